This is an optimization exercise on Yosys and OpenROAD, whose aim is small area, not a production implementation. In this exercise RTL edits were held to simulation tests only and were not proved equivalent to the original. The runs stand in the order in which they began. Some may have run side by side, so a run need not build on the results above it, and the first need not be the original design. The series may have gaps, and a smaller design here may also do less where the tests do not look. In runs 7 to 17 the design's own scripts or RTL, not TritonCTS, make the clock network. No driver is modelled on the clock port, so clock power and skew are understated where the tree is cut down; a real chip needs a root buffer or a tree.

==> flow/design.v <==
package core_pkg;
    typedef logic [16-1:0]  word_t;      
    typedef logic [3-1:0] reg_addr_t;  
    typedef enum logic [1:0] {
        CLASS_LOAD = 2'b00, CLASS_STORE = 2'b01, CLASS_LOADI = 2'b10, CLASS_REGOP = 2'b11
    } inst_class_e;
    typedef enum logic [3:0] {
        ALU_ADD = 4'd0, ALU_SUB = 4'd1, ALU_AND = 4'd2, ALU_OR = 4'd3,
        ALU_XOR = 4'd4, ALU_SLL = 4'd8, ALU_SRL = 4'd9,
        ALU_PASS_IMM = 4'd15  
    } alu_op_e;
    typedef enum logic [1:0] {WB_ALU = 2'd0, WB_MEM = 2'd1, WB_IMM = 2'd2} wb_src_e;
    typedef enum logic [1:0] {FWD_REG = 2'd0, FWD_EXMEM = 2'd1, FWD_WB = 2'd2} fwd_sel_e;
    typedef struct packed {
        word_t inst;
    } if_id_t;
    typedef struct packed {
        reg_addr_t                ra;
        reg_addr_t                rb;
        word_t                    a_val;        
        word_t                    b_val;        
        word_t                    imm;          
        logic [4-1:0] shamt;
        alu_op_e                  alu_op;
        logic                     alu_src_imm;  
        reg_addr_t                dest;
        logic                     reg_write;
        logic                     mem_write;
        logic                     mem_read;
        wb_src_e                  wb_src;
    } id_ex_t;
    typedef struct packed {
        word_t     result;      
        word_t     store_data;
        reg_addr_t dest;
        logic      reg_write;
        logic      mem_write;
        logic      mem_read;
        wb_src_e   wb_src;
    } ex_mem_t;
    typedef struct packed {
        word_t     result;
        word_t     mem_data;
        word_t     imm;
        reg_addr_t dest;
        logic      reg_write;
        wb_src_e   wb_src;
    } mem_wb_t;
endpackage
module fetch_stage (
    input  logic   clock,
    input  logic   reset_ALUop_2_3,
    input  logic   load_stall,
    input  core_pkg::word_t  inst,
    output core_pkg::word_t  pc_addr,
    output core_pkg::if_id_t if_id
);
    core_pkg::word_t pc;
    assign pc_addr = pc;  
    always_ff @(posedge clock or posedge reset_ALUop_2_3) begin
        if (reset_ALUop_2_3) begin
            pc <= core_pkg::word_t'(0);
        end else if (!load_stall) begin
            pc <= pc + 1'b1;
        end
    end
    always_ff @(posedge clock or posedge reset_ALUop_2_3) begin
        if (reset_ALUop_2_3) begin
            if_id <= '0;  
        end else if (!load_stall) begin
            if_id.inst <= inst;
        end
    end
endmodule
module decode_stage (
    input  logic      clock,
    input  logic      reset_ALUop_2_3,
    input  core_pkg::if_id_t    if_id,
    output core_pkg::reg_addr_t rd_addr_a,
    output core_pkg::reg_addr_t rd_addr_b,
    input  core_pkg::word_t     rd_data_a,
    input  core_pkg::word_t     rd_data_b,
    output logic      load_stall,
    output core_pkg::id_ex_t    id_ex
);
    core_pkg::inst_class_e cls;
    core_pkg::reg_addr_t   ra;
    core_pkg::reg_addr_t   rb;
    logic [3:0]  funct;
    logic        reads_a;
    logic        reads_b;
    core_pkg::id_ex_t      dec;
    assign cls   = core_pkg::inst_class_e'(if_id.inst[15:14]);
    assign ra    = if_id.inst[13:11];
    assign rb    = if_id.inst[10:8];
    assign funct = if_id.inst[7:4];
    assign rd_addr_a = ra;
    assign rd_addr_b = rb;
    always_comb begin
        dec       = '0;
        dec.ra    = ra;
        dec.rb    = rb;
        dec.a_val = rd_data_a;
        dec.b_val = rd_data_b;
        dec.imm   = {{(16-8){if_id.inst[8-1]}},
                     if_id.inst[8-1:0]};
        dec.shamt = if_id.inst[4-1:0];
        dec.dest  = rb;
        case (cls)
            core_pkg::CLASS_LOAD: begin
                dec.alu_op      = core_pkg::ALU_ADD;  
                dec.alu_src_imm = 1'b1;
                dec.dest        = ra;
                dec.reg_write   = 1'b1;
                dec.mem_read    = 1'b1;
                dec.wb_src      = core_pkg::WB_MEM;
            end
            core_pkg::CLASS_STORE: begin
                dec.alu_op      = core_pkg::ALU_ADD;
                dec.alu_src_imm = 1'b1;
                dec.mem_write   = 1'b1;
            end
            core_pkg::CLASS_LOADI: begin
                dec.alu_op    = core_pkg::ALU_PASS_IMM;
                dec.reg_write = 1'b1;
                dec.wb_src    = core_pkg::WB_IMM;
            end
            core_pkg::CLASS_REGOP: begin
                dec.wb_src = core_pkg::WB_ALU;
                case (funct)
                    4'd0, 4'd1, 4'd2, 4'd3, 4'd4, 4'd8, 4'd9: begin
                        dec.alu_op    = core_pkg::alu_op_e'(funct);
                        dec.reg_write = 1'b1;
                    end
                    default: dec.alu_op = core_pkg::ALU_ADD;  
                endcase
            end
        endcase
    end
    assign reads_a = (cls == core_pkg::CLASS_STORE) || (cls == core_pkg::CLASS_REGOP);
    assign reads_b = (cls != core_pkg::CLASS_LOADI);
    assign load_stall = id_ex.mem_read && (id_ex.dest != '0) &&
                        ((reads_a && (ra == id_ex.dest)) || (reads_b && (rb == id_ex.dest)));
    always_ff @(posedge clock or posedge reset_ALUop_2_3) begin
        if (reset_ALUop_2_3) begin
            id_ex <= '0;
        end else if (load_stall) begin
            id_ex <= '0;  
        end else begin
            id_ex <= dec;
        end
    end
endmodule
module register_file (
    input  logic      clock,
    input  logic      reset_ALUop_2_3,
    input  core_pkg::reg_addr_t rd_addr_a,
    input  core_pkg::reg_addr_t rd_addr_b,
    output core_pkg::word_t     rd_data_a,
    output core_pkg::word_t     rd_data_b,
    input  logic      wr_en,
    input  core_pkg::reg_addr_t wr_addr,
    input  core_pkg::word_t     wr_data
);
    core_pkg::word_t regs [1:7];  
    function automatic core_pkg::word_t read_port(input core_pkg::reg_addr_t addr);
        core_pkg::word_t value;
        if (addr == '0) begin
            value = '0;
        end else if (wr_en && (wr_addr == addr)) begin
            value = wr_data;
        end else begin
            value = regs[addr];
        end
        read_port = value;
    endfunction
    always_comb begin
        rd_data_a = read_port(rd_addr_a);
        rd_data_b = read_port(rd_addr_b);
    end
    always_ff @(posedge clock or posedge reset_ALUop_2_3) begin
        if (reset_ALUop_2_3) begin
            for (int i = 1; i < 8; i++) begin
                regs[i] <= '0;
            end
        end else if (wr_en && (wr_addr != '0)) begin
            regs[wr_addr] <= wr_data;  
        end
    end
endmodule
module execute_stage (
    input  logic      clock,
    input  logic      reset_ALUop_2_3,
    input  core_pkg::id_ex_t    id_ex,
    input  logic      wb_en,
    input  core_pkg::reg_addr_t wb_addr,
    input  core_pkg::word_t     wb_data,
    output core_pkg::ex_mem_t   ex_mem,
    output core_pkg::word_t     mem_addr,
    output core_pkg::word_t     mem_write_data,
    output logic      mem_write
);
    core_pkg::fwd_sel_e sel_a;
    core_pkg::fwd_sel_e sel_b;
    core_pkg::word_t    op_a;      
    core_pkg::word_t    op_b;      
    core_pkg::word_t    alu_src;
    core_pkg::word_t    result;
    function automatic core_pkg::fwd_sel_e fwd_select(input core_pkg::reg_addr_t src_reg);
        core_pkg::fwd_sel_e sel;
        if (ex_mem.reg_write && !ex_mem.mem_read && (ex_mem.dest != '0) &&
            (ex_mem.dest == src_reg)) begin
            sel = core_pkg::FWD_EXMEM;
        end else if (wb_en && (wb_addr != '0) && (wb_addr == src_reg)) begin
            sel = core_pkg::FWD_WB;
        end else begin
            sel = core_pkg::FWD_REG;
        end
        fwd_select = sel;
    endfunction
    function automatic core_pkg::word_t fwd_value(input core_pkg::fwd_sel_e sel, input core_pkg::word_t reg_val);
        core_pkg::word_t value;
        case (sel)
            core_pkg::FWD_EXMEM: value = ex_mem.result;
            core_pkg::FWD_WB:    value = wb_data;
            default:   value = reg_val;
        endcase
        fwd_value = value;
    endfunction
    always_comb begin
        sel_a = fwd_select(id_ex.ra);
        sel_b = fwd_select(id_ex.rb);
        op_a  = fwd_value(sel_a, id_ex.a_val);
        op_b  = fwd_value(sel_b, id_ex.b_val);
    end
    assign alu_src = id_ex.alu_src_imm ? id_ex.imm : op_a;
    always_comb begin
        case (id_ex.alu_op)
            core_pkg::ALU_ADD:      result = op_b + alu_src;
            core_pkg::ALU_SUB:      result = op_b - alu_src;
            core_pkg::ALU_AND:      result = op_b & alu_src;
            core_pkg::ALU_OR:       result = op_b | alu_src;
            core_pkg::ALU_XOR:      result = op_b ^ alu_src;
            core_pkg::ALU_SLL:      result = op_b << id_ex.shamt;
            core_pkg::ALU_SRL:      result = op_b >> id_ex.shamt;
            core_pkg::ALU_PASS_IMM: result = id_ex.imm;
            default:      result = '0;
        endcase
    end
    always_ff @(posedge clock or posedge reset_ALUop_2_3) begin
        if (reset_ALUop_2_3) begin
            ex_mem <= '0;
        end else begin
            ex_mem.result     <= result;
            ex_mem.store_data <= op_a;  
            ex_mem.dest       <= id_ex.dest;
            ex_mem.reg_write  <= id_ex.reg_write;
            ex_mem.mem_write  <= id_ex.mem_write;
            ex_mem.mem_read   <= id_ex.mem_read;
            ex_mem.wb_src     <= id_ex.wb_src;
        end
    end
    assign mem_addr       = ex_mem.result;
    assign mem_write_data = ex_mem.store_data;
    assign mem_write      = ex_mem.mem_write;
endmodule
module writeback_stage (
    input  logic      clock,
    input  logic      reset_ALUop_2_3,
    input  core_pkg::ex_mem_t   ex_mem,
    input  core_pkg::word_t     mem_read_data,
    output logic      wb_en,
    output core_pkg::reg_addr_t wb_addr,
    output core_pkg::word_t     wb_data
);
    core_pkg::mem_wb_t mem_wb;
    always_ff @(posedge clock or posedge reset_ALUop_2_3) begin
        if (reset_ALUop_2_3) begin
            mem_wb <= '0;
        end else begin
            mem_wb.result    <= ex_mem.result;
            mem_wb.mem_data  <= mem_read_data;
            mem_wb.dest      <= ex_mem.dest;
            mem_wb.reg_write <= ex_mem.reg_write;
            mem_wb.wb_src    <= ex_mem.wb_src;
        end
    end
    always_comb begin
        case (mem_wb.wb_src)
            core_pkg::WB_MEM:  wb_data = mem_wb.mem_data;
            default: wb_data = mem_wb.result;  
        endcase
    end
    assign wb_en   = mem_wb.reg_write;
    assign wb_addr = mem_wb.dest;
endmodule
module core_top (
    input  logic  clock,
    input  logic  reset_ALUop_2_3,
    output core_pkg::word_t pc_addr,
    input  core_pkg::word_t inst,
    output core_pkg::word_t mem_addr,
    output core_pkg::word_t mem_write_data,
    output logic  mem_write,
    input  core_pkg::word_t mem_read_data
);
    core_pkg::if_id_t    if_id;
    core_pkg::id_ex_t    id_ex;
    core_pkg::ex_mem_t   ex_mem;
    logic      load_stall;
    core_pkg::reg_addr_t rd_addr_a;
    core_pkg::reg_addr_t rd_addr_b;
    core_pkg::word_t     rd_data_a;
    core_pkg::word_t     rd_data_b;
    logic      wb_en;      
    core_pkg::reg_addr_t wb_addr;
    core_pkg::word_t     wb_data;
    fetch_stage u_fetch (
        .clock           (clock),
        .reset_ALUop_2_3 (reset_ALUop_2_3),
        .load_stall      (load_stall),
        .inst            (inst),
        .pc_addr         (pc_addr),
        .if_id           (if_id)
    );
    decode_stage u_decode (
        .clock           (clock),
        .reset_ALUop_2_3 (reset_ALUop_2_3),
        .if_id           (if_id),
        .rd_addr_a       (rd_addr_a),
        .rd_addr_b       (rd_addr_b),
        .rd_data_a       (rd_data_a),
        .rd_data_b       (rd_data_b),
        .load_stall      (load_stall),
        .id_ex           (id_ex)
    );
    register_file u_regs (
        .clock           (clock),
        .reset_ALUop_2_3 (reset_ALUop_2_3),
        .rd_addr_a       (rd_addr_a),
        .rd_addr_b       (rd_addr_b),
        .rd_data_a       (rd_data_a),
        .rd_data_b       (rd_data_b),
        .wr_en           (wb_en),
        .wr_addr         (wb_addr),
        .wr_data         (wb_data)
    );
    execute_stage u_execute (
        .clock           (clock),
        .reset_ALUop_2_3 (reset_ALUop_2_3),
        .id_ex           (id_ex),
        .wb_en           (wb_en),
        .wb_addr         (wb_addr),
        .wb_data         (wb_data),
        .ex_mem          (ex_mem),
        .mem_addr        (mem_addr),
        .mem_write_data  (mem_write_data),
        .mem_write       (mem_write)
    );
    writeback_stage u_writeback (
        .clock           (clock),
        .reset_ALUop_2_3 (reset_ALUop_2_3),
        .ex_mem          (ex_mem),
        .mem_read_data   (mem_read_data),
        .wb_en           (wb_en),
        .wb_addr         (wb_addr),
        .wb_data         (wb_data)
    );
endmodule
==> flow/run.sh <==
#!/bin/bash
# synth_recipe.tcl (not shown) runs the flow's synth.tcl, then flattens the netlist and writes it again
# the make line also repeats each setting of config.mk as NAME=value (left out here)
make -C /OpenROAD-flow-scripts/flow DESIGN_CONFIG=/design/flow/config.mk WORK_HOME=/design/flow/orfs CLKGATE_MAP_FILE= SYNTH_SCRIPT=/design/flow/synth_recipe.tcl finish
==> flow/config.mk <==
export PLATFORM = sky130hd
export DESIGN_NAME = core_top
export DESIGN_NICKNAME = core_top
export VERILOG_FILES = /design/flow/design.v
export SDC_FILE = /design/flow/constraint.sdc
export NUM_CORES = 4
export LEC_CHECK = 0
export CAP_MARGIN = 20
export CORE_MARGIN = 2
export CORE_UTILIZATION = 40
export SLEW_MARGIN = 20
==> flow/constraint.sdc <==
create_clock -name core_clock -period 10.0 [get_ports {clock}]
set_input_delay 2.0000 -clock core_clock [delete_from_list [all_inputs] [get_ports {clock}]]
set_output_delay 2.0000 -clock core_clock [all_outputs]
set_load 0.01 [all_outputs]
==> results of run 1 <==
-- critical path, cell delays in order, from the launching register on --
cell	delay (ns)
dfrtp_1	0.44
xor2_1	0.21
nor3_4	0.60
and2_1	0.70
o21ai_2	0.15
mux2i_1	0.32
ha_1	0.30
nand2_1	0.07
o21a_1	0.16
inv_1	0.06
fa_1	0.41
nand2b_1	0.16
a21oi_1	0.18
o21ai_0	0.18
a211oi_1	0.41
nor2_1	0.10
a211o_1	0.30
o21ai_0	0.22
xnor2_1	0.14
o21ai_1	0.07
-- synth_stat cells, drive strengths merged (3+ instances only) --
library cell,instances
dfrtp,279
nor2,153
o21ai,149
a21oi,147
nand2,147
mux2i,117
clkbuf,89
buf,56
mux2,56
inv,51
ha,49
xnor2,48
nand3,37
a211oi,32
a221oi,26
nor3,26
a22oi,23
o211ai,21
nand2b,19
nor2b,19
xor2,19
nand4,11
and3,10
o221ai,10
o22ai,10
a31oi,9
mux4,7
o2111ai,7
o31ai,7
nand4b,6
and2,5
a311oi,4
nand3b,4
nor4,4
o21a,4
a21o,3
a22o,3
nor3b,3
o22a,3
or3,3
-- layer usage --
| layer | share of wire, % | up-vias | global-route usage (%) |
|---|---|---|---|
| li1 | - | 6066 | - |
| met1 | 45 | 6413 | 34.26 |
| met2 | 43 | 600 | 35.23 |
| met3 | 8.3 | 99 | 4.604 |
| met4 | 3.1 | 0 | 8.036 |
| met5 | 0 | - | 0 |
-- flip-flops by register name, summed over array words and instances, names as in the netlist --
| name | count |
|---|---|
| u_fetch.if_id | 16 |
| u_execute.ex_mem | 39 |
| u_writeback.mem_wb | 38 |
| u_fetch.pc | 16 |
| u_decode.id_ex | 58 |
| u_regs.regs | 112 |
-- cell families (layout without fill, tap and decap cells) --
kind of cell	after synthesis	count (layout)	synth area share (%)
multiplexers	180	180	12.91
flip-flops	279	279	42.75
XOR/XNOR	67	67	3.731
buffers and inverters	198	223	5.653
AND/OR/NAND/NOR	454	454	12.94
adder cells (fa/ha/maj)	50	50	3.876
AO/OA/AOI/OAI	474	474	18.15
-- through the flow --
stage	hold slack [ns]	instance area, µm²	instances	setup WS, ns	util (%)
floorplan	0.3312	16330	1702	0.3062	-
global placement	0.3402	17380	2200	4.888	42.85
detailed placement	0.3396	17380	2200	4.803	42.85
CTS	0.3537	18530	2259	4.766	45.70
global route	0.3544	18530	2259	4.345	45.70
finish	0.3505	18530	2259	4.682	45.70
-- path summary, 6_finish.rpt --
path / startpoint / endpoint / slack (ns) / cells past startpoint
setup reg to reg: u_execute.ex_mem[6] / u_execute.ex_mem[38] / 4.68 / 19
max in group asynchronous: reset_ALUop_2_3 / u_decode.id_ex[17] / 6.56 / 3
hold / removal: u_decode.id_ex[1] / u_execute.ex_mem[1] / 0.35 / 0
setup / recovery: u_execute.ex_mem[6] / u_execute.ex_mem[38] / 4.68 / 19
hold reg to reg: u_decode.id_ex[1] / u_execute.ex_mem[1] / 0.35 / 0
min in group asynchronous: reset_ALUop_2_3 / u_regs.regs[7][8] / 1.97 / 2
-- layout make-up --
| class | instances | area, µm² |
|---|---|---|
| Timing Repair Buffer | 111 | 1039 |
| Fill cell | 3812 | 22020 |
| Inverter | 53 | 206.4 |
| Clock buffer | 46 | 957.2 |
| Sequential cell | 279 | 6985 |
| Multi-Input combinational cell | 1225 | 8482 |
| Clock inverter | 13 | 197.7 |
| Tap cell | 532 | 665.6 |
==> results.yml, run 1 <==
sta:
  fin_crit_ns: 5.318
  setup_viol: 0
  relSlewSlack_pct: 35.94
  tns_ns: 0
  hold_violations: 0
  clock_skew_ns: 0.01280
  period_share_pct: 53.18
  rsz0062_at_grt: "false"
  tightest_slew_ns: 0.9610
  maxSlewViolCount: 0
  fmax_mhz: 188.0
worst_setup_path:
  cp_data_required_time_ns: 10.39
  worstSetupEndpointType: "register"
  crit_path_max_fanout: 21
  cp.arrival_ns: 5.71
  worstSetupPathType: "register to register"
  start_kind: "register"
die:
  die-width_um: 206.1
  start_util_pct: 40.28
  rows: 74
  fp.dieArea_um2: 42460
  die_y_um: 206.1
  pin_count: 83
  core-area_um2: 40550
synthesis:
  ys_top_cells_by_area: "dfrtp_1 43%, mux2i_1 6.0%, a21oi_1 4.5%"
  yosysTopAreaCellShare_pct: 42.75
  synth_edf_count: 0
  async_reset_ff_share_pct: 100.0
  yosysTopAreaCell: "dfrtp_1"
  syn_nets: 1786
  synthCells: 1702
  synthFlopType: "dfrtp_1"
  synth-seq-cells: 279
  yosysWarnings: 6
  seq_area_frac_synth_pct: 42.75
  ys_types: 80
  syn-cell-area_um2: 16330
  synth_area_per_cell_um2: 9.596
final_layout:
  num-nets-final: 1788
  syn_to_final_growth_pct: 13.47
  layout_commonest_cell: "dfrtp_1"
  drive_gt1_share_pct: 11.64
  diodes: 0
  final_cell_mix: "276 x dfrtp_1, 153 x nor2_1, 147 x nand2_1, 147 x a21oi_1, 127 x o21ai_0"
hold_path:
  worst_hold_path_type: "register to register"
placed_design:
  hpwl_um: 34030
  portBuffers: 82
  gp_congestion: 0.9433
clocking:
  cts-root-buf: "clkbuf_16"
  cts_tree: "built"
  cts_sinks: 279
  cts_setup_buffers: 0
  clkLatencyLatePin_ns: 0.53
  path_clk_slew_ns: 0.06
  post_cts_resized: 0
  htreeDepth: 2
  clockBufferDepth: 3
  cts_hold_buf: 0
  numCtsBuffers: 34
grt:
  track_usage_pct: 23.64
  grt_pass1_vias: 12923
  antenna_found_initial: 0
  grt_overflow: 0
  grt_pass1_wl_um: 76890
  grt_start_max_net_pins: 97
routing:
  drc: 0
  wl_um: 49430
  ant_nets: 0
  dr_total_vias: 13178
  dr.pass1.iters: 6
  drt-initial-drc-count: 1344
  via_per_inst: 5.834
  wl_per_cell_um: 21.88
flow_run:
  cap_violations: 0
status:
  status: "no timing/DRC/antenna violations"
Power of run 1 is not shown: the default activity estimate is doubtful for this run.
==> run 2: changes to the inputs <==
==> flow/design.v (replaced) <==
module core_top (
    input  logic        clock,
    input  logic        reset_ALUop_2_3,
    output logic [15:0] pc_addr,
    input  logic [15:0] inst,
    output logic [15:0] mem_addr,
    output logic [15:0] mem_write_data,
    output logic        mem_write,
    input  logic [15:0] mem_read_data
);
    logic [15:0] pc;
    logic [3:0]  phase;
    always_ff @(posedge clock or posedge reset_ALUop_2_3) begin
        if (reset_ALUop_2_3) {pc, phase} <= '0;
        else                 {pc, phase} <= {pc, phase} + 20'd1;
    end
    logic ph0, ph15;
    assign ph0  = (phase == 4'd0);
    assign ph15 = (phase == 4'd15);
    logic       pk_clear;   
    logic       pk_load;    
    logic [2:0] pd;         
    logic [3:0] ps;         
    logic       st_pend;    
    logic [1:0] cls;
    logic [2:0] ra, rb;
    logic [3:0] funct, sh;
    assign cls   = inst[15:14];
    assign ra    = inst[13:11];
    assign rb    = inst[10:8];
    assign funct = inst[7:4];
    assign sh    = inst[3:0];
    logic [15:0] rf [1:7];
    logic [7:0]  tails;
    logic        late_bit;    
    assign tails[0] = 1'b0;
    genvar gi;
    generate
        for (gi = 1; gi < 8; gi++) begin : g_reg
            logic wr;
            assign wr = pk_clear || (pd == 3'(gi));
            assign tails[gi] = rf[gi][0];
            always_ff @(posedge clock) begin
                rf[gi] <= {(wr ? late_bit : rf[gi][0]), rf[gi][15:1]};
            end
        end
    endgenerate
    logic pd_nz;
    logic a_bit, b_bit;
    assign pd_nz = (pd != 3'd0);
    assign a_bit = (pk_clear || (pd_nz && ra == pd)) ? late_bit : tails[ra];
    assign b_bit = (pk_clear || (pd_nz && rb == pd)) ? late_bit : tails[rb];
    logic [15:0] A, D;
    logic        a_in, d_in;
    always_ff @(posedge clock) begin
        if (pk_load && ph0) A <= {a_in, mem_read_data[15:1]};
        else                A <= {a_in, A[15:1]};
        D <= {d_in, D[15:1]};
    end
    logic a_tap, srl_ok;
    assign a_tap  = A[ps];
    assign srl_ok = (phase <= ~ps);
    always_comb begin
        if (pk_clear)             late_bit = 1'b0;
        else if (pk_load && ph0)  late_bit = mem_read_data[0];
        else                      late_bit = a_tap && srl_ok;
    end
    logic imm_bit, is_mem, is_sub, y, cin, sum, carry;
    assign imm_bit = phase[3] ? inst[7] : inst[phase[2:0]];
    assign is_mem  = !cls[1];
    assign is_sub  = (cls == 2'b11) && (funct == 4'd1);
    assign y       = (is_mem ? imm_bit : a_bit) ^ is_sub;
    assign cin     = ph0 ? is_sub : carry;
    assign sum     = b_bit ^ y ^ cin;
    always_ff @(posedge clock) begin
        carry <= (b_bit & y) | (b_bit & cin) | (y & cin);
    end
    logic sll_bit;
    logic [15:0] d_taps;
    assign d_taps = {D[1], D[2], D[3], D[4], D[5], D[6], D[7], D[8],
                     D[9], D[10], D[11], D[12], D[13], D[14], D[15], b_bit};
    assign sll_bit = (phase >= sh) && d_taps[sh];
    logic alu_bit;
    always_comb begin
        case (funct)
            4'd2:    alu_bit = a_bit & b_bit;
            4'd3:    alu_bit = a_bit | b_bit;
            4'd4:    alu_bit = a_bit ^ b_bit;
            4'd8:    alu_bit = sll_bit;
            4'd9:    alu_bit = b_bit;      
            default: alu_bit = sum;
        endcase
    end
    always_comb begin
        case (cls)
            2'b10:   a_in = imm_bit;
            2'b11:   a_in = alu_bit;
            default: a_in = sum;
        endcase
    end
    assign d_in = cls[1] ? b_bit : a_bit;
    logic       funct_ok;
    logic [2:0] dest;
    always_comb begin
        case (funct)
            4'd0, 4'd1, 4'd2, 4'd3, 4'd4, 4'd8, 4'd9: funct_ok = 1'b1;
            default:                                  funct_ok = 1'b0;
        endcase
        case (cls)
            2'b00:   dest = ra;
            2'b01:   dest = 3'd0;
            2'b10:   dest = rb;
            default: dest = funct_ok ? rb : 3'd0;
        endcase
    end
    always_ff @(posedge clock or posedge reset_ALUop_2_3) begin
        if (reset_ALUop_2_3) begin
            pk_clear <= 1'b1;
            st_pend  <= 1'b0;
        end else if (ph15) begin
            pk_clear <= 1'b0;
            st_pend  <= (cls == 2'b01);
        end
    end
    always_ff @(posedge clock) begin
        if (ph15) begin
            pk_load <= (cls == 2'b00);
            pd      <= dest;
            ps      <= ((cls == 2'b11) && (funct == 4'd9)) ? sh : 4'd0;
        end
    end
    assign pc_addr        = pc;
    assign mem_addr       = A;
    assign mem_write_data = D;
    assign mem_write      = st_pend && ph0;
endmodule
==> run 2 against run 1 <==
  * Via count is 75% lower
  * Critical endpoint is now A[15]
  * Core utilization grew 6.7 points
  * Die area shrank 65%
  * Critical path type is now primary input to register
  * Highest routed layer unchanged
  * Flip-flop and latch count down 104
==> results.yml, run 2 <==
worst_setup_path:
  crit_chain: "clkdlybuf4s50_1 > mux4_2 > a21o_1 > mux2i_1 > o211ai_1 > o21ai_0 > o21a_1 > fa_1 > a21oi_1 > or4_1 > nand3_1"
  start_kind: "primary input"
  reg2reg_setup_slack_ns: 5.87
  critical-path-slowest-cell: "clkdlybuf4s50_1"
  worstSetupPathType: "primary input to register"
  cp_data_required_time_ns: 10.36
  crit_start: "inst[11]"
  cp.arrival_ns: 5.07
  crit_path_max_fanout: 6
  worstSetupEndpointType: "register"
  cpPeakStageDelay_ns: 0.61
  r2r-start: "phase[0]"
final_layout:
  finalCoreUtilization_pct: 52.37
  drive_gt1_share_pct: 11.48
  diodes: 0
  largest_reg_flops: 112
  final-seq-area_um2: 3695
  multiInputGateArea_um2: 1773
  final_area_um2: 7184
  largest-register: "rf"
  final_cell_mix: "145 x dfxtp_1, 82 x clkdlybuf4s50_1, 21 x mux2i_1, 21 x dfrtp_1"
  num-nets-final: 548
  layout_commonest_cell: "dfxtp_1"
  syn_to_final_growth_pct: 29.12
  fillers: 1161
synthesis:
  synth_edf_count: 8
  syn-cell-area_um2: 5564
  synth_area_per_cell_um2: 13.47
  ys_top_cells_by_area: "dfxtp_1 52%, dfrtp_1 9.4%, edfxtp_1 4.3%"
  yosysTopAreaCellShare_pct: 52.17
  syn_nets: 460
  synthCells: 413
  synthFlopType: "dfxtp_1"
  async_reset_ff_share_pct: 12.57
  ys_types: 46
  yosysMostFrequentCell: "dfxtp_1"
  synth-seq-cells: 175
  synthTopCellsByCount: "145 x dfxtp_1, 21 x dfrtp_1, 21 x mux2i_1"
  yosysWarnings: 2
  yosysTopAreaCell: "dfxtp_1"
  seq_area_frac_synth_pct: 66.40
routing:
  drc: 0
  wl_per_cell_um: 14.71
  ant_nets: 0
  wl_um: 10210
  dr.pass1.iters: 4
  dr_total_vias: 3339
  drt-initial-drc-count: 154
  via_per_inst: 4.811
die:
  die-width_um: 121.9
  die_y_um: 121.9
  rows: 43
  pin_count: 83
  start_util_pct: 40.56
  core-area_um2: 13720
  fp.dieArea_um2: 14870
placed_design:
  portBuffers: 82
  hpwl_um: 6950
  gp_congestion: 0.7954
  place_area_um2: 6559
grt:
  grt_overflow: 0
  grt_pass1_vias: 3384
  grt_pass1_wl_um: 16990
  grt_start_max_net_pins: 23
  track_usage_pct: 15.09
  antenna_found_initial: 0
status:
  status: "no timing/DRC/antenna violations"
clocking:
  clkLatencyLatePin_ns: 0.42
  cts_sinks: 175
  path_clk_slew_ns: 0.07
  cts_tree: "built"
  post_cts_resized: 0
  clockBufferDepth: 2
  htreeDepth: 4
  numCtsBuffers: 17
  cts_setup_buffers: 0
  cts_hold_buf: 0
  cts-root-buf: "clkbuf_16"
sta:
  period_share_pct: 47.06
  tns_ns: 0
  hold_violations: 0
  maxSlewViolCount: 0
  tightest_slew_ns: 0.9461
  clock_skew_ns: 0.008439
  setup_viol: 0
  rsz0062_at_grt: "false"
  fin_crit_ns: 4.706
  fmax_mhz: 212.5
  fin_hold_ws_ns: 0.3240
  relSlewSlack_pct: 36.93
hold_path:
  worst_hold_path_type: "register to register"
  min_from: "rf[7][1]"
flow_run:
  cap_violations: 0
-- run 2: cells by family after synthesis --
logic type	count (synthesis)	share of synthesized area, %
DFF	175	66.40
and+or+nand+nor	88	8.613
muxes	48	11.60
AOI/OAI and AO/OA	41	4.970
buffers and inverters	25	1.731
xor gates and xnor gates	23	3.620
adders and majority gates	13	3.058
-- run 2: worst paths after layout --
path | end | cells after the start
max | A[15] | 11
min | rf[7][0] | 0
max reg2reg | A[15] | 16
min reg2reg | rf[7][0] | 0
max in group asynchronous | pc[3] | 2
min in group asynchronous | st_pend | 2
-- run 2: per-stage QoR --
step           setup WS [ns]  cells
6_report               5.294    694
5_1_grt                5.064    694
4_1_cts                5.327    694
3_5_place_dp           4.888    662
3_3_place_gp           4.973    662
2_1_floorplan          5.457    413
-- run 2: final cells by class --
class	instances	share of cell area, %
sequential	175	51.43
multi-input combinational	213	24.68
timing repair buffer	82	11.42
clock buffer	20	6.653
tap	180	3.135
clock inverter	12	2.055
inverter	12	0.6270
-- run 2: worst max-delay path, delay by kind of cell --
family / cells / cell delay (ns)
muxes: 2 / 0.68
AOI/OAI and AO/OA: 5 / 0.68
buffers and inverters: 1 / 0.61
and+or+nand+nor: 2 / 0.58
adders and majority gates: 1 / 0.52
-- run 2: layer usage --
layer | GRT usage, % | wire length [µm] | vias up
li1 | - | - | 1614
met1 | 19.35 | 4931 | 1633
met2 | 22.97 | 4623 | 81
met3 | 5.571 | 528 | 11
met4 | 6.394 | 125 | 0
met5 | 0 | 0 | -
Power of run 2 is not shown: the default activity estimate is doubtful for this run.
==> run 3: changes to the inputs <==
--- a/flow/design.v
+++ b/flow/design.v
@@ -31,25 +31,23 @@
     assign funct = inst[7:4];
     assign sh    = inst[3:0];
     logic [15:0] rf [1:7];
-    logic [7:0]  tails;
     logic        late_bit;    
-    assign tails[0] = 1'b0;
+    logic [7:0] heads;
+    assign heads[0] = 1'b0;
     genvar gi;
     generate
         for (gi = 1; gi < 8; gi++) begin : g_reg
             logic wr;
             assign wr = pk_clear || (pd == 3'(gi));
-            assign tails[gi] = rf[gi][0];
+            assign heads[gi] = wr ? late_bit : rf[gi][0];
             always_ff @(posedge clock) begin
-                rf[gi] <= {(wr ? late_bit : rf[gi][0]), rf[gi][15:1]};
+                rf[gi] <= {heads[gi], rf[gi][15:1]};
             end
         end
     endgenerate
-    logic pd_nz;
     logic a_bit, b_bit;
-    assign pd_nz = (pd != 3'd0);
-    assign a_bit = (pk_clear || (pd_nz && ra == pd)) ? late_bit : tails[ra];
-    assign b_bit = (pk_clear || (pd_nz && rb == pd)) ? late_bit : tails[rb];
+    assign a_bit = heads[ra];
+    assign b_bit = heads[rb];
     logic [15:0] A, D;
     logic        a_in, d_in;
     always_ff @(posedge clock) begin
@@ -82,14 +80,10 @@
     assign sll_bit = (phase >= sh) && d_taps[sh];
     logic alu_bit;
     always_comb begin
-        case (funct)
-            4'd2:    alu_bit = a_bit & b_bit;
-            4'd3:    alu_bit = a_bit | b_bit;
-            4'd4:    alu_bit = a_bit ^ b_bit;
-            4'd8:    alu_bit = sll_bit;
-            4'd9:    alu_bit = b_bit;      
-            default: alu_bit = sum;
-        endcase
+        if (funct[3])      alu_bit = funct[0] ? b_bit : sll_bit;  
+        else if (funct[2]) alu_bit = a_bit ^ b_bit;
+        else if (funct[1]) alu_bit = funct[0] ? (a_bit | b_bit) : (a_bit & b_bit);
+        else               alu_bit = sum;
     end
     always_comb begin
         case (cls)
==> flow/flow/run.sh (new file) <==
#!/bin/bash
# Standard layout with three changes: port buffers made from the smallest
# buffer, every cell downsized to its smallest drive strength after
# floorplan (the repair steps that follow restore what timing needs), and
# clock tree options for a small tree without dummy loads.
set -o pipefail
HERE=$(pwd)
export BUFFER_PORTS_ARGS="-buffer_cell sky130_fd_sc_hd__buf_1"
export POST_FLOORPLAN_TCL="$HERE/flow/downsize.tcl"
export CTS_ARGS="-sink_clustering_enable -repair_clock_nets -dont_use_dummy_load -buf_list {sky130_fd_sc_hd__clkbuf_4 sky130_fd_sc_hd__clkbuf_8} -sink_clustering_size ${CTS_SIZE:-10}"
bash standard.sh > standard.log 2>&1
==> flow/flow/downsize.tcl (new file) <==
set lib_area {}
foreach lc [get_lib_cells sky130_fd_sc_hd__*] {
  set n [get_name $lc]
  dict set lib_area $n [get_property $lc area]
}
set dont_use [split $::env(DONT_USE_CELLS)]
set n_changed 0
foreach inst [get_cells *] {
  set m [get_property [get_lib_cells -of_objects $inst] name]
  if {![regexp {^(sky130_fd_sc_hd__[a-z0-9]+)_([0-9]+)$} $m -> base drv]} { continue }
  set best $m
  set best_a [dict get $lib_area $m]
  dict for {n a} $lib_area {
    if {[regexp "^${base}_(\[0-9\]+)\$" $n] && [lsearch -exact $dont_use $n] < 0 && $a < $best_a} {
      set best $n
      set best_a $a
    }
  }
  if {$best ne $m} {
    replace_cell $inst $best
    incr n_changed
  }
}
puts "downsize: replaced $n_changed cells"
==> flow/standard.sh (new file) <==
#!/bin/bash
# synth_recipe.tcl (not shown) runs the flow's synth.tcl, then flattens the netlist and writes it again
# the make line also repeats each setting of config.mk as NAME=value (left out here)
make -C /OpenROAD-flow-scripts/flow DESIGN_CONFIG=/design/flow/config.mk WORK_HOME=/design/flow/orfs CLKGATE_MAP_FILE= SYNTH_SCRIPT=/design/flow/synth_recipe.tcl "${@:-finish}"
--- a/flow/config.mk
+++ b/flow/config.mk
@@ -5,6 +5,7 @@
 export SDC_FILE = /design/flow/constraint.sdc
 export NUM_CORES = 4
 export LEC_CHECK = 0
+export ABC_AREA = 1
 export CAP_MARGIN = 20
 export CORE_MARGIN = 2
 export CORE_UTILIZATION = 40
removed: flow/run.sh
==> run 3 against run 2 <==
  * Still clean on timing, DRC and antenna
  * Flip-flop and latch count stayed put
  * First-iteration DRC count rose by 45%
  * Sequential share of layout area rose by 8.5 points
  * Cell area shrank 14%
  * Setup slack improved by 0.53 ns
  * Non-clock buffer count up 1
  * Global-route usage shrank 1.3 points
  * Die area increased by 0.79%
  * Critical path type unchanged
  * Critical endpoint unchanged
  * Largest cell class unchanged
==> results.yml, run 3 <==
die:
  die-width_um: 122.4
  die_y_um: 122.4
  fp.dieArea_um2: 14990
  rows: 43
  pin_count: 83
  core-area_um2: 13770
  start_util_pct: 40.72
clocking:
  path_clk_slew_ns: 0.10
  post_cts_resized: 0
  cts_tree: "built"
  cts_setup_buffers: 0
  cts_hold_buf: 0
  clkLatencyLatePin_ns: 0.45
  clockBufferDepth: 2
  numCtsBuffers: 17
  cts-root-buf: "clkbuf_8"
  htreeDepth: 4
  cts_sinks: 175
synthesis:
  synth_area_per_cell_um2: 11.13
  synth_mux_area_share_pct: 2.208
  syn-cell-area_um2: 5609
  async_reset_ff_share_pct: 12.57
  seq_area_frac_synth_pct: 65.87
  synthCells: 504
  yosysMostFrequentCell: "dfxtp_1"
  synth_simple_gate_area_share_pct: 15.01
  synth_compound_area_share_pct: 5.956
  yosysTopAreaCellShare_pct: 51.75
  ys_top_cells_by_area: "dfxtp_1 52%, dfrtp_1 9.4%, nand2_1 5.2%"
  yosysTopAreaCell: "dfxtp_1"
  synth_edf_count: 8
  synth-adder-area-share_pct: 3.034
  synthTopCellsByCount: "145 x dfxtp_1, 77 x nand2_1, 55 x inv_1"
  syn_nets: 551
  yosysWarnings: 2
  ys_types: 45
  synth-seq-cells: 175
  synth-xor-area-share_pct: 2.811
  synthFlopType: "dfxtp_1"
  synth_comb_area_leader: "simple AND/OR/NAND/NOR gates"
routing:
  wl_per_cell_um: 12.50
  via_per_inst: 4.544
  dr.pass1.iters: 4
  dr_total_vias: 3535
  drc: 0
  wl_um: 9723
  drt-initial-drc-count: 224
  ant_nets: 0
sta:
  fin_hold_ws_ns: 0.3038
  setup_viol: 0
  rsz0062_at_grt: "false"
  fin_crit_ns: 4.175
  tightest_slew_ns: 0.8491
  hold_violations: 0
  clock_skew_ns: 0.03564
  period_share_pct: 41.75
  fmax_mhz: 239.5
  relSlewSlack_pct: 43.33
  maxSlewViolCount: 0
  tns_ns: 0
final_layout:
  largest-register: "rf"
  finalCoreUtilization_pct: 44.78
  final_cell_mix: "145 x dfxtp_1, 82 x nand2_1, 82 x buf_1"
  layout_commonest_cell: "dfxtp_1"
  syn_to_final_growth_pct: 9.949
  largest_reg_flops: 112
  diodes: 0
  num-nets-final: 647
  drive_gt1_share_pct: 5.853
worst_setup_path:
  worstSetupEndpointType: "register"
  cp_data_required_time_ns: 10.37
  worstSetupPathType: "primary input to register"
  crit_path_max_fanout: 10
  cp.arrival_ns: 4.54
  start_kind: "primary input"
grt:
  grt_pass1_wl_um: 15840
  antenna_found_initial: 0
  track_usage_pct: 13.82
  grt_pass1_vias: 3441
  grt_overflow: 0
  grt_start_max_net_pins: 23
placed_design:
  hpwl_um: 7092
  gp_congestion: 0.8451
  portBuffers: 82
status:
  status: "no timing/DRC/antenna violations"
hold_path:
  worst_hold_path_type: "register to register"
flow_run:
  cap_violations: 0
run 3: layer usage:
layer / global-route usage, % / wire length, µm / part of all wire, % / vias up
met5: 0 / 0 / 0 / -
met4: 5.603 / 149 / 1.5 / 0
met3: 5.623 / 645 / 6.6 / 14
met2: 20.90 / 4275 / 44 / 90
met1: 17.59 / 4653 / 48 / 1632
li1: - / - / - / 1799
run 3: area by class of cell:
| class | count | area [µm²] |
|---|---|---|
| Clock buffer | 17 | 234.0 |
| Timing Repair Buffer | 83 | 319.1 |
| Tap cell | 180 | 225.2 |
| Inverter | 64 | 240.2 |
| Fill cell | 1365 | 7606 |
| Multi-Input combinational cell | 259 | 1454 |
| Sequential cell | 175 | 3695 |
run 3: stage by stage:
step / worst slack, ns / instance area [µm²] / instances
floorplan: 5.853 / 5609 / 504
global placement: 5.539 / 5922 / 760
detailed placement: 5.430 / 5922 / 760
CTS: 5.707 / 6156 / 777
global route: 5.463 / 6167 / 778
finish: 5.825 / 6167 / 778
run 3: cell families after synthesis:
family	Yosys count
AO/OA/AOI/OAI	57
AND/OR/NAND/NOR	160
XOR/XNOR	18
multiplexers	11
adder cells (fa/ha/maj)	13
flip-flops	175
buffers and inverters	70
run 3: path summary, 6_finish.rpt:
path | startpoint | endpoint | slack, ns | cells past startpoint
worst max-delay path | inst[0] | A[15] | 5.83 | 15
worst min-delay path | rf[6][4] | rf[6][3] | 0.30 | 0
worst max register to register | phase[1] | A[15] | 6.31 | 20
worst min register to register | rf[6][4] | rf[6][3] | 0.30 | 0
max in group asynchronous | reset_ALUop_2_3 | pc[9] | 7.74 | 2
min in group asynchronous | reset_ALUop_2_3 | pc[1] | 1.73 | 2
run 3: worst max-delay path, cell delays in order:
cell and delay, ns:
buf_1 0.32, clkinv_1 0.37, a21oi_1 0.23, o21ai_0 0.10, o2111ai_1 0.08, nand3_1 0.08, o21ai_0 0.11, nand2_1 0.09
nand2_1 0.09, xnor2_1 0.08, fa_1 0.54, o21ai_0 0.09, a211oi_1 0.22, nand2_1 0.08, nand2_1 0.06
Power of run 3 is not shown: the default activity estimate is doubtful for this run.
==> run 4: changes to the inputs <==
--- a/flow/flow/run.sh
+++ b/flow/flow/run.sh
@@ -7,5 +7,5 @@
 HERE=$(pwd)
 export BUFFER_PORTS_ARGS="-buffer_cell sky130_fd_sc_hd__buf_1"
 export POST_FLOORPLAN_TCL="$HERE/flow/downsize.tcl"
-export CTS_ARGS="-sink_clustering_enable -repair_clock_nets -dont_use_dummy_load -buf_list {sky130_fd_sc_hd__clkbuf_4 sky130_fd_sc_hd__clkbuf_8} -sink_clustering_size ${CTS_SIZE:-10}"
+export CTS_ARGS="-sink_clustering_enable -repair_clock_nets -dont_use_dummy_load -buf_list {sky130_fd_sc_hd__clkbuf_8} -sink_clustering_size 16"
 bash standard.sh > standard.log 2>&1
==> run 4 against run 3 <==
  * Register-to-register slack about the same
  * Die area stayed put
  * Via count unchanged
  * Non-clock buffer count did not move
  * Core utilization is the same
  * First-iteration DRC count unchanged
  * Clock skew unchanged
  * Routed wire length unchanged
  * Global-route usage unchanged
  * Largest cell class unchanged
==> results.yml, run 4 <==
grt:
  track_usage_pct: 13.82
  grt_start_max_net_pins: 23
  grt_overflow: 0
  antenna_found_initial: 0
  grt_pass1_vias: 3441
  grt_pass1_wl_um: 15840
die:
  rows: 43
  core-area_um2: 13770
  die-width_um: 122.4
  pin_count: 83
  die_y_um: 122.4
  start_util_pct: 40.72
  fp.dieArea_um2: 14990
sta:
  relSlewSlack_pct: 43.33
  clock_skew_ns: 0.03564
  fin_crit_ns: 4.175
  setup_viol: 0
  tightest_slew_ns: 0.8491
  rsz0062_at_grt: "false"
  tns_ns: 0
  hold_violations: 0
  period_share_pct: 41.75
  maxSlewViolCount: 0
  fmax_mhz: 239.5
clocking:
  path_clk_slew_ns: 0.10
  cts-root-buf: "clkbuf_8"
  cts_setup_buffers: 0
  numCtsBuffers: 17
  cts_tree: "built"
  cts_hold_buf: 0
  post_cts_resized: 0
  clkLatencyLatePin_ns: 0.45
  clockBufferDepth: 2
  htreeDepth: 4
  cts_sinks: 175
routing:
  drc: 0
  dr_total_vias: 3535
  wl_per_cell_um: 12.50
  ant_nets: 0
  wl_um: 9723
  via_per_inst: 4.544
  dr.pass1.iters: 4
  drt-initial-drc-count: 224
worst_setup_path:
  cp.arrival_ns: 4.54
  cp_data_required_time_ns: 10.37
  start_kind: "primary input"
  worstSetupPathType: "primary input to register"
  worstSetupEndpointType: "register"
  crit_path_max_fanout: 10
final_layout:
  fillers: 1365
  final_cell_mix: "145 x dfxtp_1, 82 x nand2_1, 82 x buf_1"
  layout.cells.non_filler: 778
  largest-register: "rf"
  largest_reg_flops: 112
  syn_to_final_growth_pct: 9.949
  final-seq-area_um2: 3695
  layout_commonest_cell: "dfxtp_1"
  num-nets-final: 647
  multiInputGateArea_um2: 1454
  drive_gt1_share_pct: 5.853
  diodes: 0
synthesis:
  syn_nets: 551
  synthTopCellsByCount: "145 x dfxtp_1, 77 x nand2_1, 55 x inv_1"
  synthCells: 504
  async_reset_ff_share_pct: 12.57
  ys_types: 45
  yosysTopAreaCellShare_pct: 51.75
  yosysMostFrequentCell: "dfxtp_1"
  synth_area_per_cell_um2: 11.13
  synth-seq-cells: 175
  synthFlopType: "dfxtp_1"
  ys_top_cells_by_area: "dfxtp_1 52%, dfrtp_1 9.4%, nand2_1 5.2%"
  yosysWarnings: 2
  syn-cell-area_um2: 5609
  seq_area_frac_synth_pct: 65.87
  yosysTopAreaCell: "dfxtp_1"
  synth_edf_count: 8
placed_design:
  hpwl_um: 7092
  portBuffers: 82
  gp_congestion: 0.8451
  dp.cells: 760
hold_path:
  worst_hold_path_type: "register to register"
flow_run:
  cap_violations: 0
status:
  status: "no timing/DRC/antenna violations"
==> run 4: cell counts after synthesis <==
No cell type changed its count.
==> run 4: final timing paths <==
path                                 start       end  slack (ns)  cells after the start
setup / recovery                   inst[0]     A[15]        5.83                     15
hold / removal                    rf[6][4]  rf[6][3]        0.30                      0
setup reg to reg                  phase[1]     A[15]        6.31                     20
hold reg to reg                   rf[6][4]  rf[6][3]        0.30                      0
max in group asynchronous  reset_ALUop_2_3     pc[9]        7.74                      2
min in group asynchronous  reset_ALUop_2_3     pc[1]        1.73                      2
==> run 4: cell families (layout without fill, tap and decap cells) <==
| kind of cell | Yosys count | in the layout | synth area share (%) |
|---|---|---|---|
| AO/OA/AOI/OAI | 57 | 57 | 5.956 |
| multiplexers | 11 | 11 | 2.208 |
| XOR/XNOR | 18 | 18 | 2.811 |
| AND/OR/NAND/NOR | 160 | 160 | 15.01 |
| adder cells (fa/ha/maj) | 13 | 13 | 3.034 |
| flip-flops | 175 | 175 | 65.87 |
| buffers and inverters | 70 | 164 | 5.108 |
==> run 4: area by class of cell <==
| class | instances | share of cell area (%) |
|---|---|---|
| Clock buffer | 17 | 3.794 |
| Sequential cell | 175 | 59.91 |
| Timing Repair Buffer | 83 | 5.173 |
| Inverter | 64 | 3.895 |
| Multi-Input combinational cell | 259 | 23.57 |
| Tap cell | 180 | 3.652 |
==> run 4: critical path, stage by stage <==
cell	delay [ns]
buf_1	0.32
clkinv_1	0.37
a21oi_1	0.23
o21ai_0	0.10
o2111ai_1	0.08
nand3_1	0.08
o21ai_0	0.11
nand2_1	0.09
nand2_1	0.09
xnor2_1	0.08
fa_1	0.54
o21ai_0	0.09
a211oi_1	0.22
nand2_1	0.08
nand2_1	0.06
==> run 4: routing by layer <==
layer,vias up,GRT usage (%),share of wire [%]
li1,1799,-,-
met1,1632,17.59,48
met2,90,20.90,44
met3,14,5.623,6.6
met4,0,5.603,1.5
met5,-,0,0
==> run 4: through the flow <==
step	hold slack, ns	util (%)	worst slack (ns)	area, µm²
3_5_place_dp	0.3121	43.00	5.430	5922
4_1_cts	0.3084	44.69	5.707	6156
5_1_grt	0.3034	44.78	5.463	6167
3_3_place_gp	0.3112	43.00	5.539	5922
2_1_floorplan	0.3096	-	5.853	5609
6_report	0.3038	44.78	5.825	6167
Power of run 4 is not shown: the default activity estimate is doubtful for this run.
==> run 5: changes to the inputs <==
--- a/flow/design.v
+++ b/flow/design.v
@@ -21,7 +21,6 @@
     logic       pk_load;    
     logic [2:0] pd;         
     logic [3:0] ps;         
-    logic       st_pend;    
     logic [1:0] cls;
     logic [2:0] ra, rb;
     logic [3:0] funct, sh;
@@ -110,15 +109,13 @@
     always_ff @(posedge clock or posedge reset_ALUop_2_3) begin
         if (reset_ALUop_2_3) begin
             pk_clear <= 1'b1;
-            st_pend  <= 1'b0;
         end else if (ph15) begin
             pk_clear <= 1'b0;
-            st_pend  <= (cls == 2'b01);
         end
     end
     always_ff @(posedge clock) begin
         if (ph15) begin
-            pk_load <= (cls == 2'b00);
+            pk_load <= (cls == 2'b01) || ((cls == 2'b00) && (ra != 3'd0));
             pd      <= dest;
             ps      <= ((cls == 2'b11) && (funct == 4'd9)) ? sh : 4'd0;
         end
@@ -126,5 +123,5 @@
     assign pc_addr        = pc;
     assign mem_addr       = A;
     assign mem_write_data = D;
-    assign mem_write      = st_pend && ph0;
+    assign mem_write      = ph0 && !pk_clear && pk_load && (pd == 3'd0);
 endmodule
--- a/flow/flow/run.sh
+++ b/flow/flow/run.sh
@@ -7,5 +7,5 @@
 HERE=$(pwd)
 export BUFFER_PORTS_ARGS="-buffer_cell sky130_fd_sc_hd__buf_1"
 export POST_FLOORPLAN_TCL="$HERE/flow/downsize.tcl"
-export CTS_ARGS="-sink_clustering_enable -repair_clock_nets -dont_use_dummy_load -buf_list {sky130_fd_sc_hd__clkbuf_8} -sink_clustering_size 16"
+export CTS_ARGS="-sink_clustering_enable -repair_clock_nets -dont_use_dummy_load -buf_list {sky130_fd_sc_hd__clkbuf_16} -sink_clustering_size 40 -sink_clustering_max_diameter 150"
 bash standard.sh > standard.log 2>&1
==> run 5 against run 4 <==
  * Non-clock buffer count did not move
  * Still clean on timing, DRC and antenna
  * Routed wire length shrank 1.8%
  * Core utilization is 2.9 points higher
  * Area after synthesis fell by 3.0%
  * Global-route usage up 0.090 points
  * Critical endpoint unchanged
  * Final cell count decreased by 1.4%
  * Hold slack better by 0.014 ns
  * Via count down 2.4%
==> results.yml, run 5 <==
status:
  status: "no timing/DRC/antenna violations"
worst_setup_path:
  r2r-start: "phase[0]"
  crit_family: "compound AO/OA/AOI/OAI gates"
  worstSetupPathType: "primary input to register"
  cpPeakStageDelay_ns: 0.46
  cp.arrival_ns: 4.84
  crit_path_max_fanout: 10
  cp_common_cell: "o21ai_0"
  critical-path-slowest-cell: "fa_1"
  crit_chain: "buf_1 > clkinv_1 > o21ai_0 > a21oi_1 > o311ai_0 > o21ai_0 > o21ai_0 > xnor2_1 > fa_1 > o21ai_0 > nand2_1 > o21ai_0 > a21oi_1 > nand2_1 > nand2_1"
  worstSetupEndpointType: "register"
  worst-path-buf-inv: 2
  crit_start: "inst[0]"
  cp_data_required_time_ns: 10.30
  start_kind: "primary input"
routing:
  dr_total_vias: 3449
  wl_per_cell_um: 12.45
  ant_nets: 0
  via_per_inst: 4.497
  drt-initial-drc-count: 154
  drc: 0
  dr.pass1.iters: 4
  wl_um: 9548
sta:
  period_share_pct: 45.43
  rsz0062_at_grt: "false"
  clock_skew_ns: 0.01435
  maxSlewViolCount: 0
  setup_viol: 0
  fin_crit_ns: 4.543
  fmax_mhz: 220.1
  tns_ns: 0
  relSlewSlack_pct: 47.44
  fin_ws_ns: 5.457
  tightest_slew_ns: 0.7876
  hold_violations: 0
placed_design:
  portBuffers: 82
  dp.cells: 749
  gp_congestion: 0.8270
  pre_cts_ws_ns: 5.053
  hpwl_um: 6855
synthesis:
  synth-xor-area-share_pct: 2.899
  async_reset_ff_share_pct: 12.07
  yosysMostFrequentCell: "dfxtp_1"
  synth-adder-area-share_pct: 3.129
  syn_nets: 543
  synth-seq-cells: 174
  synthCells: 496
  seq_area_frac_synth_pct: 67.47
  synthFlopType: "dfxtp_1"
  synth_comb_area_leader: "simple AND/OR/NAND/NOR gates"
  yosysTopAreaCellShare_pct: 53.37
  synth_area_per_cell_um2: 10.97
  synth_compound_area_share_pct: 6.533
  syn-cell-area_um2: 5439
  ys_top_cells_by_area: "dfxtp_1 53%, dfrtp_1 9.2%, nand2_1 5.5%"
  yosysWarnings: 2
  synth_simple_gate_area_share_pct: 13.27
  synth_edf_count: 8
  ys_types: 43
  synthTopCellsByCount: "145 x dfxtp_1, 79 x nand2_1, 52 x inv_1"
  yosysTopAreaCell: "dfxtp_1"
  synth_mux_area_share_pct: 2.277
die:
  die-width_um: 120.6
  rows: 42
  pin_count: 83
  fp.dieArea_um2: 14550
  die_y_um: 120.6
  start_util_pct: 41.07
  core-area_um2: 13240
final_layout:
  largest_reg_flops: 112
  final_cell_mix: "145 x dfxtp_1, 83 x nand2_1, 82 x buf_1"
  num-nets-final: 640
  syn_to_final_growth_pct: 15.99
  layout.cells.non_filler: 767
  largest-register: "rf"
  layout_commonest_cell: "dfxtp_1"
  drive_gt1_share_pct: 5.584
  finalCoreUtilization_pct: 47.64
  diodes: 0
clocking:
  post_cts_resized: 0
  cts_setup_buffers: 0
  htreeDepth: 4
  clkLatencyLatePin_ns: 0.42
  path_clk_slew_ns: 0.06
  clockBufferDepth: 2
  cts_sinks: 174
  numCtsBuffers: 17
  cts_hold_buf: 0
  cts-root-buf: "clkbuf_16"
  cts_tree: "built"
grt:
  antenna_found_initial: 1
  track_usage_pct: 13.91
  grt_pass1_vias: 3307
  grt_overflow: 0
  grt_start_max_net_pins: 23
  grt_pass1_wl_um: 15500
hold_path:
  min_from: "rf[1][14]"
  worst_hold_path_type: "register to register"
flow_run:
  cap_violations: 0
[run 5: changes by cell type in the layout (fill, tap and decap cells not counted), moves of 2 or more]
cell | previous run | this run
clkbuf_8 | 17 | 0
a21oi_1 | 21 | 24
inv_2 | 5 | 3
clkbuf_16 | 0 | 17
o22ai_1 | 0 | 2
inv_1 | 57 | 53
nor3_1 | 8 | 3
[run 5: path summary, 6_finish.rpt]
kind	slack, ns	end	depth (start not counted)
worst max-delay path	5.46	A[15]	15
worst min-delay path	0.32	rf[1][13]	0
worst max register to register	6.29	A[15]	23
worst min register to register	0.32	rf[1][13]	0
max in group asynchronous	7.80	pc[2]	2
min in group asynchronous	1.70	pc[12]	2
[run 5: kinds of logic after synthesis]
group	after synthesis
muxes	11
DFF	174
buffers and inverters	62
and+or+nand+nor	156
xor gates and xnor gates	18
adders and majority gates	13
AOI/OAI and AO/OA	62
[run 5: stage by stage]
| stage | area (µm²) | hold WS (ns) |
|---|---|---|
| 3_3_place_gp | 5872 | 0.3101 |
| 6_report | 6309 | 0.3181 |
| 4_1_cts | 6297 | 0.3195 |
| 2_1_floorplan | 5439 | 0.3096 |
| 3_5_place_dp | 5872 | 0.3121 |
| 5_1_grt | 6309 | 0.3272 |
[run 5: layout make-up]
| cell class | count | area (µm²) |
|---|---|---|
| multi-input combinational | 260 | 1460 |
| fill | 1257 | 6934 |
| clock buffer | 17 | 425.4 |
| sequential | 174 | 3670 |
| inverter | 57 | 214.0 |
| tap | 176 | 220.2 |
| timing repair buffer | 83 | 319.1 |
[run 5: metal layers]
layer / track usage (%) / routed length (µm)
met1: 17.74 / 4551
met2: 20.66 / 4253
met3: 5.236 / 572
met4: 6.977 / 159
met5: 0 / 11
Power of run 5 is not shown: the default activity estimate is doubtful for this run.
==> run 6: changes to the inputs <==
--- a/flow/flow/run.sh
+++ b/flow/flow/run.sh
@@ -7,5 +7,5 @@
 HERE=$(pwd)
 export BUFFER_PORTS_ARGS="-buffer_cell sky130_fd_sc_hd__buf_1"
 export POST_FLOORPLAN_TCL="$HERE/flow/downsize.tcl"
-export CTS_ARGS="-sink_clustering_enable -repair_clock_nets -dont_use_dummy_load -buf_list {sky130_fd_sc_hd__clkbuf_16} -sink_clustering_size 40 -sink_clustering_max_diameter 150"
+export CTS_ARGS="-sink_clustering_enable -repair_clock_nets -dont_use_dummy_load -buf_list {sky130_fd_sc_hd__clkbuf_4 sky130_fd_sc_hd__clkbuf_8} -sink_clustering_size ${CTS_SIZE:-10}"
 bash standard.sh > standard.log 2>&1
==> run 6 against run 5 <==
  * Synthesized cell count stayed put
  * Routed wire length fell by 0.98%
  * Register-to-register slack hardly changed
  * Via count fell by 0.49%
  * Count of clock-buffer cells in the layout unchanged
  * Hold slack worse by 0.0026 ns
  * Highest routed layer unchanged
==> results.yml, run 6 <==
clocking:
  cts_sinks: 174
  cts-root-buf: "clkbuf_8"
  clkLatencyLatePin_ns: 0.44
  htreeDepth: 4
  cts_tree: "built"
  path_clk_slew_ns: 0.08
  cts_hold_buf: 0
  cts_setup_buffers: 0
  clockBufferDepth: 2
  numCtsBuffers: 17
  post_cts_resized: 0
synthesis:
  yosysMostFrequentCell: "dfxtp_1"
  yosysTopAreaCellShare_pct: 53.37
  synthCells: 496
  synth_edf_count: 8
  ys_types: 43
  synth-seq-cells: 174
  synthFlopType: "dfxtp_1"
  yosysTopAreaCell: "dfxtp_1"
  synth_area_per_cell_um2: 10.97
  async_reset_ff_share_pct: 12.07
  ys_top_cells_by_area: "dfxtp_1 53%, dfrtp_1 9.2%, nand2_1 5.5%"
  seq_area_frac_synth_pct: 67.47
  synthTopCellsByCount: "145 x dfxtp_1, 79 x nand2_1, 52 x inv_1"
  syn_nets: 543
  yosysWarnings: 2
  syn-cell-area_um2: 5439
final_layout:
  syn_to_final_growth_pct: 12.47
  num-nets-final: 640
  largest-register: "rf"
  diodes: 0
  finalCoreUtilization_pct: 46.19
  drive_gt1_share_pct: 5.584
  final_cell_mix: "145 x dfxtp_1, 83 x nand2_1, 82 x buf_1"
  final_area_um2: 6117
  layout_commonest_cell: "dfxtp_1"
  largest_reg_flops: 112
die:
  rows: 42
  die-width_um: 120.6
  die_y_um: 120.6
  start_util_pct: 41.07
  pin_count: 83
  fp.dieArea_um2: 14550
  core-area_um2: 13240
sta:
  fmax_mhz: 219.6
  setup_viol: 0
  tightest_slew_ns: 0.7928
  period_share_pct: 45.53
  hold_violations: 0
  rsz0062_at_grt: "false"
  maxSlewViolCount: 0
  relSlewSlack_pct: 47.09
  fin_crit_ns: 4.553
  clock_skew_ns: 0.02017
  tns_ns: 0
worst_setup_path:
  worstSetupEndpointType: "register"
  crit_family: "compound AO/OA/AOI/OAI gates"
  crit_start: "inst[0]"
  reg2reg_setup_slack_ns: 6.30
  cp_num_cells: 15
  start_kind: "primary input"
  worst-path-buf-inv: 2
  reg2reg_depth: 26
  critical-path-slowest-cell: "fa_1"
  crit_chain: "buf_1 > clkinv_1 > o21ai_0 > a21oi_1 > o311ai_0 > o21ai_0 > o21ai_0 > xnor2_1 > fa_1 > o21ai_0 > nand2_1 > o21ai_0 > a21oi_1 > nand2_1 > nand2_1"
  crit_path_max_fanout: 10
  cp.arrival_ns: 4.87
  rr_endpoint: "A[15]"
  cpPeakStageDelay_ns: 0.46
  cp_data_required_time_ns: 10.32
  critPathCapture: "A[15]"
  r2r-start: "ps[0]"
  cp_common_cell: "o21ai_0"
  worstSetupPathType: "primary input to register"
grt:
  track_usage_pct: 13.72
  grt_overflow: 0
  grt_pass1_vias: 3253
  grt_start_max_net_pins: 23
  antenna_found_initial: 1
  grt_pass1_wl_um: 15310
routing:
  ant_nets: 0
  via_per_inst: 4.475
  dr_total_vias: 3432
  drt-initial-drc-count: 184
  dr.pass1.iters: 4
  wl_per_cell_um: 12.33
  drc: 0
  wl_um: 9454
placed_design:
  gp_congestion: 0.8270
  place_area_um2: 5872
  hpwl_um: 6855
  portBuffers: 82
hold_path:
  worst_hold_path_type: "register to register"
flow_run:
  cap_violations: 0
status:
  status: "no timing/DRC/antenna violations"
## run 6: how the worst min path moves through the flow
stage,start,cells after the start,to
final,rf[1][14],0,rf[1][13]
after global routing,rf[5][7],0,rf[5][6]
after CTS,rf[5][7],0,rf[5][6]
after detailed placement,rf[3][4],0,rf[3][3]
after global placement,rf[3][3],0,rf[3][2]
after floorplan,rf[1][1],0,rf[1][0]
## run 6: cell type report
type | count | area (µm²)
multi-input combinational | 260 | 1460
timing repair buffer | 83 | 319.1
fill | 1288 | 7126
clock buffer | 17 | 234.0
inverter | 57 | 214.0
sequential | 174 | 3670
tap | 176 | 220.2
## run 6: cell families (layout without fill, tap and decap cells)
family	Yosys count	count (layout)	synth area share, %
flops	174	174	67.47
simple gates	156	156	13.27
compound gates	62	62	6.534
buf+inv	62	157	4.417
xor+xnor	18	18	2.899
fa+ha+maj	13	13	3.129
mux	11	11	2.277
## run 6: metrics by stage
stage / setup WS (ns) / hold slack (ns) / cells
floorplan: 5.703 / 0.3096 / 496
global placement: 5.202 / 0.3101 / 749
detailed placement: 5.053 / 0.3121 / 749
CTS: 5.374 / 0.3188 / 766
global route: 5.125 / 0.3241 / 767
finish: 5.447 / 0.3155 / 767
## run 6: metal layers
| layer | global-route usage, % | vias to the layer above | share of wire (%) |
|---|---|---|---|
| li1 | - | 1791 | - |
| met1 | 17.59 | 1552 | 48 |
| met2 | 20.27 | 71 | 44 |
| met3 | 5.943 | 16 | 6.2 |
| met4 | 5.669 | 2 | 1.4 |
| met5 | 0 | - | 0.14 |
Power of run 6 is not shown: the default activity estimate is doubtful for this run.
==> run 7: changes to the inputs <==
==> flow/flow/run.sh (replaced) <==
#!/bin/bash
# Standard layout with three changes: port buffers made from the smallest
# buffer; every cell downsized to its smallest drive strength after
# floorplan (the repair steps that follow restore what timing needs); and
# a two-level clock tree (one root buffer, a few leaf buffers) built by
# flow/clock_tree.tcl
# in place of the CTS command. Tool output goes to standard.log.
set -o pipefail
HERE=$(pwd)
export BUFFER_PORTS_ARGS="-buffer_cell sky130_fd_sc_hd__buf_1"
export POST_FLOORPLAN_TCL="$HERE/flow/downsize.tcl"
export PRE_CTS_TCL="$HERE/flow/clock_tree.tcl"
export CLK_GROUPS=9
export CLK_BUF=sky130_fd_sc_hd__clkbuf_8
export CLK_ROOT=sky130_fd_sc_hd__clkbuf_16
bash standard.sh > standard.log 2>&1
==> flow/flow/clock_tree.tcl (new file) <==
# Clock tree built by hand before the CTS step (sourced as PRE_CTS_TCL):
# the registers are split into CLK_GROUPS groups of neighbours, each driven
# by one leaf clock buffer (CLK_BUF) placed at the group's centre; one root
# buffer (CLK_ROOT) at the centre of the leaves drives them, and the clock
# port drives only the root. The CTS command itself is then replaced by a no-op, and
# the rest of the CTS step (legalisation, timing repair) runs as usual.
set ngroups [expr {[info exists ::env(CLK_GROUPS)] ? $::env(CLK_GROUPS) : 4}]
set bufname [expr {[info exists ::env(CLK_BUF)] ? $::env(CLK_BUF) : "sky130_fd_sc_hd__clkbuf_8"}]
set rootname [expr {[info exists ::env(CLK_ROOT)] ? $::env(CLK_ROOT) : "sky130_fd_sc_hd__clkbuf_16"}]

set db [ord::get_db]
set blk [ord::get_db_block]
set master [$db findMaster $bufname]
set clk_net [$blk findNet clock]

set sinks {}
foreach it [$clk_net getITerms] {
  set bb [[$it getInst] getBBox]
  lappend sinks [list $it [expr {([$bb xMin] + [$bb xMax]) / 2}] [expr {([$bb yMin] + [$bb yMax]) / 2}]]
}
puts "clock_tree: [llength $sinks] sinks, $ngroups groups of $bufname"

# split a list of sinks into n groups of neighbours, alternating the axis
proc split_sinks {sinks n axis} {
  if {$n <= 1} { return [list $sinks] }
  set idx [expr {$axis == 0 ? 1 : 2}]
  set sorted [lsort -integer -index $idx $sinks]
  set n1 [expr {$n / 2}]
  set k [expr {int(round([llength $sorted] * double($n1) / $n))}]
  set a [lrange $sorted 0 [expr {$k - 1}]]
  set b [lrange $sorted $k end]
  return [concat [split_sinks $a $n1 [expr {1 - $axis}]] [split_sinks $b [expr {$n - $n1}] [expr {1 - $axis}]]]
}

set die [$blk getDieArea]
set axis [expr {([$die xMax] - [$die xMin]) >= ([$die yMax] - [$die yMin]) ? 0 : 1}]
set root [odb::dbInst_create $blk [$db findMaster $rootname] "clkbuf_root"]
set root_net [odb::dbNet_create $blk "clk_root"]
$root_net setSigType CLOCK
[$root findITerm A] connect $clk_net
[$root findITerm X] connect $root_net
set lx 0; set ly 0
set gi 0
foreach grp [split_sinks $sinks $ngroups $axis] {
  set sx 0; set sy 0
  foreach s $grp { incr sx [lindex $s 1]; incr sy [lindex $s 2] }
  set cx [expr {$sx / [llength $grp]}]
  set cy [expr {$sy / [llength $grp]}]
  set inst [odb::dbInst_create $blk $master "clkbuf_grp_$gi"]
  set net [odb::dbNet_create $blk "clk_grp_$gi"]
  $net setSigType CLOCK
  foreach s $grp {
    set it [lindex $s 0]
    $it disconnect
    $it connect $net
  }
  [$inst findITerm A] connect $root_net
  [$inst findITerm X] connect $net
  $inst setLocation $cx $cy
  $inst setPlacementStatus PLACED
  puts "clock_tree: group $gi: [llength $grp] sinks, buffer at $cx $cy"
  incr lx $cx; incr ly $cy
  incr gi
}
$root setLocation [expr {$lx / $gi}] [expr {$ly / $gi}]
$root setPlacementStatus PLACED

rename clock_tree_synthesis orig_clock_tree_synthesis
proc clock_tree_synthesis {args} {
  puts "clock_tree: CTS command skipped, tree built by clock_tree.tcl"
  set_propagated_clock [all_clocks]
}
==> run 7 against run 6 <==
  * Still clean on timing, DRC and antenna
  * Flip-flop and latch count is the same
  * Clock skew shrank 0.0011 ns
  * Maximum frequency shrank 3.2%
  * Sequential share of layout area grew 0.85 points
  * Critical path depth is the same
  * First-iteration DRC count shrank 11%
  * Hold slack lost 0.00098 ns
  * Routed wire length is essentially flat
  * Cell area shrank 1.4%
  * Setup slack lost 0.15 ns
  * Critical path type unchanged
==> results.yml, run 7 <==
worst_setup_path:
  worstSetupEndpointType: "register"
  critical-path-slowest-cell: "fa_1"
  cp.arrival_ns: 4.97
  worstSetupPathType: "primary input to register"
  crit_start: "inst[0]"
  cp_common_cell: "o21ai_0"
  r2r-start: "ps[0]"
  crit_path_max_fanout: 10
  rr_endpoint: "A[15]"
  start_kind: "primary input"
  crit_chain: "buf_1 > clkinv_1 > o21ai_0 > a21oi_1 > o311ai_0 > o21ai_0 > o21ai_0 > xnor2_1 > fa_1 > o21ai_0 > nand2_1 > o21ai_0 > a21oi_1 > nand2_1 > nand2_1"
  cpPeakStageDelay_ns: 0.46
  reg2reg_depth: 26
  cp_data_required_time_ns: 10.26
  reg2reg_setup_slack_ns: 6.29
routing:
  ant_nets: 0
  wl_um: 9446
  wl_per_cell_um: 12.43
  dr_total_vias: 3444
  drc: 0
  drt-initial-drc-count: 164
  via_per_inst: 4.532
  dr.pass1.iters: 4
grt:
  grt_start_max_net_pins: 23
  track_usage_pct: 12.57
  grt_pass1_vias: 3230
  grt_pass1_wl_um: 15360
  antenna_found_initial: 1
  grt_overflow: 0
sta:
  maxSlewViolCount: 0
  period_share_pct: 47.03
  setup_viol: 0
  clock_skew_ns: 0.01906
  rsz0062_at_grt: "false"
  relSlewSlack_pct: 47.48
  fin_ws_ns: 5.297
  fin_crit_ns: 4.703
  fmax_mhz: 212.6
  hold_violations: 0
  tns_ns: 0
  tightest_slew_ns: 0.7870
die:
  die_y_um: 120.6
  rows: 42
  start_util_pct: 41.07
  fp.dieArea_um2: 14550
  pin_count: 83
  die-width_um: 120.6
  core-area_um2: 13240
final_layout:
  layout_commonest_cell: "dfxtp_1"
  largest_reg_flops: 112
  largest-register: "rf"
  diodes: 0
  syn_to_final_growth_pct: 10.90
  drive_gt1_share_pct: 4.452
  num-nets-final: 633
  final_cell_mix: "145 x dfxtp_1, 83 x nand2_1, 82 x buf_1"
synthesis:
  syn-cell-area_um2: 5439
  yosysMostFrequentCell: "dfxtp_1"
  synth-seq-cells: 174
  ys_types: 43
  synthTopCellsByCount: "145 x dfxtp_1, 79 x nand2_1, 52 x inv_1"
  syn_nets: 543
  ys_top_cells_by_area: "dfxtp_1 53%, dfrtp_1 9.2%, nand2_1 5.5%"
  synth_edf_count: 8
  synthCells: 496
  yosysTopAreaCellShare_pct: 53.37
  synthFlopType: "dfxtp_1"
  synth_area_per_cell_um2: 10.97
  seq_area_frac_synth_pct: 67.47
  async_reset_ff_share_pct: 12.07
  yosysTopAreaCell: "dfxtp_1"
  yosysWarnings: 2
clocking:
  post_cts_resized: 0
  path_clk_slew_ns: 0.12
  clkLatencyLatePin_ns: 0.36
  cts_setup_buffers: 0
  cts_hold_buf: 0
placed_design:
  portBuffers: 82
  hpwl_um: 6855
  pre_cts_ws_ns: 5.053
  gp_congestion: 0.8270
status:
  status: "no timing/DRC/antenna violations"
hold_path:
  min_to: "rf[4][0]"
  worst_hold_path_type: "register to register"
  min_from: "rf[4][1]"
  worstHoldPathCells: 0
flow_run:
  cap_violations: 0
==> run 7: cell counts after synthesis <==
No cell type changed its count.
==> run 7: how the worst max path moves through the flow <==
stage                 end  slack [ns]  cells past startpoint
CTS                 A[15]        5.35                     15
floorplan           A[15]        5.70                     15
finish              A[15]        5.30                     15
global placement    A[15]        5.20                     15
global route        A[15]        4.97                     15
detailed placement  A[15]        5.05                     15
==> run 7: logic make-up after synthesis <==
logic type / Yosys count / share of synthesized area, %
flip-flops: 174 / 67.47
AND/OR/NAND/NOR: 156 / 13.27
AO/OA/AOI/OAI: 62 / 6.534
buffers and inverters: 62 / 4.417
XOR/XNOR: 18 / 2.899
adder cells (fa/ha/maj): 13 / 3.129
multiplexers: 11 / 2.277
==> run 7: routing by layer <==
| layer | global-route usage (%) | part of all wire, % | up-vias |
|---|---|---|---|
| met4 | 1.962 | 1.5 | 2 |
| met5 | 0 | 0.12 | - |
| li1 | - | - | 1777 |
| met2 | 20.44 | 44 | 98 |
| met1 | 17.81 | 47 | 1553 |
| met3 | 2.406 | 7.1 | 14 |
==> run 7: cell type report <==
| cell class | count | area, µm² |
|---|---|---|
| tap | 176 | 220.2 |
| buffer | 10 | 148.9 |
| fill | 1282 | 7211 |
| inverter | 57 | 214.0 |
| multi-input combinational | 260 | 1460 |
| sequential | 174 | 3670 |
| timing repair buffer | 83 | 319.1 |
==> run 7: worst max-delay path: cells and delay by family <==
family	cells	cell delay, ns
AND/OR/NAND/NOR	3	0.17
adder cells (fa/ha/maj)	1	0.46
buffers and inverters	2	0.70
XOR/XNOR	1	0.18
AO/OA/AOI/OAI	8	1.47
==> run 7: per-stage QoR <==
stage / instances / hold WS (ns) / instance area [µm²] / util, %
after CTS: 759 / 0.3185 / 6021 / 45.46
after global routing: 760 / 0.3266 / 6032 / 45.55
after global placement: 749 / 0.3101 / 5872 / 44.34
final: 760 / 0.3146 / 6032 / 45.55
after detailed placement: 749 / 0.3121 / 5872 / 44.34
after floorplan: 496 / 0.3096 / 5439 / -
Power of run 7 is not shown: the default activity estimate is doubtful for this run.
==> run 8: changes to the inputs <==
==> flow/flow/run.sh (replaced) <==
#!/bin/bash
# Standard layout with four changes:
# - synthesis maps the logic with an area-oriented ABC script (the registers
#   are mapped as in the standard synthesis);
# - port buffers are made from the smallest buffer;
# - every cell is downsized to its smallest drive strength after floorplan
#   (the repair steps that follow restore what timing needs);
# - a two-level clock tree (one root buffer, a few leaf buffers) is built
#   by flow/clock_tree.tcl in place of the CTS command.
# Tool output goes to standard.log.
set -o pipefail
HERE=$(pwd)
cat flow/synth_prefix.tcl synth_recipe.tcl > my_synth.tcl
export FLOW_ABC_SCRIPT="$HERE/flow/abc_area_min.script"
export BUFFER_PORTS_ARGS="-buffer_cell sky130_fd_sc_hd__buf_1"
export POST_FLOORPLAN_TCL="$HERE/flow/downsize.tcl"
export PRE_CTS_TCL="$HERE/flow/clock_tree.tcl"
export CLK_GROUPS=9
export CLK_BUF=sky130_fd_sc_hd__clkbuf_8
export CLK_ROOT=sky130_fd_sc_hd__clkbuf_16
bash standard.sh SYNTH_SCRIPT="$HERE/my_synth.tcl" finish > standard.log 2>&1
==> flow/flow/abc_area_min.script (new file) <==
strash
dch -f
amap
topo
==> flow/flow/synth_prefix.tcl (new file) <==
# Prepended to the standard flow's synthesis script: the ABC technology mapping uses
# flow/abc_area_min.script (area-oriented mapping with amap) in place of
# ORFS's ABC script. Only the combinational mapping changes; registers
# are mapped by dfflibmap before ABC runs, exactly as in the standard flow.
proc abc {args} {
  set i [lsearch -exact $args -script]
  if {$i >= 0} { lset args [expr {$i + 1}] $::env(FLOW_ABC_SCRIPT) }
  yosys abc {*}$args
}
==> run 8 against run 7 <==
  * Flip-flop and latch count stayed put
  * Setup slack worse by 0.63 ns
  * Critical endpoint unchanged
  * Core utilization grew 0.64 points
  * Synthesized cell count decreased by 15%
  * Die area down 5.6%
  * Largest cell class unchanged
  * Clock skew is 0.0094 ns lower
  * Sequential share of layout area increased by 2.4 points
==> results.yml, run 8 <==
grt:
  grt_overflow: 0
  antenna_found_initial: 0
  grt_pass1_vias: 3156
  track_usage_pct: 13.52
  grt_start_max_net_pins: 22
  grt_pass1_wl_um: 15260
final_layout:
  largest_reg_flops: 112
  num-nets-final: 562
  finalCoreUtilization_pct: 46.19
  layout_commonest_cell: "dfxtp_1"
  largest-register: "rf"
  final_cell_mix: "145 x dfxtp_1, 82 x buf_1, 47 x clkinv_1"
  diodes: 0
  syn_to_final_growth_pct: 13.25
  final_area_um2: 5806
  drive_gt1_share_pct: 2.339
die:
  core-area_um2: 12570
  die_y_um: 117.2
  start_util_pct: 40.79
  fp.dieArea_um2: 13740
  pin_count: 83
  die-width_um: 117.2
  rows: 41
sta:
  maxSlewViolCount: 0
  period_share_pct: 53.28
  clock_skew_ns: 0.009693
  fin_crit_ns: 5.328
  rsz0062_at_grt: "false"
  hold_violations: 0
  fmax_mhz: 187.7
  relSlewSlack_pct: 47.36
  tns_ns: 0
  tightest_slew_ns: 0.7848
  setup_viol: 0
synthesis:
  synthTopCellsByCount: "145 x dfxtp_1, 47 x clkinv_1, 29 x o22ai_1"
  seq_area_frac_synth_pct: 71.59
  syn-cell-area_um2: 5126
  synth_area_per_cell_um2: 12.21
  yosysTopAreaCellShare_pct: 56.63
  synthFlopType: "dfxtp_1"
  ys_top_cells_by_area: "dfxtp_1 57%, dfrtp_1 9.8%, edfxtp_1 4.7%"
  yosysMostFrequentCell: "dfxtp_1"
  ys_types: 35
  yosysTopAreaCell: "dfxtp_1"
  yosysWarnings: 2
  synthCells: 420
  syn_nets: 467
  synth_edf_count: 8
  synth-seq-cells: 174
  async_reset_ff_share_pct: 12.07
clocking:
  cts_hold_buf: 0
  post_cts_resized: 0
  cts_setup_buffers: 0
  clkLatencyLatePin_ns: 0.35
  path_clk_slew_ns: 0.11
placed_design:
  portBuffers: 82
  place_area_um2: 5657
  hpwl_um: 6857
  gp_congestion: 0.8397
worst_setup_path:
  crit_start: "phase[0]"
  worstSetupPathType: "register to register"
  start_kind: "register"
  worstSetupEndpointType: "register"
  crit_path_max_fanout: 18
  cp.arrival_ns: 5.62
  cp_data_required_time_ns: 10.29
  critPathCapture: "A[15]"
  rr_endpoint: "A[15]"
  reg2reg_depth: 20
  reg2reg_setup_slack_ns: 4.67
  r2r-start: "phase[0]"
status:
  status: "no timing/DRC/antenna violations"
hold_path:
  worstHoldPathCells: 0
  worst_hold_path_type: "register to register"
routing:
  wl_per_cell_um: 13.91
  drt-initial-drc-count: 148
  dr_total_vias: 3348
  dr.pass1.iters: 4
  ant_nets: 0
  via_per_inst: 4.888
  drc: 0
  wl_um: 9526
flow_run:
  cap_violations: 0
-- run 8: cell count changes in the layout (fill, tap and decap cells not counted), moves of 8 or more --
cell      before  now
inv_1         53    0
o22ai_1        2   29
o21ai_0       24   13
nand2_1       83   16
mux2_2        11    0
nor2_1        20   28
o22a_1         1   20
a221oi_1       0   10
nor3_1         3   12
clkinv_1       1   47
nand3_1       44    3
xor2_1        14    0
-- run 8: worst min path at each step --
stage | start | endpoint | slack, ns
after floorplan | rf[1][1] | rf[1][0] | 0.31
after global placement | rf[1][2] | rf[1][1] | 0.31
after CTS | rf[6][15] | rf[6][14] | 0.33
final | rf[6][15] | rf[6][14] | 0.33
after detailed placement | rf[3][1] | rf[3][0] | 0.31
after global routing | rf[6][9] | rf[6][8] | 0.34
-- run 8: cell families after synthesis --
| group | Yosys count | share of synthesized area (%) |
|---|---|---|
| flip-flops | 174 | 71.59 |
| adder cells (fa/ha/maj) | 13 | 3.319 |
| AND/OR/NAND/NOR | 70 | 6.053 |
| buffers and inverters | 47 | 3.442 |
| AO/OA/AOI/OAI | 115 | 15.43 |
| XOR/XNOR | 1 | 0.1709 |
-- run 8: through the flow --
step | instances | hold WS, ns | setup WS, ns
finish | 685 | 0.3309 | 4.672
global route | 685 | 0.3432 | 4.086
floorplan | 420 | 0.3096 | 5.505
CTS | 685 | 0.3300 | 4.721
global placement | 675 | 0.3101 | 4.975
detailed placement | 675 | 0.3121 | 4.779
-- run 8: final cells by class --
type                       instances  area [µm²]
buffer                            10       148.9
fill                            1174        6763
inverter                          47       176.4
multi-input combinational        199        1280
sequential                       174        3670
tap                              172       215.2
timing repair buffer              83       315.3
-- run 8: critical path: stages, from the launching register on --
cell	delay, ns
dfrtp_1	0.46
clkinv_1	0.28
ha_1	0.29
nand3_1	0.11
clkinv_1	0.09
nand2_1	0.48
clkinv_1	0.57
a31oi_1	0.31
or3_1	0.27
a21oi_1	0.15
a221oi_1	0.33
a21oi_1	0.07
o22ai_1	0.31
o22ai_1	0.16
nor2_1	0.11
a21oi_1	0.07
fa_1	0.55
a221oi_1	0.09
a2111oi_0	0.41
nor2_1	0.09
o21ai_0	0.07
-- run 8: per-layer routing --
metal	global-route usage (%)	share of wire, %	routed length, µm
met1	19.39	47	4480
met2	22.18	47	4432
met3	1.854	4.8	455
met4	2.431	1.6	157
met5	0	0	0
Power of run 8 is not shown: the default activity estimate is doubtful for this run.
==> run 9: changes to the inputs <==
--- a/flow/flow/run.sh
+++ b/flow/flow/run.sh
@@ -1,6 +1,7 @@
 #!/bin/bash
 # Standard layout with four changes:
-# - synthesis maps the logic with an area-oriented ABC script (the registers
+# - synthesis maps the logic (adders included, no separate adder mapping)
+#   with an area-oriented ABC script (the registers
 #   are mapped as in the standard synthesis);
 # - port buffers are made from the smallest buffer;
 # - every cell is downsized to its smallest drive strength after floorplan
@@ -18,4 +19,4 @@
 export CLK_GROUPS=9
 export CLK_BUF=sky130_fd_sc_hd__clkbuf_8
 export CLK_ROOT=sky130_fd_sc_hd__clkbuf_16
-bash standard.sh SYNTH_SCRIPT="$HERE/my_synth.tcl" finish > standard.log 2>&1
+bash standard.sh SYNTH_SCRIPT="$HERE/my_synth.tcl" ADDER_MAP_FILE= finish > standard.log 2>&1
==> run 9 against run 8 <==
  * Via count decreased by 3.3%
  * Sequential share of layout area increased by 2.0 points
  * Clock skew about the same
  * Final cell count decreased by 1.0%
  * Highest routed layer unchanged
  * Maximum frequency increased by 9.5%
  * Synthesized cell count decreased by 0.48%
  * Global-route usage decreased by 0.54 points
  * Critical endpoint unchanged
==> results.yml, run 9 <==
status:
  status: "no timing/DRC/antenna violations"
routing:
  dr_total_vias: 3237
  drt-initial-drc-count: 157
  via_per_inst: 4.774
  dr.pass1.iters: 4
  wl_um: 8876
  wl_per_cell_um: 13.09
  ant_nets: 0
  drc: 0
synthesis:
  async_reset_ff_share_pct: 12.07
  ys_top_cells_by_area: "dfxtp_1 58%, dfrtp_1 10%, edfxtp_1 4.8%"
  yosysMostFrequentCell: "dfxtp_1"
  synthCells: 418
  yosysTopAreaCell: "dfxtp_1"
  yosysWarnings: 2
  synthTopCellsByCount: "145 x dfxtp_1, 47 x nor2_1, 46 x clkinv_1"
  synth-seq-cells: 174
  yosysTopAreaCellShare_pct: 58.50
  syn_nets: 452
  seq_area_frac_synth_pct: 73.95
  syn-cell-area_um2: 4962
  synth_area_per_cell_um2: 11.87
  ys_types: 32
  synthFlopType: "dfxtp_1"
  synth_edf_count: 8
worst_setup_path:
  cp_data_required_time_ns: 10.28
  start_kind: "register"
  crit_path_max_fanout: 22
  worstSetupPathType: "register to register"
  cp.arrival_ns: 5.14
  crit_chain: "clkinv_1 > nand2_1 > nor3_1 > nand2_1 > clkinv_1 > a31oi_1 > or3_1 > a21oi_1 > o22ai_1 > a22oi_1 > o22ai_1 > o22ai_1 > nor2_1 > a21oi_1 > nor2b_1 > nor2_1 > nand2_1 > o21ai_0 > a221oi_1 > nor2_1 > nor3_1 > nor2_1 > o21ai_0"
  cp_common_cell: "nor2_1"
  worstSetupEndpointType: "register"
  cpPeakStageDelay_ns: 0.51
  critical-path-slowest-cell: "nand2_1"
final_layout:
  drive_gt1_share_pct: 2.157
  final-seq-area_um2: 3670
  fillers: 1133
  final_cell_mix: "145 x dfxtp_1, 82 x buf_1, 47 x nor2_1"
  largest-register: "rf"
  diodes: 0
  syn_to_final_growth_pct: 13.44
  largest_reg_flops: 112
  multiInputGateArea_um2: 1120
  finalCoreUtilization_pct: 46.67
  layout_commonest_cell: "dfxtp_1"
  num-nets-final: 546
sta:
  setup_viol: 0
  maxSlewViolCount: 0
  fin_hold_ws_ns: 0.3329
  clock_skew_ns: 0.01012
  fmax_mhz: 205.5
  hold_violations: 0
  relSlewSlack_pct: 38.10
  rsz0062_at_grt: "false"
  fin_crit_ns: 4.865
  period_share_pct: 48.65
  tightest_slew_ns: 0.9251
  tns_ns: 0
die:
  fp.dieArea_um2: 13310
  start_util_pct: 41.14
  die-width_um: 115.4
  core-area_um2: 12060
  die_y_um: 115.4
  rows: 40
  pin_count: 83
clocking:
  cts_hold_buf: 0
  cts_setup_buffers: 0
  post_cts_resized: 0
  path_clk_slew_ns: 0.11
  clkLatencyLatePin_ns: 0.35
grt:
  antenna_found_initial: 0
  track_usage_pct: 12.98
  grt_pass1_wl_um: 14400
  grt_overflow: 0
  grt_start_max_net_pins: 23
  grt_pass1_vias: 3008
placed_design:
  gp_congestion: 0.8097
  portBuffers: 82
  hpwl_um: 6465
flow_run:
  cap_violations: 0
hold_path:
  worst_hold_path_type: "register to register"
[run 9: metrics by stage]
step	worst slack, ns	instance area [µm²]	std cells
floorplan	5.546	4962	418
global placement	5.211	5480	668
detailed placement	4.947	5480	668
CTS	5.124	5629	678
global route	4.515	5629	678
finish	5.135	5629	678
[run 9: worst paths after layout]
check	from	end	slack (ns)	cells past startpoint
setup reg to reg	phase[1]	A[15]	5.13	23
hold reg to reg	rf[3][9]	rf[3][8]	0.33	0
hold / removal	rf[3][9]	rf[3][8]	0.33	0
max in group asynchronous	reset_ALUop_2_3	phase[2]	7.95	2
setup / recovery	phase[1]	A[15]	5.13	23
min in group asynchronous	reset_ALUop_2_3	pc[9]	1.66	2
[run 9: metal layers]
layer	up-vias	track usage, %	routed length [µm]
met3	15	2.214	512
li1	1640	-	-
met5	-	0	0
met1	1507	19.17	4220
met4	0	2.651	167
met2	75	20.19	3977
[run 9: cells by family (layout without fill, tap and decap cells)]
kind of cell	Yosys count	count (layout)	share of synthesized area, %
flip-flops	174	174	73.95
AO/OA/AOI/OAI	114	114	15.13
AND/OR/NAND/NOR	82	82	7.085
buffers and inverters	46	138	3.480
XOR/XNOR	2	2	0.3531
[run 9: area by class of cell]
type                    instances  share of cell area, %
flip-flops and latches        174                  65.19
multi-input cells             198                  19.89
inverters                      46                  3.067
plain buffers                  10                  2.645
repair buffers                 82                  5.468
well taps                     168                  3.734
[run 9: worst max-delay path, delay by kind of cell (launching register included)]
family	cells	cell delay [ns]
and+or+nand+nor	11	2.17
DFF	1	0.43
AOI/OAI and AO/OA	10	1.68
buffers and inverters	2	0.52
Power of run 9 is not shown: the default activity estimate is doubtful for this run.
==> run 10: changes to the inputs <==
--- a/flow/flow/run.sh
+++ b/flow/flow/run.sh
@@ -16,7 +16,7 @@
 export BUFFER_PORTS_ARGS="-buffer_cell sky130_fd_sc_hd__buf_1"
 export POST_FLOORPLAN_TCL="$HERE/flow/downsize.tcl"
 export PRE_CTS_TCL="$HERE/flow/clock_tree.tcl"
-export CLK_GROUPS=9
+export CLK_GROUPS=8
 export CLK_BUF=sky130_fd_sc_hd__clkbuf_8
-export CLK_ROOT=sky130_fd_sc_hd__clkbuf_16
+export CLK_ROOT=sky130_fd_sc_hd__clkbuf_8
 bash standard.sh SYNTH_SCRIPT="$HERE/my_synth.tcl" ADDER_MAP_FILE= finish > standard.log 2>&1
--- a/flow/config.mk
+++ b/flow/config.mk
@@ -8,5 +8,6 @@
 export ABC_AREA = 1
 export CAP_MARGIN = 20
 export CORE_MARGIN = 2
-export CORE_UTILIZATION = 40
+export CORE_UTILIZATION = 65
+export PLACE_DENSITY = 0.75
 export SLEW_MARGIN = 20
==> run 10 against run 9 <==
  * Clock skew increased by 0.0042 ns
  * Final cell count decreased by 10%
  * Via count rose by 0.86%
  * Critical path type unchanged
==> results.yml, run 10 <==
status:
  status: "no timing/DRC/antenna violations"
placed_design:
  gp_congestion: 0.9089
  place_area_um2: 5394
  dp.cells: 599
  portBuffers: 82
  hpwl_um: 6414
synthesis:
  synth_area_per_cell_um2: 11.87
  ys_types: 32
  syn-cell-area_um2: 4962
  yosysMostFrequentCell: "dfxtp_1"
  synth_comb_area_leader: "compound AO/OA/AOI/OAI gates"
  seq_area_frac_synth_pct: 73.95
  synth_compound_area_share_pct: 15.13
  synthFlopType: "dfxtp_1"
  ys_top_cells_by_area: "dfxtp_1 58%, dfrtp_1 10%, edfxtp_1 4.8%"
  synth-seq-cells: 174
  synthCells: 418
  async_reset_ff_share_pct: 12.07
  synth-xor-area-share_pct: 0.3530
  synth-adder-area-share_pct: 0
  synth_edf_count: 8
  yosysTopAreaCellShare_pct: 58.50
  syn_nets: 452
  synth_simple_gate_area_share_pct: 7.085
  synth_mux_area_share_pct: 0
  yosysWarnings: 2
  yosysTopAreaCell: "dfxtp_1"
  synthTopCellsByCount: "145 x dfxtp_1, 47 x nor2_1, 46 x clkinv_1"
die:
  start_util_pct: 67.69
  fp.dieArea_um2: 8349
  pin_count: 83
  core-area_um2: 7331
  rows: 31
  die_y_um: 91.38
  die-width_um: 91.38
worst_setup_path:
  cp_data_required_time_ns: 10.33
  worst-path-buf-inv: 2
  crit_chain: "clkinv_1 > nand2_1 > nor3_1 > nand2_1 > clkinv_1 > a31oi_1 > or3_1 > a21oi_1 > o22ai_1 > a22oi_1 > o22ai_1 > o22ai_1 > nor2_1 > a21oi_1 > nor2b_1 > nor2_1 > nand2_1 > o21ai_0 > a221oi_1 > nor2_1 > nor3_1 > nor2_1 > o21ai_0"
  critical-path-slowest-cell: "nand2_1"
  crit_path_max_fanout: 22
  cp.arrival_ns: 5.33
  cp_common_cell: "nor2_1"
  reg2reg_setup_slack_ns: 5.00
  worstSetupEndpointType: "register"
  start_kind: "register"
  crit_family: "simple AND/OR/NAND/NOR gates"
  worstSetupPathType: "register to register"
  reg2reg_depth: 23
  cpPeakStageDelay_ns: 0.51
  r2r-start: "phase[1]"
  rr_endpoint: "A[15]"
final_layout:
  diodes: 0
  syn_to_final_growth_pct: 11.20
  final_cell_mix: "145 x dfxtp_1, 82 x buf_1, 47 x nor2_1"
  num-nets-final: 545
  largest_reg_flops: 112
  multiInputGateArea_um2: 1120
  largest-register: "rf"
  final-seq-area_um2: 3670
  layout.cells.non_filler: 608
  layout_commonest_cell: "dfxtp_1"
  drive_gt1_share_pct: 1.965
  final_area_um2: 5518
  fillers: 502
grt:
  grt_start_max_net_pins: 23
  grt_pass1_wl_um: 14840
  track_usage_pct: 21.41
  grt_pass1_vias: 3209
  antenna_found_initial: 0
  grt_overflow: 0
flow_run:
  cap_violations: 0
sta:
  maxSlewViolCount: 0
  period_share_pct: 50.02
  fmax_mhz: 199.9
  tns_ns: 0
  hold_violations: 0
  clock_skew_ns: 0.01428
  fin_hold_ws_ns: 0.3288
  fin_crit_ns: 5.002
  rsz0062_at_grt: "false"
  setup_viol: 0
  relSlewSlack_pct: 41.81
  tightest_slew_ns: 0.8697
clocking:
  cts_hold_buf: 0
  clkLatencyLatePin_ns: 0.40
  path_clk_slew_ns: 0.12
  post_cts_resized: 0
  cts_setup_buffers: 0
routing:
  drt-initial-drc-count: 178
  dr.pass1.iters: 4
  via_per_inst: 5.370
  wl_um: 8944
  drc: 0
  wl_per_cell_um: 14.71
  dr_total_vias: 3265
  ant_nets: 0
hold_path:
  min_from: "rf[7][10]"
  min_to: "rf[7][9]"
  worstHoldPathCells: 0
  worst_hold_path_type: "register to register"
-- run 10: cell types whose count changed in the layout (fill, tap and decap cells not counted) --
cell       change
clkbuf_16      -1
-- run 10: area by class of cell --
| class | count | share of cell area, % |
|---|---|---|
| plain buffers | 9 | 2.245 |
| flip-flops and latches | 174 | 66.51 |
| multi-input cells | 198 | 20.29 |
| repair buffers | 82 | 5.578 |
| inverters | 46 | 3.129 |
| well taps | 99 | 2.245 |
-- run 10: worst max-delay path by stage --
stage	from	to	slack, ns	cells past startpoint
floorplan	mem_read_data[0]	A[15]	5.55	18
global placement	mem_read_data[0]	A[15]	5.24	19
detailed placement	mem_read_data[0]	A[15]	5.02	19
CTS	phase[1]	A[15]	5.06	23
global route	phase[1]	A[15]	4.56	23
finish	phase[1]	A[15]	5.00	23
-- run 10: kinds of logic (layout without fill, tap and decap cells) --
family          after synthesis  after routing
flops                       174            174
simple gates                 82             82
compound gates              114            114
xor+xnor                      2              2
buf+inv                      46            137
-- run 10: metal layers --
| metal | global-route usage, % | share of wire, % | up-vias |
|---|---|---|---|
| li1 | - | - | 1631 |
| met1 | 29.68 | 45 | 1521 |
| met2 | 35.86 | 46 | 99 |
| met3 | 4.315 | 6.5 | 14 |
| met4 | 3.409 | 1.7 | 0 |
| met5 | 0 | 0 | - |
-- run 10: worst reg2reg max path: stages, from the launching register on --
cell and delay [ns]:
dfrtp_1 0.44, clkinv_1 0.13, nand2_1 0.09, nor3_1 0.40, nand2_1 0.51, clkinv_1 0.39, a31oi_1 0.10, or3_1 0.51
a21oi_1 0.32, o22ai_1 0.12, a22oi_1 0.19, o22ai_1 0.15, o22ai_1 0.18, nor2_1 0.06, a21oi_1 0.18, nor2b_1 0.20
nor2_1 0.08, nand2_1 0.05, o21ai_0 0.11, a221oi_1 0.31, nor2_1 0.08, nor3_1 0.20, nor2_1 0.07, o21ai_0 0.08
-- run 10: per-stage QoR --
stage / util [%] / worst slack, ns
3_3_place_gp: 73.58 / 5.235
6_report: 75.27 / 4.998
2_1_floorplan: - / 5.546
5_1_grt: 75.27 / 4.556
3_5_place_dp: 73.58 / 5.023
4_1_cts: 75.27 / 5.063
Power of run 10 is not shown: the default activity estimate is doubtful for this run.
==> run 11: changes to the inputs <==
--- a/flow/flow/run.sh
+++ b/flow/flow/run.sh
@@ -16,7 +16,7 @@
 export BUFFER_PORTS_ARGS="-buffer_cell sky130_fd_sc_hd__buf_1"
 export POST_FLOORPLAN_TCL="$HERE/flow/downsize.tcl"
 export PRE_CTS_TCL="$HERE/flow/clock_tree.tcl"
-export CLK_GROUPS=8
+export CLK_GROUPS=9
 export CLK_BUF=sky130_fd_sc_hd__clkbuf_8
 export CLK_ROOT=sky130_fd_sc_hd__clkbuf_8
 bash standard.sh SYNTH_SCRIPT="$HERE/my_synth.tcl" ADDER_MAP_FILE= finish > standard.log 2>&1
--- a/flow/config.mk
+++ b/flow/config.mk
@@ -8,6 +8,5 @@
 export ABC_AREA = 1
 export CAP_MARGIN = 20
 export CORE_MARGIN = 2
-export CORE_UTILIZATION = 65
-export PLACE_DENSITY = 0.75
+export CORE_UTILIZATION = 40
 export SLEW_MARGIN = 20
==> run 11 against run 10 <==
  * Maximum frequency grew 2.9%
  * Flip-flop and latch count is the same
  * Highest routed layer unchanged
  * Critical path depth is the same
  * Global-route usage shrank 8.4 points
  * Clock skew shrank 0.0040 ns
  * Die area grew 59%
  * First-iteration DRC count shrank 11%
==> results.yml, run 11 <==
status:
  status: "no timing/DRC/antenna violations"
synthesis:
  synthFlopType: "dfxtp_1"
  synth_area_per_cell_um2: 11.87
  yosysTopAreaCellShare_pct: 58.50
  synth-seq-cells: 174
  synth_edf_count: 8
  ys_top_cells_by_area: "dfxtp_1 58%, dfrtp_1 10%, edfxtp_1 4.8%"
  ys_types: 32
  yosysWarnings: 2
  synthCells: 418
  async_reset_ff_share_pct: 12.07
  syn-cell-area_um2: 4962
  synthTopCellsByCount: "145 x dfxtp_1, 47 x nor2_1, 46 x clkinv_1"
  seq_area_frac_synth_pct: 73.95
  yosysMostFrequentCell: "dfxtp_1"
  yosysTopAreaCell: "dfxtp_1"
  syn_nets: 452
routing:
  wl_per_cell_um: 13.12
  dr_total_vias: 3235
  ant_nets: 0
  drc: 0
  drt-initial-drc-count: 159
  via_per_inst: 4.771
  wl_um: 8893
  dr.pass1.iters: 4
final_layout:
  largest-register: "rf"
  final-seq-area_um2: 3670
  final_cell_mix: "145 x dfxtp_1, 82 x buf_1, 47 x nor2_1"
  syn_to_final_growth_pct: 13.21
  largest_reg_flops: 112
  num-nets-final: 546
  layout_commonest_cell: "dfxtp_1"
  fillers: 1137
  drive_gt1_share_pct: 2.157
  multiInputGateArea_um2: 1120
  diodes: 0
flow_run:
  cap_violations: 0
grt:
  track_usage_pct: 12.99
  grt_pass1_wl_um: 14410
  grt_start_max_net_pins: 23
  grt_overflow: 0
  antenna_found_initial: 0
  grt_pass1_vias: 3011
clocking:
  cts_setup_buffers: 0
  post_cts_resized: 0
  cts_hold_buf: 0
  path_clk_slew_ns: 0.11
  clkLatencyLatePin_ns: 0.40
worst_setup_path:
  cpPeakStageDelay_ns: 0.51
  critical-path-slowest-cell: "nand2_1"
  reg2reg_setup_slack_ns: 5.14
  worstSetupPathType: "register to register"
  crit_chain: "clkinv_1 > nand2_1 > nor3_1 > nand2_1 > clkinv_1 > a31oi_1 > or3_1 > a21oi_1 > o22ai_1 > a22oi_1 > o22ai_1 > o22ai_1 > nor2_1 > a21oi_1 > nor2b_1 > nor2_1 > nand2_1 > o21ai_0 > a221oi_1 > nor2_1 > nor3_1 > nor2_1 > o21ai_0"
  worstSetupEndpointType: "register"
  reg2reg_depth: 23
  start_kind: "register"
  cp_common_cell: "nor2_1"
  crit_start: "phase[1]"
  r2r-start: "phase[1]"
  rr_endpoint: "A[15]"
  cp.arrival_ns: 5.19
  crit_path_max_fanout: 22
  cp_data_required_time_ns: 10.33
sta:
  setup_viol: 0
  tns_ns: 0
  rsz0062_at_grt: "false"
  hold_violations: 0
  fin_crit_ns: 4.862
  relSlewSlack_pct: 37.91
  maxSlewViolCount: 0
  fmax_mhz: 205.7
  tightest_slew_ns: 0.9279
  period_share_pct: 48.62
  clock_skew_ns: 0.01030
placed_design:
  hpwl_um: 6465
  gp_congestion: 0.8097
  portBuffers: 82
hold_path:
  min_to: "rf[3][8]"
  min_from: "rf[3][9]"
  worstHoldPathCells: 0
  worst_hold_path_type: "register to register"
die:
  fp.dieArea_um2: 13310
  rows: 40
  core-area_um2: 12060
  start_util_pct: 41.14
  pin_count: 83
  die-width_um: 115.4
  die_y_um: 115.4
[run 11: cell counts after synthesis]
No cell type changed its count.
[run 11: critical path: cells and delay by family (launching register included)]
kind / cells / cell delay, ns
flops: 1 / 0.43
compound gates: 10 / 1.68
buf+inv: 2 / 0.52
simple gates: 11 / 2.17
[run 11: final cells by class]
type / count / share of cell area, %
plain buffers: 10 / 2.450
inverters: 46 / 3.074
multi-input cells: 198 / 19.93
flip-flops and latches: 174 / 65.32
well taps: 168 / 3.742
repair buffers: 82 / 5.479
[run 11: per-stage QoR]
step                setup WS, ns  area (µm²)  hold WS [ns]  cells  util, %
detailed placement         4.947        5480        0.3121    668    45.44
CTS                        5.124        5618        0.3331    678    46.58
global route               4.515        5618        0.3389    678    46.58
floorplan                  5.546        4962        0.3096    418        -
finish                     5.138        5618        0.3328    678    46.58
global placement           5.211        5480        0.3105    668    45.44
[run 11: layer usage]
| layer | part of all wire, % | vias to the layer above | GRT usage (%) | wire length (µm) |
|---|---|---|---|---|
| li1 | - | 1640 | - | - |
| met1 | 48 | 1498 | 19.20 | 4249 |
| met2 | 44 | 80 | 20.19 | 3949 |
| met3 | 5.7 | 17 | 2.214 | 509 |
| met4 | 2.1 | 0 | 2.651 | 184 |
| met5 | 0 | - | 0 | 0 |
[run 11: how the worst max path moves through the flow]
stage	to	slack [ns]
5_1_grt	A[15]	4.51
6_report	A[15]	5.14
4_1_cts	A[15]	5.12
3_5_place_dp	A[15]	4.95
2_1_floorplan	A[15]	5.55
3_3_place_gp	A[15]	5.21
[run 11: logic make-up (layout without fill, tap and decap cells)]
kind of cell / Yosys count / after routing / share of synthesized area [%]
simple gates: 82 / 82 / 7.085
xor+xnor: 2 / 2 / 0.3531
flops: 174 / 174 / 73.95
buf+inv: 46 / 138 / 3.480
compound gates: 114 / 114 / 15.13
Power of run 11 is not shown: the default activity estimate is doubtful for this run.
==> run 12: changes to the inputs <==
--- a/flow/flow/run.sh
+++ b/flow/flow/run.sh
@@ -6,7 +6,7 @@
 # - port buffers are made from the smallest buffer;
 # - every cell is downsized to its smallest drive strength after floorplan
 #   (the repair steps that follow restore what timing needs);
-# - a two-level clock tree (one root buffer, a few leaf buffers) is built
+# - a two-level clock tree of inverters (two roots, eight leaves) is built
 #   by flow/clock_tree.tcl in place of the CTS command.
 # Tool output goes to standard.log.
 set -o pipefail
@@ -16,7 +16,8 @@
 export BUFFER_PORTS_ARGS="-buffer_cell sky130_fd_sc_hd__buf_1"
 export POST_FLOORPLAN_TCL="$HERE/flow/downsize.tcl"
 export PRE_CTS_TCL="$HERE/flow/clock_tree.tcl"
-export CLK_GROUPS=9
-export CLK_BUF=sky130_fd_sc_hd__clkbuf_8
-export CLK_ROOT=sky130_fd_sc_hd__clkbuf_8
+export CLK_ROOTS=2
+export CLK_GROUPS=8
+export CLK_BUF=sky130_fd_sc_hd__inv_8
+export CLK_ROOT=sky130_fd_sc_hd__inv_8
 bash standard.sh SYNTH_SCRIPT="$HERE/my_synth.tcl" ADDER_MAP_FILE= finish > standard.log 2>&1
==> flow/flow/clock_tree.tcl (replaced) <==
# Clock tree built by hand before the CTS step (sourced as PRE_CTS_TCL).
# The registers are split into CLK_ROOTS regions of neighbours and each
# region into CLK_GROUPS / CLK_ROOTS groups of neighbours. Each group is
# driven by one leaf cell (CLK_BUF) placed at the group's centre, and the
# leaves of a region by one root cell (CLK_ROOT) placed at their centre;
# the clock port drives only the roots. With inverters for both the roots
# and the leaves, every register sees the clock through two inversions.
# All registers get the same number and kind of cells on their clock path.
# The CTS command (and the cloning of clock inverters before it) is then
# replaced by a no-op, and the rest of the
# CTS step (legalisation, timing repair) runs as usual.
set nroots $::env(CLK_ROOTS)
set ngroups $::env(CLK_GROUPS)
set db [ord::get_db]
set blk [ord::get_db_block]
set leaf_master [$db findMaster $::env(CLK_BUF)]
set root_master [$db findMaster $::env(CLK_ROOT)]
set clk_net [$blk findNet clock]

proc pin_name {master dir} {
  foreach mt [$master getMTerms] {
    if {[$mt getSigType] ne "SIGNAL"} { continue }
    if {[$mt getIoType] eq $dir} { return [$mt getName] }
  }
}
set leaf_in [pin_name $leaf_master INPUT]
set leaf_out [pin_name $leaf_master OUTPUT]
set root_in [pin_name $root_master INPUT]
set root_out [pin_name $root_master OUTPUT]

set sinks {}
foreach it [$clk_net getITerms] {
  set bb [[$it getInst] getBBox]
  lappend sinks [list $it [expr {([$bb xMin] + [$bb xMax]) / 2}] [expr {([$bb yMin] + [$bb yMax]) / 2}]]
}
puts "clock_tree: [llength $sinks] sinks, $nroots roots ($::env(CLK_ROOT)), $ngroups leaves ($::env(CLK_BUF))"

# split a list of sinks into n groups of neighbours, alternating the axis
proc split_sinks {sinks n axis} {
  if {$n <= 1} { return [list $sinks] }
  set idx [expr {$axis == 0 ? 1 : 2}]
  set sorted [lsort -integer -index $idx $sinks]
  set n1 [expr {$n / 2}]
  set k [expr {int(round([llength $sorted] * double($n1) / $n))}]
  set a [lrange $sorted 0 [expr {$k - 1}]]
  set b [lrange $sorted $k end]
  return [concat [split_sinks $a $n1 [expr {1 - $axis}]] [split_sinks $b [expr {$n - $n1}] [expr {1 - $axis}]]]
}

proc centre {grp} {
  set sx 0; set sy 0
  foreach s $grp { incr sx [lindex $s 1]; incr sy [lindex $s 2] }
  return [list [expr {$sx / [llength $grp]}] [expr {$sy / [llength $grp]}]]
}

# one cell at (x, y) driving the iterms of a group through a new net
proc add_driver {blk master in out name grp_iterms xy src_net} {
  set inst [odb::dbInst_create $blk $master $name]
  set net [odb::dbNet_create $blk "${name}_net"]
  $net setSigType CLOCK
  foreach it $grp_iterms {
    $it disconnect
    $it connect $net
  }
  [$inst findITerm $in] connect $src_net
  [$inst findITerm $out] connect $net
  $inst setLocation [lindex $xy 0] [lindex $xy 1]
  $inst setPlacementStatus PLACED
  return $inst
}

set die [$blk getDieArea]
set axis [expr {([$die xMax] - [$die xMin]) >= ([$die yMax] - [$die yMin]) ? 0 : 1}]
set per_root [expr {$ngroups / $nroots}]
set ri 0
set gi 0
foreach region [split_sinks $sinks $nroots $axis] {
  set root [add_driver $blk $root_master $root_in $root_out "clkroot_$ri" {} [centre $region] $clk_net]
  set root_net [[$root findITerm $root_out] getNet]
  foreach grp [split_sinks $region $per_root $axis] {
    set its {}
    foreach s $grp { lappend its [lindex $s 0] }
    add_driver $blk $leaf_master $leaf_in $leaf_out "clkleaf_$gi" $its [centre $grp] $root_net
    puts "clock_tree: leaf $gi (root $ri): [llength $grp] sinks"
    incr gi
  }
  incr ri
}

rename clock_tree_synthesis orig_clock_tree_synthesis
proc clock_tree_synthesis {args} {
  puts "clock_tree: CTS command skipped, tree built by clock_tree.tcl"
  set_propagated_clock [all_clocks]
}

# the CTS step would next clone clock inverters next to their loads;
# the tree above is final, so that is skipped too
rename repair_clock_inverters orig_repair_clock_inverters
proc repair_clock_inverters {args} {
  puts "clock_tree: repair_clock_inverters skipped"
}
==> run 12 against run 11 <==
  * Final cell count unchanged
  * Flip-flop and latch count unchanged
  * Synthesized cell count did not move
  * Cell area fell by 0.45%
  * Highest routed layer unchanged
  * Via count grew 0.12%
  * Still clean
  * Register-to-register slack gained 0.02 ns
  * Critical endpoint unchanged
  * Routed wire length is 0.85% lower
  * Critical path type is now primary input to register
  * Hold slack improved by 0.00087 ns
  * Die area did not move
  * Clock skew shrank 0.00087 ns
  * Global-route usage about the same
==> results.yml, run 12 <==
status:
  status: "no timing/DRC/antenna violations"
worst_setup_path:
  crit_path_max_fanout: 7
  cp.arrival_ns: 4.98
  worstSetupEndpointType: "register"
  worstSetupPathType: "primary input to register"
  cp_data_required_time_ns: 10.09
  start_kind: "primary input"
synthesis:
  syn_nets: 452
  seq_area_frac_synth_pct: 73.95
  synth_compound_area_share_pct: 15.13
  synthFlopType: "dfxtp_1"
  synth-adder-area-share_pct: 0
  synthTopCellsByCount: "145 x dfxtp_1, 47 x nor2_1, 46 x clkinv_1"
  yosysMostFrequentCell: "dfxtp_1"
  synth-seq-cells: 174
  async_reset_ff_share_pct: 12.07
  synth_simple_gate_area_share_pct: 7.085
  ys_top_cells_by_area: "dfxtp_1 58%, dfrtp_1 10%, edfxtp_1 4.8%"
  synth_edf_count: 8
  yosysTopAreaCell: "dfxtp_1"
  synth_area_per_cell_um2: 11.87
  yosysTopAreaCellShare_pct: 58.50
  yosysWarnings: 2
  syn-cell-area_um2: 4962
  synth_mux_area_share_pct: 0
  ys_types: 32
  synthCells: 418
  synth_comb_area_leader: "compound AO/OA/AOI/OAI gates"
  synth-xor-area-share_pct: 0.3530
final_layout:
  fillers: 1143
  drive_gt1_share_pct: 2.157
  final_cell_mix: "145 x dfxtp_1, 82 x buf_1, 47 x nor2_1"
  layout_commonest_cell: "dfxtp_1"
  num-nets-final: 546
  syn_to_final_growth_pct: 12.71
  diodes: 0
  final-seq-area_um2: 3670
  largest_reg_flops: 112
  largest-register: "rf"
  multiInputGateArea_um2: 1120
placed_design:
  portBuffers: 82
  hpwl_um: 6465
  gp_congestion: 0.8097
sta:
  maxSlewViolCount: 0
  period_share_pct: 48.92
  hold_violations: 0
  fin_crit_ns: 4.892
  fmax_mhz: 204.4
  tns_ns: 0
  tightest_slew_ns: 0.9442
  clock_skew_ns: 0.009432
  setup_viol: 0
  rsz0062_at_grt: "false"
  relSlewSlack_pct: 36.82
routing:
  dr_total_vias: 3239
  via_per_inst: 4.777
  drc: 0
  wl_um: 8817
  drt-initial-drc-count: 207
  wl_per_cell_um: 13.00
  ant_nets: 0
  dr.pass1.iters: 4
die:
  core-area_um2: 12060
  rows: 40
  die-width_um: 115.4
  start_util_pct: 41.14
  pin_count: 83
  fp.dieArea_um2: 13310
  die_y_um: 115.4
clocking:
  path_clk_slew_ns: 0.10
  cts_hold_buf: 0
  cts_setup_buffers: 0
  clkLatencyLatePin_ns: 0.16
  post_cts_resized: 0
grt:
  grt_overflow: 0
  grt_pass1_wl_um: 14410
  antenna_found_initial: 0
  grt_pass1_vias: 2983
  grt_start_max_net_pins: 23
  track_usage_pct: 12.98
flow_run:
  cap_violations: 0
hold_path:
  worst_hold_path_type: "register to register"
-- run 12: kinds of logic (layout without fill, tap and decap cells) --
family | Yosys count | count (layout)
DFF | 174 | 174
buffers and inverters | 46 | 138
AOI/OAI and AO/OA | 114 | 114
xor gates and xnor gates | 2 | 2
and+or+nand+nor | 82 | 82
-- run 12: cell type report --
cell class,count,share of cell area [%]
sequential,174,65.62
multi-input combinational,198,20.02
timing repair buffer,82,5.503
inverter,56,5.101
tap,168,3.758
-- run 12: routing by layer --
layer / wire (µm) / vias to the layer above / track usage [%]
li1: - / 1645 / -
met3: 493 / 14 / 2.267
met2: 3926 / 74 / 20.27
met5: 0 / - / 0
met4: 185 / 0 / 2.410
met1: 4211 / 1506 / 19.17
-- run 12: worst max-delay path, stage by stage --
cell and delay [ns]:
buf_1 0.11, nor2_1 0.06, or3_1 0.49, a21oi_1 0.29, o22ai_1 0.11, a22oi_1 0.19, o22ai_1 0.16, o22ai_1 0.19
nor2_1 0.07, a21oi_1 0.18, nor2b_1 0.20, nor2_1 0.08, nand2_1 0.05, o21ai_0 0.11, a221oi_1 0.29, nor2_1 0.07
nor3_1 0.19, nor2_1 0.07, o21ai_0 0.07
-- run 12: worst paths after layout --
| check | start | endpoint | slack, ns | depth (start not counted) |
|---|---|---|---|---|
| setup / recovery | mem_read_data[0] | A[15] | 5.11 | 19 |
| hold / removal | rf[5][5] | rf[5][4] | 0.33 | 0 |
| setup reg to reg | phase[1] | A[15] | 5.16 | 23 |
| hold reg to reg | rf[5][5] | rf[5][4] | 0.33 | 0 |
| max in group asynchronous | reset_ALUop_2_3 | pk_clear | 7.76 | 2 |
| min in group asynchronous | reset_ALUop_2_3 | pc[10] | 1.85 | 2 |
-- run 12: metrics by stage --
stage	cells	cell area, µm²	util (%)	setup slack (ns)	hold WS, ns
2_1_floorplan	418	4962	-	5.546	0.3096
3_3_place_gp	668	5480	45.44	5.211	0.3105
3_5_place_dp	668	5480	45.44	4.947	0.3121
4_1_cts	678	5593	46.37	5.127	0.3357
5_1_grt	678	5593	46.37	4.516	0.3413
6_report	678	5593	46.37	5.108	0.3336
Power of run 12 is not shown: the default activity estimate is doubtful for this run.
==> run 13: changes to the inputs <==
==> flow/flow/abc_area_min.script (replaced) <==
strash
dch -f
amap -m
topo
==> run 13 against run 12 <==
  * Die area grew 0.27%
  * Maximum frequency grew 0.17%
  * Routed wire length increased by 0.74%
  * Cell area increased by 0.25%
  * Clock skew grew 0.0056 ns
  * Flip-flop and latch count is the same
  * Hold slack lost 0.0081 ns
  * Setup slack better by 0.0081 ns
  * Critical endpoint unchanged
  * Highest routed layer unchanged
==> results.yml, run 13 <==
synthesis:
  synthCells: 422
  yosysMostFrequentCell: "dfxtp_1"
  yosysTopAreaCell: "dfxtp_1"
  yosysWarnings: 2
  ys_top_cells_by_area: "dfxtp_1 58%, dfrtp_1 10%, edfxtp_1 4.8%"
  seq_area_frac_synth_pct: 73.75
  syn_nets: 456
  synth_edf_count: 8
  synthFlopType: "dfxtp_1"
  synth-seq-cells: 174
  yosysTopAreaCellShare_pct: 58.34
  syn-cell-area_um2: 4976
  async_reset_ff_share_pct: 12.07
  synth_area_per_cell_um2: 11.79
  synthTopCellsByCount: "145 x dfxtp_1, 56 x nor2_1, 44 x clkinv_1"
  ys_types: 32
final_layout:
  num-nets-final: 550
  largest-register: "rf"
  largest_reg_flops: 112
  final_area_um2: 5607
  final-seq-area_um2: 3670
  drive_gt1_share_pct: 2.140
  diodes: 0
  syn_to_final_growth_pct: 12.67
  final_cell_mix: "145 x dfxtp_1, 82 x buf_1, 56 x nor2_1"
  multiInputGateArea_um2: 1141
  layout_commonest_cell: "dfxtp_1"
  fillers: 1159
clocking:
  clkLatencyLatePin_ns: 0.16
  cts_hold_buf: 0
  cts_setup_buffers: 0
  path_clk_slew_ns: 0.11
  post_cts_resized: 0
sta:
  maxSlewViolCount: 0
  fin_crit_ns: 4.884
  tightest_slew_ns: 0.9886
  hold_violations: 0
  tns_ns: 0
  rsz0062_at_grt: "false"
  relSlewSlack_pct: 33.85
  period_share_pct: 48.84
  clock_skew_ns: 0.01499
  fmax_mhz: 204.8
  setup_viol: 0
  fin_hold_ws_ns: 0.3255
placed_design:
  place_area_um2: 5494
  hpwl_um: 6427
  portBuffers: 82
  gp_congestion: 0.8967
worst_setup_path:
  start_kind: "register"
  rr_endpoint: "A[15]"
  reg2reg_setup_slack_ns: 5.12
  worstSetupPathType: "register to register"
  cp.arrival_ns: 4.97
  worstSetupEndpointType: "register"
  cp_data_required_time_ns: 10.09
  r2r-start: "phase[1]"
  crit_start: "phase[1]"
  reg2reg_depth: 21
  crit_path_max_fanout: 22
  critPathCapture: "A[15]"
routing:
  drt-initial-drc-count: 188
  wl_per_cell_um: 13.02
  highest_layer: "met4"
  via_per_inst: 4.787
  dr_wl_met3_um: 459
  dr_total_vias: 3265
  drc: 0
  ant_nets: 0
  dr.pass1.iters: 6
  wl_met1_um: 4344
  wl_um: 8882
  met2_length_um: 3937
grt:
  track_usage_pct: 12.96
  grt_pass1_wl_um: 14430
  grt_start_max_net_pins: 23
  grt_overflow: 0
  grt_pass1_vias: 2988
  antenna_found_initial: 0
die:
  die-width_um: 115.5
  core-area_um2: 12060
  die_y_um: 115.5
  start_util_pct: 41.26
  rows: 40
  fp.dieArea_um2: 13350
  pin_count: 83
flow_run:
  cap_violations: 0
hold_path:
  worst_hold_path_type: "register to register"
status:
  status: "no timing/DRC/antenna violations"
-- run 13: cell types whose count changed in the layout (fill, tap and decap cells not counted), sizes merged, moves of 2 or more --
cell and change:
o22ai +2, o21a -3, nor2 +9, nand3 +2, nand2 -2, and3 +2
a22oi +2, xor2 -2, o21ai -4, clkinv -2
-- run 13: stage by stage --
stage | std cells | worst slack, ns | utilization (%)
floorplan | 422 | 5.684 | -
global placement | 672 | 5.217 | 45.55
detailed placement | 672 | 5.072 | 45.55
CTS | 682 | 5.145 | 46.48
global route | 682 | 4.440 | 46.48
finish | 682 | 5.116 | 46.48
-- run 13: area by class of cell --
cell class                      instances  share of cell area (%)
Multi-Input combinational cell        204                   20.35
Timing Repair Buffer                   82                   5.490
Tap cell                              168                   3.749
Sequential cell                       174                   65.45
Inverter                               54                   4.954
-- run 13: cell families (layout without fill, tap and decap cells) --
family                 Yosys count  count (layout)  synth area share [%]
flip-flops                     174             174                 73.75
AO/OA/AOI/OAI                  111             111                 14.79
AND/OR/NAND/NOR                 92              92                 7.921
buffers and inverters           44             136                 3.319
multiplexers                     1               1                0.2263
-- run 13: worst max-delay path: stages (launching register included) --
cell and delay (ns):
dfrtp_1 0.43, clkinv_1 0.20, nand2_1 0.14, nor3_1 0.09, nand2_1 0.54, clkinv_1 0.50, o221ai_1 0.63, a21oi_1 0.22
o22ai_1 0.22, a22oi_1 0.09, o22ai_1 0.32, o22ai_1 0.14, a21oi_1 0.20, nor2b_1 0.19, nor2_1 0.08, nand2_1 0.05
o21ai_0 0.09, a221oi_1 0.30, nor2_1 0.07, nor3_1 0.18, nor2_1 0.06, o21ai_0 0.07
-- run 13: how the worst min path moves through the flow --
stage	start	to	slack, ns	depth (start not counted)
2_1_floorplan	rf[1][1]	rf[1][0]	0.31	0
3_3_place_gp	rf[5][10]	rf[5][9]	0.31	0
3_5_place_dp	rf[1][1]	rf[1][0]	0.31	0
4_1_cts	rf[7][3]	rf[7][2]	0.33	0
5_1_grt	rf[6][8]	rf[6][7]	0.34	0
6_report	rf[3][7]	rf[3][6]	0.33	0
-- run 13: routing by layer --
metal / GRT usage [%] / vias up
met4: 1.928 / 0
met3: 1.726 / 11
li1: - / 1668
met2: 21.13 / 76
met1: 18.93 / 1510
met5: 0 / -
Power of run 13 is not shown: the default activity estimate is doubtful for this run.
==> run 14: changes to the inputs <==
==> flow/flow/abc_area_min.script (replaced) <==
strash
dch -f
amap -F 8 -A 16
topo
==> run 14 against run 13 <==
  * Final cell count down 0.59%
  * Setup slack better by 0.11 ns
  * Cell area unchanged
  * Largest cell class unchanged
  * Critical endpoint is now mem_write
  * Maximum frequency grew 2.3%
  * Still clean on timing, DRC and antenna
  * Sequential share of layout area is the same
  * Critical path depth decreased by 15
  * Via count is 0.25% higher
  * Die area unchanged
  * Synthesized cell count fell by 0.95%
==> results.yml, run 14 <==
sta:
  tns_ns: 0
  fmax_mhz: 209.5
  period_share_pct: 47.74
  clock_skew_ns: 0.01709
  hold_violations: 0
  maxSlewViolCount: 0
  rsz0062_at_grt: "false"
  fin_crit_ns: 4.774
  relSlewSlack_pct: 41.10
  tightest_slew_ns: 0.8803
  setup_viol: 0
routing:
  drc: 0
  ant_nets: 0
  drt-initial-drc-count: 203
  via_per_inst: 4.827
  wl_um: 9039
  dr_total_vias: 3273
  wl_per_cell_um: 13.33
  dr.pass1.iters: 4
grt:
  grt_start_max_net_pins: 23
  antenna_found_initial: 0
  grt_pass1_vias: 3108
  track_usage_pct: 13.44
  grt_pass1_wl_um: 14880
  grt_overflow: 0
worst_setup_path:
  worstSetupPathType: "register to primary output"
  cp.arrival_ns: 2.77
  reg2reg_setup_slack_ns: 5.25
  r2r-start: "phase[1]"
  crit_path_max_fanout: 21
  cp_data_required_time_ns: 8.00
  start_kind: "register"
  worstSetupEndpointType: "primary output"
  rr_endpoint: "A[15]"
  reg2reg_depth: 19
die:
  rows: 40
  die_y_um: 115.5
  start_util_pct: 41.26
  pin_count: 83
  die-width_um: 115.5
  core-area_um2: 12060
  fp.dieArea_um2: 13350
synthesis:
  synthCells: 418
  syn_nets: 452
  synth_simple_gate_area_share_pct: 6.940
  synth_mux_area_share_pct: 0
  synth_area_per_cell_um2: 11.90
  yosysTopAreaCellShare_pct: 58.34
  synth_compound_area_share_pct: 15.56
  seq_area_frac_synth_pct: 73.75
  synth-adder-area-share_pct: 0
  async_reset_ff_share_pct: 12.07
  ys_top_cells_by_area: "dfxtp_1 58%, dfrtp_1 10%, edfxtp_1 4.8%"
  synth-seq-cells: 174
  synthFlopType: "dfxtp_1"
  synthTopCellsByCount: "145 x dfxtp_1, 48 x nor2_1, 45 x clkinv_1"
  synth_comb_area_leader: "compound AO/OA/AOI/OAI gates"
  synth-xor-area-share_pct: 0.3520
  yosysMostFrequentCell: "dfxtp_1"
  yosysTopAreaCell: "dfxtp_1"
  yosysWarnings: 2
  ys_types: 28
  synth_edf_count: 8
  syn-cell-area_um2: 4976
clocking:
  cts_hold_buf: 0
  cts_setup_buffers: 0
  path_clk_slew_ns: 0.11
  post_cts_resized: 0
  clkLatencyLatePin_ns: 0.16
final_layout:
  drive_gt1_share_pct: 2.157
  diodes: 0
  syn_to_final_growth_pct: 12.67
  final_cell_mix: "145 x dfxtp_1, 82 x buf_1, 48 x nor2_1"
  layout_commonest_cell: "dfxtp_1"
  num-nets-final: 546
  largest_reg_flops: 112
  largest-register: "rf"
hold_path:
  worst_hold_path_type: "register to register"
  min_from: "rf[1][9]"
  worstHoldPathCells: 0
  min_to: "rf[1][8]"
status:
  status: "no timing/DRC/antenna violations"
placed_design:
  portBuffers: 82
  gp_congestion: 0.7918
  hpwl_um: 6463
flow_run:
  cap_violations: 0
## run 14: worst max-delay path by stage
stage                startpoint   endpoint  slack (ns)  depth (start not counted)
2_1_floorplan  mem_read_data[0]      A[15]        5.68                         18
3_3_place_gp   mem_read_data[0]      A[15]        5.30                         19
3_5_place_dp   mem_read_data[0]      A[15]        5.14                         17
4_1_cts                phase[1]  mem_write        5.14                          6
5_1_grt                phase[0]      A[15]        4.62                         19
6_report               phase[1]  mem_write        5.23                          6
## run 14: cell families (layout without fill, tap and decap cells)
kind of cell	count (synthesis)	after routing
buffers and inverters	45	137
and+or+nand+nor	80	80
AOI/OAI and AO/OA	117	117
xor gates and xnor gates	2	2
DFF	174	174
## run 14: final cells by class
type                            count  area (µm²)
Fill cell                        1149        6455
Inverter                           55       281.5
Multi-Input combinational cell    199        1137
Sequential cell                   174        3670
Tap cell                          168       210.2
Timing Repair Buffer               82       307.8
## run 14: critical path: stages (launching register included)
cell	delay, ns
dfrtp_1	0.48
nor4_1	0.52
nand2_1	0.56
clkinv_1	0.46
nand3_1	0.13
nor3_1	0.27
buf_1	0.19
## run 14: through the flow
step	cells	area (µm²)	hold slack, ns	setup slack, ns	util (%)
final	678	5607	0.3326	5.226	46.48
after CTS	678	5607	0.3346	5.140	46.48
after floorplan	418	4976	0.3096	5.683	-
after global placement	668	5494	0.3099	5.297	45.55
after global routing	678	5607	0.3374	4.624	46.48
after detailed placement	668	5494	0.3121	5.142	45.55
## run 14: routing by layer
metal	vias up	GRT usage (%)	wire, µm
met5	-	0	0
li1	1657	-	-
met3	10	1.935	475
met1	1525	20.04	4546
met2	81	21.36	3895
met4	0	2.008	122
Power of run 14 is not shown: the default activity estimate is doubtful for this run.
==> run 15: changes to the inputs <==
==> flow/flow/abc_area_min.script (replaced) <==
strash
dch
amap -F 4 -A 8
topo
==> run 15 against run 14 <==
  * Still clean
  * Synthesized cell count shrank 1.9%
  * Core utilization down 0.093 points
  * Register-to-register slack worse by 0.04 ns
  * Clock skew decreased by 0.0041 ns
  * Routed wire length fell by 4.0%
  * Flip-flop and latch count unchanged
  * Sequential share of layout area up 0.13 points
==> results.yml, run 15 <==
synthesis:
  yosysMostFrequentCell: "dfxtp_1"
  async_reset_ff_share_pct: 12.07
  synthCells: 410
  yosysWarnings: 2
  synth-seq-cells: 174
  yosysTopAreaCellShare_pct: 58.56
  synth_area_per_cell_um2: 12.09
  syn-cell-area_um2: 4957
  synth_edf_count: 8
  synthFlopType: "dfxtp_1"
  syn_nets: 444
  synthTopCellsByCount: "145 x dfxtp_1, 40 x clkinv_1, 40 x nor2_1"
  ys_top_cells_by_area: "dfxtp_1 59%, dfrtp_1 10%, edfxtp_1 4.8%"
  seq_area_frac_synth_pct: 74.03
  ys_types: 35
  yosysTopAreaCell: "dfxtp_1"
worst_setup_path:
  reg2reg_setup_slack_ns: 5.21
  critical-path-slowest-cell: "o22ai_1"
  cp.arrival_ns: 4.94
  cp_data_required_time_ns: 10.05
  worstSetupEndpointType: "register"
  cp_common_cell: "o22ai_1"
  start_kind: "primary input"
  r2r-start: "phase[0]"
  crit_path_max_fanout: 7
  rr_endpoint: "A[15]"
  critPathCapture: "A[15]"
  worstSetupPathType: "primary input to register"
  crit_chain: "buf_1 > o22ai_1 > o31ai_1 > o22ai_1 > a22oi_1 > o22ai_1 > o22ai_1 > o21ai_0 > nor2b_1 > o21ai_0 > o31ai_1 > a221oi_1 > o22ai_1 > o32ai_1 > o21bai_1"
  cpPeakStageDelay_ns: 0.50
  crit_start: "mem_read_data[0]"
  reg2reg_depth: 17
sta:
  period_share_pct: 48.91
  hold_violations: 0
  tns_ns: 0
  maxSlewViolCount: 0
  rsz0062_at_grt: "false"
  clock_skew_ns: 0.01301
  relSlewSlack_pct: 48.14
  fmax_mhz: 204.5
  setup_viol: 0
  fin_crit_ns: 4.891
  tightest_slew_ns: 0.7731
placed_design:
  gp_congestion: 0.8231
  dp.cells: 661
  portBuffers: 82
  place_area_um2: 5483
  hpwl_um: 6353
final_layout:
  fillers: 1168
  num-nets-final: 539
  final_cell_mix: "145 x dfxtp_1, 82 x buf_1, 40 x clkinv_1, 40 x nor2_1, 37 x o22ai_1"
  syn_to_final_growth_pct: 12.87
  diodes: 0
  final_area_um2: 5595
  layout.cells.non_filler: 671
  largest_reg_flops: 112
  largest-register: "rf"
  layout_commonest_cell: "dfxtp_1"
  drive_gt1_share_pct: 2.386
clocking:
  clkLatencyLatePin_ns: 0.16
  path_clk_slew_ns: 0.11
  cts_setup_buffers: 0
  post_cts_resized: 0
  cts_hold_buf: 0
die:
  fp.dieArea_um2: 13300
  rows: 40
  die-width_um: 115.3
  start_util_pct: 41.10
  die_y_um: 115.3
  pin_count: 83
  core-area_um2: 12060
flow_run:
  cap_violations: 0
routing:
  via_per_inst: 4.779
  dr_total_vias: 3207
  dr.pass1.iters: 7
  drc: 0
  wl_per_cell_um: 12.93
  wl_um: 8676
  ant_nets: 0
  drt-initial-drc-count: 190
hold_path:
  worst_hold_path_type: "register to register"
grt:
  grt_pass1_vias: 2987
  grt_pass1_wl_um: 14280
  grt_overflow: 0
  antenna_found_initial: 0
  grt_start_max_net_pins: 26
  track_usage_pct: 12.85
status:
  status: "no timing/DRC/antenna violations"
-- run 15: worst max-delay path, delay by kind of cell --
kind,cells,cell delay (ns)
AO/OA/AOI/OAI,13,2.61
buffers and inverters,1,0.07
AND/OR/NAND/NOR,1,0.26
-- run 15: cell type report --
class | count | area [µm²] | share of cell area (%)
Sequential cell | 174 | 3670 | 65.59
Multi-Input combinational cell | 196 | 1137 | 20.33
Timing Repair Buffer | 83 | 315.3 | 5.635
Inverter | 50 | 262.8 | 4.696
Tap cell | 168 | 210.2 | 3.757
-- run 15: layer usage --
metal  global-route usage (%)  share of wire, %
met5                        0                 0
met1                    19.76                49
met4                    2.169               2.0
met2                    19.45                44
met3                    2.003               4.8
-- run 15: worst min path at each step --
stage,cells past startpoint,from,slack (ns),endpoint
after floorplan,0,rf[1][1],0.31,rf[1][0]
after global placement,0,rf[7][10],0.31,rf[7][9]
after detailed placement,0,rf[4][10],0.31,rf[4][9]
after CTS,0,rf[4][5],0.33,rf[4][4]
after global routing,0,rf[1][8],0.34,rf[1][7]
final,0,rf[6][11],0.33,rf[6][10]
-- run 15: cells by family after synthesis --
logic type      Yosys count  share of synthesized area (%)
buf+inv                  40                          3.029
compound gates          110                          15.42
flops                   174                          74.03
simple gates             86                          7.521
-- run 15: stage by stage --
| stage | hold slack, ns | setup WS [ns] | utilization [%] |
|---|---|---|---|
| floorplan | 0.3096 | 5.608 | - |
| global placement | 0.3099 | 5.122 | 45.46 |
| detailed placement | 0.3121 | 4.964 | 45.46 |
| CTS | 0.3320 | 5.160 | 46.39 |
| global route | 0.3416 | 4.693 | 46.39 |
| finish | 0.3303 | 5.109 | 46.39 |
Power of run 15 is not shown: the default activity estimate is doubtful for this run.
==> run 16: changes to the inputs <==
==> flow/flow/abc_area_min.script (replaced) <==
strash
dch -f
amap -F 4 -A 8
topo
==> run 16 against run 15 <==
  * Maximum frequency shrank 1.6%
  * Global-route usage grew 0.65 points
  * Sequential share of layout area grew 0.59 points
  * Area after synthesis shrank 0.33%
  * Core utilization shrank 0.22 points
  * Critical path depth grew 3
  * Setup slack lost 0.079 ns
  * Synthesized cell count shrank 0.49%
  * Register-to-register slack lost 0.13 ns
  * Via count grew 2.6%
  * Routed wire length grew 8.0%
  * Critical endpoint unchanged
==> results.yml, run 16 <==
die:
  start_util_pct: 41.14
  fp.dieArea_um2: 13260
  core-area_um2: 12010
  pin_count: 83
  die_y_um: 115.1
  rows: 40
  die-width_um: 115.1
routing:
  drt-initial-drc-count: 212
  ant_nets: 0
  drc: 0
  wl_per_cell_um: 14.48
  via_per_inst: 5.087
  wl_um: 9366
  dr.pass1.iters: 5
  dr_total_vias: 3291
sta:
  tightest_slew_ns: 0.9500
  clock_skew_ns: 0.01324
  fin_crit_ns: 4.970
  period_share_pct: 49.70
  fmax_mhz: 201.2
  tns_ns: 0
  relSlewSlack_pct: 36.43
  setup_viol: 0
  rsz0062_at_grt: "false"
  hold_violations: 0
  maxSlewViolCount: 0
placed_design:
  hpwl_um: 6722
  gp_congestion: 0.9066
  portBuffers: 82
worst_setup_path:
  crit_chain: "buf_1 > o221ai_1 > o21ai_0 > o22ai_1 > a22oi_1 > o22ai_1 > clkinv_1 > o22ai_1 > nor2_1 > a21oi_1 > nor2_1 > nor2_1 > nor2_1 > a21oi_1 > o22ai_1 > a21oi_1 > o22ai_1 > o22ai_1"
  cp.arrival_ns: 5.06
  crit_family: "compound AO/OA/AOI/OAI gates"
  reg2reg_setup_slack_ns: 5.08
  crit_path_max_fanout: 7
  crit_start: "mem_read_data[0]"
  start_kind: "primary input"
  reg2reg_depth: 20
  r2r-start: "phase[3]"
  worst-path-buf-inv: 2
  worstSetupEndpointType: "register"
  critical-path-slowest-cell: "o221ai_1"
  cp_common_cell: "o22ai_1"
  cpPeakStageDelay_ns: 0.46
  cp_data_required_time_ns: 10.09
  cp_num_cells: 18
  worstSetupPathType: "primary input to register"
  critPathCapture: "A[15]"
  rr_endpoint: "A[15]"
final_layout:
  diodes: 0
  num-nets-final: 536
  layout_commonest_cell: "dfxtp_1"
  syn_to_final_growth_pct: 12.23
  final_cell_mix: "145 x dfxtp_1, 82 x buf_1, 42 x nor2_1"
  multiInputGateArea_um2: 1129
  fillers: 1116
  drive_gt1_share_pct: 2.200
  final-seq-area_um2: 3670
  largest-register: "rf"
  largest_reg_flops: 112
synthesis:
  synth_simple_gate_area_share_pct: 6.761
  synth_edf_count: 8
  ys_top_cells_by_area: "dfxtp_1 59%, dfrtp_1 10%, edfxtp_1 4.9%"
  seq_area_frac_synth_pct: 74.27
  yosysWarnings: 2
  synth_mux_area_share_pct: 0
  synth-seq-cells: 174
  yosysTopAreaCellShare_pct: 58.75
  yosysTopAreaCell: "dfxtp_1"
  synth-adder-area-share_pct: 0
  synthFlopType: "dfxtp_1"
  async_reset_ff_share_pct: 12.07
  synth_comb_area_leader: "compound AO/OA/AOI/OAI gates"
  synth_area_per_cell_um2: 12.11
  synth-xor-area-share_pct: 0.3545
  synth_compound_area_share_pct: 15.73
  yosysMostFrequentCell: "dfxtp_1"
  synthCells: 408
  synthTopCellsByCount: "145 x dfxtp_1, 42 x nor2_1, 38 x clkinv_1"
  syn_nets: 442
  ys_types: 30
  syn-cell-area_um2: 4941
grt:
  grt_pass1_vias: 2998
  grt_pass1_wl_um: 14900
  antenna_found_initial: 0
  grt_start_max_net_pins: 23
  grt_overflow: 0
  track_usage_pct: 13.49
clocking:
  clkLatencyLatePin_ns: 0.16
  path_clk_slew_ns: 0.10
  post_cts_resized: 0
  cts_hold_buf: 0
  cts_setup_buffers: 0
flow_run:
  cap_violations: 0
status:
  status: "no timing/DRC/antenna violations"
hold_path:
  worst_hold_path_type: "register to register"
==> run 16: changes by cell type after synthesis, moves of 5 or more <==
cell      before  now
and3_1        10    4
o22ai_1       37   31
a22o_1        11    1
a221oi_1       4    9
o22a_1         1   16
a21oi_1        4   15
nand2_1       25   17
o21ai_0       13   21
o31ai_1        8    0
==> run 16: cell type report <==
class | instances | share of cell area, %
flip-flops and latches | 174 | 66.18
well taps | 147 | 3.317
multi-input cells | 196 | 20.35
repair buffers | 82 | 5.551
inverters | 48 | 4.603
==> run 16: per-layer routing <==
metal  up-vias  share of wire, %  global-route usage [%]
met3        16               6.6                   2.214
met4         0               1.6                   2.088
met1      1540                49                   20.56
li1       1637                 -                       -
met5         -                 0                       0
met2        98                43                   20.71
==> run 16: kinds of logic (layout without fill, tap and decap cells) <==
logic type	count (synthesis)	in the layout
AO/OA/AOI/OAI	117	117
XOR/XNOR	2	2
buffers and inverters	38	130
flip-flops	174	174
AND/OR/NAND/NOR	77	77
==> run 16: how the worst min path moves through the flow <==
| stage | startpoint | depth (start not counted) | endpoint |
|---|---|---|---|
| after floorplan | rf[1][1] | 0 | rf[1][0] |
| after global placement | rf[4][14] | 0 | rf[4][13] |
| after detailed placement | rf[2][13] | 0 | rf[2][12] |
| after CTS | rf[6][13] | 0 | rf[6][12] |
| after global routing | rf[6][5] | 0 | rf[6][4] |
| final | rf[6][5] | 0 | rf[6][4] |
==> run 16: per-stage QoR <==
step                cell area [µm²]  hold slack (ns)  cells  utilization, %  setup WS (ns)
floorplan                      4941           0.3096    408               -          5.720
global placement               5433           0.3097    637           45.23          5.275
detailed placement             5433           0.3121    637           45.23          5.040
CTS                            5545           0.3315    647           46.17          5.205
global route                   5545           0.3391    647           46.17          4.652
finish                         5545           0.3319    647           46.17          5.030
==> run 16: worst reg2reg max path, cell delays in order, from the launching register on <==
cell and delay (ns):
dfrtp_1 0.51, nor4_1 0.12, nand2_1 0.47, clkinv_1 0.61, o221ai_1 0.65, o21ai_0 0.27, o22ai_1 0.23, a22oi_1 0.11
o22ai_1 0.26, clkinv_1 0.15, o22ai_1 0.20, nor2_1 0.08, a21oi_1 0.17, nor2_1 0.08, nor2_1 0.16, nor2_1 0.08
a21oi_1 0.19, o22ai_1 0.10, a21oi_1 0.15, o22ai_1 0.10, o22ai_1 0.18
Power of run 16 is not shown: the default activity estimate is doubtful for this run.
==> run 17: changes to the inputs <==
--- a/flow/flow/run.sh
+++ b/flow/flow/run.sh
@@ -6,7 +6,7 @@
 # - port buffers are made from the smallest buffer;
 # - every cell is downsized to its smallest drive strength after floorplan
 #   (the repair steps that follow restore what timing needs);
-# - a two-level clock tree of inverters (two roots, eight leaves) is built
+# - a two-level clock tree of inverters (one root, seven leaves) is built
 #   by flow/clock_tree.tcl in place of the CTS command.
 # Tool output goes to standard.log.
 set -o pipefail
@@ -16,8 +16,8 @@
 export BUFFER_PORTS_ARGS="-buffer_cell sky130_fd_sc_hd__buf_1"
 export POST_FLOORPLAN_TCL="$HERE/flow/downsize.tcl"
 export PRE_CTS_TCL="$HERE/flow/clock_tree.tcl"
-export CLK_ROOTS=2
-export CLK_GROUPS=8
+export CLK_ROOTS=1
+export CLK_GROUPS=7
 export CLK_BUF=sky130_fd_sc_hd__inv_8
-export CLK_ROOT=sky130_fd_sc_hd__inv_8
+export CLK_ROOT=sky130_fd_sc_hd__inv_12
 bash standard.sh SYNTH_SCRIPT="$HERE/my_synth.tcl" ADDER_MAP_FILE= finish > standard.log 2>&1
--- a/flow/config.mk
+++ b/flow/config.mk
@@ -8,5 +8,6 @@
 export ABC_AREA = 1
 export CAP_MARGIN = 20
 export CORE_MARGIN = 2
-export CORE_UTILIZATION = 40
+export CORE_UTILIZATION = 65
+export PLACE_DENSITY = 0.75
 export SLEW_MARGIN = 20
==> run 17 against run 16 <==
  * Core utilization up 29 points
  * Routed wire length down 3.9%
  * Area after synthesis unchanged
  * Setup slack better by 0.15 ns
  * Hold slack about the same
  * Register-to-register slack better by 0.13 ns
  * Synthesized cell count unchanged
  * Critical path type unchanged
  * Largest cell class unchanged
==> results.yml, run 17 <==
status:
  status: "no timing/DRC/antenna violations"
routing:
  via_per_inst: 5.495
  ant_nets: 0
  wl_per_cell_um: 15.05
  drt-initial-drc-count: 179
  drc: 0
  dr.pass1.iters: 4
  dr_total_vias: 3286
  wl_um: 9001
placed_design:
  gp_congestion: 0.8056
  hpwl_um: 6464
  pre_cts_ws_ns: 5.011
  portBuffers: 82
synthesis:
  ys_types: 30
  synthFlopType: "dfxtp_1"
  synth_area_per_cell_um2: 12.11
  async_reset_ff_share_pct: 12.07
  synthTopCellsByCount: "145 x dfxtp_1, 42 x nor2_1, 38 x clkinv_1"
  syn-cell-area_um2: 4941
  seq_area_frac_synth_pct: 74.27
  ys_top_cells_by_area: "dfxtp_1 59%, dfrtp_1 10%, edfxtp_1 4.9%"
  yosysTopAreaCell: "dfxtp_1"
  yosysMostFrequentCell: "dfxtp_1"
  yosysWarnings: 2
  synth-seq-cells: 174
  synth_edf_count: 8
  syn_nets: 442
  yosysTopAreaCellShare_pct: 58.75
  synthCells: 408
die:
  fp.dieArea_um2: 8315
  core-area_um2: 7292
  die-width_um: 91.19
  start_util_pct: 67.76
  pin_count: 83
  rows: 31
  die_y_um: 91.19
final_layout:
  syn_to_final_growth_pct: 10.81
  largest-register: "rf"
  layout_commonest_cell: "dfxtp_1"
  multiInputGateArea_um2: 1129
  largest_reg_flops: 112
  final-seq-area_um2: 3670
  diodes: 0
  num-nets-final: 535
  fillers: 517
  drive_gt1_share_pct: 2.004
  final_cell_mix: "145 x dfxtp_1, 82 x buf_1, 42 x nor2_1"
worst_setup_path:
  worst-path-buf-inv: 2
  cp.arrival_ns: 4.95
  crit_chain: "buf_1 > o221ai_1 > o21ai_0 > o22ai_1 > a22oi_1 > o22ai_1 > clkinv_1 > o22ai_1 > nor2_1 > a21oi_1 > nor2b_1 > nor2_1 > a21oi_1 > o22ai_1 > a21oi_1 > o22ai_1 > o22ai_1"
  start_kind: "primary input"
  cpPeakStageDelay_ns: 0.47
  worstSetupEndpointType: "register"
  cp_data_required_time_ns: 10.12
  critical-path-slowest-cell: "o221ai_1"
  crit_path_max_fanout: 7
  crit_family: "compound AO/OA/AOI/OAI gates"
  cp_common_cell: "o22ai_1"
  worstSetupPathType: "primary input to register"
flow_run:
  cap_violations: 0
grt:
  grt_pass1_vias: 3081
  track_usage_pct: 21.28
  grt_start_max_net_pins: 26
  grt_pass1_wl_um: 14760
  antenna_found_initial: 0
  grt_overflow: 0
sta:
  setup_viol: 0
  maxSlewViolCount: 0
  fin_crit_ns: 4.825
  hold_violations: 0
  rsz0062_at_grt: "false"
  tightest_slew_ns: 0.7657
  clock_skew_ns: 0.01160
  fmax_mhz: 207.3
  fin_ws_ns: 5.175
  period_share_pct: 48.25
  tns_ns: 0
  relSlewSlack_pct: 48.64
clocking:
  post_cts_resized: 0
  cts_setup_buffers: 0
  clkLatencyLatePin_ns: 0.18
  path_clk_slew_ns: 0.11
  cts_hold_buf: 0
hold_path:
  worst_hold_path_type: "register to register"
## run 17: cell counts after synthesis
No cell type changed its count.
## run 17: cells by family after synthesis
family | share of synthesized area [%]
flip-flops | 74.27
AND/OR/NAND/NOR | 6.761
AO/OA/AOI/OAI | 15.73
buffers and inverters | 2.887
XOR/XNOR | 0.3546
## run 17: worst reg2reg max path: stages, from the launching register on
cell and delay (ns):
dfrtp_1 0.49, nor4_1 0.15, nand2_1 0.48, clkinv_1 0.59
o221ai_1 0.64, o21ai_0 0.31, o22ai_1 0.21, a22oi_1 0.09
o22ai_1 0.28, clkinv_1 0.14, o22ai_1 0.18, nor2_1 0.07
a21oi_1 0.14, nor2b_1 0.19, nor2_1 0.09, a21oi_1 0.18
o22ai_1 0.10, a21oi_1 0.17, o22ai_1 0.09, o22ai_1 0.16
## run 17: per-layer routing
| metal | track usage [%] | wire length (µm) | up-vias | share of wire [%] |
|---|---|---|---|---|
| li1 | - | - | 1634 | - |
| met1 | 30.43 | 4159 | 1557 | 46 |
| met2 | 36.36 | 4265 | 90 | 47 |
| met3 | 3.237 | 505 | 5 | 5.6 |
| met4 | 1.515 | 71 | 0 | 0.79 |
| met5 | 0 | 0 | - | 0 |
## run 17: final cells by class
| class | instances | share of cell area (%) |
|---|---|---|
| sequential | 174 | 67.02 |
| multi-input combinational | 196 | 20.61 |
| timing repair buffer | 83 | 5.759 |
| inverter | 46 | 4.342 |
| tap | 99 | 2.262 |
## run 17: path summary, 6_finish.rpt
path                                  start        end  slack (ns)  depth (start not counted)
setup / recovery           mem_read_data[0]      A[15]        5.18                         17
max in group asynchronous   reset_ALUop_2_3     pc[11]        7.81                          2
setup reg to reg                   phase[1]      A[15]        5.21                         19
min in group asynchronous   reset_ALUop_2_3     pc[10]        1.82                          2
hold / removal                    rf[4][14]  rf[4][13]        0.33                          0
hold reg to reg                   rf[4][14]  rf[4][13]        0.33                          0
## run 17: stage by stage
stage	util (%)	std cells	cell area, µm²	hold slack (ns)
after floorplan	-	408	4941	0.3096
after global placement	73.78	590	5380	0.3104
after detailed placement	73.78	590	5380	0.3121
after CTS	75.09	598	5475	0.3342
after global routing	75.09	598	5475	0.3424
final	75.09	598	5475	0.3314
Power of run 17 is not shown: the default activity estimate is doubtful for this run.

-- re-timing with driven ports --
Ports are ideal in the flow. The routed layouts listed here were re-timed in OpenROAD. Step 1, drivers: a clkbuf_16 drives clock and a buf_2 each remaining input, both assumed. Step 2, shift: input delay + t, output delay - t, t = (earliest + latest rising clock arrival at the registers) / 2. This alone moves slack from input paths to output paths. Three values: ideal, step 1, step 2; two values: the first two.
run | shift t [ns] | setup WS [ns] | worst setup path at the end
run 1 | 0.577 | 4.682 / 4.682 / 4.682 | register to register
run 2 | 0.458 | 5.294 / 5.306 / 4.849 | input to register
run 3 | 0.472 | 5.825 / 5.830 / 5.358 | input to register
run 4 | 0.472 | 5.825 / 5.830 / 5.358 | input to register
run 5 | 0.449 | 5.457 / 5.473 / 5.024 | input to register
run 6 | 0.468 | 5.447 / 5.458 / 4.990 | input to register
run 7 | 0.383 | 5.297 / 5.309 / 4.926 | input to register
run 8 | 0.388 | 4.672 / 4.671 / 4.671 | register to register
run 9 | 0.381 | 5.135 / 5.135 / 4.924 | input to register
run 10 | 0.422 | 4.998 / 4.998 / 4.921 | input to register
run 11 | 0.427 | 5.138 / 5.138 / 4.922 | input to register
run 12 | 0.229 | 5.108 / 5.160 / 4.933 | input to register
run 13 | 0.226 | 5.116 / 5.116 / 5.028 | input to register
run 14 | 0.226 | 5.226 / 5.151 / 5.085 | input to register
run 15 | 0.228 | 5.109 / 5.150 / 4.922 | input to register
run 16 | 0.228 | 5.030 / 5.081 / 4.853 | input to register
run 17 | 0.233 | 5.175 / 5.163 / 4.977 | input to register
After both steps setup and hold are still met in every run listed.
